Source: an optimization exercise on an open RTL-to-GDS flow (aim: small area and few clock cycles per item). Production flows keep margins and buffers that such runs may drop. At most, simulation tests tie the RTL to the original design; equivalence was not proved. Order is by start time. A run may have started before the one above it ended, and the first run may already hold edits. The series may have gaps, and a smaller design here may also do less where the tests do not look. Only the layout flow was run in runs 3, 4, 10 to 12, 19, 20 and 22; the RTL was not checked for function there.

**flow/run.sh**
```bash
#!/bin/bash
# synth_recipe.tcl (not shown) runs the flow's synth.tcl, then flattens the netlist and writes it again
# the make line also repeats each setting of config.mk as NAME=value (left out here)
make -C /OpenROAD-flow-scripts/flow DESIGN_CONFIG=/design/flow/config.mk WORK_HOME=/design/flow/orfs CLKGATE_MAP_FILE= SYNTH_SCRIPT=/design/flow/synth_recipe.tcl finish
```
**flow/config.mk**
```make
export PLATFORM = sky130hd
export DESIGN_NAME = stack_with_remove_by_value_unit
export DESIGN_NICKNAME = stack_with_remove_by_value_unit
export VERILOG_FILES = /design/flow/design.v
export SDC_FILE = /design/flow/constraint.sdc
export NUM_CORES = 4
export LEC_CHECK = 0
export CAP_MARGIN = 20
export CORE_MARGIN = 2
export CORE_UTILIZATION = 40
export SLEW_MARGIN = 20
```
**flow/constraint.sdc**
```tcl
create_clock -name core_clock -period 3.2 [get_ports {aclk}]
set_input_delay 0.6400 -clock core_clock [delete_from_list [all_inputs] [get_ports {aclk}]]
set_output_delay 0.6400 -clock core_clock [all_outputs]
set_load 0.01 [all_outputs]
```
**flow/design.v**
```verilog
`timescale 1ns / 1ps
package stkrm_pkg;
    localparam int unsigned DEPTH_DEFAULT = 32;
    localparam int unsigned VALUE_W       = 8;
    localparam int unsigned COUNT_W       = 6;
    localparam int unsigned S_TDATA_W     = 16;
    localparam int unsigned M_TDATA_W     = 24;
    typedef enum logic [1:0] {
        CMD_PUSH   = 2'd0,
        CMD_POP    = 2'd1,
        CMD_PEEK   = 2'd2,
        CMD_REMOVE = 2'd3
    } cmd_t;
    typedef enum logic [1:0] {
        ST_OK    = 2'd0,
        ST_FULL  = 2'd1,
        ST_EMPTY = 2'd2
    } status_t;
    typedef struct packed {
        logic push;
        logic pop;
        logic remove;
    } cell_ctrl_t;
endpackage
`timescale 1ns / 1ps
module stkrm_cell (
    input  logic                              aclk,
    input  logic                              aresetn,
    input  stkrm_pkg::cell_ctrl_t             ctrl,
    input  logic [stkrm_pkg::VALUE_W-1:0]     key,
    input  logic [stkrm_pkg::VALUE_W-1:0]     above_data,
    input  logic                              above_valid,
    input  logic [stkrm_pkg::VALUE_W-1:0]     below_data,
    input  logic                              below_valid,
    input  logic                              hit_in,
    output logic                              hit_out,
    output logic [stkrm_pkg::VALUE_W-1:0]     data_out,
    output logic                              valid_out
);
    logic [stkrm_pkg::VALUE_W-1:0] data_reg;
    logic [stkrm_pkg::VALUE_W-1:0] data_next;
    logic                          valid_reg;
    logic                          valid_next;
    logic                          hit_here;
    assign hit_here = hit_in | (valid_reg & (data_reg == key));
    assign hit_out  = hit_here;
    always_comb begin
        data_next  = data_reg;
        valid_next = valid_reg;
        if (ctrl.push) begin
            data_next  = above_data;
            valid_next = above_valid;
        end else if (ctrl.pop || (ctrl.remove && hit_here)) begin
            data_next  = below_data;
            valid_next = below_valid;
        end
    end
    always_ff @(posedge aclk) begin
        if (!aresetn) begin
            valid_reg <= 1'b0;
        end else begin
            valid_reg <= valid_next;
        end
    end
    always_ff @(posedge aclk) begin
        data_reg <= data_next;
    end
    assign data_out  = data_reg;
    assign valid_out = valid_reg;
endmodule
`timescale 1ns / 1ps
module stack_with_remove_by_value_unit #(
    parameter int unsigned DEPTH = stkrm_pkg::DEPTH_DEFAULT
) (
    input  logic                              aclk,
    input  logic                              aresetn,
    input  logic                              s_tvalid,
    output logic                              s_tready,
    input  logic [stkrm_pkg::S_TDATA_W-1:0]   s_tdata,
    output logic                              m_tvalid,
    input  logic                              m_tready,
    output logic [stkrm_pkg::M_TDATA_W-1:0]   m_tdata
);
    localparam int unsigned FILL_W = $clog2(DEPTH + 1);
    localparam int unsigned VW     = stkrm_pkg::VALUE_W;
    localparam int unsigned CW     = stkrm_pkg::COUNT_W;
    stkrm_pkg::cmd_t        cmd;
    logic [VW-1:0]          value;
    logic                   accept;
    logic                   empty;
    logic                   full;
    logic                   any_hit;
    stkrm_pkg::cell_ctrl_t  ctrl;
    logic [VW-1:0]          cell_data  [DEPTH];
    logic                   cell_valid [DEPTH];
    logic                   cell_hit   [DEPTH];
    logic [FILL_W-1:0]      fill_reg;
    logic [FILL_W-1:0]      fill_next;
    logic                   out_valid_reg;
    logic [VW-1:0]          out_data_reg;
    logic [VW-1:0]          out_data_next;
    stkrm_pkg::status_t     out_status_reg;
    stkrm_pkg::status_t     out_status_next;
    logic                   out_removed_reg;
    logic                   out_removed_next;
    logic [FILL_W+CW-1:0]   count_wide;
    assign cmd    = stkrm_pkg::cmd_t'(s_tdata[1:0]);
    assign value  = s_tdata[VW+1:2];
    assign accept = s_tvalid && s_tready;
    assign empty  = !cell_valid[0];
    assign full   = cell_valid[DEPTH-1];
    assign any_hit = cell_hit[DEPTH-1];
    assign s_tready = !out_valid_reg || m_tready;
    always_comb begin
        ctrl             = '0;
        out_data_next    = '0;
        out_status_next  = stkrm_pkg::ST_OK;
        out_removed_next = 1'b0;
        fill_next        = fill_reg;
        unique case (cmd)
            stkrm_pkg::CMD_PUSH: begin
                if (full) begin
                    out_status_next = stkrm_pkg::ST_FULL;
                end else begin
                    ctrl.push = accept;
                    fill_next = fill_reg + 1'b1;
                end
            end
            stkrm_pkg::CMD_POP: begin
                if (empty) begin
                    out_status_next = stkrm_pkg::ST_EMPTY;
                end else begin
                    ctrl.pop      = accept;
                    out_data_next = cell_data[0];
                    fill_next     = fill_reg - 1'b1;
                end
            end
            stkrm_pkg::CMD_PEEK: begin
                if (empty) begin
                    out_status_next = stkrm_pkg::ST_EMPTY;
                end else begin
                    out_data_next = cell_data[0];
                end
            end
            stkrm_pkg::CMD_REMOVE: begin
                ctrl.remove = accept;
                if (any_hit) begin
                    out_removed_next = 1'b1;
                    fill_next        = fill_reg - 1'b1;
                end
            end
            default: begin
                out_status_next = stkrm_pkg::ST_OK;
            end
        endcase
    end
    for (genvar i = 0; i < DEPTH; i++) begin : g_cell
        logic [VW-1:0] above_data;
        logic          above_valid;
        logic [VW-1:0] below_data;
        logic          below_valid;
        logic          hit_in;
        if (i == 0) begin : g_top
            assign above_data  = value;
            assign above_valid = 1'b1;
            assign hit_in      = 1'b0;
        end else begin : g_mid
            assign above_data  = cell_data[i-1];
            assign above_valid = cell_valid[i-1];
            assign hit_in      = cell_hit[i-1];
        end
        if (i == DEPTH - 1) begin : g_bottom
            assign below_data  = '0;
            assign below_valid = 1'b0;
        end else begin : g_inner
            assign below_data  = cell_data[i+1];
            assign below_valid = cell_valid[i+1];
        end
        stkrm_cell u_cell (
            .aclk        (aclk),
            .aresetn     (aresetn),
            .ctrl        (ctrl),
            .key         (value),
            .above_data  (above_data),
            .above_valid (above_valid),
            .below_data  (below_data),
            .below_valid (below_valid),
            .hit_in      (hit_in),
            .hit_out     (cell_hit[i]),
            .data_out    (cell_data[i]),
            .valid_out   (cell_valid[i])
        );
    end
    always_ff @(posedge aclk) begin
        if (!aresetn) begin
            fill_reg      <= '0;
            out_valid_reg <= 1'b0;
        end else begin
            if (accept) begin
                fill_reg <= fill_next;
            end
            if (accept) begin
                out_valid_reg <= 1'b1;
            end else if (m_tready) begin
                out_valid_reg <= 1'b0;
            end
        end
    end
    always_ff @(posedge aclk) begin
        if (accept) begin
            out_data_reg    <= out_data_next;
            out_status_reg  <= out_status_next;
            out_removed_reg <= out_removed_next;
        end
    end
    assign count_wide = {{CW{1'b0}}, fill_reg};
    assign m_tvalid = out_valid_reg;
    assign m_tdata  = {{(stkrm_pkg::M_TDATA_W - VW - 2 - 1 - CW){1'b0}},
                       count_wide[CW-1:0], out_removed_reg, out_status_reg,
                       out_data_reg};
endmodule
```
==> results by group, run 1 <==
Status
  • Status: no timing/DRC/antenna violations

Synth
  • Post-synthesis sequential area ratio: 51.8%
  • Flop and latch count out of synthesis: 306
  • Compound-gate portion of the synthesized area: approximately 3.5%
  • FFs w/ async S/R, synth: 0%
  • Adder-Cell Fraction of Synth Area: less than 1%
  • Mux cell area share after synthesis: 1.00%
  • Mapped Area: 17000 um^2
  • Yosys top cell area share: 47.2%
  • Yosys cell types: 55
  • Simple-gate share of the synthesized area: 25.0%
  • YS warnings: 5
  • Most used DFF post-synth: edfxtp_1
  • Largest family of logic cells by synthesized area: simple AND/OR/NAND/NOR gates
  • Number of synthesized flops with an enable pin: 267
  • Xor/xnor cell area share of the yosys netlist: 13.4%
  • Mean Syn Cell Area: 9.27 um^2
  • Yosys top cell by area: edfxtp_1
  • Mapped Cells: around 1800
  • Synth top area cells: edfxtp_1 (47%), nand2_1 (18%), xnor2_1 (6.9%)

GRT
  • Largest net degree at the start of global routing: 90
  • Grt total ovfl: 0
  • First-pass GRT wire length: 69800 um
  • All-layer global routing usage: 19.6%
  • Initial antenna violation count: 0
  • Vias in the first global route: 13200

Flow run
  • Max Cap Viol: 0

Clock tree
  • Clk sinks: roughly 300
  • Clock transition at path regs: around 0.06 ns
  • Clock latency (worst-skew pair): about 0.53 ns
  • CTS root buf: clkbuf_16
  • Post-CTS Setup Repair Bufs: 0
  • Worst-case clock buffer depth: 3
  • Post-CTS sizing: 0
  • # H-tree levels: 2
  • CTS Hold Buffers Added: 0
  • CTS tree: built
  • Cts bufs inserted: 35

Worst setup path
  • WS Path Type: flop to flop
  • Critical Path AT: between 3 and 4 ns
  • CP required: 3.43 ns
  • Crit. End Element: flop
  • Slowest-stage cell, CP: or3_1
  • Critical path launch point type: flop
  • CP max FO: 8
  • Crit-path cells: xor2_1 > nor4_1 > a31oi_2 > nand3_1 > or3_1 > or3_4 > o31ai_4 > inv_1
  • Crit-path max cell delay: 0.48 ns

Route
  • Vias per std cell: around 5.2
  • Residual DRC count: 0
  • Drt first-iter violations: 1174
  • Drt wl/cell: 17.2 um
  • Via count: 12900
  • Routed Antenna Nets: 0
  • DRT Pass-1 Iters: 5
  • DRT Wirelength: 43000 um

STA
  • Max frequency: 338 MHz
  • RSZ-0062 raised after global routing: no
  • Hold WS: 0.473 ns
  • Slew HR: around two fifths
  • Final setup vio count: 0
  • Period Utilization, post-route: 92.4%
  • Max-slew violation count: 0
  • Slew @ Worst Pin: 0.909 ns
  • Hold Fails Final Rpt: 0
  • Post-Route Skew: 0.0176 ns
  • Minimum clock period: 2.96 ns

Finish
  • Max reg flops: approximately 260
  • Antenna fix cells: 0
  • Share of layout cells above drive strength 1: 10.6%
  • Final nets: just under 2000
  • P&R area growth vs syn: 16.5%

Worst hold path
  • HP Class: flop to flop

Placed design
  • Dpl hpwl: 30200 um
  • Routability Congestion: 0.788
  • Port Buf Inserts: 32

Floorplan
  • # IOs: 46
  • Core area: around 42000 um^2
  • Die Span X: 210 um
  • Rows: 75
  • Die Ht: 210 um
  • Die area: ~44000 um^2
  • Initial Utilization: 40.5%
placed cells by master (no fill, tap or decap), types with 11 or more instances in the layout:
cell	instances
nand4_1	25
nand2_1	824
or3_1	12
clkbuf_16	36
nor2_1	38
xnor2_1	133
buf_12	28
a21oi_1	12
buf_4	107
clkbuf_1	11
and2_1	22
o21ai_0	16
mux2i_1	17
nor4_1	26
xor2_1	127
dfxtp_1	39
edfxtp_1	267
a311oi_1	15
nand3_1	22
inv_1	12
nor3_1	25
clkdlybuf4s50_1	24
synth_stat cells (5+ instances only):
cell and instances:
inv_1 12, or3_1 12, nor4_1 26, nand2_1 824, clkbuf_1 71, a21o_1 5
and2_1 22, mux2i_1 17, o21ai_0 17, xnor2_1 133, ha_1 10, xor2_1 127
nand4_1 25, buf_4 19, dfxtp_1 39, nand3_1 22, nand2b_1 8, a31oi_1 7
nor3_1 25, buf_6 11, edfxtp_1 267, nor2_1 38, buf_8 5, and3_1 10
a311oi_1 15, a21oi_1 12
critical path, delay by kind of cell, from the launching register on:
family | cells | cell delay (ns)
compound gates | 2 | 0.54
xor+xnor | 1 | 0.23
buf+inv | 1 | 0.22
simple gates | 4 | 1.23
flops | 1 | 0.45
layout make-up:
type | instances | area (um^2)
fillers | 3970 | 22200
flip-flops and latches | 306 | 8800
multi-input cells | 1403 | 7470
repair buffers | 167 | 1640
clock buffers | 47 | 942
well taps | 539 | 674
clock inverters | 17 | 200
inverters | 12 | 45.0
routing by layer:
metal  up-vias  routed length, um  GRT usage [%]
li1       6235                  -              -
met1      6344              20400           28.1
met2       276              19800           31.5
met3        66               1850           2.50
met4         0                858           4.89
met5         -                  0              0
cell families after synthesis:
| family | count (synthesis) |
|---|---|
| other | 1 |
| xor gates and xnor gates | 260 |
| adders and majority gates | 11 |
| and+or+nand+nor | 1026 |
| buffers and inverters | 128 |
| AOI/OAI and AO/OA | 82 |
| muxes | 17 |
| DFF | 306 |
worst paths after layout:
check | from | endpoint | slack (ns) | cells after the start
setup reg to reg | g_cell[1].u_cell.data_reg[2]$_DFFE_PP_ | g_cell[27].u_cell.data_reg[7]$_DFFE_PP_ | 0.24 | 8
setup / recovery | g_cell[1].u_cell.data_reg[2]$_DFFE_PP_ | g_cell[27].u_cell.data_reg[7]$_DFFE_PP_ | 0.24 | 8
hold / removal | fill_reg[5]$_SDFFE_PN0P_ | fill_reg[5]$_SDFFE_PN0P_ | 0.47 | 2
hold reg to reg | fill_reg[5]$_SDFFE_PN0P_ | fill_reg[5]$_SDFFE_PN0P_ | 0.47 | 2
per-stage QoR:
stage / worst slack [ns] / cell area, um^2 / std cells / utilization (%) / setup TNS, ns
3_5_place_dp: -0.238 / 18600 / 2427 / 44.4 / -21.60
4_1_cts: 0.267 / 19800 / 2491 / 47.1 / 0
5_1_grt: 0.0480 / 19800 / 2491 / 47.1 / 0
2_1_floorplan: -0.0640 / 17000 / 1837 / - / -1.14
3_3_place_gp: -0.217 / 18600 / 2427 / 44.4 / -22.80
6_report: 0.243 / 19800 / 2491 / 47.1 / 0
Testbench counts, summed over its fixed seeds: cycles 16,008, items 16,000.
Power of run 1 is not shown: the default activity estimate is doubtful for this run.
==> run 2, diff against run 1 <==
==> flow/design.v (replaced) <==
`timescale 1ns / 1ps
package stkrm_pkg;
    localparam int unsigned DEPTH_DEFAULT = 32;
    localparam int unsigned VALUE_W       = 8;
    localparam int unsigned COUNT_W       = 6;
    localparam int unsigned S_TDATA_W     = 16;
    localparam int unsigned M_TDATA_W     = 24;
    typedef enum logic [1:0] {
        CMD_PUSH   = 2'd0,
        CMD_POP    = 2'd1,
        CMD_PEEK   = 2'd2,
        CMD_REMOVE = 2'd3
    } cmd_t;
    typedef enum logic [1:0] {
        ST_OK    = 2'd0,
        ST_FULL  = 2'd1,
        ST_EMPTY = 2'd2
    } status_t;
    typedef struct packed {
        logic push;
        logic pop;
        logic remove;
    } cell_ctrl_t;
endpackage
`timescale 1ns / 1ps
module stkrm_cell (
    input  logic                              aclk,
    input  logic                              hold,       
    input  logic                              from_up,    
    input  logic                              from_dn,    
    input  logic [stkrm_pkg::VALUE_W-1:0]     key_s,      
    input  logic [stkrm_pkg::VALUE_W-1:0]     above_s,    
    input  logic [stkrm_pkg::VALUE_W-1:0]     below_s,    
    output logic                              match,
    output logic [stkrm_pkg::VALUE_W-1:0]     data_s
);
    localparam int unsigned VW = stkrm_pkg::VALUE_W;
    logic [VW-1:0] data_reg;
    assign match  = (data_reg == key_s);
    assign data_s = data_reg;
    always_ff @(posedge aclk) begin
        data_reg <= ~(({VW{hold}}    & data_reg) |
                      ({VW{from_up}} & above_s)  |
                      ({VW{from_dn}} & below_s));
    end
endmodule
`timescale 1ns / 1ps
module stack_with_remove_by_value_unit #(
    parameter int unsigned DEPTH = stkrm_pkg::DEPTH_DEFAULT
) (
    input  logic                              aclk,
    input  logic                              aresetn,
    input  logic                              s_tvalid,
    output logic                              s_tready,
    input  logic [stkrm_pkg::S_TDATA_W-1:0]   s_tdata,
    output logic                              m_tvalid,
    input  logic                              m_tready,
    output logic [stkrm_pkg::M_TDATA_W-1:0]   m_tdata
);
    localparam int unsigned FILL_W = $clog2(DEPTH + 1);
    localparam int unsigned VW     = stkrm_pkg::VALUE_W;
    localparam int unsigned CW     = stkrm_pkg::COUNT_W;
    logic [1:0]             cmd;
    logic [VW-1:0]          value;
    logic [VW-1:0]          value_s;       
    logic                   accept;
    logic                   empty;
    logic                   full;
    logic                   any_hit;
    logic                   is_push;
    logic                   is_pop;
    logic                   is_peek;
    logic                   is_remove;
    logic                   shift_dn;      
    logic                   shift_up;      
    logic                   rm_go;         
    logic                   phase;
    logic [VW-1:0]          cell_s   [DEPTH];
    logic                   match    [DEPTH];
    logic                   hit_pre  [DEPTH];    
    logic                   occ      [DEPTH];    
    logic [FILL_W-1:0]      fill_reg;
    logic [FILL_W-1:0]      fill_next;
    logic                   out_valid_reg;
    logic [VW-1:0]          out_data_reg;
    logic [1:0]             out_status_reg;
    logic                   out_removed_reg;
    logic [FILL_W+CW-1:0]   count_wide;
    assign cmd       = s_tdata[1:0];
    assign value     = s_tdata[VW+1:2];
    assign value_s   = value ^ {VW{phase}};
    assign accept    = s_tvalid && s_tready;
    assign empty     = (fill_reg == '0);
    assign full      = (fill_reg == FILL_W'(DEPTH));
    assign is_push   = (cmd == stkrm_pkg::CMD_PUSH);
    assign is_pop    = (cmd == stkrm_pkg::CMD_POP);
    assign is_peek   = (cmd == stkrm_pkg::CMD_PEEK);
    assign is_remove = (cmd == stkrm_pkg::CMD_REMOVE);
    assign s_tready = !out_valid_reg || m_tready;
    assign shift_dn = accept && is_push && !full;
    assign shift_up = accept && is_pop;           
    assign rm_go    = accept && is_remove;
    for (genvar i = 0; i < DEPTH; i++) begin : g_cell
        logic [VW-1:0] above_s;
        logic [VW-1:0] below_s;
        logic          dn;
        if (i == 0) begin : g_top
            assign above_s = value_s;
            assign hit_pre[i] = match[i];
        end else begin : g_mid
            assign above_s = cell_s[i-1];
            assign hit_pre[i] = hit_pre[i-1] | match[i];
        end
        if (i == DEPTH - 1) begin : g_bottom
            assign below_s = '0;
        end else begin : g_inner
            assign below_s = cell_s[i+1];
        end
        assign occ[i] = (fill_reg > FILL_W'(i));
        assign dn     = shift_up || (rm_go && hit_pre[i]);
        stkrm_cell u_cell (
            .aclk    (aclk),
            .hold    (!(shift_dn || dn)),
            .from_up (shift_dn),
            .from_dn (dn),
            .key_s   (value_s),
            .above_s (above_s),
            .below_s (below_s),
            .match   (match[i]),
            .data_s  (cell_s[i])
        );
    end
    always_comb begin
        any_hit = 1'b0;
        for (int i = 0; i < DEPTH; i++) any_hit = any_hit | (match[i] & occ[i]);
    end
    always_comb begin
        fill_next = fill_reg;
        if (shift_dn)                                        fill_next = fill_reg + 1'b1;
        else if ((shift_up && !empty) || (rm_go && any_hit)) fill_next = fill_reg - 1'b1;
    end
    always_ff @(posedge aclk) begin
        if (!aresetn) begin
            phase         <= 1'b0;
            fill_reg      <= '0;
            out_valid_reg <= 1'b0;
        end else begin
            phase    <= !phase;
            fill_reg <= fill_next;
            if (accept) begin
                out_valid_reg <= 1'b1;
            end else if (m_tready) begin
                out_valid_reg <= 1'b0;
            end
        end
    end
    always_ff @(posedge aclk) begin
        if (accept) begin
            out_data_reg    <= ((is_pop || is_peek) && !empty) ? (cell_s[0] ^ {VW{phase}}) : '0;
            out_status_reg  <= (is_push && full)                ? stkrm_pkg::ST_FULL  :
                               ((is_pop || is_peek) && empty)   ? stkrm_pkg::ST_EMPTY :
                                                                  stkrm_pkg::ST_OK;
            out_removed_reg <= is_remove && any_hit;
        end
    end
    assign count_wide = {{CW{1'b0}}, fill_reg};
    assign m_tvalid = out_valid_reg;
    assign m_tdata  = {{(stkrm_pkg::M_TDATA_W - VW - 2 - 1 - CW){1'b0}},
                       count_wide[CW-1:0], out_removed_reg, out_status_reg,
                       out_data_reg};
endmodule
--- a/flow/config.mk
+++ b/flow/config.mk
@@ -10,2 +10,4 @@
 export CORE_UTILIZATION = 40
 export SLEW_MARGIN = 20
+export SYNTH_HIERARCHICAL = 1
+export SYNTH_MINIMUM_KEEP_SIZE = 0
==> results by group, run 2 <==
Status
  • Status: complete, but fails checks (was no timing/DRC/antenna violations)
  • Fail Reasons: setup timing

Worst setup path
  • Crit. End Element: flop (unchanged)
  • Buf/Inv on CP: 4 (was 1)
  • End of the worst register-to-register path: g_cell[30].u_cell.data_reg[3]$_DFF_P_ (was g_cell[27].u_cell.data_reg[7]$_DFFE_PP_)
  • Delay-heaviest family, CP: simple AND/OR/NAND/NOR gates (unchanged)
  • Critical R2R Launch: phase$_SDFF_PN0_ (was g_cell[1].u_cell.data_reg[2]$_DFFE_PP_)
  • Critical Path AT: 4.08 ns (was 3.18 ns)
  • Crit-path max cell delay: 0.54 ns (was 0.48 ns)
  • CP max FO: 7 (was 8)
  • Worst R2R Setup Slack: -0.44 ns (was 0.24 ns)
  • Critical path launch point type: flop (unchanged)
  • WS Path Type: flop to flop (unchanged)
  • Slowest-stage cell, CP: or4_4 (was or3_1)
  • CP required: 3.64 ns (was 3.43 ns)
  • Crit-path cells: buf_16 > xor2_4 > buf_12 > buf_12 > xnor2_1 > nand4_1 > nor2_2 > or3_4 > or3_4 > or4_4 > o41ai_4 > and2_4 > o21ai_4 > buf_6 > a222oi_1 (was xor2_1 > nor4_1 > a31oi_2 > nand3_1 > or3_1 > or3_4 > o31ai_4 > inv_1)
  • Reg2Reg Depth: 15 (was 8)

Synth
  • Yosys cell types: 67 (was 55)
  • Top post-synthesis cells by count: dfxtp_1 (264), xnor2_1 (264), a222oi_1 (256) (was nand2_1 (824), edfxtp_1 (267), xnor2_1 (133))
  • Post-synthesis sequential area ratio: 41.5% (was 51.8%)
  • Synth top area cells: dfxtp_1 (39%), a222oi_1 (19%), xnor2_1 (17%) (was edfxtp_1 (47%), nand2_1 (18%), xnor2_1 (6.9%))
  • Most used DFF post-synth: dfxtp_1 (was edfxtp_1)
  • YS warnings: 14 (was 5)
  • FFs w/ async S/R, synth: 0% (unchanged)
  • Flop and latch count out of synthesis: 275 (was 306)
  • Mapped Cells: 1318 (was 1831)
  • Mapped Area: 13500 um^2 (was 17000 um^2)
  • Yosys top cell area share: 39.0% (was 47.2%)
  • Yosys top cell by area: dfxtp_1 (was edfxtp_1)
  • Mean Syn Cell Area: 10.3 um^2 (was 9.27 um^2)
  • Number of synthesized flops with an enable pin: 11 (was 267)

STA
  • Max frequency: 275 MHz (was 338 MHz)
  • RSZ-0062 raised after global routing: yes (was no)
  • Final setup vio count: 103 (was 0)
  • Setup TNS: -28.80 ns (was 0 ns)
  • Hold Fails Final Rpt: 0 (unchanged)
  • Slew HR: 30.2% (was 39.2%)
  • Max-slew violation count: 0 (unchanged)
  • Minimum clock period: 3.64 ns (was 2.96 ns)
  • Post-Route Skew: 0.0169 ns (was 0.0176 ns)
  • Slew @ Worst Pin: 1.04 ns (was 0.909 ns)
  • Setup ws final: -0.439 ns (was 0.243 ns)
  • Period Utilization, post-route: 114% (was 92.4%)

Flow run
  • Max Cap Viol: 0 (unchanged)

Route
  • Routed Antenna Nets: 0 (unchanged)
  • Residual DRC count: 0 (unchanged)
  • Drt first-iter violations: 1974 (was 1174)
  • DRT Wirelength: 41000 um (was 43000 um)
  • Vias per std cell: 6.15 (was 5.19)
  • Via count: 12200 (was 12900)
  • DRT Pass-1 Iters: 10 (was 5)
  • Drt wl/cell: 20.6 um (was 17.2 um)

Clock tree
  • Clock transition at path regs: 0.06 ns (about the same)
  • Clk sinks: 275 (was 306)
  • Worst-case clock buffer depth: 3 (unchanged)
  • Cts bufs inserted: 30 (was 35)
  • Clock latency (worst-skew pair): 0.57 ns (was 0.53 ns)
  • CTS tree: built (unchanged)
  • CTS root buf: clkbuf_16 (unchanged)
  • # H-tree levels: 1 (was 2)

Finish
  • Share of layout cells above drive strength 1: 25.4% (was 10.6%)
  • Commonest non-fill, non-tap cell in the layout: dfxtp_1 (was nand2_1)
  • Max reg flops: 256 (unchanged)
  • Fin util: 52.3% (was 47.1%)
  • Final nets: 1546 (was 1956)
  • P&R area growth vs syn: 29.3% (was 16.5%)
  • Most frequent cells in the layout: dfxtp_1 (263), xnor2_1 (260), a222oi_1 (256) (was nand2_1 (824), edfxtp_1 (267), xnor2_1 (133))
  • Antenna fix cells: 0 (unchanged)

Floorplan
  • Die Ht: 188 um (was 210 um)
  • # IOs: 46 (unchanged)
  • Die area: 35300 um^2 (was 44100 um^2)
  • Rows: 67 (was 75)
  • Die Span X: 188 um (was 210 um)
  • Core area: 33400 um^2 (was 41900 um^2)
  • Initial Utilization: 40.5% (about the same)

GRT
  • All-layer global routing usage: 22.6% (was 19.6%)
  • GR peak layer: met2 (unchanged)
  • Largest net degree at the start of global routing: 52 (was 90)
  • Vias in the first global route: 11800 (was 13200)
  • Grt total ovfl: 0 (unchanged)
  • Initial antenna violation count: 0 (unchanged)
  • Grt met3 use: 3.93% (was 2.50%)
  • GR Util met1: 30.8% (was 28.1%)
  • First-pass GRT wire length: 65600 um (was 69800 um)
  • Global Route met2 Usage: 36.7% (was 31.5%)

Placed design
  • Setup WS pre-CTS: -1.20 ns (was -0.238 ns)
  • Routability Congestion: 0.840 (was 0.788)
  • Port Buf Inserts: 32 (unchanged)
  • Dpl hpwl: 29100 um (was 30200 um)

Worst hold path
  • HP Class: flop to flop (unchanged)
  • Worst Hold Launch: phase$_SDFF_PN0_ (was fill_reg[5]$_SDFFE_PN0P_)
  • WHS Endpoint: phase$_SDFF_PN0_ (was fill_reg[5]$_SDFFE_PN0P_)
  • Hold path depth: 1 (was 2)
## run 2: cell types whose count changed after synthesis, moves of 19 or more
| cell | previous run | this run |
|---|---|---|
| dfxtp_1 | 39 | 264 |
| nor4_1 | 26 | 7 |
| nor2_1 | 38 | 93 |
| xor2_1 | 127 | 8 |
| and2_1 | 22 | 3 |
| edfxtp_1 | 267 | 11 |
| clkbuf_2 | 0 | 65 |
| xnor2_1 | 133 | 264 |
| a222oi_1 | 0 | 256 |
| nand4_1 | 25 | 67 |
| buf_6 | 11 | 32 |
| clkbuf_1 | 71 | 20 |
| nand2_1 | 824 | 39 |
## run 2: how the worst max path moves through the flow
stage,start,slack (ns),end,cells past startpoint
CTS,phase$_SDFF_PN0_,-0.39,g_cell[30].u_cell.data_reg[3]$_DFF_P_,15
global placement,s_tdata[5],-1.13,g_cell[25].u_cell.data_reg[1]$_DFF_P_,16
finish,phase$_SDFF_PN0_,-0.44,g_cell[30].u_cell.data_reg[3]$_DFF_P_,15
detailed placement,s_tdata[5],-1.20,g_cell[30].u_cell.data_reg[3]$_DFF_P_,14
floorplan,phase$_SDFF_PN0_,-0.94,g_cell[30].u_cell.data_reg[6]$_DFF_P_,15
global route,phase$_SDFF_PN0_,-0.59,g_cell[25].u_cell.data_reg[0]$_DFF_P_,16
## run 2: cells by family (layout without fill, tap and decap cells)
logic type      Yosys count  after routing  synth area share, %
compound gates          348            348                 23.5
buf+inv                 150            360                 6.79
fa+ha+maj                 8              8                0.740
xor+xnor                272            272                 17.6
simple gates            264            264                 9.85
other cells               1             15               0.0277
flops                   275            275                 41.5
## run 2: layout make-up
type	count	area (um^2)
Clock inverter	12	219
Fill cell	2994	15900
Timing Repair Buffer	284	2540
Clock buffer	44	946
Multi-Input combinational cell	907	7530
Tap cell	448	561
Sequential cell	275	5620
Inverter	20	86.3
## run 2: stage by stage
stage | area [um^2] | hold slack (ns) | std cells
finish | 17500 | 0.482 | 1990
CTS | 17300 | 0.484 | 1980
global route | 17500 | 0.505 | 1990
global placement | 15700 | 0.422 | 1904
detailed placement | 15700 | 0.426 | 1904
floorplan | 13900 | 0.462 | 1332
## run 2: Yosys stat by module (local to each module, per instance)
module	area (um^2)	cells inside	copies in the design
stack_with_remove_by_value_unit	2400	358	1
stkrm_cell	348	30	32
## run 2: routing by layer
metal,up-vias,part of all wire [%]
li1,5654,-
met1,6030,43
met2,481,46
met3,79,7.2
met4,0,3.0
met5,-,0
## run 2: timing repair
action	CTS	global route
hold buffers	0	0
setup buffers	19	16
gates resized for setup	62	42
setup endpoints to repair	120	188
pin swaps	29	50
cloned	2	0
Testbench counts for the RTL of run 2, summed over its fixed seeds: cycles 16,008, items 16,000.
Power of run 2 is not shown: the default activity estimate is doubtful for this run.
==> run 3, diff against run 2 <==
--- a/flow/design.v
+++ b/flow/design.v
@@ -29,13 +29,10 @@
     input  logic                              from_up,    
     input  logic                              from_dn,    
-    input  logic [stkrm_pkg::VALUE_W-1:0]     key_s,      
     input  logic [stkrm_pkg::VALUE_W-1:0]     above_s,    
     input  logic [stkrm_pkg::VALUE_W-1:0]     below_s,    
-    output logic                              match,
     output logic [stkrm_pkg::VALUE_W-1:0]     data_s
 );
     localparam int unsigned VW = stkrm_pkg::VALUE_W;
     logic [VW-1:0] data_reg;
-    assign match  = (data_reg == key_s);
     assign data_s = data_reg;
     always_ff @(posedge aclk) begin
@@ -107,8 +104,6 @@
         if (i == 0) begin : g_top
             assign above_s = value_s;
-            assign hit_pre[i] = match[i];
         end else begin : g_mid
             assign above_s = cell_s[i-1];
-            assign hit_pre[i] = hit_pre[i-1] | match[i];
         end
         if (i == DEPTH - 1) begin : g_bottom
@@ -117,5 +112,6 @@
             assign below_s = cell_s[i+1];
         end
-        assign occ[i] = (fill_reg > FILL_W'(i));
+        assign match[i] = (cell_s[i] == value_s);
+        assign occ[i]   = (fill_reg > FILL_W'(i));
         assign dn     = shift_up || (rm_go && hit_pre[i]);
         stkrm_cell u_cell (
@@ -124,10 +120,18 @@
             .from_up (shift_dn),
             .from_dn (dn),
-            .key_s   (value_s),
             .above_s (above_s),
             .below_s (below_s),
-            .match   (match[i]),
             .data_s  (cell_s[i])
         );
+    end
+    always_comb begin
+        logic pre [DEPTH];
+        for (int i = 0; i < DEPTH; i++) pre[i] = match[i];
+        for (int s = 1; s < DEPTH; s = s * 2) begin
+            for (int i = 0; i < DEPTH; i++) begin
+                if ((i / s) % 2 == 1) pre[i] = pre[i] | pre[(i / s) * s - 1];
+            end
+        end
+        for (int i = 0; i < DEPTH; i++) hit_pre[i] = pre[i];
     end
     always_comb begin
==> results by group, run 3 <==
Status
  • Status: no timing/DRC/antenna violations (was complete, but fails checks)

Finish
  • Antenna fix cells: 0 (unchanged)
  • Final nets: 1727 (was 1546)
  • Share of layout cells above drive strength 1: 23.1% (was 25.4%)
  • P&R area growth vs syn: 22.6% (was 29.3%)
  • FILL cells: 3323 (was 2994)
  • Most frequent cells in the layout: dfxtp_1 (260), buf_4 (260), a222oi_1 (256) (was dfxtp_1 (263), xnor2_1 (260), a222oi_1 (256))
  • Fin util: 49.9% (was 52.3%)
  • Max reg flops: 256 (unchanged)

GRT
  • Initial antenna violation count: 0 (unchanged)
  • Largest net degree at the start of global routing: 57 (was 52)
  • Grt total ovfl: 0 (unchanged)
  • All-layer global routing usage: 24.0% (was 22.6%)
  • Vias in the first global route: 13400 (was 11800)
  • First-pass GRT wire length: 75000 um (was 65600 um)

STA
  • Hold WS: 0.503 ns (was 0.482 ns)
  • Max-slew violation count: 0 (unchanged)
  • Slew @ Worst Pin: 0.600 ns (was 1.04 ns)
  • Hold Fails Final Rpt: 0 (unchanged)
  • Slew HR: 59.0% (was 30.2%)
  • Post-Route Skew: 0.0228 ns (was 0.0169 ns)
  • Setup TNS: 0 ns (was -28.80 ns)
  • Period Utilization, post-route: 95.7% (was 114%)
  • Final setup vio count: 0 (was 103)
  • Minimum clock period: 3.06 ns (was 3.64 ns)
  • Max frequency: 327 MHz (was 275 MHz)

Synth
  • YS warnings: 17 (was 14)
  • Most used DFF post-synth: dfxtp_1 (unchanged)
  • FFs w/ async S/R, synth: 0% (unchanged)
  • Yosys top cell area share: 35.4% (was 39.0%)
  • Yosys cell types: 78 (was 67)
  • Top post-synthesis cells by count: dfxtp_1 (264), a222oi_1 (256), xnor2_1 (183) (was dfxtp_1 (264), xnor2_1 (264), a222oi_1 (256))
  • Mean Syn Cell Area: 9.91 um^2 (was 10.3 um^2)
  • Most frequent cell after synthesis: dfxtp_1
  • Mapped Cells: 1506 (was 1318)
  • Mapped Area: 14900 um^2 (was 13500 um^2)
  • Yosys top cell by area: dfxtp_1 (unchanged)
  • Synth top area cells: dfxtp_1 (35%), a222oi_1 (17%), xnor2_1 (11%) (was dfxtp_1 (39%), a222oi_1 (19%), xnor2_1 (17%))
  • Post-synthesis sequential area ratio: 37.6% (was 41.5%)
  • Number of synthesized flops with an enable pin: 11 (unchanged)
  • Flop and latch count out of synthesis: 275 (unchanged)

Route
  • Via count: 13900 (was 12200)
  • Residual DRC count: 0 (unchanged)
  • Drt first-iter violations: 2417 (was 1974)
  • Vias per std cell: 6.34 (was 6.15)
  • DRT Wirelength: 47700 um (was 41000 um)
  • Routed Antenna Nets: 0 (unchanged)
  • Drt wl/cell: 21.8 um (was 20.6 um)
  • DRT Pass-1 Iters: 10 (unchanged)

Worst setup path
  • Crit. End Element: flop (unchanged)
  • Most common cell on crit path: buf_4
  • WS Path Type: input pin to flop (was flop to flop)
  • Crit-path max cell delay: 0.38 ns (was 0.54 ns)
  • Delay-heaviest family, CP: buffers and inverters (was simple AND/OR/NAND/NOR gates)
  • Crit-path cells: buf_2 > buf_12 > buf_4 > xnor2_2 > nor4_1 > buf_4 > mux2_2 > a2111oi_4 > o211ai_1 > nor4_2 > o21ai_2 > buf_6 > buf_4 > nor3_2 > buf_4 > a222oi_1 (was buf_16 > xor2_4 > buf_12 > buf_12 > xnor2_1 > nand4_1 > nor2_2 > or3_4 > or3_4 > or4_4 > o41ai_4 > and2_4 > o21ai_4 > buf_6 > a222oi_1)
  • Critical Path AT: 3.52 ns (was 4.08 ns)
  • Buf/Inv on CP: 7 (was 4)
  • Slowest-stage cell, CP: nor4_2 (was or4_4)
  • CP required: 3.65 ns (was 3.64 ns)
  • CP max FO: 9 (was 7)
  • Critical path launch point type: input pin (was flop)

Floorplan
  • Core area: 36700 um^2 (was 33400 um^2)
  • Die Ht: 197 um (was 188 um)
  • Initial Utilization: 40.7% (was 40.5%)
  • Rows: 70 (was 67)
  • Die area: 38900 um^2 (was 35300 um^2)
  • # IOs: 46 (unchanged)
  • Die Span X: 197 um (was 188 um)

Clock tree
  • CTS root buf: clkbuf_16 (unchanged)
  • Cts bufs inserted: 31 (was 30)
  • Clock transition at path regs: 0.06 ns (about the same)
  • Clock latency (worst-skew pair): 0.58 ns (was 0.57 ns)
  • # H-tree levels: 1 (unchanged)
  • CTS tree: built (unchanged)
  • Worst-case clock buffer depth: 3 (unchanged)
  • Clk sinks: 275 (unchanged)

Placed design
  • Port Buf Inserts: 32 (unchanged)
  • Dpl hpwl: 35300 um (was 29100 um)
  • Routability Congestion: 0.941 (was 0.840)

Flow run
  • Max Cap Viol: 0 (unchanged)

Worst hold path
  • HP Class: flop to flop (unchanged)
## run 3: cell types whose count changed after synthesis, moves of 10 or more
cell and delta:
o21ai_0 -14, xor2_1 +82, xnor2_1 -81, buf_6 +18
nor4_1 +50, nand2_1 +28, and3_1 +10
## run 3: Yosys stat by module, one instance, submodules excluded
module	cells	copies in the design
stack_with_remove_by_value_unit	898	1
stkrm_cell	19	32
## run 3: cells by family (layout without fill, tap and decap cells)
group                    after synthesis  count (layout)  share of synthesized area, %
AO/OA/AOI/OAI                        377             377                          22.9
XOR/XNOR                             273             273                          16.0
adder cells (fa/ha/maj)                8               8                         0.670
buffers and inverters                179             383                          8.57
flip-flops                           275             275                          37.6
multiplexers                          11              11                         0.779
other                                  1              15                        0.0251
AND/OR/NAND/NOR                      382             382                          13.4
## run 3: path summary, 6_finish.rpt
check | startpoint | to | slack, ns | depth (start not counted)
max | s_tdata[3] | g_cell[28].u_cell.data_reg[1]$_DFF_P_ | 0.14 | 16
max reg2reg | g_cell[18].u_cell.data_reg[0]$_DFF_P_ | g_cell[28].u_cell.data_reg[1]$_DFF_P_ | 0.16 | 13
min reg2reg | g_cell[18].u_cell.data_reg[1]$_DFF_P_ | g_cell[17].u_cell.data_reg[1]$_DFF_P_ | 0.50 | 1
min | g_cell[18].u_cell.data_reg[1]$_DFF_P_ | g_cell[17].u_cell.data_reg[1]$_DFF_P_ | 0.50 | 1
## run 3: what timing repair did
item	in CTS	in global routing
setup endpoints to repair	0	66
gates resized for setup	0	37
hold buffers	0	0
setup buffers	0	4
## run 3: area by class of cell
class / count / area (um^2) / area share (%)
repair buffers: 313 / 2630 / 14.4
multi-input cells: 1066 / 8290 / 45.3
flip-flops and latches: 275 / 5620 / 30.7
clock inverters: 16 / 230 / 1.26
clock buffers: 42 / 888 / 4.85
inverters: 12 / 56.3 / 0.308
well taps: 468 / 586 / 3.20
## run 3: through the flow
stage | instance area, um^2 | setup WS [ns] | instances
detailed placement | 17000 | -0.565 | 2130
floorplan | 15100 | 0.00276 | 1520
global route | 18300 | -0.0143 | 2192
finish | 18300 | 0.138 | 2192
CTS | 18100 | 0.0333 | 2188
global placement | 17000 | -0.471 | 2130
## run 3: metal layers
layer | global-route usage, % | vias up | share of wire (%)
met5 | 0 | - | 0
li1 | - | 6369 | -
met4 | 5.79 | 0 | 1.9
met1 | 33.4 | 6824 | 44
met2 | 39.0 | 626 | 47
met3 | 3.62 | 69 | 7.6
Power of run 3 is not shown: the default activity estimate is doubtful for this run.
==> run 4, diff against run 3 <==
--- a/flow/design.v
+++ b/flow/design.v
@@ -29,10 +29,13 @@
     input  logic                              from_up,    
     input  logic                              from_dn,    
+    input  logic [stkrm_pkg::VALUE_W-1:0]     key_s,      
     input  logic [stkrm_pkg::VALUE_W-1:0]     above_s,    
     input  logic [stkrm_pkg::VALUE_W-1:0]     below_s,    
+    output logic                              match,
     output logic [stkrm_pkg::VALUE_W-1:0]     data_s
 );
     localparam int unsigned VW = stkrm_pkg::VALUE_W;
     logic [VW-1:0] data_reg;
+    assign match  = (data_reg == key_s);
     assign data_s = data_reg;
     always_ff @(posedge aclk) begin
@@ -112,6 +115,5 @@
             assign below_s = cell_s[i+1];
         end
-        assign match[i] = (cell_s[i] == value_s);
-        assign occ[i]   = (fill_reg > FILL_W'(i));
+        assign occ[i] = (fill_reg > FILL_W'(i));
         assign dn     = shift_up || (rm_go && hit_pre[i]);
         stkrm_cell u_cell (
@@ -120,6 +122,8 @@
             .from_up (shift_dn),
             .from_dn (dn),
+            .key_s   (value_s),
             .above_s (above_s),
             .below_s (below_s),
+            .match   (match[i]),
             .data_s  (cell_s[i])
         );
==> results by group, run 4 <==
GRT
  • Global Route met2 Usage: 36.2% (was 39.0%)
  • GR peak layer: met2 (unchanged)
  • Initial antenna violation count: 0 (unchanged)
  • Grt total ovfl: 0 (unchanged)
  • Grt met3 use: 3.00% (was 3.62%)
  • Largest net degree at the start of global routing: 105 (was 57)
  • All-layer global routing usage: 22.1% (was 24.0%)
  • GR Util met1: 30.7% (was 33.4%)
  • First-pass GRT wire length: 64700 um (was 75000 um)
  • Vias in the first global route: 11600 (was 13400)

Synth
  • Post-synthesis sequential area ratio: 41.2% (was 37.6%)
  • Mean Syn Cell Area: 10.3 um^2 (was 9.91 um^2)
  • Yosys top cell by area: dfxtp_1 (unchanged)
  • Most frequent cell after synthesis: xnor2_1 (was dfxtp_1)
  • Flop and latch count out of synthesis: 275 (unchanged)
  • Yosys top cell area share: 38.7% (was 35.4%)
  • YS warnings: 16 (was 17)
  • Synth top area cells: dfxtp_1 (39%), a222oi_1 (19%), xnor2_1 (17%) (was dfxtp_1 (35%), a222oi_1 (17%), xnor2_1 (11%))
  • Number of synthesized flops with an enable pin: 11 (unchanged)
  • Mapped Area: 13600 um^2 (was 14900 um^2)
  • Top post-synthesis cells by count: xnor2_1 (265), dfxtp_1 (264), a222oi_1 (256) (was dfxtp_1 (264), a222oi_1 (256), xnor2_1 (183))
  • Most used DFF post-synth: dfxtp_1 (unchanged)
  • FFs w/ async S/R, synth: 0% (unchanged)
  • Yosys cell types: 63 (was 78)
  • Mapped Cells: 1330 (was 1506)

Route
  • DRT Wirelength: 41000 um (was 47700 um)
  • Via count: 12300 (was 13900)
  • Routed Antenna Nets: 0 (unchanged)
  • Drt first-iter violations: 2027 (was 2417)
  • Drt wl/cell: 20.9 um (was 21.8 um)
  • Vias per std cell: 6.28 (was 6.34)
  • DRT Pass-1 Iters: 10 (unchanged)
  • Residual DRC count: 0 (unchanged)

Clock tree
  • Clock latency (worst-skew pair): 0.57 ns (was 0.58 ns)
  • CTS tree: built (unchanged)
  • Clk sinks: 275 (unchanged)
  • CTS root buf: clkbuf_16 (unchanged)
  • Clock transition at path regs: 0.06 ns (about the same)
  • Worst-case clock buffer depth: 3 (unchanged)
  • # H-tree levels: 1 (unchanged)
  • Cts bufs inserted: 30 (was 31)

Status
  • Fail Reasons: setup timing
  • Status: complete, but fails checks (was no timing/DRC/antenna violations)

STA
  • Slew HR: 33.5% (was 59.0%)
  • RSZ-0062 raised after global routing: yes
  • Slew @ Worst Pin: 0.986 ns (was 0.600 ns)
  • Setup ws final: -0.364 ns (was 0.138 ns)
  • Max frequency: 281 MHz (was 327 MHz)
  • Final setup vio count: 193 (was 0)
  • Post-Route Skew: 0.00892 ns (was 0.0228 ns)
  • Period Utilization, post-route: 111% (was 95.7%)
  • Minimum clock period: 3.56 ns (was 3.06 ns)
  • Max-slew violation count: 0 (unchanged)
  • Hold Fails Final Rpt: 0 (unchanged)
  • Hold WS: 0.505 ns (was 0.503 ns)

Worst hold path
  • HP Class: flop to flop (unchanged)
  • Worst Hold Launch: g_cell[31].u_cell.data_reg[3]$_DFF_P_ (was g_cell[18].u_cell.data_reg[1]$_DFF_P_)
  • WHS Endpoint: g_cell[30].u_cell.data_reg[3]$_DFF_P_ (was g_cell[17].u_cell.data_reg[1]$_DFF_P_)
  • Hold path depth: 1 (unchanged)

Finish
  • Final nets: 1515 (was 1727)
  • P&R area growth vs syn: 29.0% (was 22.6%)
  • Share of layout cells above drive strength 1: 24.0% (was 23.1%)
  • Most frequent cells in the layout: dfxtp_1 (263), xnor2_1 (260), a222oi_1 (256) (was dfxtp_1 (260), buf_4 (260), a222oi_1 (256))
  • Fin util: 52.5% (was 49.9%)
  • Finished Cell Area: 17600 um^2 (was 18300 um^2)
  • FILL cells: 2949 (was 3323)
  • Max reg flops: 256 (unchanged)
  • Antenna fix cells: 0 (unchanged)
  • Commonest non-fill, non-tap cell in the layout: dfxtp_1

Worst setup path
  • Critical path launch point type: flop (was input pin)
  • End of the worst register-to-register path: fill_reg[2]$_SDFFE_PN0P_ (was g_cell[28].u_cell.data_reg[1]$_DFF_P_)
  • Crit. End Element: flop (unchanged)
  • Worst R2R Setup Slack: -0.36 ns (was 0.16 ns)
  • CP required: 3.65 ns (about the same)
  • Critical R2R Launch: phase$_SDFF_PN0_ (was g_cell[18].u_cell.data_reg[0]$_DFF_P_)
  • CP max FO: 6 (was 9)
  • WS Path Type: flop to flop (was input pin to flop)
  • Reg2Reg Depth: 13 (unchanged)
  • Critical Path AT: 4.01 ns (was 3.52 ns)

Floorplan
  • Die Span X: 189 um (was 197 um)
  • # IOs: 46 (unchanged)
  • Die Ht: 189 um (was 197 um)
  • Die area: 35600 um^2 (was 38900 um^2)
  • Core area: 33500 um^2 (was 36700 um^2)
  • Initial Utilization: 40.7% (about the same)
  • Rows: 67 (was 70)

Placed design
  • DP Area: 15500 um^2 (was 17000 um^2)
  • Dpl hpwl: 28200 um (was 35300 um)
  • Port Buf Inserts: 32 (unchanged)
  • Setup WS pre-CTS: -1.09 ns (was -0.565 ns)
  • Routability Congestion: 0.944 (was 0.941)

Flow run
  • Max Cap Viol: 0 (unchanged)
run 4: timing repair:
item	CTS	global route
gates cloned	2	1
pin swaps	29	41
endpoints found under the setup margin	191	231
setup buffers	19	20
resized for setup	108	73
hold buffers	0	0
run 4: cell families (layout without fill, tap and decap cells):
group | after synthesis | in the layout | synth area share [%]
compound gates | 358 | 358 | 23.7
xor+xnor | 273 | 273 | 17.5
fa+ha+maj | 8 | 8 | 0.734
buf+inv | 154 | 318 | 6.94
flops | 275 | 275 | 41.2
mux | 2 | 2 | 0.147
other cells | 1 | 15 | 0.0275
simple gates | 259 | 259 | 9.78
run 4: worst max-delay path, cell delays in order, from the launching register on:
cell       delay (ns)
dfxtp_4          0.44
buf_6            0.14
xor2_4           0.24
buf_12           0.18
xnor2_1          0.08
nand4_1          0.12
nor2_2           0.09
or4_4            0.51
o21ai_2          0.16
o2111ai_2        0.14
a2111o_1         0.32
or4_4            0.42
or2_4            0.27
a221o_1          0.35
run 4: worst max-delay path by stage:
stage | startpoint | to | slack [ns]
after floorplan | phase$_SDFF_PN0_ | fill_reg[2]$_SDFFE_PN0P_ | -0.88
after global placement | s_tdata[7] | fill_reg[4]$_SDFFE_PN0P_ | -0.95
after detailed placement | s_tdata[9] | fill_reg[2]$_SDFFE_PN0P_ | -1.09
after CTS | phase$_SDFF_PN0_ | fill_reg[4]$_SDFFE_PN0P_ | -0.33
after global routing | phase$_SDFF_PN0_ | g_cell[15].u_cell.data_reg[4]$_DFF_P_ | -0.50
final | phase$_SDFF_PN0_ | fill_reg[2]$_SDFFE_PN0P_ | -0.36
run 4: final cells by class:
cell class                      count  area (um^2)  share of cell area (%)
Tap cell                          448          561                    3.18
Sequential cell                   275         5620                    31.9
Inverter                           22          114                   0.647
Clock buffer                       44          917                    5.21
Clock inverter                      9          105                   0.597
Timing Repair Buffer              243         2430                    13.8
Multi-Input combinational cell    915         7850                    44.6
run 4: metal layers:
| layer | share of wire [%] | vias up |
|---|---|---|
| met2 | 47 | 500 |
| met5 | 0 | - |
| met3 | 6.7 | 76 |
| li1 | - | 5628 |
| met4 | 2.5 | 0 |
| met1 | 44 | 6087 |
run 4: per-stage QoR:
| stage | instances | setup TNS, ns |
|---|---|---|
| final | 1956 | -41.91 |
| after global routing | 1956 | -76.06 |
| after detailed placement | 1865 | -161.81 |
| after global placement | 1865 | -151.44 |
| after CTS | 1939 | -32.34 |
| after floorplan | 1344 | -76.32 |
run 4: per-module statistics from Yosys, one instance, submodules excluded:
module / times used / cells / area (um^2)
stack_with_remove_by_value_unit: 1 / 370 / 2510
stkrm_cell: 32 / 30 / 348
Power of run 4 is not shown: the default activity estimate is doubtful for this run.
==> run 5, diff against run 4 <==
--- a/flow/design.v
+++ b/flow/design.v
@@ -29,19 +29,80 @@
     input  logic                              from_up,    
     input  logic                              from_dn,    
-    input  logic [stkrm_pkg::VALUE_W-1:0]     key_s,      
     input  logic [stkrm_pkg::VALUE_W-1:0]     above_s,    
     input  logic [stkrm_pkg::VALUE_W-1:0]     below_s,    
-    output logic                              match,
     output logic [stkrm_pkg::VALUE_W-1:0]     data_s
 );
-    localparam int unsigned VW = stkrm_pkg::VALUE_W;
-    logic [VW-1:0] data_reg;
-    assign match  = (data_reg == key_s);
+    for (genvar b = 0; b < stkrm_pkg::VALUE_W; b++) begin : g_bit
+        stkrm_bit u_bit (
+            .aclk    (aclk),
+            .hold    (hold),
+            .from_up (from_up),
+            .from_dn (from_dn),
+            .above_s (above_s[b]),
+            .below_s (below_s[b]),
+            .data_s  (data_s[b])
+        );
+    end
+endmodule
+module stkrm_bit (
+    input  logic aclk,
+    input  logic hold,
+    input  logic from_up,
+    input  logic from_dn,
+    input  logic above_s,
+    input  logic below_s,
+    output logic data_s
+);
+    logic data_reg;
     assign data_s = data_reg;
     always_ff @(posedge aclk) begin
-        data_reg <= ~(({VW{hold}}    & data_reg) |
-                      ({VW{from_up}} & above_s)  |
-                      ({VW{from_dn}} & below_s));
-    end
+        data_reg <= ~((hold & data_reg) | (from_up & above_s) | (from_dn & below_s));
+    end
+endmodule
+module stkrm_eq8 (
+    input  logic [7:0] a,
+    input  logic [7:0] b,
+    output logic       lo_n,
+    output logic       hi_n
+);
+    logic [7:0] x;
+    for (genvar k = 0; k < 8; k++) begin : g_x
+        stkrm_xnor2 u_x (.a(a[k]), .b(b[k]), .y(x[k]));
+    end
+    stkrm_nand4 u_lo (.a(x[0]), .b(x[1]), .c(x[2]), .d(x[3]), .y(lo_n));
+    stkrm_nand4 u_hi (.a(x[4]), .b(x[5]), .c(x[6]), .d(x[7]), .y(hi_n));
+endmodule
+module stkrm_xnor2 (input logic a, input logic b, output logic y);
+    assign y = ~(a ^ b);
+endmodule
+module stkrm_inv (input logic a, output logic y);
+    assign y = ~a;
+endmodule
+module stkrm_nand2 (input logic a, input logic b, output logic y);
+    assign y = ~(a & b);
+endmodule
+module stkrm_nand3 (input logic a, input logic b, input logic c, output logic y);
+    assign y = ~(a & b & c);
+endmodule
+module stkrm_nand4 (input logic a, input logic b, input logic c, input logic d, output logic y);
+    assign y = ~(a & b & c & d);
+endmodule
+module stkrm_nor2 (input logic a, input logic b, output logic y);
+    assign y = ~(a | b);
+endmodule
+module stkrm_nor3 (input logic a, input logic b, input logic c, output logic y);
+    assign y = ~(a | b | c);
+endmodule
+module stkrm_nor4 (input logic a, input logic b, input logic c, input logic d, output logic y);
+    assign y = ~(a | b | c | d);
+endmodule
+module stkrm_and2 (input logic a, input logic b, output logic y);
+    assign y = a & b;
+endmodule
+module stkrm_and3 (input logic a, input logic b, input logic c, output logic y);
+    assign y = a & b & c;
+endmodule
+module stkrm_and4 (input logic a, input logic b, input logic c, input logic d, output logic y);
+    assign y = a & b & c & d;
 endmodule
 `timescale 1ns / 1ps
@@ -61,4 +122,5 @@
     localparam int unsigned VW     = stkrm_pkg::VALUE_W;
     localparam int unsigned CW     = stkrm_pkg::COUNT_W;
+    localparam int unsigned NG     = DEPTH / 4;         
     logic [1:0]             cmd;
     logic [VW-1:0]          value;
@@ -67,5 +129,5 @@
     logic                   empty;
     logic                   full;
-    logic                   any_hit;
+    logic                   any_hit;       
     logic                   is_push;
     logic                   is_pop;
@@ -74,9 +136,18 @@
     logic                   shift_dn;      
     logic                   shift_up;      
+    logic                   shift_up_n;
     logic                   rm_go;         
     logic                   phase;
     logic [VW-1:0]          cell_s   [DEPTH];
-    logic                   match    [DEPTH];
-    logic                   hit_pre  [DEPTH];    
+    logic                   lo_n     [DEPTH];    
+    logic                   hi_n     [DEPTH];    
+    logic                   look_n   [DEPTH];    
+    logic                   hit      [DEPTH];    
+    logic                   grp_n    [DEPTH];    
+    logic                   dn       [DEPTH];    
+    logic                   hold     [DEPTH];    
+    logic                   tot_n    [NG];       
+    logic                   pre_a_n  [NG+1];     
+    logic                   pre_b_n  [NG+1];     
     logic                   occ      [DEPTH];    
     logic [FILL_W-1:0]      fill_reg;
@@ -98,11 +169,11 @@
     assign is_remove = (cmd == stkrm_pkg::CMD_REMOVE);
     assign s_tready = !out_valid_reg || m_tready;
-    assign shift_dn = accept && is_push && !full;
-    assign shift_up = accept && is_pop;           
-    assign rm_go    = accept && is_remove;
+    assign shift_dn   = accept && is_push && !full;
+    assign shift_up   = accept && is_pop;         
+    assign shift_up_n = !shift_up;
+    assign rm_go      = accept && is_remove;
     for (genvar i = 0; i < DEPTH; i++) begin : g_cell
         logic [VW-1:0] above_s;
         logic [VW-1:0] below_s;
-        logic          dn;
         if (i == 0) begin : g_top
             assign above_s = value_s;
@@ -116,35 +187,57 @@
         end
         assign occ[i] = (fill_reg > FILL_W'(i));
-        assign dn     = shift_up || (rm_go && hit_pre[i]);
+        stkrm_eq8   u_eq   (.a(cell_s[i]), .b(value_s), .lo_n(lo_n[i]), .hi_n(hi_n[i]));
+        stkrm_nand2 u_look (.a(occ[i]), .b(rm_go), .y(look_n[i]));
+        stkrm_nor3  u_hit  (.a(lo_n[i]), .b(hi_n[i]), .c(look_n[i]), .y(hit[i]));
         stkrm_cell u_cell (
             .aclk    (aclk),
-            .hold    (!(shift_dn || dn)),
+            .hold    (hold[i]),
             .from_up (shift_dn),
-            .from_dn (dn),
-            .key_s   (value_s),
+            .from_dn (dn[i]),
             .above_s (above_s),
             .below_s (below_s),
-            .match   (match[i]),
             .data_s  (cell_s[i])
         );
     end
-    always_comb begin
-        logic pre [DEPTH];
-        for (int i = 0; i < DEPTH; i++) pre[i] = match[i];
-        for (int s = 1; s < DEPTH; s = s * 2) begin
-            for (int i = 0; i < DEPTH; i++) begin
-                if ((i / s) % 2 == 1) pre[i] = pre[i] | pre[(i / s) * s - 1];
-            end
-        end
-        for (int i = 0; i < DEPTH; i++) hit_pre[i] = pre[i];
-    end
-    always_comb begin
-        any_hit = 1'b0;
-        for (int i = 0; i < DEPTH; i++) any_hit = any_hit | (match[i] & occ[i]);
+    for (genvar j = 0; j < NG; j++) begin : g_grp
+        stkrm_inv  u_p0 (.a(hit[4*j]), .y(grp_n[4*j]));
+        stkrm_nor2 u_p1 (.a(hit[4*j]), .b(hit[4*j+1]), .y(grp_n[4*j+1]));
+        stkrm_nor3 u_p2 (.a(hit[4*j]), .b(hit[4*j+1]), .c(hit[4*j+2]), .y(grp_n[4*j+2]));
+        stkrm_nor4 u_p3 (.a(hit[4*j]), .b(hit[4*j+1]), .c(hit[4*j+2]), .d(hit[4*j+3]),
+                         .y(grp_n[4*j+3]));
+        assign tot_n[j] = grp_n[4*j+3];
+    end
+    assign pre_a_n[0] = 1'b1;
+    assign pre_a_n[1] = tot_n[0];
+    stkrm_and2 u_a2 (.a(tot_n[0]), .b(tot_n[1]), .y(pre_a_n[2]));
+    stkrm_and3 u_a3 (.a(tot_n[0]), .b(tot_n[1]), .c(tot_n[2]), .y(pre_a_n[3]));
+    stkrm_and4 u_a4 (.a(tot_n[0]), .b(tot_n[1]), .c(tot_n[2]), .d(tot_n[3]), .y(pre_a_n[4]));
+    for (genvar j = 0; j <= 4; j++) begin : g_pb_lo
+        assign pre_b_n[j] = 1'b1;
+    end
+    for (genvar j = 5; j <= NG; j++) begin : g_pa_hi
+        assign pre_a_n[j] = pre_a_n[4];
+    end
+    assign pre_b_n[5] = tot_n[4];
+    stkrm_and2 u_b6 (.a(tot_n[4]), .b(tot_n[5]), .y(pre_b_n[6]));
+    stkrm_and3 u_b7 (.a(tot_n[4]), .b(tot_n[5]), .c(tot_n[6]), .y(pre_b_n[7]));
+    stkrm_and4 u_b8 (.a(tot_n[4]), .b(tot_n[5]), .c(tot_n[6]), .d(tot_n[7]), .y(pre_b_n[8]));
+    stkrm_nand2 u_any (.a(pre_a_n[NG]), .b(pre_b_n[NG]), .y(any_hit));
+    for (genvar i = 0; i < DEPTH; i++) begin : g_sel
+        localparam int J = i / 4;
+        if (J == 0) begin : g_j0
+            stkrm_nand2 u_dn (.a(grp_n[i]), .b(shift_up_n), .y(dn[i]));
+        end else if (J <= 4) begin : g_jlo
+            stkrm_nand3 u_dn (.a(grp_n[i]), .b(pre_a_n[J]), .c(shift_up_n), .y(dn[i]));
+        end else begin : g_jhi
+            stkrm_nand4 u_dn (.a(grp_n[i]), .b(pre_a_n[J]), .c(pre_b_n[J]), .d(shift_up_n),
+                              .y(dn[i]));
+        end
+        stkrm_nor2 u_hold (.a(dn[i]), .b(shift_dn), .y(hold[i]));
     end
     always_comb begin
         fill_next = fill_reg;
-        if (shift_dn)                                        fill_next = fill_reg + 1'b1;
-        else if ((shift_up && !empty) || (rm_go && any_hit)) fill_next = fill_reg - 1'b1;
+        if (shift_dn)                                fill_next = fill_reg + 1'b1;
+        else if ((shift_up && !empty) || any_hit)    fill_next = fill_reg - 1'b1;
     end
     always_ff @(posedge aclk) begin
@@ -169,5 +262,5 @@
                                ((is_pop || is_peek) && empty)   ? stkrm_pkg::ST_EMPTY :
                                                                   stkrm_pkg::ST_OK;
-            out_removed_reg <= is_remove && any_hit;
+            out_removed_reg <= any_hit;
         end
     end
--- a/flow/config.mk
+++ b/flow/config.mk
@@ -9,4 +9,5 @@
 export CORE_MARGIN = 2
 export CORE_UTILIZATION = 40
+export GPL_TIMING_DRIVEN = 0
 export SLEW_MARGIN = 20
 export SYNTH_HIERARCHICAL = 1
==> results by group, run 5 <==
Clock tree
  • CTS Hold Buffers Added: 0 (unchanged)
  • # H-tree levels: 1 (unchanged)
  • Clock latency (worst-skew pair): 0.58 ns (was 0.57 ns)
  • Cts bufs inserted: 30 (unchanged)
  • CTS tree: built (unchanged)
  • Clk sinks: 275 (unchanged)
  • Clock transition at path regs: 0.06 ns (about the same)
  • CTS root buf: clkbuf_16 (unchanged)
  • Worst-case clock buffer depth: 3 (unchanged)

Synth
  • Simple-gate share of the synthesized area: 13.1% (was 9.78%)
  • Adder-Cell Fraction of Synth Area: 0.682% (was 0.734%)
  • Flop and latch count out of synthesis: 275 (unchanged)
  • Mapped Cells: 1170 (was 1330)
  • YS warnings: 24 (was 16)
  • Most frequent cell after synthesis: xnor2_1 (unchanged)
  • Largest family of logic cells by synthesized area: compound AO/OA/AOI/OAI gates (unchanged)
  • Compound-gate portion of the synthesized area: 21.9% (was 23.7%)
  • FFs w/ async S/R, synth: 0% (unchanged)
  • Yosys top cell area share: 41.2% (was 38.7%)
  • Mux cell area share after synthesis: 0.390% (was 0.147%)
  • Mean Syn Cell Area: 11.0 um^2 (was 10.3 um^2)
  • Xor/xnor cell area share of the yosys netlist: 18.7% (was 17.5%)
  • Yosys top cell by area: dfxtp_1 (unchanged)
  • Number of synthesized flops with an enable pin: 11 (unchanged)
  • Most used DFF post-synth: dfxtp_1 (unchanged)
  • Synth top area cells: dfxtp_1 (41%), a222oi_1 (20%), xnor2_1 (18%) (was dfxtp_1 (39%), a222oi_1 (19%), xnor2_1 (17%))
  • Yosys cell types: 42 (was 63)
  • Post-synthesis sequential area ratio: 43.8% (was 41.2%)
  • Mapped Area: 12800 um^2 (was 13600 um^2)
  • Top post-synthesis cells by count: xnor2_1 (266), dfxtp_1 (264), a222oi_1 (256) (was xnor2_1 (265), dfxtp_1 (264), a222oi_1 (256))

Finish
  • Commonest non-fill, non-tap cell in the layout: dfxtp_1 (unchanged)
  • Max reg flops: 256 (unchanged)
  • Final nets: 1403 (was 1515)
  • P&R area growth vs syn: 32.3% (was 29.0%)
  • FILL cells: 2690 (was 2949)
  • Most frequent cells in the layout: dfxtp_1 (261), xnor2_1 (260), a222oi_1 (256) (was dfxtp_1 (263), xnor2_1 (260), a222oi_1 (256))
  • Antenna fix cells: 0 (unchanged)
  • Finished Layout Cells: 1800 (was 1956)
  • Share of layout cells above drive strength 1: 22.2% (was 24.0%)

Placed design
  • Routability Congestion: 0.790 (was 0.944)
  • Dpl hpwl: 24600 um (was 28200 um)
  • Setup WS pre-CTS: -1.23 ns (was -1.09 ns)
  • Port Buf Inserts: 32 (unchanged)
  • Placed Cells: 1635 (was 1865)

GRT
  • Vias in the first global route: 10900 (was 11600)
  • All-layer global routing usage: 21.5% (was 22.1%)
  • Initial antenna violation count: 0 (unchanged)
  • First-pass GRT wire length: 59100 um (was 64700 um)
  • Largest net degree at the start of global routing: 147 (was 105)
  • Grt total ovfl: 0 (unchanged)

Status
  • Fail Reasons: setup timing (unchanged)
  • Status: complete, but fails checks (unchanged)

Worst setup path
  • Worst R2R Setup Slack: -0.07 ns (was -0.36 ns)
  • Crit. End Element: flop (unchanged)
  • Critical Path AT: 3.71 ns (was 4.01 ns)
  • CP required: 3.64 ns (was 3.65 ns)
  • WS Path Type: flop to flop (unchanged)
  • Reg2Reg Depth: 16 (was 13)
  • CP max FO: 8 (was 6)
  • End of the worst register-to-register path: g_cell[30].u_cell.g_bit[7].u_bit.data_reg$_DFF_P_ (was fill_reg[2]$_SDFFE_PN0P_)
  • Critical R2R Launch: phase$_SDFF_PN0_ (unchanged)
  • Critical path launch point type: flop (unchanged)

STA
  • Final setup vio count: 17 (was 193)
  • Hold WS: 0.515 ns (was 0.505 ns)
  • Period Utilization, post-route: 102% (was 111%)
  • RSZ-0062 raised after global routing: yes (unchanged)
  • Post-Route Skew: 0.0225 ns (was 0.00892 ns)
  • Setup ws final: -0.0713 ns (was -0.364 ns)
  • Slew HR: 51.6% (was 33.5%)
  • Hold Fails Final Rpt: 0 (unchanged)
  • Max-slew violation count: 0 (unchanged)
  • Max frequency: 306 MHz (was 281 MHz)
  • Minimum clock period: 3.27 ns (was 3.56 ns)
  • Slew @ Worst Pin: 0.726 ns (was 0.986 ns)

Route
  • Vias per std cell: 6.30 (was 6.28)
  • DRT Pass-1 Iters: 8 (was 10)
  • Drt wl/cell: 21.2 um (was 20.9 um)
  • Residual DRC count: 0 (unchanged)
  • Drt first-iter violations: 1908 (was 2027)
  • Routed Antenna Nets: 0 (unchanged)
  • Via count: 11300 (was 12300)
  • DRT Wirelength: 38200 um (was 41000 um)

Worst hold path
  • HP Class: flop to flop (unchanged)
  • Worst Hold Launch: g_cell[31].u_cell.g_bit[0].u_bit.data_reg$_DFF_P_ (was g_cell[31].u_cell.data_reg[3]$_DFF_P_)
  • WHS Endpoint: g_cell[31].u_cell.g_bit[0].u_bit.data_reg$_DFF_P_ (was g_cell[30].u_cell.data_reg[3]$_DFF_P_)
  • Hold path depth: 1 (unchanged)

Floorplan
  • Die Span X: 183 um (was 189 um)
  • Rows: 65 (was 67)
  • Die Ht: 183 um (was 189 um)
  • # IOs: 46 (unchanged)
  • Core area: 31600 um^2 (was 33500 um^2)
  • Die area: 33500 um^2 (was 35600 um^2)
  • Initial Utilization: 40.7% (about the same)

Flow run
  • Max Cap Viol: 0 (unchanged)
-- run 5: worst max path at each step --
stage,from,endpoint,slack [ns]
floorplan,phase$_SDFF_PN0_,g_cell[21].u_cell.g_bit[0].u_bit.data_reg$_DFF_P_,-0.25
CTS,phase$_SDFF_PN0_,g_cell[21].u_cell.g_bit[1].u_bit.data_reg$_DFF_P_,0.004
finish,phase$_SDFF_PN0_,g_cell[30].u_cell.g_bit[7].u_bit.data_reg$_DFF_P_,-0.07
detailed placement,m_tready,g_cell[10].u_cell.g_bit[7].u_bit.data_reg$_DFF_P_,-1.23
global route,phase$_SDFF_PN0_,g_cell[30].u_cell.g_bit[7].u_bit.data_reg$_DFF_P_,-0.20
global placement,s_tdata[3],g_cell[31].u_cell.g_bit[3].u_bit.data_reg$_DFF_P_,-1.89
-- run 5: cells by family after synthesis --
| kind of cell | Yosys count |
|---|---|
| AND/OR/NAND/NOR | 281 |
| AO/OA/AOI/OAI | 288 |
| adder cells (fa/ha/maj) | 7 |
| multiplexers | 5 |
| flip-flops | 275 |
| other | 1 |
| buffers and inverters | 39 |
| XOR/XNOR | 274 |
-- run 5: worst max-delay path, stage by stage (launching register included) --
cell and delay, ns:
dfxtp_4 0.37, buf_12 0.13, xor2_4 0.16, buf_12 0.14
buf_16 0.14, buf_12 0.14, buf_6 0.12, xnor2_2 0.12
nand4_1 0.09, nor3_2 0.06, nor4_2 0.27, buf_4 0.16
and4_4 0.33, buf_12 0.15, nand4_1 0.13, buf_4 0.19
a222oi_1 0.40
-- run 5: per-stage QoR --
step           TNS [ns]  utilization (%)  cell area (um^2)
3_5_place_dp    -289.98             45.7             14400
4_1_cts               0             51.3             16200
3_3_place_gp    -431.64             44.2             14000
6_report         -0.602             53.8             17000
2_1_floorplan    -40.98                -             13100
5_1_grt          -12.04             53.8             17000
-- run 5: per-module statistics from Yosys (local to each module, per instance), a selection --
| module | cell area [um^2] | copies in the design | flip-flops and latches | cells |
|---|---|---|---|---|
| stack_with_remove_by_value_unit | 1490 | 1 | 19 | 171 |
| stkrm_bit | 30.0 | 256 | 1 | 2 |
| stkrm_nor3 | 10.0 | 40 | 0 | 1 |
| stkrm_and4 | 8.76 | 2 | 0 | 1 |
| stkrm_and2 | 6.26 | 2 | 0 | 1 |
| stkrm_and3 | 6.26 | 2 | 0 | 1 |
| stkrm_nand3 | 5.00 | 16 | 0 | 1 |
| stkrm_inv | 3.75 | 8 | 0 | 1 |
| stkrm_nand2 | 3.75 | 37 | 0 | 1 |
-- run 5: what timing repair did --
action,4_1_cts,5_1_grt
pin swaps,33,93
gates cloned,4,1
setup endpoints to repair,263,254
setup buffers,48,64
resized for setup,50,83
-- run 5: metal layers --
layer / global-route usage [%] / up-vias / part of all wire, %
met5: 0 / - / 0
met4: 5.63 / 0 / 2.4
met3: 3.34 / 65 / 5.4
met2: 36.8 / 346 / 49
met1: 28.3 / 5625 / 43
li1: - / 5301 / -
-- run 5: layout make-up --
| class | count | area [um^2] | share of cell area [%] |
|---|---|---|---|
| multi-input cells | 870 | 7710 | 45.4 |
| flip-flops and latches | 275 | 5620 | 33.1 |
| repair buffers | 163 | 1940 | 11.4 |
| clock buffers | 45 | 887 | 5.22 |
| well taps | 402 | 503 | 2.96 |
| plain buffers | 17 | 131 | 0.774 |
| clock inverters | 9 | 106 | 0.626 |
| inverters | 19 | 83.8 | 0.494 |
Testbench counts for the RTL of run 5, summed over its fixed seeds: cycles 16,008, items 16,000.
Power of run 5 is not shown: the default activity estimate is doubtful for this run.
==> run 6, diff against run 5 <==
--- a/flow/config.mk
+++ b/flow/config.mk
@@ -8,6 +8,7 @@
 export CAP_MARGIN = 20
 export CORE_MARGIN = 2
-export CORE_UTILIZATION = 40
+export CORE_UTILIZATION = 30
 export GPL_TIMING_DRIVEN = 0
+export SETUP_SLACK_MARGIN = 0.08
 export SLEW_MARGIN = 20
 export SYNTH_HIERARCHICAL = 1
==> results by group, run 6 <==
Status
  • Status: complete, but fails checks (unchanged)
  • Fail Reasons: setup timing (unchanged)

Placed design
  • Dpl hpwl: 24700 um (was 24600 um)
  • Routability Congestion: 0.778 (was 0.790)
  • Placed Cells: 1772 (was 1635)
  • DP Area: 14600 um^2 (was 14400 um^2)
  • Port Buf Inserts: 32 (unchanged)

Clock tree
  • Clock latency (worst-skew pair): 0.57 ns (was 0.58 ns)
  • # H-tree levels: 1 (unchanged)
  • Cts bufs inserted: 28 (was 30)
  • CTS root buf: clkbuf_16 (unchanged)
  • Clk sinks: 275 (unchanged)
  • CTS tree: built (unchanged)
  • Worst-case clock buffer depth: 3 (unchanged)
  • Clock transition at path regs: 0.06 ns (about the same)

GRT
  • All-layer global routing usage: 16.5% (was 21.5%)
  • Largest net degree at the start of global routing: 113 (was 147)
  • Initial antenna violation count: 0 (unchanged)
  • First-pass GRT wire length: 60600 um (was 59100 um)
  • Vias in the first global route: 10900 (about the same)
  • Grt total ovfl: 0 (unchanged)

Worst setup path
  • CP max FO: 8 (unchanged)
  • Crit. End Element: flop (unchanged)
  • Slowest-stage cell, CP: dfxtp_4 (was a222oi_1)
  • Most common cell on crit path: buf_6 (was buf_12)
  • Crit-path max cell delay: 0.36 ns (was 0.40 ns)
  • Crit-path cells: clkbuf_16 > xor2_4 > clkbuf_16 > buf_6 > xnor2_2 > nand4_1 > nor3_4 > nor4_4 > buf_4 > and4_4 > buf_6 > nand4_1 > buf_6 > nor2_4 > a222oi_1 (was buf_12 > xor2_4 > buf_12 > buf_16 > buf_12 > buf_6 > xnor2_2 > nand4_1 > nor3_2 > nor4_2 > buf_4 > and4_4 > buf_12 > nand4_1 > buf_4 > a222oi_1)
  • Critical Path AT: 3.63 ns (was 3.71 ns)
  • Delay-heaviest family, CP: simple AND/OR/NAND/NOR gates (was buffers and inverters)
  • Worst R2R Setup Slack: -0.007 ns (was -0.07 ns)
  • Buf/Inv on CP: 6 (was 8)
  • Critical path launch point type: flop (unchanged)
  • CP required: 3.62 ns (was 3.64 ns)
  • WS Path Type: flop to flop (unchanged)

Route
  • DRT Wirelength: 38600 um (was 38200 um)
  • DRT Pass-1 Iters: 9 (was 8)
  • Drt wl/cell: 20.1 um (was 21.2 um)
  • Drt first-iter violations: 1932 (was 1908)
  • Routed Antenna Nets: 0 (unchanged)
  • Residual DRC count: 0 (unchanged)
  • Via count: 11400 (was 11300)
  • Vias per std cell: 5.94 (was 6.30)

STA
  • Max frequency: 312 MHz (was 306 MHz)
  • Slew HR: 58.0% (was 51.6%)
  • Minimum clock period: 3.21 ns (was 3.27 ns)
  • Period Utilization, post-route: 100% (was 102%)
  • Setup ws final: -0.00672 ns (was -0.0713 ns)
  • RSZ-0062 raised after global routing: yes (unchanged)
  • Final setup vio count: 4 (was 17)
  • Hold Fails Final Rpt: 0 (unchanged)
  • Slew @ Worst Pin: 0.627 ns (was 0.726 ns)
  • Max-slew violation count: 0 (unchanged)
  • Post-Route Skew: 0.0250 ns (was 0.0225 ns)

Floorplan
  • # IOs: 46 (unchanged)
  • Die area: 44500 um^2 (was 33500 um^2)
  • Die Span X: 211 um (was 183 um)
  • Die Ht: 211 um (was 183 um)
  • Rows: 75 (was 65)
  • Core area: 42100 um^2 (was 31600 um^2)
  • Initial Utilization: 30.5% (was 40.7%)

Synth
  • Mapped Cells: 1170 (unchanged)
  • Mapped Area: 12800 um^2 (unchanged)
  • Yosys top cell by area: dfxtp_1 (unchanged)
  • FFs w/ async S/R, synth: 0% (unchanged)
  • Most used DFF post-synth: dfxtp_1 (unchanged)
  • Post-synthesis sequential area ratio: 43.8% (unchanged)
  • Mean Syn Cell Area: 11.0 um^2 (unchanged)
  • Synth top area cells: dfxtp_1 (41%), a222oi_1 (20%), xnor2_1 (18%) (unchanged)
  • Flop and latch count out of synthesis: 275 (unchanged)
  • Number of synthesized flops with an enable pin: 11 (unchanged)
  • Yosys cell types: 42 (unchanged)
  • Yosys top cell area share: 41.2% (unchanged)
  • YS warnings: 24 (unchanged)
  • Top post-synthesis cells by count: xnor2_1 (266), dfxtp_1 (264), a222oi_1 (256) (unchanged)
  • Most frequent cell after synthesis: xnor2_1 (unchanged)

Finish
  • Final nets: 1388 (was 1403)
  • Max reg flops: 256 (unchanged)
  • Share of layout cells above drive strength 1: 20.3% (was 22.2%)
  • Finished Layout Cells: 1919 (was 1800)
  • Most frequent cells in the layout: xnor2_1 (265), dfxtp_1 (263), a222oi_1 (256) (was dfxtp_1 (261), xnor2_1 (260), a222oi_1 (256))
  • Commonest non-fill, non-tap cell in the layout: xnor2_1 (was dfxtp_1)
  • Finished Cell Area: 16900 um^2 (was 17000 um^2)
  • P&R area growth vs syn: 31.6% (was 32.3%)
  • Antenna fix cells: 0 (unchanged)

Flow run
  • Max Cap Viol: 0 (unchanged)

Worst hold path
  • HP Class: flop to flop (unchanged)
[run 6: final cells by class]
type	count	area [um^2]
buffer	19	149
clock buffer	45	836
clock inverter	4	60.1
fill	3941	25200
inverter	19	97.6
multi-input combinational	871	7680
sequential	275	5620
tap	539	674
timing repair buffer	147	1780
[run 6: worst paths after layout]
check | cells past startpoint | from | to
setup / recovery | 15 | phase$_SDFF_PN0_ | g_cell[24].u_cell.g_bit[1].u_bit.data_reg$_DFF_P_
hold / removal | 1 | g_cell[19].u_cell.g_bit[7].u_bit.data_reg$_DFF_P_ | g_cell[20].u_cell.g_bit[7].u_bit.data_reg$_DFF_P_
setup reg to reg | 15 | phase$_SDFF_PN0_ | g_cell[24].u_cell.g_bit[1].u_bit.data_reg$_DFF_P_
hold reg to reg | 1 | g_cell[19].u_cell.g_bit[7].u_bit.data_reg$_DFF_P_ | g_cell[20].u_cell.g_bit[7].u_bit.data_reg$_DFF_P_
[run 6: cell families (layout without fill, tap and decap cells)]
family / count (synthesis) / count (layout) / share of synthesized area, %
AOI/OAI and AO/OA: 288 / 288 / 21.9
xor gates and xnor gates: 274 / 274 / 18.7
adders and majority gates: 7 / 7 / 0.682
buffers and inverters: 39 / 234 / 1.45
DFF: 275 / 275 / 43.8
muxes: 5 / 5 / 0.390
other: 1 / 15 / 0.0292
and+or+nand+nor: 281 / 282 / 13.1
[run 6: stage by stage]
| stage | setup TNS [ns] | hold WS (ns) | util, % | setup WS, ns |
|---|---|---|---|---|
| floorplan | -40.98 | 0.480 | - | -0.251 |
| global placement | -426.71 | 0.495 | 33.5 | -1.96 |
| detailed placement | -288.32 | 0.506 | 34.7 | -1.25 |
| CTS | 0 | 0.515 | 39.2 | 0.0442 |
| global route | -8.65 | 0.542 | 40.1 | -0.150 |
| finish | -0.0111 | 0.521 | 40.1 | -0.00672 |
[run 6: per-layer routing]
| metal | wire length (um) | share of wire, % | track usage (%) | up-vias |
|---|---|---|---|---|
| met1 | 16900 | 44 | 22.9 | 5624 |
| met4 | 890 | 2.3 | 3.93 | 0 |
| met3 | 2570 | 6.7 | 2.56 | 70 |
| li1 | - | - | - | 5259 |
| met2 | 18200 | 47 | 27.1 | 448 |
| met5 | 0 | 0 | 0 | - |
[run 6: Yosys stat by module (local to each module, per instance), a selection]
module	cells	cell area (um^2)	copies in the design	flops+latches
stkrm_inv	1	3.75	8	0
stkrm_nand4	1	6.26	76	0
stkrm_nor2	1	3.75	40	0
stkrm_nor4	1	12.5	8	0
stkrm_and2	1	6.26	2	0
stkrm_and4	1	8.76	2	0
stkrm_xnor2	1	8.76	256	0
[run 6: what timing repair did]
item,4_1_cts,5_1_grt
pin swaps,60,86
hold buffers,0,0
cloned,5,4
gates resized for setup,88,37
endpoints found under the setup margin,263,238
setup buffers,66,26
Power of run 6 is not shown: the default activity estimate is doubtful for this run.
==> run 7, diff against run 6 <==
--- a/flow/design.v
+++ b/flow/design.v
@@ -106,4 +106,14 @@
     assign y = a & b & c & d;
 endmodule
+module stkrm_phase (
+    input  logic aclk,
+    input  logic aresetn,
+    output logic phase
+);
+    always_ff @(posedge aclk) begin
+        if (!aresetn) phase <= 1'b0;
+        else          phase <= !phase;
+    end
+endmodule
 `timescale 1ns / 1ps
 module stack_with_remove_by_value_unit #(
@@ -139,4 +149,5 @@
     logic                   rm_go;         
     logic                   phase;
+    logic [VW-1:0]          key_phase;     
     logic [VW-1:0]          cell_s   [DEPTH];
     logic                   lo_n     [DEPTH];    
@@ -160,5 +171,5 @@
     assign cmd       = s_tdata[1:0];
     assign value     = s_tdata[VW+1:2];
-    assign value_s   = value ^ {VW{phase}};
+    assign value_s   = value ^ key_phase;
     assign accept    = s_tvalid && s_tready;
     assign empty     = (fill_reg == '0);
@@ -173,4 +184,7 @@
     assign shift_up_n = !shift_up;
     assign rm_go      = accept && is_remove;
+    for (genvar b = 0; b < VW; b++) begin : g_kph
+        stkrm_phase u_ph (.aclk(aclk), .aresetn(aresetn), .phase(key_phase[b]));
+    end
     for (genvar i = 0; i < DEPTH; i++) begin : g_cell
         logic [VW-1:0] above_s;
@@ -210,12 +224,12 @@
     assign pre_a_n[0] = 1'b1;
     assign pre_a_n[1] = tot_n[0];
+    for (genvar j = 0; j <= 4; j++) begin : g_pb_lo
+        assign pre_b_n[j] = 1'b1;
+    end
     stkrm_and2 u_a2 (.a(tot_n[0]), .b(tot_n[1]), .y(pre_a_n[2]));
     stkrm_and3 u_a3 (.a(tot_n[0]), .b(tot_n[1]), .c(tot_n[2]), .y(pre_a_n[3]));
-    stkrm_and4 u_a4 (.a(tot_n[0]), .b(tot_n[1]), .c(tot_n[2]), .d(tot_n[3]), .y(pre_a_n[4]));
-    for (genvar j = 0; j <= 4; j++) begin : g_pb_lo
-        assign pre_b_n[j] = 1'b1;
-    end
-    for (genvar j = 5; j <= NG; j++) begin : g_pa_hi
-        assign pre_a_n[j] = pre_a_n[4];
+    for (genvar j = 4; j <= NG; j++) begin : g_pa_hi
+        stkrm_and4 u_a4 (.a(tot_n[0]), .b(tot_n[1]), .c(tot_n[2]), .d(tot_n[3]),
+                         .y(pre_a_n[j]));
     end
     assign pre_b_n[5] = tot_n[4];
--- a/flow/config.mk
+++ b/flow/config.mk
@@ -10,5 +10,4 @@
 export CORE_UTILIZATION = 30
 export GPL_TIMING_DRIVEN = 0
-export SETUP_SLACK_MARGIN = 0.08
 export SLEW_MARGIN = 20
 export SYNTH_HIERARCHICAL = 1
==> results by group, run 7 <==
Finish
  • Share of layout cells above drive strength 1: 20.7% (was 20.3%)
  • Fin util: 39.2% (was 40.1%)
  • FILL cells: 4209 (was 3941)
  • Commonest non-fill, non-tap cell in the layout: dfxtp_1 (was xnor2_1)
  • Final nets: 1370 (was 1388)
  • P&R area growth vs syn: 29.0% (was 31.6%)
  • Max reg flops: 256 (unchanged)
  • Antenna fix cells: 0 (unchanged)
  • Most frequent cells in the layout: dfxtp_1 (267), xnor2_1 (266), a222oi_1 (256) (was xnor2_1 (265), dfxtp_1 (263), a222oi_1 (256))
  • Finished Layout Cells: 1950 (was 1919)

Floorplan
  • Initial Utilization: 30.4% (was 30.5%)
  • Die Ht: 213 um (was 211 um)
  • Die area: 45400 um^2 (was 44500 um^2)
  • Rows: 76 (was 75)
  • # IOs: 46 (unchanged)
  • Die Span X: 213 um (was 211 um)
  • Core area: 43200 um^2 (was 42100 um^2)

STA
  • Final setup vio count: 0 (was 4)
  • Max frequency: 328 MHz (was 312 MHz)
  • Post-Route Skew: 0.0127 ns (was 0.0250 ns)
  • Period Utilization, post-route: 95.4% (was 100%)
  • Slew HR: 51.7% (was 58.0%)
  • Minimum clock period: 3.05 ns (was 3.21 ns)
  • Max-slew violation count: 0 (unchanged)
  • Hold WS: 0.487 ns (was 0.521 ns)
  • Hold Fails Final Rpt: 0 (unchanged)
  • Slew @ Worst Pin: 0.722 ns (was 0.627 ns)

GRT
  • Grt total ovfl: 0 (unchanged)
  • Largest net degree at the start of global routing: 136 (was 113)
  • GR Util met1: 21.4% (was 22.9%)
  • First-pass GRT wire length: 59900 um (was 60600 um)
  • Grt met3 use: 2.12% (was 2.56%)
  • Vias in the first global route: 11000 (was 10900)
  • Global Route met2 Usage: 27.0% (was 27.1%)
  • All-layer global routing usage: 15.9% (was 16.5%)
  • GR peak layer: met2 (unchanged)
  • Initial antenna violation count: 0 (unchanged)

Synth
  • Number of synthesized flops with an enable pin: 11 (unchanged)
  • Yosys cell types: 44 (was 42)
  • Most used DFF post-synth: dfxtp_1 (unchanged)
  • Mapped Cells: 1190 (was 1170)
  • Synth top area cells: dfxtp_1 (41%), a222oi_1 (20%), xnor2_1 (18%) (unchanged)
  • Mean Syn Cell Area: 11.0 um^2 (about the same)
  • Mapped Area: 13100 um^2 (was 12800 um^2)
  • Most frequent cell after synthesis: dfxtp_1 (was xnor2_1)
  • Top post-synthesis cells by count: dfxtp_1 (272), xnor2_1 (266), a222oi_1 (256) (was xnor2_1 (266), dfxtp_1 (264), a222oi_1 (256))
  • Yosys top cell area share: 41.5% (was 41.2%)
  • Flop and latch count out of synthesis: 283 (was 275)
  • YS warnings: 25 (was 24)
  • FFs w/ async S/R, synth: 0% (unchanged)
  • Post-synthesis sequential area ratio: 44.0% (was 43.8%)
  • Yosys top cell by area: dfxtp_1 (unchanged)

Worst setup path
  • CP required: 3.69 ns (was 3.62 ns)
  • Critical path launch point type: input pin (was flop)
  • Crit. End Element: flop (unchanged)
  • WS Path Type: input pin to flop (was flop to flop)
  • Critical Path AT: 3.54 ns (was 3.63 ns)
  • CP max FO: 16 (was 8)

Clock tree
  • Clock transition at path regs: 0.06 ns (about the same)
  • Clk sinks: 283 (was 275)
  • CTS Hold Buffers Added: 0 (unchanged)
  • CTS tree: built (unchanged)
  • # H-tree levels: 1 (unchanged)
  • CTS root buf: clkbuf_16 (unchanged)
  • Clock latency (worst-skew pair): 0.56 ns (was 0.57 ns)
  • Cts bufs inserted: 31 (was 28)
  • Worst-case clock buffer depth: 3 (unchanged)

Status
  • Status: no timing/DRC/antenna violations (was complete, but fails checks)

Route
  • Routed Antenna Nets: 0 (unchanged)
  • Via count: 11300 (was 11400)
  • Drt first-iter violations: 1885 (was 1932)
  • Vias per std cell: 5.77 (was 5.94)
  • Residual DRC count: 0 (unchanged)
  • DRT Wirelength: 37000 um (was 38600 um)
  • Drt wl/cell: 19.0 um (was 20.1 um)
  • DRT Pass-1 Iters: 7 (was 9)

Flow run
  • Max Cap Viol: 0 (unchanged)

Placed design
  • Port Buf Inserts: 32 (unchanged)
  • Placed Cells: 1838 (was 1772)
  • Dpl hpwl: 25200 um (was 24700 um)
  • Routability Congestion: 0.795 (was 0.778)

Worst hold path
  • HP Class: flop to flop (unchanged)
run 7: metal layers:
| metal | share of wire, % | wire length [um] |
|---|---|---|
| met4 | 2.0 | 757 |
| met3 | 5.1 | 1880 |
| met1 | 44 | 16400 |
| met5 | 0 | 0 |
| met2 | 49 | 18000 |
run 7: cell type report:
cell class	count	area [um^2]	area share, %
Clock buffer	43	922	5.45
Sequential cell	283	5780	34.2
Timing Repair Buffer	106	1340	7.89
Inverter	21	95.1	0.562
Tap cell	585	732	4.32
Buffer	17	103	0.606
Multi-Input combinational cell	883	7860	46.5
Clock inverter	12	91.3	0.540
run 7: kinds of logic after synthesis:
| family | synth area share (%) |
|---|---|
| compound gates | 21.4 |
| xor+xnor | 18.3 |
| fa+ha+maj | 0.667 |
| buf+inv | 1.37 |
| flops | 44.0 |
| mux | 0.381 |
| other cells | 0.0286 |
| simple gates | 13.8 |
run 7: Yosys stat by module (local to each module, per instance), a selection:
module,flip-flops and latches,cell area (um^2),times used
stack_with_remove_by_value_unit,19,1470,1
stkrm_and3,0,6.26,2
stkrm_and4,0,8.76,6
stkrm_nand3,0,5.00,16
stkrm_nor2,0,3.75,40
stkrm_phase,1,33.8,8
run 7: metrics by stage:
step	setup slack, ns	cell area [um^2]	TNS, ns
6_report	0.147	16900	0
3_3_place_gp	-1.85	14500	-419.18
5_1_grt	-0.00186	16900	-0.00186
3_5_place_dp	-1.24	15000	-283.01
4_1_cts	0.000872	16600	0
2_1_floorplan	-0.154	13500	-25.11
run 7: worst max-delay path: stages:
cell and delay [ns]:
clkdlybuf4s50_1 0.44, nand2b_1 0.30, and3_2 0.45, nand2_1 0.17, nor3_4 0.27, nor4_2 0.10
and4_1 0.23, nand2_2 0.11, a311oi_4 0.04, buf_4 0.19, or3_2 0.45, a21boi_1 0.14
run 7: worst paths after layout:
kind / start / endpoint / slack, ns / cells past startpoint
max: m_tready / fill_reg[3]$_SDFFE_PN0P_ / 0.15 / 12
min: g_kph[2].u_ph.phase$_SDFF_PN0_ / g_kph[2].u_ph.phase$_SDFF_PN0_ / 0.49 / 1
max reg2reg: fill_reg[0]$_SDFFE_PN0P_ / fill_reg[1]$_SDFFE_PN0P_ / 0.16 / 14
min reg2reg: g_kph[2].u_ph.phase$_SDFF_PN0_ / g_kph[2].u_ph.phase$_SDFF_PN0_ / 0.49 / 1
run 7: what timing repair did:
item,4_1_cts,5_1_grt
endpoints found under the setup margin,262,262
resized for setup,52,56
setup buffers,37,18
pin swaps,25,18
gates cloned,2,1
Testbench counts for the RTL of run 7, summed over its fixed seeds: cycles 16,008, items 16,000.
Power of run 7 is not shown: the default activity estimate is doubtful for this run.
==> run 8, diff against run 7 <==
--- a/flow/config.mk
+++ b/flow/config.mk
@@ -9,4 +9,6 @@
 export CORE_MARGIN = 2
 export CORE_UTILIZATION = 30
+export CTS_CLUSTER_DIAMETER = 100
+export CTS_CLUSTER_SIZE = 24
 export GPL_TIMING_DRIVEN = 0
 export SLEW_MARGIN = 20
==> results by group, run 8 <==
STA
  • Hold Fails Final Rpt: 0 (unchanged)
  • Max frequency: 318 MHz (was 328 MHz)
  • Max-slew violation count: 0 (unchanged)
  • Period Utilization, post-route: 98.3% (was 95.4%)
  • Slew @ Worst Pin: 0.702 ns (was 0.722 ns)
  • Post-Route Skew: 0.0159 ns (was 0.0127 ns)
  • Final setup vio count: 0 (unchanged)
  • Minimum clock period: 3.15 ns (was 3.05 ns)
  • Setup TNS: 0 ns (unchanged)
  • Slew HR: 53.1% (was 51.7%)

Clock tree
  • CTS tree: built (unchanged)
  • Worst-case clock buffer depth: 3 (unchanged)
  • CTS Hold Buffers Added: 0 (unchanged)
  • Cts bufs inserted: 15 (was 31)
  • CTS root buf: clkbuf_16 (unchanged)
  • # H-tree levels: 1 (unchanged)
  • Clk sinks: 283 (unchanged)
  • Clock latency (worst-skew pair): 0.50 ns (was 0.56 ns)
  • Clock transition at path regs: 0.10 ns (was 0.06 ns)

Finish
  • FF/Latch Area: 5780 um^2 (about the same)
  • Final nets: 1351 (was 1370)
  • FILL cells: 4264 (was 4209)
  • Max reg flops: 256 (unchanged)
  • Share of layout cells above drive strength 1: 18.0% (was 20.7%)
  • Finished Layout Cells: 1912 (was 1950)
  • Area of the multi-input gates: 7870 um^2 (was 7860 um^2)
  • Antenna fix cells: 0 (unchanged)
  • Fin util: 37.9% (was 39.2%)
  • P&R area growth vs syn: 24.7% (was 29.0%)
  • Most frequent cells in the layout: xnor2_1 (266), dfxtp_1 (266), a222oi_1 (256) (was dfxtp_1 (267), xnor2_1 (266), a222oi_1 (256))

GRT
  • Grt total ovfl: 0 (unchanged)
  • First-pass GRT wire length: 59400 um (was 59900 um)
  • Vias in the first global route: 10900 (was 11000)
  • Initial antenna violation count: 0 (unchanged)
  • Largest net degree at the start of global routing: 136 (unchanged)
  • All-layer global routing usage: 15.9% (about the same)

Synth
  • Adder-Cell Fraction of Synth Area: 0.667% (unchanged)
  • Compound-gate portion of the synthesized area: 21.4% (unchanged)
  • Mean Syn Cell Area: 11.0 um^2 (unchanged)
  • Mux cell area share after synthesis: 0.381% (unchanged)
  • Xor/xnor cell area share of the yosys netlist: 18.3% (unchanged)
  • Simple-gate share of the synthesized area: 13.8% (unchanged)
  • YS warnings: 25 (unchanged)
  • Post-synthesis sequential area ratio: 44.0% (unchanged)
  • Yosys cell types: 44 (unchanged)
  • Most used DFF post-synth: dfxtp_1 (unchanged)
  • Top post-synthesis cells by count: dfxtp_1 (272), xnor2_1 (266), a222oi_1 (256) (unchanged)
  • Largest family of logic cells by synthesized area: compound AO/OA/AOI/OAI gates (unchanged)
  • Mapped Area: 13100 um^2 (unchanged)
  • Yosys top cell area share: 41.5% (unchanged)
  • Mapped Cells: 1190 (unchanged)
  • Synth top area cells: dfxtp_1 (41%), a222oi_1 (20%), xnor2_1 (18%) (unchanged)
  • Number of synthesized flops with an enable pin: 11 (unchanged)
  • FFs w/ async S/R, synth: 0% (unchanged)
  • Flop and latch count out of synthesis: 283 (unchanged)
  • Most frequent cell after synthesis: dfxtp_1 (unchanged)
  • Yosys top cell by area: dfxtp_1 (unchanged)

Route
  • Routed Antenna Nets: 0 (unchanged)
  • Drt wl/cell: 19.5 um (was 19.0 um)
  • Drt first-iter violations: 1993 (was 1885)
  • Vias per std cell: 5.88 (was 5.77)
  • DRT Pass-1 Iters: 8 (was 7)
  • Residual DRC count: 0 (unchanged)
  • Via count: 11200 (was 11300)
  • DRT Wirelength: 37300 um (was 37000 um)

Worst setup path
  • Buf/Inv on CP: 3 (was 2)
  • Critical path launch point type: input pin (unchanged)
  • Worst R2R Setup Slack: 0.13 ns (was 0.16 ns)
  • Crit-path max cell delay: 0.46 ns (was 0.45 ns)
  • WS Path Type: input pin to flop (unchanged)
  • CP required: 3.64 ns (was 3.69 ns)
  • Critical Path AT: 3.58 ns (was 3.54 ns)
  • Crit. End Element: flop (unchanged)
  • Most common cell on crit path: buf_4
  • Slowest-stage cell, CP: or3_2 (was and3_2)
  • Delay-heaviest family, CP: simple AND/OR/NAND/NOR gates (unchanged)
  • Crit-path cells: clkdlybuf4s50_1 > nand2b_1 > and3_4 > nand2_1 > nor3_4 > nor4_4 > buf_4 > and4_1 > nand2_2 > a311oi_4 > buf_4 > or3_2 > a21boi_1 (was clkdlybuf4s50_1 > nand2b_1 > and3_2 > nand2_1 > nor3_4 > nor4_2 > and4_1 > nand2_2 > a311oi_4 > buf_4 > or3_2 > a21boi_1)
  • CP max FO: 12 (was 16)

Floorplan
  • Die Span X: 213 um (unchanged)
  • Initial Utilization: 30.4% (unchanged)
  • Rows: 76 (unchanged)
  • Core area: 43200 um^2 (unchanged)
  • Die area: 45400 um^2 (unchanged)
  • Die Ht: 213 um (unchanged)
  • # IOs: 46 (unchanged)

Placed design
  • Dpl hpwl: 25200 um (unchanged)
  • Port Buf Inserts: 32 (unchanged)
  • Routability Congestion: 0.795 (unchanged)
  • Placed Cells: 1838 (unchanged)

Status
  • Status: no timing/DRC/antenna violations (unchanged)

Worst hold path
  • HP Class: flop to flop (unchanged)

Flow run
  • Max Cap Viol: 0 (unchanged)
## run 8: per-module statistics from Yosys, one instance, submodules excluded, a selection
module                           cells inside  flip-flops and latches  cell area [um^2]  times used
stack_with_remove_by_value_unit           171                      19              1470           1
stkrm_and2                                  1                       0              6.26           2
stkrm_and3                                  1                       0              6.26           2
stkrm_and4                                  1                       0              8.76           6
stkrm_bit                                   2                       1              30.0         256
stkrm_inv                                   1                       0              3.75           8
stkrm_nand2                                 1                       0              3.75          37
stkrm_nand3                                 1                       0              5.00          16
stkrm_nand4                                 1                       0              6.26          76
stkrm_nor3                                  1                       0              10.0          40
stkrm_nor4                                  1                       0              12.5           8
stkrm_phase                                 2                       1              33.8           8
stkrm_xnor2                                 1                       0              8.76         256
## run 8: metrics by stage
step,hold slack (ns),area (um^2),setup slack (ns)
5_1_grt,0.497,16400,-0.0142
4_1_cts,0.522,16200,-0.00214
3_5_place_dp,0.505,15000,-1.24
2_1_floorplan,0.480,13500,-0.154
6_report,0.486,16400,0.0528
3_3_place_gp,0.496,14500,-1.85
## run 8: cells by family (layout without fill, tap and decap cells)
family / Yosys count / in the layout
xor+xnor: 274 / 274
fa+ha+maj: 7 / 7
other cells: 1 / 15
compound gates: 288 / 288
simple gates: 293 / 295
mux: 5 / 5
flops: 283 / 283
buf+inv: 39 / 160
## run 8: final timing paths
path,from,endpoint,depth (start not counted)
worst min register to register,g_kph[4].u_ph.phase$_SDFF_PN0_,g_kph[4].u_ph.phase$_SDFF_PN0_,1
worst max-delay path,m_tready,fill_reg[5]$_SDFFE_PN0P_,13
worst min-delay path,g_kph[4].u_ph.phase$_SDFF_PN0_,g_kph[4].u_ph.phase$_SDFF_PN0_,1
worst max register to register,g_kph[6].u_ph.phase$_SDFF_PN0_,fill_reg[5]$_SDFFE_PN0P_,14
## run 8: area by class of cell
cell class | instances | share of cell area [%]
Timing Repair Buffer | 103 | 8.32
Clock buffer | 19 | 2.38
Tap cell | 585 | 4.47
Sequential cell | 283 | 35.3
Clock inverter | 1 | 0.183
Buffer | 16 | 0.619
Multi-Input combinational cell | 884 | 48.1
Inverter | 21 | 0.596
## run 8: what timing repair did
item | 4_1_cts | 5_1_grt
gates cloned | 3 | 4
setup buffers | 40 | 9
pin swaps | 30 | 17
gates resized for setup | 57 | 48
setup endpoints to repair | 262 | 262
## run 8: routing by layer
layer	up-vias	GRT usage (%)	share of wire (%)	routed length [um]
met3	58	1.76	5.0	1860
met1	5604	21.4	44	16500
met4	0	4.60	2.4	908
li1	5195	-	-	-
met2	376	26.8	48	18000
met5	-	0	0	0
## run 8: worst reg2reg max path, stage by stage, from the launching register on
cell and delay [ns]:
dfxtp_1 0.49, xor2_4 0.19, buf_12 0.15, buf_16 0.16, xnor2_1 0.15, nand4_1 0.20
nor3_4 0.28, nor4_4 0.07, buf_4 0.18, and4_1 0.18, nand2_2 0.12, a311oi_4 0.04
buf_4 0.20, or3_2 0.46, a21boi_1 0.15
Power of run 8 is not shown: the default activity estimate is doubtful for this run.
==> run 9, diff against run 8 <==
==> flow/flow/run.sh (new file) <==
#!/bin/bash
# Own flow: the standard layout (standard.sh, unchanged synthesis and
# steps), except that the port buffers are plain buf_2 cells instead of the
# delay buffers buffer_ports picks by default. Every port still gets a buffer.
set -euo pipefail
export BUFFER_PORTS_ARGS="-buffer_cell sky130_fd_sc_hd__buf_2"
bash standard.sh finish > standard_flow.log 2>&1
==> flow/standard.sh (new file) <==
#!/bin/bash
# synth_recipe.tcl (not shown) runs the flow's synth.tcl, then flattens the netlist and writes it again
# the make line also repeats each setting of config.mk as NAME=value (left out here)
make -C /OpenROAD-flow-scripts/flow DESIGN_CONFIG=/design/flow/config.mk WORK_HOME=/design/flow/orfs CLKGATE_MAP_FILE= SYNTH_SCRIPT=/design/flow/synth_recipe.tcl "${@:-finish}"
removed: flow/run.sh
==> results by group, run 9 <==
GRT
  • GR peak layer: met2 (unchanged)
  • All-layer global routing usage: 15.8% (was 15.9%)
  • First-pass GRT wire length: 59000 um (was 59400 um)
  • Initial antenna violation count: 0 (unchanged)
  • Grt total ovfl: 0 (unchanged)
  • Global Route met2 Usage: 27.1% (was 26.8%)
  • Largest net degree at the start of global routing: 79 (was 136)
  • GR Util met1: 21.4% (about the same)
  • Grt met3 use: 1.50% (was 1.76%)
  • Vias in the first global route: 10700 (was 10900)

STA
  • Minimum clock period: 3.07 ns (was 3.15 ns)
  • Setup ws final: 0.132 ns (was 0.0528 ns)
  • Slew @ Worst Pin: 0.715 ns (was 0.702 ns)
  • Post-Route Skew: 0.0252 ns (was 0.0159 ns)
  • Hold Fails Final Rpt: 0 (unchanged)
  • Final setup vio count: 0 (unchanged)
  • Period Utilization, post-route: 95.9% (was 98.3%)
  • Max-slew violation count: 0 (unchanged)
  • Max frequency: 326 MHz (was 318 MHz)
  • Slew HR: 52.3% (was 53.1%)

Finish
  • P&R area growth vs syn: 22.6% (was 24.7%)
  • Most frequent cells in the layout: dfxtp_1 (267), xnor2_1 (266), a222oi_1 (256) (was xnor2_1 (266), dfxtp_1 (266), a222oi_1 (256))
  • Share of layout cells above drive strength 1: 19.5% (was 18.0%)
  • FILL cells: 4277 (was 4264)
  • Final nets: 1342 (was 1351)
  • FF/Latch Area: 5780 um^2 (about the same)
  • Finished Cell Area: 16100 um^2 (was 16400 um^2)
  • Area of the multi-input gates: 7840 um^2 (was 7870 um^2)
  • Max reg flops: 256 (unchanged)
  • Antenna fix cells: 0 (unchanged)
  • Commonest non-fill, non-tap cell in the layout: dfxtp_1

Clock tree
  • # H-tree levels: 1 (unchanged)
  • Cts bufs inserted: 15 (unchanged)
  • CTS tree: built (unchanged)
  • Worst-case clock buffer depth: 3 (unchanged)
  • Clk sinks: 283 (unchanged)
  • Clock transition at path regs: 0.10 ns (about the same)
  • CTS root buf: clkbuf_16 (unchanged)
  • Clock latency (worst-skew pair): 0.51 ns (was 0.50 ns)

Synth
  • Mapped Area: 13100 um^2 (unchanged)
  • Post-synthesis sequential area ratio: 44.0% (unchanged)
  • Top post-synthesis cells by count: dfxtp_1 (272), xnor2_1 (266), a222oi_1 (256) (unchanged)
  • Mapped Cells: 1190 (unchanged)
  • Mean Syn Cell Area: 11.0 um^2 (unchanged)
  • Synth top area cells: dfxtp_1 (41%), a222oi_1 (20%), xnor2_1 (18%) (unchanged)
  • YS warnings: 25 (unchanged)
  • Yosys top cell area share: 41.5% (unchanged)
  • FFs w/ async S/R, synth: 0% (unchanged)
  • Yosys cell types: 44 (unchanged)
  • Number of synthesized flops with an enable pin: 11 (unchanged)
  • Flop and latch count out of synthesis: 283 (unchanged)
  • Most frequent cell after synthesis: dfxtp_1 (unchanged)
  • Most used DFF post-synth: dfxtp_1 (unchanged)
  • Yosys top cell by area: dfxtp_1 (unchanged)

Route
  • Drt wl/cell: 19.3 um (was 19.5 um)
  • Drt first-iter violations: 1917 (was 1993)
  • DRT Wirelength: 36800 um (was 37300 um)
  • Via count: 11100 (was 11200)
  • Residual DRC count: 0 (unchanged)
  • Vias per std cell: 5.82 (was 5.88)
  • DRT Pass-1 Iters: 10 (was 8)
  • Routed Antenna Nets: 0 (unchanged)

Worst hold path
  • Hold path depth: 3 (was 1)
  • HP Class: input pin to flop (was flop to flop)

Floorplan
  • Die Ht: 213 um (unchanged)
  • Initial Utilization: 30.4% (unchanged)
  • Die Span X: 213 um (unchanged)
  • Core area: 43200 um^2 (unchanged)
  • Rows: 76 (unchanged)
  • Die area: 45400 um^2 (unchanged)
  • # IOs: 46 (unchanged)

Placed design
  • Port Buf Inserts: 32 (unchanged)
  • Setup WS pre-CTS: -0.917 ns (was -1.24 ns)
  • Routability Congestion: 0.818 (was 0.795)
  • DP Area: 14800 um^2 (was 15000 um^2)
  • Dpl hpwl: 24900 um (was 25200 um)

Worst setup path
  • CP max FO: 16 (was 12)
  • Slowest-stage cell, CP: dfxtp_1 (was or3_2)
  • Crit-path max cell delay: 0.47 ns (was 0.46 ns)
  • Critical path launch point type: flop (was input pin)
  • Critical Path AT: 3.52 ns (was 3.58 ns)
  • Crit. End Element: flop (unchanged)
  • Crit-path cells: xor2_4 > buf_4 > buf_16 > xnor2_1 > nand4_1 > nor3_4 > nor4_2 > and4_1 > nand2_2 > a311oi_4 > buf_4 > or3_2 > a21boi_1 (was clkdlybuf4s50_1 > nand2b_1 > and3_4 > nand2_1 > nor3_4 > nor4_4 > buf_4 > and4_1 > nand2_2 > a311oi_4 > buf_4 > or3_2 > a21boi_1)
  • WS Path Type: flop to flop (was input pin to flop)
  • CP required: 3.65 ns (was 3.64 ns)
  • Reg2Reg Depth: 13 (was 14)
  • Most common cell on crit path: buf_4 (unchanged)

Status
  • Status: no timing/DRC/antenna violations (unchanged)

Flow run
  • Max Cap Viol: 0 (unchanged)
run 9: cell counts after synthesis:
No cell type changed its count.
run 9: layout make-up:
type	instances	area share (%)
buffer	17	0.638
timing repair buffer	92	6.73
inverter	21	0.653
clock inverter	1	0.0544
timing repair inverter	3	0.163
tap	585	4.55
multi-input combinational	882	48.7
sequential	283	35.9
clock buffer	19	2.55
run 9: cells by family after synthesis:
kind of cell / synth area share, %
AND/OR/NAND/NOR: 13.8
flip-flops: 44.0
adder cells (fa/ha/maj): 0.667
other: 0.0286
AO/OA/AOI/OAI: 21.4
buffers and inverters: 1.37
multiplexers: 0.381
XOR/XNOR: 18.3
run 9: path summary, 6_finish.rpt:
path,start,slack [ns],to
min reg2reg,g_kph[7].u_ph.phase$_SDFF_PN0_,0.49,g_kph[7].u_ph.phase$_SDFF_PN0_
max reg2reg,g_kph[0].u_ph.phase$_SDFF_PN0_,0.13,fill_reg[5]$_SDFFE_PN0P_
max,g_kph[0].u_ph.phase$_SDFF_PN0_,0.13,fill_reg[5]$_SDFFE_PN0P_
min,s_tvalid,0.44,out_valid_reg$_SDFFE_PN0P_
run 9: through the flow:
step / TNS (ns) / std cells / hold WS, ns / utilization (%)
after floorplan: -25.11 / 1204 / 0.480 / -
after global placement: -303.43 / 1821 / 0.496 / 33.3
after detailed placement: -185.39 / 1838 / 0.507 / 34.4
after CTS: 0 / 1885 / 0.421 / 36.2
after global routing: -0.0444 / 1903 / 0.428 / 37.3
final: 0 / 1903 / 0.437 / 37.3
run 9: critical path: cells and delay by family (launching register included):
family,cells,cell delay (ns)
and+or+nand+nor,6,1.47
DFF,1,0.47
buffers and inverters,3,0.56
xor gates and xnor gates,2,0.31
AOI/OAI and AO/OA,2,0.20
run 9: metal layers:
metal	part of all wire (%)	up-vias
li1	-	5181
met1	45	5532
met2	49	329
met3	4.6	39
met4	2.0	0
met5	0	-
run 9: repair_timing:
item | CTS | global route
setup buffers | 22 | 19
endpoints found under the setup margin | 262 | 262
cloned | 5 | 0
pin swaps | 17 | 21
gates resized for setup | 23 | 66
hold endpoints to repair | 0 | 0
hold buffers | 0 | 0
run 9: per-module statistics from Yosys (local to each module, per instance), excerpt:
module	cell area, um^2	cells inside
stack_with_remove_by_value_unit	1470	171
stkrm_nor4	12.5	1
stkrm_and4	8.76	1
stkrm_and3	6.26	1
stkrm_nand3	5.00	1
stkrm_inv	3.75	1
stkrm_nor2	3.75	1
Power of run 9 is not shown: the default activity estimate is doubtful for this run.
==> run 10, diff against run 9 <==
--- a/flow/design.v
+++ b/flow/design.v
@@ -116,4 +116,7 @@
     end
 endmodule
+module stkrm_mux2 (input logic s, input logic a, input logic b, output logic y);
+    assign y = s ? b : a;
+endmodule
 `timescale 1ns / 1ps
 module stack_with_remove_by_value_unit #(
@@ -146,5 +149,5 @@
     logic                   shift_dn;      
     logic                   shift_up;      
-    logic                   shift_up_n;
+    logic                   shift_any;     
     logic                   rm_go;         
     logic                   phase;
@@ -159,9 +162,13 @@
     logic                   hold     [DEPTH];    
     logic                   tot_n    [NG];       
-    logic                   pre_a_n  [NG+1];     
-    logic                   pre_b_n  [NG+1];     
+    logic                   blk      [DEPTH];    
+    logic                   blk0_hit [NG];       
+    logic                   none_lo;             
+    logic                   none_hi;             
     logic                   occ      [DEPTH];    
     logic [FILL_W-1:0]      fill_reg;
     logic [FILL_W-1:0]      fill_next;
+    logic [FILL_W-1:0]      fill_early;    
+    logic [FILL_W-1:0]      fill_dec;
     logic                   out_valid_reg;
     logic [VW-1:0]          out_data_reg;
@@ -182,5 +189,5 @@
     assign shift_dn   = accept && is_push && !full;
     assign shift_up   = accept && is_pop;         
-    assign shift_up_n = !shift_up;
+    assign shift_any  = shift_dn || shift_up;
     assign rm_go      = accept && is_remove;
     for (genvar b = 0; b < VW; b++) begin : g_kph
@@ -222,36 +229,46 @@
         assign tot_n[j] = grp_n[4*j+3];
     end
-    assign pre_a_n[0] = 1'b1;
-    assign pre_a_n[1] = tot_n[0];
-    for (genvar j = 0; j <= 4; j++) begin : g_pb_lo
-        assign pre_b_n[j] = 1'b1;
-    end
-    stkrm_and2 u_a2 (.a(tot_n[0]), .b(tot_n[1]), .y(pre_a_n[2]));
-    stkrm_and3 u_a3 (.a(tot_n[0]), .b(tot_n[1]), .c(tot_n[2]), .y(pre_a_n[3]));
-    for (genvar j = 4; j <= NG; j++) begin : g_pa_hi
-        stkrm_and4 u_a4 (.a(tot_n[0]), .b(tot_n[1]), .c(tot_n[2]), .d(tot_n[3]),
-                         .y(pre_a_n[j]));
-    end
-    assign pre_b_n[5] = tot_n[4];
-    stkrm_and2 u_b6 (.a(tot_n[4]), .b(tot_n[5]), .y(pre_b_n[6]));
-    stkrm_and3 u_b7 (.a(tot_n[4]), .b(tot_n[5]), .c(tot_n[6]), .y(pre_b_n[7]));
-    stkrm_and4 u_b8 (.a(tot_n[4]), .b(tot_n[5]), .c(tot_n[6]), .d(tot_n[7]), .y(pre_b_n[8]));
-    stkrm_nand2 u_any (.a(pre_a_n[NG]), .b(pre_b_n[NG]), .y(any_hit));
+    for (genvar i = 0; i < DEPTH; i++) begin : g_blk
+        localparam int J  = i / 4;          
+        localparam int JJ = J % 4;          
+        localparam int J0 = J - JJ;         
+        if (JJ == 0) begin : g_b0
+            stkrm_inv   u_b (.a(grp_n[i]), .y(blk[i]));
+        end else if (JJ == 1) begin : g_b1
+            stkrm_nand2 u_b (.a(grp_n[i]), .b(tot_n[J0]), .y(blk[i]));
+        end else if (JJ == 2) begin : g_b2
+            stkrm_nand3 u_b (.a(grp_n[i]), .b(tot_n[J0]), .c(tot_n[J0+1]), .y(blk[i]));
+        end else begin : g_b3
+            stkrm_nand4 u_b (.a(grp_n[i]), .b(tot_n[J0]), .c(tot_n[J0+1]), .d(tot_n[J0+2]),
+                             .y(blk[i]));
+        end
+    end
+    for (genvar j = 4; j < NG; j++) begin : g_b0hit
+        stkrm_nand4 u_h (.a(tot_n[0]), .b(tot_n[1]), .c(tot_n[2]), .d(tot_n[3]),
+                         .y(blk0_hit[j]));
+    end
+    stkrm_and4  u_n0  (.a(tot_n[0]), .b(tot_n[1]), .c(tot_n[2]), .d(tot_n[3]), .y(none_lo));
+    stkrm_and4  u_n1  (.a(tot_n[4]), .b(tot_n[5]), .c(tot_n[6]), .d(tot_n[7]), .y(none_hi));
+    stkrm_nand2 u_any (.a(none_lo), .b(none_hi), .y(any_hit));
     for (genvar i = 0; i < DEPTH; i++) begin : g_sel
         localparam int J = i / 4;
-        if (J == 0) begin : g_j0
-            stkrm_nand2 u_dn (.a(grp_n[i]), .b(shift_up_n), .y(dn[i]));
-        end else if (J <= 4) begin : g_jlo
-            stkrm_nand3 u_dn (.a(grp_n[i]), .b(pre_a_n[J]), .c(shift_up_n), .y(dn[i]));
-        end else begin : g_jhi
-            stkrm_nand4 u_dn (.a(grp_n[i]), .b(pre_a_n[J]), .c(pre_b_n[J]), .d(shift_up_n),
-                              .y(dn[i]));
-        end
-        stkrm_nor2 u_hold (.a(dn[i]), .b(shift_dn), .y(hold[i]));
+        logic dn_n;
+        if (i < 16) begin : g_k0
+            stkrm_nor2 u_dn   (.a(blk[i]), .b(shift_up),  .y(dn_n));
+            stkrm_nor2 u_hold (.a(blk[i]), .b(shift_any), .y(hold[i]));
+        end else begin : g_k1
+            stkrm_nor3 u_dn   (.a(blk[i]), .b(blk0_hit[J]), .c(shift_up),  .y(dn_n));
+            stkrm_nor3 u_hold (.a(blk[i]), .b(blk0_hit[J]), .c(shift_any), .y(hold[i]));
+        end
+        stkrm_inv u_dn_p (.a(dn_n), .y(dn[i]));
     end
     always_comb begin
-        fill_next = fill_reg;
-        if (shift_dn)                                fill_next = fill_reg + 1'b1;
-        else if ((shift_up && !empty) || any_hit)    fill_next = fill_reg - 1'b1;
+        fill_early = fill_reg;
+        if (shift_dn)                    fill_early = fill_reg + 1'b1;
+        else if (shift_up && !empty)     fill_early = fill_reg - 1'b1;
+    end
+    assign fill_dec = fill_reg - 1'b1;
+    for (genvar b = 0; b < FILL_W; b++) begin : g_fill
+        stkrm_mux2 u_m (.s(any_hit), .a(fill_early[b]), .b(fill_dec[b]), .y(fill_next[b]));
     end
     always_ff @(posedge aclk) begin
==> results by group, run 10 <==
Status
  • Status: no timing/DRC/antenna violations (unchanged)

Synth
  • Mapped Cells: 1281 (was 1190)
  • Post-synthesis sequential area ratio: 42.1% (was 44.0%)
  • Yosys top cell by area: dfxtp_1 (unchanged)
  • Number of synthesized flops with an enable pin: 11 (unchanged)
  • Top post-synthesis cells by count: dfxtp_1 (272), xnor2_1 (267), a222oi_1 (256) (was dfxtp_1 (272), xnor2_1 (266), a222oi_1 (256))
  • Yosys cell types: 53 (was 44)
  • Synth top area cells: dfxtp_1 (40%), a222oi_1 (19%), xnor2_1 (17%) (was dfxtp_1 (41%), a222oi_1 (20%), xnor2_1 (18%))
  • Yosys top cell area share: 39.7% (was 41.5%)
  • Mean Syn Cell Area: 10.7 um^2 (was 11.0 um^2)
  • YS warnings: 23 (was 25)
  • Most frequent cell after synthesis: dfxtp_1 (unchanged)
  • Flop and latch count out of synthesis: 283 (unchanged)
  • Mapped Area: 13700 um^2 (was 13100 um^2)
  • Most used DFF post-synth: dfxtp_1 (unchanged)
  • FFs w/ async S/R, synth: 0% (unchanged)

GRT
  • Vias in the first global route: 11400 (was 10700)
  • All-layer global routing usage: 15.4% (was 15.8%)
  • Largest net degree at the start of global routing: 33 (was 79)
  • First-pass GRT wire length: 61600 um (was 59000 um)
  • Grt total ovfl: 0 (unchanged)
  • Initial antenna violation count: 0 (unchanged)

Clock tree
  • # H-tree levels: 1 (unchanged)
  • CTS root buf: clkbuf_16 (unchanged)
  • CTS Hold Buffers Added: 0 (unchanged)
  • CTS tree: built (unchanged)
  • Cts bufs inserted: 15 (unchanged)
  • Worst-case clock buffer depth: 3 (unchanged)
  • Clock latency (worst-skew pair): 0.50 ns (was 0.51 ns)
  • Clock transition at path regs: 0.10 ns (about the same)
  • Clk sinks: 283 (unchanged)

Finish
  • Max reg flops: 256 (unchanged)
  • Commonest non-fill, non-tap cell in the layout: dfxtp_1 (unchanged)
  • Final nets: 1446 (was 1342)
  • Share of layout cells above drive strength 1: 20.6% (was 19.5%)
  • P&R area growth vs syn: 20.9% (was 22.6%)
  • Most frequent cells in the layout: dfxtp_1 (270), xnor2_1 (267), a222oi_1 (256) (was dfxtp_1 (267), xnor2_1 (266), a222oi_1 (256))
  • Finished Cell Area: 16600 um^2 (was 16100 um^2)
  • Antenna fix cells: 0 (unchanged)

Route
  • Vias per std cell: 5.75 (was 5.82)
  • DRT Wirelength: 37800 um (was 36800 um)
  • Via count: 11600 (was 11100)
  • DRT Pass-1 Iters: 7 (was 10)
  • Routed Antenna Nets: 0 (unchanged)
  • Drt first-iter violations: 1834 (was 1917)
  • Drt wl/cell: 18.7 um (was 19.3 um)
  • Residual DRC count: 0 (unchanged)

Worst setup path
  • WS Path Type: flop to flop (unchanged)
  • CP required: 3.60 ns (was 3.65 ns)
  • Critical R2R Launch: g_kph[7].u_ph.phase$_SDFF_PN0_ (was g_kph[0].u_ph.phase$_SDFF_PN0_)
  • Worst setup startpoint: g_kph[7].u_ph.phase$_SDFF_PN0_ (was g_kph[0].u_ph.phase$_SDFF_PN0_)
  • CP max FO: 13 (was 16)
  • Critical Path AT: 3.51 ns (was 3.52 ns)
  • Critical path launch point type: flop (unchanged)
  • Crit. End Element: flop (unchanged)

Flow run
  • Max Cap Viol: 0 (unchanged)

STA
  • Post-Route Skew: 0.0122 ns (was 0.0252 ns)
  • Slew HR: 30.3% (was 52.3%)
  • Max-slew violation count: 0 (unchanged)
  • Final setup vio count: 0 (unchanged)
  • Period Utilization, post-route: 97.3% (was 95.9%)
  • Hold Fails Final Rpt: 0 (unchanged)
  • Slew @ Worst Pin: 1.04 ns (was 0.715 ns)
  • Max frequency: 321 MHz (was 326 MHz)
  • Minimum clock period: 3.11 ns (was 3.07 ns)

Placed design
  • Routability Congestion: 0.830 (was 0.818)
  • Dpl hpwl: 27800 um (was 24900 um)
  • DP Area: 15700 um^2 (was 14800 um^2)
  • Port Buf Inserts: 32 (unchanged)

Floorplan
  • Die Ht: 218 um (was 213 um)
  • Rows: 78 (was 76)
  • Die Span X: 218 um (was 213 um)
  • Initial Utilization: 30.3% (was 30.4%)
  • # IOs: 46 (unchanged)
  • Core area: 45300 um^2 (was 43200 um^2)
  • Die area: 47400 um^2 (was 45400 um^2)

Worst hold path
  • Worst Hold Launch: m_tready (was s_tvalid)
  • HP Class: input pin to flop (unchanged)
-- run 10: cell families (layout without fill, tap and decap cells) --
kind of cell | count (synthesis) | in the layout | share of synthesized area, %
AND/OR/NAND/NOR | 326 | 326 | 15.6
AO/OA/AOI/OAI | 298 | 298 | 20.7
flip-flops | 283 | 283 | 42.1
XOR/XNOR | 275 | 275 | 17.6
buffers and inverters | 83 | 208 | 2.50
multiplexers | 8 | 8 | 0.839
adder cells (fa/ha/maj) | 7 | 7 | 0.639
other | 1 | 15 | 0.0273
-- run 10: final cells by class --
| type | count | area (um^2) |
|---|---|---|
| timing repair buffer | 108 | 1190 |
| inverter | 63 | 256 |
| buffer | 19 | 128 |
| sequential | 283 | 5780 |
| fill | 4529 | 28700 |
| clock buffer | 18 | 408 |
| tap | 600 | 751 |
| multi-input combinational | 929 | 8060 |
-- run 10: per-layer routing --
metal	track usage, %	vias to the layer above	part of all wire [%]
li1	-	5468	-
met1	21.3	5807	46
met2	26.3	304	48
met3	1.56	34	4.6
met4	2.59	0	1.3
met5	0	-	0
-- run 10: final timing paths --
path | cells past startpoint | slack [ns] | to
setup / recovery | 12 | 0.09 | fill_reg[0]$_SDFF_PN0_
hold / removal | 4 | 0.48 | out_valid_reg$_SDFFE_PN0P_
setup reg to reg | 12 | 0.09 | fill_reg[0]$_SDFF_PN0_
hold reg to reg | 1 | 0.52 | g_cell[22].u_cell.g_bit[6].u_bit.data_reg$_DFF_P_
-- run 10: timing repair --
| action | CTS | global route |
|---|---|---|
| gates cloned | 0 | 0 |
| pin swaps | 9 | 29 |
| gates resized for setup | 10 | 35 |
| setup endpoints to repair | 239 | 238 |
| setup buffers | 15 | 23 |
-- run 10: modules after synthesis (local to each module, per instance), a selection --
module | cells inside | flops+latches
stkrm_nor3 | 1 | 0
stkrm_nor4 | 1 | 0
stkrm_and4 | 1 | 0
stkrm_phase | 2 | 1
stkrm_inv | 1 | 0
stkrm_nand4 | 1 | 0
-- run 10: through the flow --
| step | TNS [ns] | setup WS [ns] | hold slack, ns | utilization, % | instances |
|---|---|---|---|---|---|
| global placement | -2581.02 | -9.94 | 0.494 | 33.1 | 1927 |
| finish | 0 | 0.0865 | 0.478 | 36.6 | 2020 |
| detailed placement | -249.14 | -1.45 | 0.508 | 34.6 | 1965 |
| CTS | 0 | 0.0162 | 0.466 | 35.9 | 1998 |
| floorplan | -1562.35 | -6.01 | 0.480 | - | 1295 |
| global route | -0.0582 | -0.0224 | 0.505 | 36.6 | 2020 |
-- run 10: worst max-delay path: stages, from the launching register on --
cell	delay (ns)
dfxtp_1	0.47
xor2_4	0.31
buf_4	0.20
buf_16	0.16
xnor2_1	0.13
nand4_1	0.17
nor3_2	0.42
nor4_4	0.08
buf_4	0.18
and4_1	0.24
nand2_4	0.15
mux2_4	0.31
and2_1	0.16
Power of run 10 is not shown: the default activity estimate is doubtful for this run.
==> run 11, diff against run 10 <==
--- a/flow/design.v
+++ b/flow/design.v
@@ -119,4 +119,7 @@
     assign y = s ? b : a;
 endmodule
+module stkrm_xor2 (input logic a, input logic b, output logic y);
+    assign y = a ^ b;
+endmodule
 `timescale 1ns / 1ps
 module stack_with_remove_by_value_unit #(
@@ -149,8 +152,9 @@
     logic                   shift_dn;      
     logic                   shift_up;      
-    logic                   shift_any;     
+    logic                   shift_up_n;
     logic                   rm_go;         
     logic                   phase;
     logic [VW-1:0]          key_phase;     
+    logic [VW-1:0]          key_s    [NG/2];   
     logic [VW-1:0]          cell_s   [DEPTH];
     logic                   lo_n     [DEPTH];    
@@ -162,8 +166,6 @@
     logic                   hold     [DEPTH];    
     logic                   tot_n    [NG];       
-    logic                   blk      [DEPTH];    
-    logic                   blk0_hit [NG];       
-    logic                   none_lo;             
-    logic                   none_hi;             
+    logic                   pre_a_n  [NG+1];     
+    logic                   pre_b_n  [NG+1];     
     logic                   occ      [DEPTH];    
     logic [FILL_W-1:0]      fill_reg;
@@ -189,8 +191,11 @@
     assign shift_dn   = accept && is_push && !full;
     assign shift_up   = accept && is_pop;         
-    assign shift_any  = shift_dn || shift_up;
+    assign shift_up_n = !shift_up;
     assign rm_go      = accept && is_remove;
     for (genvar b = 0; b < VW; b++) begin : g_kph
         stkrm_phase u_ph (.aclk(aclk), .aresetn(aresetn), .phase(key_phase[b]));
+        for (genvar c = 0; c < NG / 2; c++) begin : g_kc
+            stkrm_xor2 u_k (.a(value[b]), .b(key_phase[b]), .y(key_s[c][b]));
+        end
     end
     for (genvar i = 0; i < DEPTH; i++) begin : g_cell
@@ -208,5 +213,5 @@
         end
         assign occ[i] = (fill_reg > FILL_W'(i));
-        stkrm_eq8   u_eq   (.a(cell_s[i]), .b(value_s), .lo_n(lo_n[i]), .hi_n(hi_n[i]));
+        stkrm_eq8   u_eq   (.a(cell_s[i]), .b(key_s[i/8]), .lo_n(lo_n[i]), .hi_n(hi_n[i]));
         stkrm_nand2 u_look (.a(occ[i]), .b(rm_go), .y(look_n[i]));
         stkrm_nor3  u_hit  (.a(lo_n[i]), .b(hi_n[i]), .c(look_n[i]), .y(hit[i]));
@@ -229,37 +234,31 @@
         assign tot_n[j] = grp_n[4*j+3];
     end
-    for (genvar i = 0; i < DEPTH; i++) begin : g_blk
-        localparam int J  = i / 4;          
-        localparam int JJ = J % 4;          
-        localparam int J0 = J - JJ;         
-        if (JJ == 0) begin : g_b0
-            stkrm_inv   u_b (.a(grp_n[i]), .y(blk[i]));
-        end else if (JJ == 1) begin : g_b1
-            stkrm_nand2 u_b (.a(grp_n[i]), .b(tot_n[J0]), .y(blk[i]));
-        end else if (JJ == 2) begin : g_b2
-            stkrm_nand3 u_b (.a(grp_n[i]), .b(tot_n[J0]), .c(tot_n[J0+1]), .y(blk[i]));
-        end else begin : g_b3
-            stkrm_nand4 u_b (.a(grp_n[i]), .b(tot_n[J0]), .c(tot_n[J0+1]), .d(tot_n[J0+2]),
-                             .y(blk[i]));
-        end
-    end
-    for (genvar j = 4; j < NG; j++) begin : g_b0hit
-        stkrm_nand4 u_h (.a(tot_n[0]), .b(tot_n[1]), .c(tot_n[2]), .d(tot_n[3]),
-                         .y(blk0_hit[j]));
-    end
-    stkrm_and4  u_n0  (.a(tot_n[0]), .b(tot_n[1]), .c(tot_n[2]), .d(tot_n[3]), .y(none_lo));
-    stkrm_and4  u_n1  (.a(tot_n[4]), .b(tot_n[5]), .c(tot_n[6]), .d(tot_n[7]), .y(none_hi));
-    stkrm_nand2 u_any (.a(none_lo), .b(none_hi), .y(any_hit));
+    assign pre_a_n[0] = 1'b1;
+    assign pre_a_n[1] = tot_n[0];
+    for (genvar j = 0; j <= 4; j++) begin : g_pb_lo
+        assign pre_b_n[j] = 1'b1;
+    end
+    stkrm_and2 u_a2 (.a(tot_n[0]), .b(tot_n[1]), .y(pre_a_n[2]));
+    stkrm_and3 u_a3 (.a(tot_n[0]), .b(tot_n[1]), .c(tot_n[2]), .y(pre_a_n[3]));
+    for (genvar j = 4; j <= NG; j++) begin : g_pa_hi
+        stkrm_and4 u_a4 (.a(tot_n[0]), .b(tot_n[1]), .c(tot_n[2]), .d(tot_n[3]),
+                         .y(pre_a_n[j]));
+    end
+    assign pre_b_n[5] = tot_n[4];
+    stkrm_and2 u_b6 (.a(tot_n[4]), .b(tot_n[5]), .y(pre_b_n[6]));
+    stkrm_and3 u_b7 (.a(tot_n[4]), .b(tot_n[5]), .c(tot_n[6]), .y(pre_b_n[7]));
+    stkrm_and4 u_b8 (.a(tot_n[4]), .b(tot_n[5]), .c(tot_n[6]), .d(tot_n[7]), .y(pre_b_n[8]));
+    stkrm_nand2 u_any (.a(pre_a_n[NG]), .b(pre_b_n[NG]), .y(any_hit));
     for (genvar i = 0; i < DEPTH; i++) begin : g_sel
         localparam int J = i / 4;
-        logic dn_n;
-        if (i < 16) begin : g_k0
-            stkrm_nor2 u_dn   (.a(blk[i]), .b(shift_up),  .y(dn_n));
-            stkrm_nor2 u_hold (.a(blk[i]), .b(shift_any), .y(hold[i]));
-        end else begin : g_k1
-            stkrm_nor3 u_dn   (.a(blk[i]), .b(blk0_hit[J]), .c(shift_up),  .y(dn_n));
-            stkrm_nor3 u_hold (.a(blk[i]), .b(blk0_hit[J]), .c(shift_any), .y(hold[i]));
+        if (J == 0) begin : g_j0
+            stkrm_nand2 u_dn (.a(grp_n[i]), .b(shift_up_n), .y(dn[i]));
+        end else if (J <= 4) begin : g_jlo
+            stkrm_nand3 u_dn (.a(grp_n[i]), .b(pre_a_n[J]), .c(shift_up_n), .y(dn[i]));
+        end else begin : g_jhi
+            stkrm_nand4 u_dn (.a(grp_n[i]), .b(pre_a_n[J]), .c(pre_b_n[J]), .d(shift_up_n),
+                              .y(dn[i]));
         end
-        stkrm_inv u_dn_p (.a(dn_n), .y(dn[i]));
+        stkrm_nor2 u_hold (.a(dn[i]), .b(shift_dn), .y(hold[i]));
     end
     always_comb begin
==> results by group, run 11 <==
Clock tree
  • Clock latency (worst-skew pair): 0.51 ns (was 0.50 ns)
  • CTS root buf: clkbuf_16 (unchanged)
  • Clk sinks: 283 (unchanged)
  • Worst-case clock buffer depth: 3 (unchanged)
  • Clock transition at path regs: 0.10 ns (about the same)
  • # H-tree levels: 1 (unchanged)
  • CTS tree: built (unchanged)
  • Cts bufs inserted: 15 (unchanged)

Finish
  • P&R area growth vs syn: 21.6% (was 20.9%)
  • FILL cells: 4432 (was 4529)
  • Max reg flops: 256 (unchanged)
  • FF/Latch Area: 5810 um^2 (was 5780 um^2)
  • Final nets: 1384 (was 1446)
  • Share of layout cells above drive strength 1: 21.0% (was 20.6%)
  • Finished Layout Cells: 1958 (was 2020)
  • Commonest non-fill, non-tap cell in the layout: xnor2_1 (was dfxtp_1)
  • Finished Cell Area: 16500 um^2 (was 16600 um^2)
  • Antenna fix cells: 0 (unchanged)
  • Most frequent cells in the layout: xnor2_1 (266), dfxtp_1 (261), a222oi_1 (256) (was dfxtp_1 (270), xnor2_1 (267), a222oi_1 (256))
  • Area of the multi-input gates: 8760 um^2 (was 8060 um^2)

Floorplan
  • Initial Utilization: 30.2% (was 30.3%)
  • Core area: 45100 um^2 (was 45300 um^2)
  • Die Span X: 217 um (was 218 um)
  • # IOs: 46 (unchanged)
  • Rows: 78 (unchanged)
  • Die Ht: 217 um (was 218 um)
  • Die area: 47100 um^2 (was 47400 um^2)

Route
  • Routed Antenna Nets: 0 (unchanged)
  • Via count: 11600 (about the same)
  • Residual DRC count: 0 (unchanged)
  • Drt first-iter violations: 1899 (was 1834)
  • DRT Pass-1 Iters: 11 (was 7)
  • Vias per std cell: 5.90 (was 5.75)
  • DRT Wirelength: 39100 um (was 37800 um)
  • Drt wl/cell: 20.0 um (was 18.7 um)

Flow run
  • Max Cap Viol: 0 (unchanged)

STA
  • Setup TNS: 0 ns (unchanged)
  • Post-Route Skew: 0.0200 ns (was 0.0122 ns)
  • Period Utilization, post-route: 96.5% (was 97.3%)
  • Max frequency: 324 MHz (was 321 MHz)
  • Minimum clock period: 3.09 ns (was 3.11 ns)
  • Hold WS: 0.478 ns (about the same)
  • Hold Fails Final Rpt: 0 (unchanged)
  • RSZ-0062 raised after global routing: yes
  • Max-slew violation count: 0 (unchanged)
  • Slew @ Worst Pin: 0.700 ns (was 1.04 ns)
  • Final setup vio count: 0 (unchanged)
  • Slew HR: 53.3% (was 30.3%)

Status
  • Status: no timing/DRC/antenna violations (unchanged)

Synth
  • Top post-synthesis cells by count: dfxtp_1 (272), xnor2_1 (266), a222oi_1 (256) (was dfxtp_1 (272), xnor2_1 (267), a222oi_1 (256))
  • Mapped Cells: 1248 (was 1281)
  • Mapped Area: 13600 um^2 (was 13700 um^2)
  • Yosys top cell by area: dfxtp_1 (unchanged)
  • Flop and latch count out of synthesis: 283 (unchanged)
  • Yosys cell types: 54 (was 53)
  • Mean Syn Cell Area: 10.9 um^2 (was 10.7 um^2)
  • FFs w/ async S/R, synth: 0% (unchanged)
  • Synth top area cells: dfxtp_1 (40%), a222oi_1 (19%), xnor2_1 (17%) (unchanged)
  • Yosys top cell area share: 40.0% (was 39.7%)
  • Most used DFF post-synth: dfxtp_1 (unchanged)
  • Post-synthesis sequential area ratio: 42.4% (was 42.1%)
  • Most frequent cell after synthesis: dfxtp_1 (unchanged)
  • Number of synthesized flops with an enable pin: 11 (unchanged)
  • YS warnings: 26 (was 23)

Worst setup path
  • Delay-heaviest family, CP: simple AND/OR/NAND/NOR gates (unchanged)
  • Buf/Inv on CP: 3 (unchanged)
  • WS Path Type: flop to flop (unchanged)
  • Most common cell on crit path: buf_2 (was buf_4)
  • Slowest-stage cell, CP: a222oi_1 (was dfxtp_1)
  • Crit. End Element: flop (unchanged)
  • Crit-path max cell delay: 0.45 ns (was 0.47 ns)
  • CP max FO: 10 (was 13)
  • CP required: 3.59 ns (was 3.60 ns)
  • Critical path launch point type: flop (unchanged)
  • Critical Path AT: 3.48 ns (was 3.51 ns)
  • Crit-path cells: buf_4 > buf_2 > nor2_2 > o21ai_0 > or2_2 > nand2_1 > nor3_2 > nor4_4 > buf_2 > and3_4 > nand3_2 > a222oi_1 (was xor2_4 > buf_4 > buf_16 > xnor2_1 > nand4_1 > nor3_2 > nor4_4 > buf_4 > and4_1 > nand2_4 > mux2_4 > and2_1)

GRT
  • All-layer global routing usage: 16.0% (was 15.4%)
  • Largest net degree at the start of global routing: 33 (unchanged)
  • Grt total ovfl: 0 (unchanged)
  • Initial antenna violation count: 1 (was 0)
  • First-pass GRT wire length: 62600 um (was 61600 um)
  • Vias in the first global route: 11200 (was 11400)

Placed design
  • Dpl hpwl: 28200 um (was 27800 um)
  • Port Buf Inserts: 32 (unchanged)
  • Placed Cells: 1912 (was 1965)
  • DP Area: 14900 um^2 (was 15700 um^2)
  • Routability Congestion: 0.840 (was 0.830)

Worst hold path
  • HP Class: input pin to flop (unchanged)
run 11: metal layers:
metal | GRT usage, % | part of all wire, %
met1 | 22.3 | 46
met3 | 2.10 | 5.2
met2 | 26.3 | 47
met5 | 0 | 0.046
met4 | 3.70 | 1.7
run 11: worst register-to-register path: stages, from the launching register on:
cell,delay (ns)
dfxtp_1,0.36
buf_4,0.19
buf_2,0.20
nor2_2,0.10
o21ai_0,0.12
or2_2,0.30
nand2_1,0.10
nor3_2,0.07
nor4_4,0.36
buf_2,0.25
and3_4,0.26
nand3_2,0.20
a222oi_1,0.45
run 11: kinds of logic (layout without fill, tap and decap cells):
group / after synthesis / after routing / synth area share (%)
buf+inv: 38 / 134 / 1.36
other cells: 1 / 15 / 0.0276
fa+ha+maj: 7 / 7 / 0.644
simple gates: 314 / 314 / 14.4
compound gates: 293 / 293 / 20.7
xor+xnor: 306 / 306 / 19.7
flops: 283 / 283 / 42.4
mux: 6 / 6 / 0.662
run 11: stage by stage:
step / utilization, % / setup slack, ns
finish: 36.7 / 0.112
global route: 36.7 / -0.0614
CTS: 36.0 / -0.0860
detailed placement: 33.1 / -1.36
global placement: 32.5 / -8.08
floorplan: - / -4.53
run 11: path summary, 6_finish.rpt:
path | from | cells after the start | slack, ns | endpoint
min reg2reg | g_cell[12].u_cell.g_bit[5].u_bit.data_reg$_DFF_P_ | 1 | 0.51 | g_cell[13].u_cell.g_bit[5].u_bit.data_reg$_DFF_P_
min | m_tready | 3 | 0.48 | out_valid_reg$_SDFFE_PN0P_
max | fill_reg[3]$_SDFF_PN0_ | 12 | 0.11 | g_cell[15].u_cell.g_bit[6].u_bit.data_reg$_DFF_P_
max reg2reg | fill_reg[3]$_SDFF_PN0_ | 12 | 0.11 | g_cell[15].u_cell.g_bit[6].u_bit.data_reg$_DFF_P_
run 11: cell type report:
cell class | instances | share of cell area (%)
clock inverters | 1 | 0.0454
clock buffers | 17 | 2.31
inverters | 19 | 0.522
repair buffers | 78 | 3.76
well taps | 600 | 4.54
flip-flops and latches | 283 | 35.1
multi-input cells | 941 | 52.9
plain buffers | 19 | 0.726
run 11: Yosys stat by module (local to each module, per instance), a selection:
| module | cells | flip-flops and latches |
|---|---|---|
| stkrm_nor4 | 1 | 0 |
| stkrm_nand3 | 1 | 0 |
| stkrm_bit | 2 | 1 |
| stkrm_nand2 | 1 | 0 |
| stkrm_and3 | 1 | 0 |
| stkrm_inv | 1 | 0 |
| stkrm_nor2 | 1 | 0 |
| stkrm_and4 | 1 | 0 |
| stkrm_nor3 | 1 | 0 |
| stkrm_mux2 | 1 | 0 |
| stack_with_remove_by_value_unit | 191 | 19 |
| stkrm_and2 | 1 | 0 |
| stkrm_nand4 | 1 | 0 |
run 11: what timing repair did:
item / CTS / global route
hold buffers: 0 / 0
gates resized for setup: 132 / 53
gates cloned: 0 / 1
endpoints found under the setup margin: 244 / 238
setup buffers: 15 / 12
pin swaps: 14 / 27
Power of run 11 is not shown: the default activity estimate is doubtful for this run.
==> run 12, diff against run 11 <==
--- a/flow/design.v
+++ b/flow/design.v
@@ -119,7 +119,4 @@
     assign y = s ? b : a;
 endmodule
-module stkrm_xor2 (input logic a, input logic b, output logic y);
-    assign y = a ^ b;
-endmodule
 `timescale 1ns / 1ps
 module stack_with_remove_by_value_unit #(
@@ -156,5 +153,4 @@
     logic                   phase;
     logic [VW-1:0]          key_phase;     
-    logic [VW-1:0]          key_s    [NG/2];   
     logic [VW-1:0]          cell_s   [DEPTH];
     logic                   lo_n     [DEPTH];    
@@ -195,7 +191,4 @@
     for (genvar b = 0; b < VW; b++) begin : g_kph
         stkrm_phase u_ph (.aclk(aclk), .aresetn(aresetn), .phase(key_phase[b]));
-        for (genvar c = 0; c < NG / 2; c++) begin : g_kc
-            stkrm_xor2 u_k (.a(value[b]), .b(key_phase[b]), .y(key_s[c][b]));
-        end
     end
     for (genvar i = 0; i < DEPTH; i++) begin : g_cell
@@ -213,5 +206,5 @@
         end
         assign occ[i] = (fill_reg > FILL_W'(i));
-        stkrm_eq8   u_eq   (.a(cell_s[i]), .b(key_s[i/8]), .lo_n(lo_n[i]), .hi_n(hi_n[i]));
+        stkrm_eq8   u_eq   (.a(cell_s[i]), .b(value_s), .lo_n(lo_n[i]), .hi_n(hi_n[i]));
         stkrm_nand2 u_look (.a(occ[i]), .b(rm_go), .y(look_n[i]));
         stkrm_nor3  u_hit  (.a(lo_n[i]), .b(hi_n[i]), .c(look_n[i]), .y(hit[i]));
==> results by group, run 12 <==
Synth
  • Mean Syn Cell Area: 11.0 um^2 (was 10.9 um^2)
  • Most used DFF post-synth: dfxtp_1 (unchanged)
  • Mapped Area: 13300 um^2 (was 13600 um^2)
  • Yosys cell types: 47 (was 54)
  • Yosys top cell by area: dfxtp_1 (unchanged)
  • Number of synthesized flops with an enable pin: 11 (unchanged)
  • Synth top area cells: dfxtp_1 (41%), a222oi_1 (19%), xnor2_1 (18%) (was dfxtp_1 (40%), a222oi_1 (19%), xnor2_1 (17%))
  • Yosys top cell area share: 41.0% (was 40.0%)
  • YS warnings: 25 (was 26)
  • Flop and latch count out of synthesis: 283 (unchanged)
  • FFs w/ async S/R, synth: 0% (unchanged)
  • Most frequent cell after synthesis: dfxtp_1 (unchanged)
  • Mapped Cells: 1202 (was 1248)
  • Post-synthesis sequential area ratio: 43.5% (was 42.4%)
  • Top post-synthesis cells by count: dfxtp_1 (272), xnor2_1 (269), a222oi_1 (256) (was dfxtp_1 (272), xnor2_1 (266), a222oi_1 (256))

Route
  • Post-Route M1 WL: 16600 um (was 17900 um)
  • Via count: 11100 (was 11600)
  • Vias per std cell: 5.74 (was 5.90)
  • DRT Pass-1 Iters: 7 (was 11)
  • Top Layer Used: met4 (was met5)
  • WL met3: 1580 um (was 2050 um)
  • Drt wl/cell: 18.5 um (was 20.0 um)
  • Residual DRC count: 0 (unchanged)
  • Routed Antenna Nets: 0 (unchanged)
  • DRT Wirelength: 35800 um (was 39100 um)
  • Drt first-iter violations: 1776 (was 1899)
  • Met2 WL: 17000 um (was 18500 um)

Floorplan
  • Die Span X: 214 um (was 217 um)
  • Core area: 43900 um^2 (was 45100 um^2)
  • Rows: 77 (was 78)
  • Die Ht: 214 um (was 217 um)
  • # IOs: 46 (unchanged)
  • Die area: 45900 um^2 (was 47100 um^2)
  • Initial Utilization: 30.2% (about the same)

Placed design
  • Setup WS pre-CTS: -1.64 ns (was -1.36 ns)
  • Port Buf Inserts: 32 (unchanged)
  • Routability Congestion: 0.791 (was 0.840)
  • Dpl hpwl: 25900 um (was 28200 um)

Clock tree
  • Clock transition at path regs: 0.10 ns (about the same)
  • CTS root buf: clkbuf_16 (unchanged)
  • # H-tree levels: 1 (unchanged)
  • Clk sinks: 283 (unchanged)
  • Worst-case clock buffer depth: 3 (unchanged)
  • CTS tree: built (unchanged)
  • Cts bufs inserted: 15 (unchanged)
  • CTS Hold Buffers Added: 0 (unchanged)
  • Clock latency (worst-skew pair): 0.50 ns (was 0.51 ns)

Finish
  • Fin util: 37.1% (was 36.7%)
  • FILL cells: 4336 (was 4432)
  • Area of the multi-input gates: 8010 um^2 (was 8760 um^2)
  • Most frequent cells in the layout: xnor2_1 (269), dfxtp_1 (269), a222oi_1 (256) (was xnor2_1 (266), dfxtp_1 (261), a222oi_1 (256))
  • Max reg flops: 256 (unchanged)
  • P&R area growth vs syn: 22.9% (was 21.6%)
  • FF/Latch Area: 5780 um^2 (was 5810 um^2)
  • Antenna fix cells: 0 (unchanged)
  • Final nets: 1371 (was 1384)
  • Share of layout cells above drive strength 1: 21.4% (was 21.0%)

Worst setup path
  • End of the worst register-to-register path: g_cell[27].u_cell.g_bit[1].u_bit.data_reg$_DFF_P_ (was g_cell[15].u_cell.g_bit[6].u_bit.data_reg$_DFF_P_)
  • Slowest-stage cell, CP: dfxtp_1 (was a222oi_1)
  • Worst setup startpoint: g_kph[6].u_ph.phase$_SDFF_PN0_ (was fill_reg[3]$_SDFF_PN0_)
  • Critical Path AT: 3.46 ns (was 3.48 ns)
  • Critical R2R Launch: g_kph[6].u_ph.phase$_SDFF_PN0_ (was fill_reg[3]$_SDFF_PN0_)
  • WS Path Type: flop to flop (unchanged)
  • Reg2Reg Depth: 12 (unchanged)
  • CP required: 3.57 ns (was 3.59 ns)
  • Critical path launch point type: flop (unchanged)
  • Worst Setup EP: g_cell[27].u_cell.g_bit[1].u_bit.data_reg$_DFF_P_ (was g_cell[15].u_cell.g_bit[6].u_bit.data_reg$_DFF_P_)
  • Crit-path cells: xor2_4 > buf_16 > buf_16 > xnor2_1 > nand4_1 > nor3_2 > nor4_4 > and4_2 > nand4_1 > buf_4 > nor2_4 > a222oi_1 (was buf_4 > buf_2 > nor2_2 > o21ai_0 > or2_2 > nand2_1 > nor3_2 > nor4_4 > buf_2 > and3_4 > nand3_2 > a222oi_1)
  • Worst R2R Setup Slack: 0.11 ns (about the same)
  • CP max FO: 17 (was 10)
  • Crit. End Element: flop (unchanged)
  • Crit-path max cell delay: 0.48 ns (was 0.45 ns)

Status
  • Status: no timing/DRC/antenna violations (unchanged)

GRT
  • Vias in the first global route: 10600 (was 11200)
  • Initial antenna violation count: 0 (was 1)
  • First-pass GRT wire length: 57500 um (was 62600 um)
  • Largest net degree at the start of global routing: 36 (was 33)
  • Grt total ovfl: 0 (unchanged)
  • All-layer global routing usage: 14.7% (was 16.0%)

STA
  • Slew HR: 30.0% (was 53.3%)
  • Period Utilization, post-route: 96.5% (about the same)
  • Post-Route Skew: 0.0166 ns (was 0.0200 ns)
  • Setup ws final: 0.111 ns (was 0.112 ns)
  • Max-slew violation count: 0 (unchanged)
  • Slew @ Worst Pin: 1.05 ns (was 0.700 ns)
  • Minimum clock period: 3.09 ns (about the same)
  • Max frequency: 324 MHz (about the same)
  • Hold Fails Final Rpt: 0 (unchanged)
  • Setup TNS: 0 ns (unchanged)
  • Final setup vio count: 0 (unchanged)

Worst hold path
  • HP Class: flop to flop (was input pin to flop)

Flow run
  • Max Cap Viol: 0 (unchanged)
[run 12: logic make-up (layout without fill, tap and decap cells)]
family,Yosys count,in the layout,synth area share (%)
adder cells (fa/ha/maj),7,7,0.660
multiplexers,7,7,0.764
other,1,15,0.0283
AO/OA/AOI/OAI,286,286,21.0
buffers and inverters,41,171,1.48
XOR/XNOR,279,279,18.4
flip-flops,283,283,43.5
AND/OR/NAND/NOR,298,298,14.1
[run 12: layout make-up]
cell class / instances / share of cell area [%]
buffer: 18 / 0.721
clock buffer: 18 / 2.37
clock inverter: 1 / 0.0460
inverter: 22 / 0.537
multi-input combinational: 892 / 49.1
sequential: 283 / 35.5
tap: 592 / 4.54
timing repair buffer: 112 / 7.17
[run 12: per-layer routing]
layer  global-route usage (%)  vias up
met5                        0        -
met4                     2.89        0
met3                     1.48       34
met2                     24.4      287
met1                     20.7     5542
li1                         -     5252
[run 12: per-stage QoR]
| step | area, um^2 | instances | hold slack, ns |
|---|---|---|---|
| detailed placement | 15100 | 1880 | 0.507 |
| finish | 16300 | 1938 | 0.520 |
| global route | 16300 | 1938 | 0.538 |
| global placement | 14400 | 1840 | 0.505 |
| floorplan | 13500 | 1216 | 0.482 |
| CTS | 16000 | 1922 | 0.523 |
[run 12: modules after synthesis (local to each module, per instance), a selection]
module,copies in the design,flip-flops and latches
stkrm_inv,8,0
stkrm_nand2,37,0
stkrm_bit,256,1
stkrm_nand4,76,0
stkrm_and2,2,0
stkrm_nor3,40,0
[run 12: what timing repair did]
item / 4_1_cts / 5_1_grt
gates cloned: 0 / 2
setup buffers: 23 / 15
pin swaps: 23 / 33
resized for setup: 90 / 45
endpoints found under the setup margin: 239 / 241
[run 12: how the worst min path moves through the flow]
stage          cells after the start                                                 to                                         startpoint  slack [ns]
3_5_place_dp                       1  g_cell[13].u_cell.g_bit[1].u_bit.data_reg$_DFF_P_  g_cell[12].u_cell.g_bit[1].u_bit.data_reg$_DFF_P_        0.51
4_1_cts                            1  g_cell[13].u_cell.g_bit[1].u_bit.data_reg$_DFF_P_  g_cell[12].u_cell.g_bit[1].u_bit.data_reg$_DFF_P_        0.52
6_report                           1  g_cell[10].u_cell.g_bit[2].u_bit.data_reg$_DFF_P_   g_cell[9].u_cell.g_bit[2].u_bit.data_reg$_DFF_P_        0.52
2_1_floorplan                      1  g_cell[31].u_cell.g_bit[0].u_bit.data_reg$_DFF_P_  g_cell[31].u_cell.g_bit[0].u_bit.data_reg$_DFF_P_        0.48
3_3_place_gp                       1  g_cell[31].u_cell.g_bit[7].u_bit.data_reg$_DFF_P_  g_cell[31].u_cell.g_bit[7].u_bit.data_reg$_DFF_P_        0.50
5_1_grt                            2                     g_kph[4].u_ph.phase$_SDFF_PN0_                                            aresetn        0.54
[run 12: worst max-delay path: cells and delay by family, from the launching register on]
family	cells	cell delay (ns)
compound gates	1	0.13
buf+inv	3	0.58
flops	1	0.48
xor+xnor	2	0.31
simple gates	6	1.41
Power of run 12 is not shown: the default activity estimate is doubtful for this run.
==> run 13, diff against run 12 <==
--- a/flow/design.v
+++ b/flow/design.v
@@ -115,7 +115,4 @@
         else          phase <= !phase;
     end
-endmodule
-module stkrm_mux2 (input logic s, input logic a, input logic b, output logic y);
-    assign y = s ? b : a;
 endmodule
 `timescale 1ns / 1ps
@@ -167,6 +164,4 @@
     logic [FILL_W-1:0]      fill_reg;
     logic [FILL_W-1:0]      fill_next;
-    logic [FILL_W-1:0]      fill_early;    
-    logic [FILL_W-1:0]      fill_dec;
     logic                   out_valid_reg;
     logic [VW-1:0]          out_data_reg;
@@ -256,11 +251,7 @@
     end
     always_comb begin
-        fill_early = fill_reg;
-        if (shift_dn)                    fill_early = fill_reg + 1'b1;
-        else if (shift_up && !empty)     fill_early = fill_reg - 1'b1;
-    end
-    assign fill_dec = fill_reg - 1'b1;
-    for (genvar b = 0; b < FILL_W; b++) begin : g_fill
-        stkrm_mux2 u_m (.s(any_hit), .a(fill_early[b]), .b(fill_dec[b]), .y(fill_next[b]));
+        fill_next = fill_reg;
+        if (shift_dn)                                fill_next = fill_reg + 1'b1;
+        else if ((shift_up && !empty) || any_hit)    fill_next = fill_reg - 1'b1;
     end
     always_ff @(posedge aclk) begin
--- a/flow/config.mk
+++ b/flow/config.mk
@@ -8,5 +8,5 @@
 export CAP_MARGIN = 20
 export CORE_MARGIN = 2
-export CORE_UTILIZATION = 30
+export CORE_UTILIZATION = 40
 export CTS_CLUSTER_DIAMETER = 100
 export CTS_CLUSTER_SIZE = 24
==> results by group, run 13 <==
Status
  • Status: no timing/DRC/antenna violations (unchanged)

STA
  • Post-Route Skew: 0.0317 ns (was 0.0166 ns)
  • Final setup vio count: 0 (unchanged)
  • Period Utilization, post-route: 96.9% (was 96.5%)
  • RSZ-0062 raised after global routing: yes
  • Hold Fails Final Rpt: 0 (unchanged)
  • Slew @ Worst Pin: 0.850 ns (was 1.05 ns)
  • Slew HR: 43.3% (was 30.0%)
  • Max frequency: 322 MHz (was 324 MHz)
  • Max-slew violation count: 0 (unchanged)
  • Minimum clock period: 3.10 ns (was 3.09 ns)
  • Setup ws final: 0.0990 ns (was 0.111 ns)

Floorplan
  • Die area: 34300 um^2 (was 45900 um^2)
  • # IOs: 46 (unchanged)
  • Rows: 66 (was 77)
  • Die Ht: 185 um (was 214 um)
  • Core area: 32500 um^2 (was 43900 um^2)
  • Die Span X: 185 um (was 214 um)
  • Initial Utilization: 40.4% (was 30.2%)

Synth
  • Yosys top cell by area: dfxtp_1 (unchanged)
  • Number of synthesized flops with an enable pin: 11 (unchanged)
  • Mapped Cells: 1190 (was 1202)
  • Post-synthesis sequential area ratio: 44.0% (was 43.5%)
  • Flop and latch count out of synthesis: 283 (unchanged)
  • Top post-synthesis cells by count: dfxtp_1 (272), xnor2_1 (266), a222oi_1 (256) (was dfxtp_1 (272), xnor2_1 (269), a222oi_1 (256))
  • Yosys top cell area share: 41.5% (was 41.0%)
  • Simple-gate share of the synthesized area: 13.8% (was 14.1%)
  • Most used DFF post-synth: dfxtp_1 (unchanged)
  • Most frequent cell after synthesis: dfxtp_1 (unchanged)
  • Compound-gate portion of the synthesized area: 21.4% (was 21.0%)
  • Yosys cell types: 44 (was 47)
  • Mux cell area share after synthesis: 0.381% (was 0.764%)
  • Mean Syn Cell Area: 11.0 um^2 (about the same)
  • Synth top area cells: dfxtp_1 (41%), a222oi_1 (20%), xnor2_1 (18%) (was dfxtp_1 (41%), a222oi_1 (19%), xnor2_1 (18%))
  • Mapped Area: 13100 um^2 (was 13300 um^2)
  • Xor/xnor cell area share of the yosys netlist: 18.3% (was 18.4%)
  • Largest family of logic cells by synthesized area: compound AO/OA/AOI/OAI gates (unchanged)
  • Adder-Cell Fraction of Synth Area: 0.667% (was 0.660%)
  • FFs w/ async S/R, synth: 0% (unchanged)
  • YS warnings: 25 (unchanged)

GRT
  • First-pass GRT wire length: 57400 um (was 57500 um)
  • Grt total ovfl: 0 (unchanged)
  • Largest net degree at the start of global routing: 104 (was 36)
  • Vias in the first global route: 10500 (was 10600)
  • Global Route met2 Usage: 34.8% (was 24.4%)
  • All-layer global routing usage: 20.5% (was 14.7%)
  • Initial antenna violation count: 0 (unchanged)
  • GR Util met1: 27.8% (was 20.7%)
  • Grt met3 use: 2.38% (was 1.48%)
  • GR peak layer: met2 (unchanged)

Clock tree
  • Cts bufs inserted: 15 (unchanged)
  • CTS root buf: clkbuf_16 (unchanged)
  • CTS tree: built (unchanged)
  • Worst-case clock buffer depth: 3 (unchanged)
  • Clock latency (worst-skew pair): 0.52 ns (was 0.50 ns)
  • Clk sinks: 283 (unchanged)
  • # H-tree levels: 1 (unchanged)
  • Clock transition at path regs: 0.10 ns (about the same)

Worst setup path
  • Crit-path cells: xor2_4 > buf_12 > buf_16 > xnor2_1 > nand4_1 > nor3_4 > nor4_4 > and4_4 > nand4_1 > buf_4 > buf_2 > a222oi_1 (was xor2_4 > buf_16 > buf_16 > xnor2_1 > nand4_1 > nor3_2 > nor4_4 > and4_2 > nand4_1 > buf_4 > nor2_4 > a222oi_1)
  • WS Path Type: flop to flop (unchanged)
  • Critical Path AT: 3.50 ns (was 3.46 ns)
  • CP max FO: 17 (unchanged)
  • Worst R2R Setup Slack: 0.1 ns (was 0.11 ns)
  • Critical R2R Launch: g_kph[4].u_ph.phase$_SDFF_PN0_ (was g_kph[6].u_ph.phase$_SDFF_PN0_)
  • Crit path depth: 12 (unchanged)
  • Critical path launch point type: flop (unchanged)
  • Slowest-stage cell, CP: dfxtp_1 (unchanged)
  • Delay-heaviest family, CP: simple AND/OR/NAND/NOR gates (unchanged)
  • Crit. End Element: flop (unchanged)
  • Worst setup startpoint: g_kph[4].u_ph.phase$_SDFF_PN0_ (was g_kph[6].u_ph.phase$_SDFF_PN0_)
  • Most common cell on crit path: nand4_1
  • Buf/Inv on CP: 4 (was 3)
  • Worst Setup EP: g_cell[24].u_cell.g_bit[5].u_bit.data_reg$_DFF_P_ (was g_cell[27].u_cell.g_bit[1].u_bit.data_reg$_DFF_P_)
  • CP required: 3.60 ns (was 3.57 ns)
  • Crit-path max cell delay: 0.47 ns (was 0.48 ns)
  • Reg2Reg Depth: 12 (unchanged)
  • End of the worst register-to-register path: g_cell[24].u_cell.g_bit[5].u_bit.data_reg$_DFF_P_ (was g_cell[27].u_cell.g_bit[1].u_bit.data_reg$_DFF_P_)

Finish
  • Antenna fix cells: 0 (unchanged)
  • P&R area growth vs syn: 21.0% (was 22.9%)
  • Most frequent cells in the layout: xnor2_1 (266), dfxtp_1 (265), a222oi_1 (256) (was xnor2_1 (269), dfxtp_1 (269), a222oi_1 (256))
  • Commonest non-fill, non-tap cell in the layout: xnor2_1
  • Share of layout cells above drive strength 1: 20.1% (was 21.4%)
  • FILL cells: 2955 (was 4336)
  • Max reg flops: 256 (unchanged)
  • Fin util: 49.0% (was 37.1%)
  • Final nets: 1355 (was 1371)

Route
  • DRT Wirelength: 36200 um (was 35800 um)
  • DRT Pass-1 Iters: 11 (was 7)
  • Via count: 11100 (about the same)
  • Drt first-iter violations: 1658 (was 1776)
  • Residual DRC count: 0 (unchanged)
  • Drt wl/cell: 20.4 um (was 18.5 um)
  • Vias per std cell: 6.28 (was 5.74)
  • Routed Antenna Nets: 0 (unchanged)

Flow run
  • Max Cap Viol: 0 (unchanged)

Worst hold path
  • HP Class: input pin to flop (was flop to flop)

Placed design
  • Setup WS pre-CTS: -0.997 ns (was -1.64 ns)
  • Routability Congestion: 0.801 (was 0.791)
  • Dpl hpwl: 25000 um (was 25900 um)
  • Port Buf Inserts: 32 (unchanged)
==> run 13: cell types whose count changed after synthesis, moves of 2 or more <==
cell,change
a21boi_1,+2
and2_1,-5
clkbuf_1,+2
inv_1,-2
mux2_4,-6
mux2i_1,+5
nand2b_1,+4
o21ai_2,-2
or3_2,+2
xnor2_1,-3
xor2_1,-2
==> run 13: how the worst min path moves through the flow <==
| stage | startpoint | to | slack, ns | cells past startpoint |
|---|---|---|---|---|
| 3_3_place_gp | g_cell[31].u_cell.g_bit[6].u_bit.data_reg$_DFF_P_ | g_cell[31].u_cell.g_bit[6].u_bit.data_reg$_DFF_P_ | 0.50 | 1 |
| 5_1_grt | s_tvalid | out_valid_reg$_SDFFE_PN0P_ | 0.40 | 3 |
| 3_5_place_dp | g_cell[31].u_cell.g_bit[0].u_bit.data_reg$_DFF_P_ | g_cell[31].u_cell.g_bit[0].u_bit.data_reg$_DFF_P_ | 0.51 | 1 |
| 4_1_cts | s_tvalid | out_valid_reg$_SDFFE_PN0P_ | 0.39 | 3 |
| 6_report | s_tvalid | out_valid_reg$_SDFFE_PN0P_ | 0.41 | 3 |
| 2_1_floorplan | g_cell[31].u_cell.g_bit[0].u_bit.data_reg$_DFF_P_ | g_cell[31].u_cell.g_bit[0].u_bit.data_reg$_DFF_P_ | 0.48 | 1 |
==> run 13: timing repair <==
item	in CTS	in global routing
cloned	1	1
hold buffers	0	0
pin swaps	20	25
setup buffers	30	26
setup endpoints to repair	262	262
resized for setup	34	51
==> run 13: kinds of logic (layout without fill, tap and decap cells) <==
group	count (synthesis)	after routing
AOI/OAI and AO/OA	288	288
buffers and inverters	39	165
other	1	15
DFF	283	283
xor gates and xnor gates	274	274
adders and majority gates	7	7
muxes	5	5
and+or+nand+nor	293	293
==> run 13: cell type report <==
cell class	count	area (um^2)	share of cell area [%]
inverters	21	95.1	0.599
well taps	442	553	3.48
multi-input cells	882	7790	49.1
plain buffers	18	109	0.685
flip-flops and latches	283	5790	36.4
clock buffers	17	383	2.41
repair buffers	107	1150	7.25
clock inverters	2	16.3	0.102
==> run 13: routing by layer <==
layer / up-vias / wire (um)
li1: 5195 / -
met1: 5551 / 16000
met2: 324 / 17700
met3: 55 / 1810
met4: 0 / 713
met5: - / 0
==> run 13: per-module statistics from Yosys, one instance, submodules excluded, excerpt <==
module / area (um^2) / times used / cells inside
stkrm_phase: 33.8 / 8 / 2
stkrm_nor3: 10.0 / 40 / 1
stkrm_nand4: 6.26 / 76 / 1
stkrm_nand3: 5.00 / 16 / 1
stkrm_nor4: 12.5 / 8 / 1
stkrm_inv: 3.75 / 8 / 1
==> run 13: per-stage QoR <==
stage / cells / hold slack [ns] / instance area, um^2 / TNS [ns]
finish: 1772 / 0.407 / 15900 / 0
global route: 1772 / 0.405 / 15900 / -0.451
CTS: 1745 / 0.392 / 15500 / 0
detailed placement: 1695 / 0.511 / 14700 / -208.61
global placement: 1678 / 0.496 / 14200 / -329.99
floorplan: 1204 / 0.480 / 13500 / -25.11
==> run 13: worst reg2reg max path, cell delays in order (launching register included) <==
cell and delay, ns:
dfxtp_1 0.47, xor2_4 0.27, buf_12 0.16, buf_16 0.17
xnor2_1 0.11, nand4_1 0.15, nor3_4 0.09, nor4_4 0.42
and4_4 0.33, nand4_1 0.16, buf_4 0.19, buf_2 0.15
a222oi_1 0.32
Testbench counts for the RTL of run 13, summed over its fixed seeds: cycles 16,008, items 16,000.
Power of run 13 is not shown: the default activity estimate is doubtful for this run.
==> run 14, diff against run 13 <==
--- a/flow/config.mk
+++ b/flow/config.mk
@@ -8,5 +8,6 @@
 export CAP_MARGIN = 20
 export CORE_MARGIN = 2
-export CORE_UTILIZATION = 40
+export CORE_UTILIZATION = 30
+export CTS_BUF_LIST = sky130_fd_sc_hd__clkbuf_8 sky130_fd_sc_hd__clkbuf_16
 export CTS_CLUSTER_DIAMETER = 100
 export CTS_CLUSTER_SIZE = 24
==> results by group, run 14 <==
Status
  • Status: no timing/DRC/antenna violations (unchanged)

Synth
  • Flop and latch count out of synthesis: 283 (unchanged)
  • Synth top area cells: dfxtp_1 (41%), a222oi_1 (20%), xnor2_1 (18%) (unchanged)
  • FFs w/ async S/R, synth: 0% (unchanged)
  • Most frequent cell after synthesis: dfxtp_1 (unchanged)
  • YS warnings: 25 (unchanged)
  • Top post-synthesis cells by count: dfxtp_1 (272), xnor2_1 (266), a222oi_1 (256) (unchanged)
  • Most used DFF post-synth: dfxtp_1 (unchanged)
  • Yosys cell types: 44 (unchanged)
  • Mapped Area: 13100 um^2 (unchanged)
  • Yosys top cell by area: dfxtp_1 (unchanged)
  • Yosys top cell area share: 41.5% (unchanged)
  • Mapped Cells: 1190 (unchanged)
  • Mean Syn Cell Area: 11.0 um^2 (unchanged)
  • Post-synthesis sequential area ratio: 44.0% (unchanged)
  • Number of synthesized flops with an enable pin: 11 (unchanged)

GRT
  • Vias in the first global route: 10700 (was 10500)
  • Initial antenna violation count: 0 (unchanged)
  • Grt total ovfl: 0 (unchanged)
  • All-layer global routing usage: 15.8% (was 20.5%)
  • First-pass GRT wire length: 59000 um (was 57400 um)
  • Largest net degree at the start of global routing: 79 (was 104)

Placed design
  • Port Buf Inserts: 32 (unchanged)
  • Setup WS pre-CTS: -0.917 ns (was -0.997 ns)
  • Dpl hpwl: 24900 um (was 25000 um)
  • Routability Congestion: 0.818 (was 0.801)

STA
  • Max-slew violation count: 0 (unchanged)
  • Max frequency: 326 MHz (was 322 MHz)
  • Hold Fails Final Rpt: 0 (unchanged)
  • Slew @ Worst Pin: 0.711 ns (was 0.850 ns)
  • Setup ws final: 0.137 ns (was 0.0990 ns)
  • Period Utilization, post-route: 95.7% (was 96.9%)
  • Final setup vio count: 0 (unchanged)
  • Minimum clock period: 3.06 ns (was 3.10 ns)
  • Post-Route Skew: 0.0272 ns (was 0.0317 ns)
  • Slew HR: 52.6% (was 43.3%)

Route
  • DRT Pass-1 Iters: 7 (was 11)
  • Drt first-iter violations: 1928 (was 1658)
  • Via count: 11100 (about the same)
  • Routed Antenna Nets: 0 (unchanged)
  • Residual DRC count: 0 (unchanged)
  • Drt wl/cell: 19.3 um (was 20.4 um)
  • Vias per std cell: 5.82 (was 6.28)
  • DRT Wirelength: 36800 um (was 36200 um)

Finish
  • Max reg flops: 256 (unchanged)
  • Most frequent cells in the layout: dfxtp_1 (267), xnor2_1 (266), a222oi_1 (256) (was xnor2_1 (266), dfxtp_1 (265), a222oi_1 (256))
  • FILL cells: 4277 (was 2955)
  • Final nets: 1342 (was 1355)
  • Share of layout cells above drive strength 1: 19.5% (was 20.1%)
  • Commonest non-fill, non-tap cell in the layout: dfxtp_1 (was xnor2_1)
  • P&R area growth vs syn: 22.6% (was 21.0%)
  • Antenna fix cells: 0 (unchanged)

Floorplan
  • Initial Utilization: 30.4% (was 40.4%)
  • Die Ht: 213 um (was 185 um)
  • Die area: 45400 um^2 (was 34300 um^2)
  • Die Span X: 213 um (was 185 um)
  • # IOs: 46 (unchanged)
  • Core area: 43200 um^2 (was 32500 um^2)
  • Rows: 76 (was 66)

Clock tree
  • # H-tree levels: 1 (unchanged)
  • Clk sinks: 283 (unchanged)
  • Clock latency (worst-skew pair): 0.52 ns (about the same)
  • CTS root buf: clkbuf_16 (unchanged)
  • Clock transition at path regs: 0.11 ns (was 0.10 ns)
  • CTS tree: built (unchanged)
  • CTS Hold Buffers Added: 0 (unchanged)
  • Cts bufs inserted: 15 (unchanged)
  • Worst-case clock buffer depth: 3 (unchanged)

Flow run
  • Max Cap Viol: 0 (unchanged)

Worst setup path
  • CP max FO: 16 (was 17)
  • WS Path Type: flop to flop (unchanged)
  • Critical Path AT: 3.52 ns (was 3.50 ns)
  • Critical path launch point type: flop (unchanged)
  • Crit. End Element: flop (unchanged)
  • CP required: 3.66 ns (was 3.60 ns)

Worst hold path
  • HP Class: input pin to flop (unchanged)
==> run 14: routing by layer <==
layer,global-route usage [%],part of all wire (%),vias up
met5,0,0,-
met4,4.07,2.0,0
met3,1.50,4.9,37
met2,27.1,49,376
met1,21.4,44,5479
li1,-,-,5185
==> run 14: final cells by class <==
cell class	instances	area [um^2]	area share, %
repair buffers	92	1080	6.73
flip-flops and latches	283	5780	35.9
clock buffers	17	403	2.50
repair inverters	3	26.3	0.163
well taps	585	732	4.55
plain buffers	17	103	0.638
inverters	21	105	0.653
clock inverters	3	16.3	0.101
multi-input cells	882	7840	48.7
==> run 14: logic make-up (layout without fill, tap and decap cells) <==
logic type / count (synthesis) / after routing / synth area share, %
flip-flops: 283 / 283 / 44.0
AND/OR/NAND/NOR: 293 / 293 / 13.8
adder cells (fa/ha/maj): 7 / 7 / 0.667
AO/OA/AOI/OAI: 288 / 288 / 21.4
other: 1 / 15 / 0.0286
multiplexers: 5 / 5 / 0.381
XOR/XNOR: 274 / 274 / 18.3
buffers and inverters: 39 / 153 / 1.37
==> run 14: repair_timing <==
item | CTS | global route
pin swaps | 17 | 21
gates resized for setup | 23 | 66
gates cloned | 5 | 0
setup buffers | 22 | 19
hold endpoints to repair | 0 | 0
setup endpoints to repair | 262 | 262
==> run 14: through the flow <==
stage / instances / util (%) / hold slack (ns) / instance area, um^2 / TNS [ns]
4_1_cts: 1885 / 36.2 / 0.421 / 15600 / 0
3_3_place_gp: 1821 / 33.3 / 0.496 / 14400 / -303.43
3_5_place_dp: 1838 / 34.4 / 0.507 / 14800 / -185.39
6_report: 1903 / 37.3 / 0.430 / 16100 / 0
5_1_grt: 1903 / 37.3 / 0.428 / 16100 / -0.0450
2_1_floorplan: 1204 / - / 0.480 / 13500 / -25.11
==> run 14: critical path, cell delays in order (launching register included) <==
cell and delay [ns]:
dfxtp_1 0.47, xor2_4 0.17, buf_4 0.18, buf_16 0.18, xnor2_1 0.14, nand4_1 0.22, nor3_4 0.33, nor4_2 0.12
and4_1 0.23, nand2_2 0.12, a311oi_4 0.05, buf_4 0.20, or3_2 0.44, a21boi_1 0.15
==> run 14: per-module statistics from Yosys (local to each module, per instance), a selection <==
module	flops+latches	cells inside	times used	area [um^2]
stack_with_remove_by_value_unit	19	171	1	1470
stkrm_and3	0	1	2	6.26
stkrm_nand2	0	1	37	3.75
stkrm_nand4	0	1	76	6.26
stkrm_nor2	0	1	40	3.75
stkrm_nor3	0	1	40	10.0
stkrm_nor4	0	1	8	12.5
stkrm_phase	1	2	8	33.8
==> run 14: final timing paths <==
check,start,end,slack (ns),cells past startpoint
max reg2reg,g_kph[0].u_ph.phase$_SDFF_PN0_,fill_reg[5]$_SDFFE_PN0P_,0.14,13
max,g_kph[0].u_ph.phase$_SDFF_PN0_,fill_reg[5]$_SDFFE_PN0P_,0.14,13
min,s_tvalid,out_valid_reg$_SDFFE_PN0P_,0.43,3
min reg2reg,g_kph[7].u_ph.phase$_SDFF_PN0_,g_kph[7].u_ph.phase$_SDFF_PN0_,0.49,1
Power of run 14 is not shown: the default activity estimate is doubtful for this run.
==> run 15, diff against run 14 <==
--- a/flow/config.mk
+++ b/flow/config.mk
@@ -6,12 +6,11 @@
 export NUM_CORES = 4
 export LEC_CHECK = 0
-export CAP_MARGIN = 20
+export CAP_MARGIN = 0
 export CORE_MARGIN = 2
 export CORE_UTILIZATION = 30
-export CTS_BUF_LIST = sky130_fd_sc_hd__clkbuf_8 sky130_fd_sc_hd__clkbuf_16
 export CTS_CLUSTER_DIAMETER = 100
 export CTS_CLUSTER_SIZE = 24
 export GPL_TIMING_DRIVEN = 0
-export SLEW_MARGIN = 20
+export SLEW_MARGIN = 0
 export SYNTH_HIERARCHICAL = 1
 export SYNTH_MINIMUM_KEEP_SIZE = 0
==> results by group, run 15 <==
STA
  • Minimum clock period: 3.06 ns (about the same)
  • Period Utilization, post-route: 95.6% (was 95.7%)
  • Max frequency: 327 MHz (was 326 MHz)
  • Post-Route Skew: 0.0180 ns (was 0.0272 ns)
  • Hold Fails Final Rpt: 0 (unchanged)
  • Slew HR: 51.1% (was 52.6%)
  • Max-slew violation count: 0 (unchanged)
  • Slew @ Worst Pin: 0.733 ns (was 0.711 ns)
  • Final setup vio count: 0 (unchanged)

Finish
  • Share of layout cells above drive strength 1: 18.7% (was 19.5%)
  • FILL cells: 4319 (was 4277)
  • Commonest non-fill, non-tap cell in the layout: dfxtp_1 (unchanged)
  • Finished Cell Area: 15800 um^2 (was 16100 um^2)
  • Antenna fix cells: 0 (unchanged)
  • Max reg flops: 256 (unchanged)
  • Final nets: 1336 (was 1342)
  • Finished Layout Cells: 1896 (was 1903)
  • P&R area growth vs syn: 20.4% (was 22.6%)
  • Most frequent cells in the layout: dfxtp_1 (267), xnor2_1 (266), a222oi_1 (256) (unchanged)
  • Fin util: 36.6% (was 37.3%)

Floorplan
  • Die Ht: 213 um (unchanged)
  • # IOs: 46 (unchanged)
  • Initial Utilization: 30.4% (unchanged)
  • Die area: 45400 um^2 (unchanged)
  • Die Span X: 213 um (unchanged)
  • Core area: 43200 um^2 (unchanged)
  • Rows: 76 (unchanged)

Route
  • Via count: 10900 (was 11100)
  • Vias per std cell: 5.76 (was 5.82)
  • Drt first-iter violations: 1863 (was 1928)
  • DRT Pass-1 Iters: 10 (was 7)
  • Routed Antenna Nets: 0 (unchanged)
  • Residual DRC count: 0 (unchanged)
  • DRT Wirelength: 36300 um (was 36800 um)
  • Drt wl/cell: 19.1 um (was 19.3 um)

Clock tree
  • Clock transition at path regs: 0.11 ns (about the same)
  • Clk sinks: 283 (unchanged)
  • # H-tree levels: 1 (unchanged)
  • Worst-case clock buffer depth: 3 (unchanged)
  • Clock latency (worst-skew pair): 0.50 ns (was 0.52 ns)
  • CTS tree: built (unchanged)
  • CTS Hold Buffers Added: 0 (unchanged)
  • Cts bufs inserted: 15 (unchanged)
  • CTS root buf: clkbuf_16 (unchanged)

Synth
  • Yosys cell types: 44 (unchanged)
  • YS warnings: 25 (unchanged)
  • Mapped Cells: 1190 (unchanged)
  • Top post-synthesis cells by count: dfxtp_1 (272), xnor2_1 (266), a222oi_1 (256) (unchanged)
  • Mean Syn Cell Area: 11.0 um^2 (unchanged)
  • Most frequent cell after synthesis: dfxtp_1 (unchanged)
  • Mapped Area: 13100 um^2 (unchanged)
  • Yosys top cell by area: dfxtp_1 (unchanged)
  • Flop and latch count out of synthesis: 283 (unchanged)
  • Most used DFF post-synth: dfxtp_1 (unchanged)
  • Number of synthesized flops with an enable pin: 11 (unchanged)
  • FFs w/ async S/R, synth: 0% (unchanged)
  • Yosys top cell area share: 41.5% (unchanged)
  • Synth top area cells: dfxtp_1 (41%), a222oi_1 (20%), xnor2_1 (18%) (unchanged)
  • Post-synthesis sequential area ratio: 44.0% (unchanged)

Placed design
  • Dpl hpwl: 24500 um (was 24900 um)
  • DP Area: 14600 um^2 (was 14800 um^2)
  • Port Buf Inserts: 32 (unchanged)
  • Routability Congestion: 0.818 (unchanged)
  • Placed Cells: 1830 (was 1838)

Worst setup path
  • CP required: 3.64 ns (was 3.66 ns)
  • WS Path Type: flop to flop (unchanged)
  • Critical path launch point type: flop (unchanged)
  • Crit. End Element: flop (unchanged)
  • Critical Path AT: 3.50 ns (was 3.52 ns)
  • CP max FO: 12 (was 16)

Flow run
  • Max Cap Viol: 0 (unchanged)

GRT
  • Grt total ovfl: 0 (unchanged)
  • Largest net degree at the start of global routing: 79 (unchanged)
  • Vias in the first global route: 10800 (was 10700)
  • Initial antenna violation count: 0 (unchanged)
  • First-pass GRT wire length: 58700 um (was 59000 um)
  • All-layer global routing usage: 15.7% (was 15.8%)

Status
  • Status: no timing/DRC/antenna violations (unchanged)

Worst hold path
  • HP Class: input pin to flop (unchanged)
run 15: cell counts after synthesis:
Identical to the previous run, type by type.
run 15: kinds of logic after synthesis:
family,after synthesis,synth area share (%)
simple gates,293,13.8
buf+inv,39,1.37
mux,5,0.381
xor+xnor,274,18.3
flops,283,44.0
fa+ha+maj,7,0.667
other cells,1,0.0286
compound gates,288,21.4
run 15: area by class of cell:
class                           instances  area [um^2]  area share (%)
Clock inverter                          1         30.0           0.190
Sequential cell                       283         5780            36.6
Tap cell                              585          732            4.63
Multi-Input combinational cell        882         7820            49.4
Timing Repair Buffer                   85          823            5.21
Inverter                               21          105           0.665
Buffer                                 17          101           0.641
Clock buffer                           18          387            2.45
Timing Repair inverter                  4         35.0           0.222
run 15: metal layers:
layer	wire (um)	up-vias	global-route usage [%]
met1	16300	5396	21.6
met3	1610	42	1.40
li1	-	5169	-
met2	17600	312	26.6
met5	0	-	0
met4	717	0	4.00
run 15: worst paths after layout:
check / start / to / slack [ns] / cells past startpoint
max: g_kph[6].u_ph.phase$_SDFF_PN0_ / fill_reg[5]$_SDFFE_PN0P_ / 0.14 / 13
min reg2reg: g_kph[7].u_ph.phase$_SDFF_PN0_ / g_kph[7].u_ph.phase$_SDFF_PN0_ / 0.49 / 1
max reg2reg: g_kph[6].u_ph.phase$_SDFF_PN0_ / fill_reg[5]$_SDFFE_PN0P_ / 0.14 / 13
min: s_tvalid / out_valid_reg$_SDFFE_PN0P_ / 0.43 / 3
run 15: worst max-delay path, stage by stage (launching register included):
cell      delay (ns)
dfxtp_1         0.47
xor2_4          0.19
buf_12          0.18
buf_4           0.16
xnor2_1         0.12
nand4_1         0.20
nor3_4          0.35
nor4_4          0.11
and4_1          0.23
nand2_2         0.13
a311oi_4        0.05
buf_4           0.20
or3_2           0.44
a21boi_1        0.15
run 15: Yosys stat by module (local to each module, per instance), excerpt:
module | cell area (um^2) | times used | flops+latches
stkrm_nor3 | 10.0 | 40 | 0
stkrm_and4 | 8.76 | 6 | 0
stkrm_phase | 33.8 | 8 | 1
stkrm_and2 | 6.26 | 2 | 0
stkrm_nand2 | 3.75 | 37 | 0
stkrm_nand3 | 5.00 | 16 | 0
stkrm_nor4 | 12.5 | 8 | 0
stkrm_bit | 30.0 | 256 | 1
stkrm_nor2 | 3.75 | 40 | 0
stack_with_remove_by_value_unit | 1470 | 1 | 19
stkrm_xnor2 | 8.76 | 256 | 0
stkrm_and3 | 6.26 | 2 | 0
stkrm_nand4 | 6.26 | 76 | 0
stkrm_inv | 3.75 | 8 | 0
run 15: timing repair:
action / 4_1_cts / 5_1_grt
pin swaps: 22 / 5
resized for setup: 23 / 57
setup endpoints to repair: 262 / 262
gates cloned: 6 / 0
setup buffers: 37 / 5
run 15: metrics by stage:
| stage | worst slack [ns] | TNS, ns | hold slack [ns] |
|---|---|---|---|
| finish | 0.140 | 0 | 0.434 |
| global route | -0.0292 | -0.201 | 0.424 |
| CTS | -0.0462 | -1.04 | 0.424 |
| detailed placement | -1.07 | -209.40 | 0.511 |
| global placement | -1.47 | -303.43 | 0.496 |
| floorplan | -0.154 | -25.11 | 0.480 |
Power of run 15 is not shown: the default activity estimate is doubtful for this run.
==> run 16, diff against run 15 <==
--- a/flow/config.mk
+++ b/flow/config.mk
@@ -6,11 +6,12 @@
 export NUM_CORES = 4
 export LEC_CHECK = 0
-export CAP_MARGIN = 0
+export CAP_MARGIN = 5
 export CORE_MARGIN = 2
 export CORE_UTILIZATION = 30
-export CTS_CLUSTER_DIAMETER = 100
-export CTS_CLUSTER_SIZE = 24
+export CTS_BUF_LIST = sky130_fd_sc_hd__clkbuf_8
+export CTS_CLUSTER_DIAMETER = 70
+export CTS_CLUSTER_SIZE = 14
 export GPL_TIMING_DRIVEN = 0
-export SLEW_MARGIN = 0
+export SLEW_MARGIN = 5
 export SYNTH_HIERARCHICAL = 1
 export SYNTH_MINIMUM_KEEP_SIZE = 0
==> results by group, run 16 <==
Worst setup path
  • Crit-path cells: clkbuf_4 > inv_2 > ha_4 > or3b_4 > a21o_2 > nand2_2 > nor3_4 > nor4_4 > and4_1 > nand2_2 > a311oi_4 > buf_4 > mux2i_1 > nor2b_1 (was xor2_4 > buf_12 > buf_4 > xnor2_1 > nand4_1 > nor3_4 > nor4_4 > and4_1 > nand2_2 > a311oi_4 > buf_4 > or3_2 > a21boi_1)
  • Buf/Inv on CP: 3 (unchanged)
  • End of the worst register-to-register path: fill_reg[1]$_SDFFE_PN0P_ (was fill_reg[5]$_SDFFE_PN0P_)
  • Critical path launch point type: flop (unchanged)
  • Crit. End Element: flop (unchanged)
  • CP required: 3.68 ns (was 3.64 ns)
  • Delay-heaviest family, CP: simple AND/OR/NAND/NOR gates (unchanged)
  • Most common cell on crit path: nand2_2 (was buf_4)
  • Crit-path max cell delay: 0.42 ns (was 0.47 ns)
  • CP max FO: 8 (was 12)
  • Worst R2R Setup Slack: 0.15 ns (was 0.14 ns)
  • Critical R2R Launch: fill_reg[0]$_SDFFE_PN0P_ (was g_kph[6].u_ph.phase$_SDFF_PN0_)
  • Worst setup startpoint: fill_reg[0]$_SDFFE_PN0P_ (was g_kph[6].u_ph.phase$_SDFF_PN0_)
  • Slowest-stage cell, CP: or3b_4 (was dfxtp_1)
  • Reg2Reg Depth: 14 (was 13)
  • WS Path Type: flop to flop (unchanged)
  • Critical Path AT: 3.53 ns (was 3.50 ns)

Route
  • DRT Wirelength: 37200 um (was 36300 um)
  • Routed Antenna Nets: 0 (unchanged)
  • Residual DRC count: 0 (unchanged)
  • WL met3: 1970 um (was 1610 um)
  • Met2 WL: 17900 um (was 17600 um)
  • Top Layer Used: met4 (unchanged)
  • Vias per std cell: 5.85 (was 5.76)
  • Via count: 11200 (was 10900)
  • Drt first-iter violations: 1889 (was 1863)
  • Drt wl/cell: 19.4 um (was 19.1 um)
  • Post-Route M1 WL: 16400 um (was 16300 um)
  • DRT Pass-1 Iters: 9 (was 10)

GRT
  • Vias in the first global route: 11000 (was 10800)
  • Grt total ovfl: 0 (unchanged)
  • Largest net degree at the start of global routing: 79 (unchanged)
  • Initial antenna violation count: 0 (unchanged)
  • First-pass GRT wire length: 59900 um (was 58700 um)
  • All-layer global routing usage: 16.1% (was 15.7%)

Finish
  • Finished Layout Cells: 1914 (was 1896)
  • Max reg flops: 256 (unchanged)
  • Most frequent cells in the layout: xnor2_1 (266), dfxtp_1 (265), a222oi_1 (256) (was dfxtp_1 (267), xnor2_1 (266), a222oi_1 (256))
  • P&R area growth vs syn: 20.7% (was 20.4%)
  • Final nets: 1351 (was 1336)
  • Share of layout cells above drive strength 1: 20.3% (was 18.7%)
  • Antenna fix cells: 0 (unchanged)
  • Fin util: 36.7% (was 36.6%)
  • Commonest non-fill, non-tap cell in the layout: xnor2_1 (was dfxtp_1)

Placed design
  • Dpl hpwl: 24600 um (was 24500 um)
  • Placed Cells: 1830 (unchanged)
  • Routability Congestion: 0.818 (unchanged)
  • Port Buf Inserts: 32 (unchanged)

STA
  • Hold WS: 0.379 ns (was 0.434 ns)
  • Max frequency: 328 MHz (was 327 MHz)
  • Slew @ Worst Pin: 0.850 ns (was 0.733 ns)
  • Final setup vio count: 0 (unchanged)
  • Post-Route Skew: 0.0294 ns (was 0.0180 ns)
  • Period Utilization, post-route: 95.2% (was 95.6%)
  • Slew HR: 43.3% (was 51.1%)
  • Hold Fails Final Rpt: 0 (unchanged)
  • Minimum clock period: 3.05 ns (was 3.06 ns)
  • Max-slew violation count: 0 (unchanged)

Synth
  • Adder-Cell Fraction of Synth Area: 0.667% (unchanged)
  • FFs w/ async S/R, synth: 0% (unchanged)
  • YS warnings: 25 (unchanged)
  • Mean Syn Cell Area: 11.0 um^2 (unchanged)
  • Yosys top cell by area: dfxtp_1 (unchanged)
  • Xor/xnor cell area share of the yosys netlist: 18.3% (unchanged)
  • Simple-gate share of the synthesized area: 13.8% (unchanged)
  • Largest family of logic cells by synthesized area: compound AO/OA/AOI/OAI gates (unchanged)
  • Number of synthesized flops with an enable pin: 11 (unchanged)
  • Post-synthesis sequential area ratio: 44.0% (unchanged)
  • Top post-synthesis cells by count: dfxtp_1 (272), xnor2_1 (266), a222oi_1 (256) (unchanged)
  • Flop and latch count out of synthesis: 283 (unchanged)
  • Yosys top cell area share: 41.5% (unchanged)
  • Mapped Cells: 1190 (unchanged)
  • Most frequent cell after synthesis: dfxtp_1 (unchanged)
  • Yosys cell types: 44 (unchanged)
  • Synth top area cells: dfxtp_1 (41%), a222oi_1 (20%), xnor2_1 (18%) (unchanged)
  • Compound-gate portion of the synthesized area: 21.4% (unchanged)
  • Most used DFF post-synth: dfxtp_1 (unchanged)
  • Mux cell area share after synthesis: 0.381% (unchanged)
  • Mapped Area: 13100 um^2 (unchanged)

Clock tree
  • Worst-case clock buffer depth: 3 (unchanged)
  • # H-tree levels: 1 (unchanged)
  • Clk sinks: 283 (unchanged)
  • Clock latency (worst-skew pair): 0.58 ns (was 0.50 ns)
  • CTS Hold Buffers Added: 0 (unchanged)
  • Clock transition at path regs: 0.10 ns (was 0.11 ns)
  • Cts bufs inserted: 24 (was 15)
  • CTS root buf: clkbuf_8 (was clkbuf_16)
  • CTS tree: built (unchanged)

Worst hold path
  • Hold path depth: 3 (unchanged)
  • WHS Endpoint: out_valid_reg$_SDFFE_PN0P_ (unchanged)
  • Worst Hold Launch: s_tvalid (unchanged)
  • HP Class: input pin to flop (unchanged)

Floorplan
  • Core area: 43200 um^2 (unchanged)
  • Initial Utilization: 30.4% (unchanged)
  • Die Ht: 213 um (unchanged)
  • # IOs: 46 (unchanged)
  • Die area: 45400 um^2 (unchanged)
  • Die Span X: 213 um (unchanged)
  • Rows: 76 (unchanged)

Flow run
  • Max Cap Viol: 0 (unchanged)

Status
  • Status: no timing/DRC/antenna violations (unchanged)
==> run 16: cell counts after synthesis <==
Identical to the previous run, type by type.
==> run 16: cell families after synthesis <==
group	count (synthesis)
buffers and inverters	39
adders and majority gates	7
xor gates and xnor gates	274
other	1
AOI/OAI and AO/OA	288
DFF	283
and+or+nand+nor	293
muxes	5
==> run 16: cell type report <==
| class | count | area (um^2) |
|---|---|---|
| buffer | 18 | 106 |
| clock buffer | 27 | 372 |
| clock inverter | 4 | 17.5 |
| fill | 4342 | 27300 |
| inverter | 21 | 105 |
| multi-input combinational | 883 | 7850 |
| sequential | 283 | 5780 |
| tap | 585 | 732 |
| timing repair buffer | 89 | 845 |
| timing repair inverter | 4 | 35.0 |
==> run 16: per-stage QoR <==
step	setup WS, ns	area [um^2]	TNS (ns)
global route	-0.0106	15800	-0.0106
CTS	-0.00571	15500	-0.0120
global placement	-1.47	14400	-303.43
detailed placement	-1.06	14600	-212.15
floorplan	-0.154	13500	-25.11
finish	0.152	15800	0
==> run 16: what timing repair did <==
item,4_1_cts,5_1_grt
setup buffers,33,13
endpoints found under the setup margin,262,262
pin swaps,22,14
resized for setup,35,54
gates cloned,7,0
==> run 16: Yosys stat by module, one instance, submodules excluded, excerpt <==
module / cells / cell area (um^2) / copies in the design
stkrm_and2: 1 / 6.26 / 2
stkrm_xnor2: 1 / 8.76 / 256
stkrm_and4: 1 / 8.76 / 6
stkrm_nand4: 1 / 6.26 / 76
stkrm_nor4: 1 / 12.5 / 8
stkrm_nor3: 1 / 10.0 / 40
stkrm_bit: 2 / 30.0 / 256
stkrm_nand3: 1 / 5.00 / 16
stkrm_phase: 2 / 33.8 / 8
==> run 16: worst max-delay path by stage <==
| stage | to | slack [ns] | cells after the start |
|---|---|---|---|
| global placement | g_cell[30].u_cell.g_bit[7].u_bit.data_reg$_DFF_P_ | -1.47 | 10 |
| finish | fill_reg[1]$_SDFFE_PN0P_ | 0.15 | 14 |
| detailed placement | g_cell[30].u_cell.g_bit[6].u_bit.data_reg$_DFF_P_ | -1.06 | 11 |
| floorplan | g_cell[23].u_cell.g_bit[0].u_bit.data_reg$_DFF_P_ | -0.15 | 9 |
| CTS | fill_reg[1]$_SDFFE_PN0P_ | -0.006 | 14 |
| global route | g_cell[26].u_cell.g_bit[7].u_bit.data_reg$_DFF_P_ | -0.01 | 12 |
==> run 16: tightest hold or removal path, cell delays in order <==
cell	delay, ns
buf_2	0.13
inv_1	0.05
a21boi_0	0.07
==> run 16: routing by layer <==
| layer | GRT usage, % | vias up |
|---|---|---|
| met5 | 0 | - |
| met4 | 4.72 | 0 |
| met3 | 1.76 | 62 |
| met2 | 27.5 | 360 |
| met1 | 21.4 | 5566 |
| li1 | - | 5200 |
Power of run 16 is not shown: the default activity estimate is doubtful for this run.
==> run 17, diff against run 16 <==
--- a/flow/config.mk
+++ b/flow/config.mk
@@ -9,7 +9,6 @@
 export CORE_MARGIN = 2
 export CORE_UTILIZATION = 30
-export CTS_BUF_LIST = sky130_fd_sc_hd__clkbuf_8
-export CTS_CLUSTER_DIAMETER = 70
-export CTS_CLUSTER_SIZE = 14
+export CTS_CLUSTER_DIAMETER = 100
+export CTS_CLUSTER_SIZE = 24
 export GPL_TIMING_DRIVEN = 0
 export SLEW_MARGIN = 5
==> results by group, run 17 <==
Finish
  • Final nets: 1337 (was 1351)
  • Commonest non-fill, non-tap cell in the layout: dfxtp_1 (was xnor2_1)
  • Fin util: 36.6% (was 36.7%)
  • Share of layout cells above drive strength 1: 18.9% (was 20.3%)
  • Max reg flops: 256 (unchanged)
  • Most frequent cells in the layout: dfxtp_1 (268), xnor2_1 (266), a222oi_1 (256) (was xnor2_1 (266), dfxtp_1 (265), a222oi_1 (256))
  • Antenna fix cells: 0 (unchanged)
  • P&R area growth vs syn: 20.3% (was 20.7%)

Clock tree
  • Clock latency (worst-skew pair): 0.50 ns (was 0.58 ns)
  • CTS Hold Buffers Added: 0 (unchanged)
  • CTS tree: built (unchanged)
  • CTS root buf: clkbuf_16 (was clkbuf_8)
  • Worst-case clock buffer depth: 3 (unchanged)
  • # H-tree levels: 1 (unchanged)
  • Cts bufs inserted: 15 (was 24)
  • Clk sinks: 283 (unchanged)
  • Clock transition at path regs: 0.10 ns (about the same)

Worst setup path
  • CP max FO: 8 (unchanged)
  • Crit. End Element: flop (unchanged)
  • WS Path Type: flop to flop (unchanged)
  • Delay-heaviest family, CP: simple AND/OR/NAND/NOR gates (unchanged)
  • Critical Path AT: 3.47 ns (was 3.53 ns)
  • Buf/Inv on CP: 3 (unchanged)
  • Critical path launch point type: flop (unchanged)
  • Crit-path max cell delay: 0.42 ns (about the same)
  • Slowest-stage cell, CP: or3b_4 (unchanged)
  • CP required: 3.60 ns (was 3.68 ns)
  • Crit-path cells: buf_4 > inv_4 > ha_4 > or3b_4 > a21o_2 > nand2_2 > nor3_4 > nor4_4 > and4_1 > nand2_2 > a311oi_4 > buf_4 > mux2i_1 > nor2b_1 (was clkbuf_4 > inv_2 > ha_4 > or3b_4 > a21o_2 > nand2_2 > nor3_4 > nor4_4 > and4_1 > nand2_2 > a311oi_4 > buf_4 > mux2i_1 > nor2b_1)

Synth
  • YS warnings: 25 (unchanged)
  • Top post-synthesis cells by count: dfxtp_1 (272), xnor2_1 (266), a222oi_1 (256) (unchanged)
  • Most frequent cell after synthesis: dfxtp_1 (unchanged)
  • Yosys top cell by area: dfxtp_1 (unchanged)
  • Mean Syn Cell Area: 11.0 um^2 (unchanged)
  • Synth top area cells: dfxtp_1 (41%), a222oi_1 (20%), xnor2_1 (18%) (unchanged)
  • Mapped Area: 13100 um^2 (unchanged)
  • Most used DFF post-synth: dfxtp_1 (unchanged)
  • Number of synthesized flops with an enable pin: 11 (unchanged)
  • Mapped Cells: 1190 (unchanged)
  • FFs w/ async S/R, synth: 0% (unchanged)
  • Yosys top cell area share: 41.5% (unchanged)
  • Yosys cell types: 44 (unchanged)
  • Flop and latch count out of synthesis: 283 (unchanged)
  • Post-synthesis sequential area ratio: 44.0% (unchanged)

Status
  • Status: no timing/DRC/antenna violations (unchanged)

STA
  • Setup ws final: 0.124 ns (was 0.152 ns)
  • Slew HR: 42.1% (was 43.3%)
  • Final setup vio count: 0 (unchanged)
  • Post-Route Skew: 0.0148 ns (was 0.0294 ns)
  • Max-slew violation count: 0 (unchanged)
  • Hold Fails Final Rpt: 0 (unchanged)
  • Period Utilization, post-route: 96.1% (was 95.2%)
  • Minimum clock period: 3.08 ns (was 3.05 ns)
  • RSZ-0062 raised after global routing: yes
  • Max frequency: 325 MHz (was 328 MHz)
  • Hold WS: 0.428 ns (was 0.379 ns)
  • Slew @ Worst Pin: 0.869 ns (was 0.850 ns)

Floorplan
  • Rows: 76 (unchanged)
  • Die Ht: 213 um (unchanged)
  • Initial Utilization: 30.4% (unchanged)
  • Die Span X: 213 um (unchanged)
  • Core area: 43200 um^2 (unchanged)
  • # IOs: 46 (unchanged)
  • Die area: 45400 um^2 (unchanged)

GRT
  • Largest net degree at the start of global routing: 79 (unchanged)
  • Initial antenna violation count: 0 (unchanged)
  • All-layer global routing usage: 15.7% (was 16.1%)
  • Vias in the first global route: 10800 (was 11000)
  • First-pass GRT wire length: 58600 um (was 59900 um)
  • Grt total ovfl: 0 (unchanged)

Route
  • Routed Antenna Nets: 0 (unchanged)
  • Drt first-iter violations: 1958 (was 1889)
  • DRT Wirelength: 36500 um (was 37200 um)
  • DRT Pass-1 Iters: 12 (was 9)
  • Vias per std cell: 5.81 (was 5.85)
  • Via count: 11000 (was 11200)
  • Residual DRC count: 0 (unchanged)
  • Drt wl/cell: 19.2 um (was 19.4 um)

Placed design
  • Dpl hpwl: 24600 um (unchanged)
  • Setup WS pre-CTS: -1.06 ns (unchanged)
  • Port Buf Inserts: 32 (unchanged)
  • Routability Congestion: 0.818 (unchanged)

Flow run
  • Max Cap Viol: 0 (unchanged)

Worst hold path
  • HP Class: input pin to flop (unchanged)
run 17: Yosys stat by module (local to each module, per instance), excerpt:
module	cell area, um^2	flops+latches
stack_with_remove_by_value_unit	1470	19
stkrm_nand4	6.26	0
stkrm_inv	3.75	0
stkrm_phase	33.8	1
stkrm_nand2	3.75	0
stkrm_bit	30.0	1
stkrm_and4	8.76	0
stkrm_and3	6.26	0
stkrm_nand3	5.00	0
stkrm_nor3	10.0	0
stkrm_xnor2	8.76	0
stkrm_nor4	12.5	0
stkrm_nor2	3.75	0
run 17: timing repair:
action	in CTS	in global routing
pin swaps	22	12
setup buffers	32	11
gates cloned	5	0
resized for setup	29	55
setup endpoints to repair	262	262
run 17: layout make-up:
type / instances / area, um^2
buffer: 18 / 105
sequential: 283 / 5780
timing repair inverter: 3 / 26.3
clock inverter: 1 / 5.00
timing repair buffer: 86 / 822
inverter: 21 / 108
fill: 4335 / 27400
clock buffer: 18 / 397
tap: 585 / 732
multi-input combinational: 882 / 7810
run 17: cell families (layout without fill, tap and decap cells):
group           after synthesis  count (layout)  synth area share, %
xor+xnor                    274             274                 18.3
buf+inv                      39             147                 1.37
fa+ha+maj                     7               7                0.667
simple gates                293             293                 13.8
other cells                   1              15               0.0286
mux                           5               5                0.381
flops                       283             283                 44.0
compound gates              288             288                 21.4
run 17: worst reg2reg max path: stages, from the launching register on:
cell and delay (ns):
dfxtp_2 0.35, buf_4 0.17, inv_4 0.07, ha_4 0.18
or3b_4 0.42, a21o_2 0.23, nand2_2 0.08, nor3_4 0.06
nor4_4 0.31, and4_1 0.28, nand2_2 0.11, a311oi_4 0.31
buf_4 0.18, mux2i_1 0.17, nor2b_1 0.06
run 17: metal layers:
metal / vias to the layer above / GRT usage (%) / routed length [um] / part of all wire (%)
met3: 43 / 1.43 / 1680 / 4.6
met1: 5500 / 21.3 / 16400 / 45
met5: - / 0 / 0 / 0
met2: 310 / 26.7 / 17600 / 48
li1: 5165 / - / - / -
met4: 0 / 4.00 / 738 / 2.0
run 17: through the flow:
step           TNS (ns)  cell area, um^2  instances
6_report              0            15800       1897
5_1_grt         -0.0206            15800       1897
4_1_cts               0            15500       1886
3_5_place_dp    -212.15            14600       1830
3_3_place_gp    -303.43            14400       1821
2_1_floorplan    -25.11            13500       1204
run 17: worst paths after layout:
kind / startpoint / end / slack, ns / depth (start not counted)
worst max-delay path: fill_reg[0]$_SDFFE_PN0P_ / fill_reg[1]$_SDFFE_PN0P_ / 0.12 / 14
worst min-delay path: s_tvalid / out_valid_reg$_SDFFE_PN0P_ / 0.43 / 3
worst max register to register: fill_reg[0]$_SDFFE_PN0P_ / fill_reg[1]$_SDFFE_PN0P_ / 0.12 / 14
worst min register to register: g_kph[0].u_ph.phase$_SDFF_PN0_ / g_kph[0].u_ph.phase$_SDFF_PN0_ / 0.48 / 1
Power of run 17 is not shown: the default activity estimate is doubtful for this run.
==> run 18, diff against run 17 <==
--- a/flow/config.mk
+++ b/flow/config.mk
@@ -12,4 +12,5 @@
 export CTS_CLUSTER_SIZE = 24
 export GPL_TIMING_DRIVEN = 0
+export SETUP_SLACK_MARGIN = -0.06
 export SLEW_MARGIN = 5
 export SYNTH_HIERARCHICAL = 1
==> results by group, run 18 <==
Route
  • Drt first-iter violations: 1838 (was 1958)
  • Residual DRC count: 0 (unchanged)
  • Vias per std cell: 5.80 (was 5.81)
  • Drt wl/cell: 19.2 um (about the same)
  • DRT Wirelength: 36200 um (was 36500 um)
  • Via count: 11000 (about the same)
  • Routed Antenna Nets: 0 (unchanged)
  • DRT Pass-1 Iters: 9 (was 12)

Finish
  • Area of the multi-input gates: 7770 um^2 (was 7810 um^2)
  • FF/Latch Area: 5780 um^2 (about the same)
  • Final nets: 1328 (was 1337)
  • Antenna fix cells: 0 (unchanged)
  • FILL cells: 4350 (was 4335)
  • Finished Cell Area: 15700 um^2 (was 15800 um^2)
  • Most frequent cells in the layout: dfxtp_1 (271), xnor2_1 (266), a222oi_1 (256) (was dfxtp_1 (268), xnor2_1 (266), a222oi_1 (256))
  • Share of layout cells above drive strength 1: 18.0% (was 18.9%)
  • P&R area growth vs syn: 19.3% (was 20.3%)
  • Finished Layout Cells: 1888 (was 1897)
  • Commonest non-fill, non-tap cell in the layout: dfxtp_1 (unchanged)
  • Max reg flops: 256 (unchanged)

Placed design
  • Placed Cells: 1830 (unchanged)
  • Setup WS pre-CTS: -1.06 ns (unchanged)
  • Dpl hpwl: 24600 um (unchanged)
  • Port Buf Inserts: 32 (unchanged)
  • Routability Congestion: 0.818 (unchanged)
  • DP Area: 14600 um^2 (unchanged)

STA
  • Period Utilization, post-route: 97.4% (was 96.1%)
  • Setup ws final: 0.0826 ns (was 0.124 ns)
  • Max frequency: 321 MHz (was 325 MHz)
  • Minimum clock period: 3.12 ns (was 3.08 ns)
  • Max-slew violation count: 0 (unchanged)
  • Slew HR: 42.5% (was 42.1%)
  • Slew @ Worst Pin: 0.862 ns (was 0.869 ns)
  • Post-Route Skew: 0.0153 ns (was 0.0148 ns)
  • RSZ-0062 raised after global routing: yes (unchanged)
  • Final setup vio count: 0 (unchanged)
  • Hold Fails Final Rpt: 0 (unchanged)

GRT
  • First-pass GRT wire length: 58400 um (was 58600 um)
  • Largest net degree at the start of global routing: 79 (unchanged)
  • Vias in the first global route: 10800 (about the same)
  • All-layer global routing usage: 15.6% (was 15.7%)
  • Grt total ovfl: 0 (unchanged)
  • Initial antenna violation count: 0 (unchanged)

Clock tree
  • CTS root buf: clkbuf_16 (unchanged)
  • CTS Hold Buffers Added: 0 (unchanged)
  • Clock latency (worst-skew pair): 0.50 ns (about the same)
  • Clock transition at path regs: 0.11 ns (was 0.10 ns)
  • Worst-case clock buffer depth: 3 (unchanged)
  • CTS tree: built (unchanged)
  • Clk sinks: 283 (unchanged)
  • Cts bufs inserted: 15 (unchanged)
  • # H-tree levels: 1 (unchanged)

Synth
  • Mapped Cells: 1190 (unchanged)
  • Number of synthesized flops with an enable pin: 11 (unchanged)
  • Yosys top cell area share: 41.5% (unchanged)
  • Mean Syn Cell Area: 11.0 um^2 (unchanged)
  • YS warnings: 25 (unchanged)
  • Mapped Area: 13100 um^2 (unchanged)
  • Yosys top cell by area: dfxtp_1 (unchanged)
  • Yosys cell types: 44 (unchanged)
  • Most used DFF post-synth: dfxtp_1 (unchanged)
  • Post-synthesis sequential area ratio: 44.0% (unchanged)
  • Top post-synthesis cells by count: dfxtp_1 (272), xnor2_1 (266), a222oi_1 (256) (unchanged)
  • Most frequent cell after synthesis: dfxtp_1 (unchanged)
  • Synth top area cells: dfxtp_1 (41%), a222oi_1 (20%), xnor2_1 (18%) (unchanged)
  • FFs w/ async S/R, synth: 0% (unchanged)
  • Flop and latch count out of synthesis: 283 (unchanged)

Floorplan
  • Rows: 76 (unchanged)
  • Die area: 45400 um^2 (unchanged)
  • Die Ht: 213 um (unchanged)
  • Core area: 43200 um^2 (unchanged)
  • Initial Utilization: 30.4% (unchanged)
  • # IOs: 46 (unchanged)
  • Die Span X: 213 um (unchanged)

Worst setup path
  • WS Path Type: flop to flop (unchanged)
  • Critical Path AT: 3.56 ns (was 3.47 ns)
  • Most common cell on crit path: buf_4
  • CP required: 3.64 ns (was 3.60 ns)
  • Critical path launch point type: flop (unchanged)
  • Crit. End Element: flop (unchanged)
  • Crit-path cells: xor2_4 > buf_4 > xnor2_1 > nand4_1 > nor3_2 > nor4_2 > and4_1 > nand2_2 > a311oi_4 > buf_4 > or3_2 > a21boi_1 (was buf_4 > inv_4 > ha_4 > or3b_4 > a21o_2 > nand2_2 > nor3_4 > nor4_4 > and4_1 > nand2_2 > a311oi_4 > buf_4 > mux2i_1 > nor2b_1)
  • Critical R2R Launch: g_kph[3].u_ph.phase$_SDFF_PN0_ (was fill_reg[0]$_SDFFE_PN0P_)
  • Crit-path max cell delay: 0.47 ns (was 0.42 ns)
  • Worst Setup EP: fill_reg[5]$_SDFFE_PN0P_ (was fill_reg[1]$_SDFFE_PN0P_)
  • CP max FO: 13 (was 8)
  • Slowest-stage cell, CP: dfxtp_1 (was or3b_4)
  • Worst setup startpoint: g_kph[3].u_ph.phase$_SDFF_PN0_ (was fill_reg[0]$_SDFFE_PN0P_)
  • Reg2Reg Depth: 12 (was 14)
  • Worst R2R Setup Slack: 0.08 ns (was 0.12 ns)
  • End of the worst register-to-register path: fill_reg[5]$_SDFFE_PN0P_ (was fill_reg[1]$_SDFFE_PN0P_)

Status
  • Status: no timing/DRC/antenna violations (unchanged)

Worst hold path
  • HP Class: input pin to flop (unchanged)

Flow run
  • Max Cap Viol: 0 (unchanged)
-- run 18: cell counts after synthesis --
Identical to the previous run, type by type.
-- run 18: routing by layer --
metal	global-route usage, %	vias to the layer above	share of wire, %
li1	-	5141	-
met2	26.5	288	48
met5	0	-	0
met3	1.43	47	4.4
met1	21.3	5483	45
met4	4.09	0	2.1
-- run 18: metrics by stage --
| stage | setup TNS (ns) | utilization, % | hold slack, ns |
|---|---|---|---|
| final | 0 | 36.3 | 0.428 |
| after CTS | -5.07 | 35.8 | 0.410 |
| after floorplan | -25.11 | - | 0.480 |
| after global routing | -1.08 | 36.3 | 0.423 |
| after global placement | -303.43 | 33.3 | 0.496 |
| after detailed placement | -212.15 | 33.7 | 0.505 |
-- run 18: area by class of cell --
| type | instances | area share, % |
|---|---|---|
| Buffer | 17 | 0.639 |
| Clock buffer | 18 | 2.53 |
| Clock inverter | 1 | 0.0320 |
| Inverter | 21 | 0.671 |
| Multi-Input combinational cell | 882 | 49.6 |
| Sequential cell | 283 | 36.9 |
| Tap cell | 585 | 4.67 |
| Timing Repair Buffer | 78 | 4.79 |
| Timing Repair inverter | 3 | 0.168 |
-- run 18: modules after synthesis, one instance, submodules excluded, excerpt --
module / flops+latches / cells / cell area [um^2] / copies in the design
stack_with_remove_by_value_unit: 19 / 171 / 1470 / 1
stkrm_and2: 0 / 1 / 6.26 / 2
stkrm_and4: 0 / 1 / 8.76 / 6
stkrm_bit: 1 / 2 / 30.0 / 256
stkrm_inv: 0 / 1 / 3.75 / 8
stkrm_nand2: 0 / 1 / 3.75 / 37
stkrm_nand3: 0 / 1 / 5.00 / 16
stkrm_nand4: 0 / 1 / 6.26 / 76
stkrm_nor2: 0 / 1 / 3.75 / 40
stkrm_nor3: 0 / 1 / 10.0 / 40
stkrm_nor4: 0 / 1 / 12.5 / 8
stkrm_phase: 1 / 2 / 33.8 / 8
-- run 18: worst min-delay path by stage --
stage / startpoint / to / slack [ns] / cells after the start
after global placement: g_cell[31].u_cell.g_bit[2].u_bit.data_reg$_DFF_P_ / g_cell[31].u_cell.g_bit[2].u_bit.data_reg$_DFF_P_ / 0.50 / 1
after detailed placement: g_cell[30].u_cell.g_bit[1].u_bit.data_reg$_DFF_P_ / g_cell[31].u_cell.g_bit[1].u_bit.data_reg$_DFF_P_ / 0.51 / 1
after CTS: s_tvalid / out_valid_reg$_SDFFE_PN0P_ / 0.41 / 3
after global routing: s_tvalid / out_valid_reg$_SDFFE_PN0P_ / 0.42 / 3
after floorplan: g_cell[31].u_cell.g_bit[0].u_bit.data_reg$_DFF_P_ / g_cell[31].u_cell.g_bit[0].u_bit.data_reg$_DFF_P_ / 0.48 / 1
final: s_tvalid / out_valid_reg$_SDFFE_PN0P_ / 0.43 / 3
-- run 18: repair_timing --
action,CTS,global route
pin swaps,22,6
endpoints found under the setup margin,262,260
setup buffers,31,4
gates cloned,5,0
gates resized for setup,23,43
-- run 18: cell families after synthesis --
logic type / Yosys count / synth area share [%]
multiplexers: 5 / 0.381
buffers and inverters: 39 / 1.37
XOR/XNOR: 274 / 18.3
AND/OR/NAND/NOR: 293 / 13.8
AO/OA/AOI/OAI: 288 / 21.4
other: 1 / 0.0286
adder cells (fa/ha/maj): 7 / 0.667
flip-flops: 283 / 44.0
-- run 18: worst max-delay path: cells and delay by family, from the launching register on --
family,cells,cell delay (ns)
and+or+nand+nor,6,1.48
buffers and inverters,2,0.53
DFF,1,0.47
xor gates and xnor gates,2,0.37
AOI/OAI and AO/OA,2,0.20
Power of run 18 is not shown: the default activity estimate is doubtful for this run.
==> run 19, diff against run 18 <==
--- a/flow/design.v
+++ b/flow/design.v
@@ -196,5 +196,5 @@
         end
         if (i == DEPTH - 1) begin : g_bottom
-            assign below_s = '0;
+            assign below_s = cell_s[i];           
         end else begin : g_inner
             assign below_s = cell_s[i+1];
--- a/flow/config.mk
+++ b/flow/config.mk
@@ -8,9 +8,8 @@
 export CAP_MARGIN = 5
 export CORE_MARGIN = 2
-export CORE_UTILIZATION = 30
+export CORE_UTILIZATION = 50
 export CTS_CLUSTER_DIAMETER = 100
 export CTS_CLUSTER_SIZE = 24
 export GPL_TIMING_DRIVEN = 0
-export SETUP_SLACK_MARGIN = -0.06
 export SLEW_MARGIN = 5
 export SYNTH_HIERARCHICAL = 1
==> results by group, run 19 <==
Status
  • Status: no timing/DRC/antenna violations (unchanged)

Route
  • DRT Wirelength: 35900 um (was 36200 um)
  • Via count: 11000 (about the same)
  • Routed Antenna Nets: 0 (unchanged)
  • Vias per std cell: 6.70 (was 5.80)
  • WL met3: 1670 um (was 1580 um)
  • Drt wl/cell: 21.9 um (was 19.2 um)
  • Top Layer Used: met4 (unchanged)
  • Drt first-iter violations: 1657 (was 1838)
  • Residual DRC count: 0 (unchanged)
  • DRT Pass-1 Iters: 8 (was 9)
  • Post-Route M1 WL: 15900 um (was 16400 um)
  • Met2 WL: 17700 um (was 17500 um)

GRT
  • Vias in the first global route: 10800 (about the same)
  • Initial antenna violation count: 0 (unchanged)
  • Grt total ovfl: 0 (unchanged)
  • Largest net degree at the start of global routing: 148 (was 79)
  • First-pass GRT wire length: 58200 um (was 58400 um)
  • All-layer global routing usage: 25.1% (was 15.6%)

STA
  • Post-Route Skew: 0.0140 ns (was 0.0153 ns)
  • Slew @ Worst Pin: 0.747 ns (was 0.862 ns)
  • RSZ-0062 raised after global routing: no (was yes)
  • Final setup vio count: 0 (unchanged)
  • Max frequency: 323 MHz (was 321 MHz)
  • Period Utilization, post-route: 96.6% (was 97.4%)
  • Max-slew violation count: 0 (unchanged)
  • Hold WS: 0.427 ns (was 0.428 ns)
  • Setup ws final: 0.107 ns (was 0.0826 ns)
  • Slew HR: 50.2% (was 42.5%)
  • Hold Fails Final Rpt: 0 (unchanged)
  • Minimum clock period: 3.09 ns (was 3.12 ns)

Placed design
  • Port Buf Inserts: 32 (unchanged)
  • Dpl hpwl: 24200 um (was 24600 um)
  • Setup WS pre-CTS: -1.04 ns (was -1.06 ns)
  • Routability Congestion: 0.854 (was 0.818)
  • Placed Cells: 1572 (was 1830)

Synth
  • Mapped Area: 13100 um^2 (unchanged)
  • Mean Syn Cell Area: 11.0 um^2 (unchanged)
  • FFs w/ async S/R, synth: 0% (unchanged)
  • Most frequent cell after synthesis: dfxtp_1 (unchanged)
  • Top post-synthesis cells by count: dfxtp_1 (272), xnor2_1 (266), a222oi_1 (256) (unchanged)
  • Mapped Cells: 1190 (unchanged)
  • Post-synthesis sequential area ratio: 44.0% (unchanged)
  • Most used DFF post-synth: dfxtp_1 (unchanged)
  • Yosys cell types: 44 (unchanged)
  • Yosys top cell by area: dfxtp_1 (unchanged)
  • Yosys top cell area share: 41.5% (unchanged)
  • Flop and latch count out of synthesis: 283 (unchanged)
  • YS warnings: 25 (unchanged)
  • Number of synthesized flops with an enable pin: 11 (unchanged)
  • Synth top area cells: dfxtp_1 (41%), a222oi_1 (20%), xnor2_1 (18%) (unchanged)

Finish
  • Finished Layout Cells: 1640 (was 1888)
  • Commonest non-fill, non-tap cell in the layout: dfxtp_1 (unchanged)
  • FILL cells: 2221 (was 4350)
  • Antenna fix cells: 0 (unchanged)
  • Fin util: 59.5% (was 36.3%)
  • FF/Latch Area: 5780 um^2 (about the same)
  • Share of layout cells above drive strength 1: 19.3% (was 18.0%)
  • Area of the multi-input gates: 7760 um^2 (was 7770 um^2)
  • Most frequent cells in the layout: dfxtp_1 (267), xnor2_1 (266), a222oi_1 (256) (was dfxtp_1 (271), xnor2_1 (266), a222oi_1 (256))
  • Final nets: 1331 (was 1328)
  • Max reg flops: 256 (unchanged)
  • P&R area growth vs syn: 17.5% (was 19.3%)

Worst setup path
  • Critical path launch point type: flop (unchanged)
  • Worst Setup EP: fill_reg[5]$_SDFFE_PN0P_ (unchanged)
  • CP max FO: 15 (was 13)
  • Crit. End Element: flop (unchanged)
  • Worst R2R Setup Slack: 0.11 ns (was 0.08 ns)
  • Worst setup startpoint: g_kph[2].u_ph.phase$_SDFF_PN0_ (was g_kph[3].u_ph.phase$_SDFF_PN0_)
  • Critical R2R Launch: g_kph[2].u_ph.phase$_SDFF_PN0_ (was g_kph[3].u_ph.phase$_SDFF_PN0_)
  • CP required: 3.63 ns (was 3.64 ns)
  • End of the worst register-to-register path: fill_reg[5]$_SDFFE_PN0P_ (unchanged)
  • Reg2Reg Depth: 14 (was 12)
  • Critical Path AT: 3.53 ns (was 3.56 ns)
  • WS Path Type: flop to flop (unchanged)

Clock tree
  • CTS root buf: clkbuf_16 (unchanged)
  • Cts bufs inserted: 15 (unchanged)
  • Clock latency (worst-skew pair): 0.50 ns (about the same)
  • CTS Hold Buffers Added: 0 (unchanged)
  • # H-tree levels: 1 (unchanged)
  • Worst-case clock buffer depth: 3 (unchanged)
  • Clk sinks: 283 (unchanged)
  • CTS tree: built (unchanged)
  • Clock transition at path regs: 0.10 ns (was 0.11 ns)

Floorplan
  • # IOs: 46 (unchanged)
  • Initial Utilization: 50.7% (was 30.4%)
  • Die Span X: 166 um (was 213 um)
  • Core area: 25900 um^2 (was 43200 um^2)
  • Die Ht: 166 um (was 213 um)
  • Rows: 59 (was 76)
  • Die area: 27600 um^2 (was 45400 um^2)

Flow run
  • Max Cap Viol: 0 (unchanged)

Worst hold path
  • HP Class: input pin to flop (unchanged)
run 19: cell counts after synthesis:
Identical to the previous run, type by type.
run 19: through the flow:
step	TNS [ns]	area (um^2)
2_1_floorplan	-25.11	13400
3_3_place_gp	-327.03	14000
3_5_place_dp	-222.61	14200
4_1_cts	-0.0106	15100
5_1_grt	0	15400
6_report	0	15400
run 19: Yosys stat by module (local to each module, per instance), excerpt:
| module | area, um^2 | cells inside |
|---|---|---|
| stkrm_nor3 | 10.0 | 1 |
| stkrm_nor4 | 12.5 | 1 |
| stack_with_remove_by_value_unit | 1470 | 171 |
| stkrm_and2 | 6.26 | 1 |
| stkrm_xnor2 | 8.76 | 1 |
| stkrm_and4 | 8.76 | 1 |
| stkrm_nand4 | 6.26 | 1 |
| stkrm_nand3 | 5.00 | 1 |
| stkrm_nor2 | 3.75 | 1 |
| stkrm_and3 | 6.26 | 1 |
| stkrm_bit | 30.0 | 2 |
| stkrm_nand2 | 3.75 | 1 |
| stkrm_inv | 3.75 | 1 |
run 19: timing repair:
action	in CTS	in global routing
endpoints found under the setup margin	262	262
gates cloned	2	1
pin swaps	23	14
resized for setup	26	54
setup buffers	39	10
run 19: routing by layer:
metal / vias to the layer above / GRT usage, %
met2: 315 / 42.8
met1: 5467 / 34.9
li1: 5161 / -
met5: - / 0
met3: 38 / 2.60
met4: 0 / 4.99
run 19: cells by family after synthesis:
logic type,share of synthesized area (%)
AOI/OAI and AO/OA,21.4
xor gates and xnor gates,18.3
adders and majority gates,0.667
buffers and inverters,1.37
DFF,44.0
muxes,0.381
other,0.0286
and+or+nand+nor,13.8
run 19: worst max-delay path, stage by stage (launching register included):
cell	delay, ns
dfxtp_1	0.48
xor2_4	0.24
buf_12	0.21
buf_4	0.13
xnor2_1	0.13
nand4_1	0.17
nor3_4	0.26
nor4_4	0.05
buf_4	0.17
and4_1	0.23
nand2_2	0.11
a311oi_4	0.05
buf_6	0.18
or3_2	0.45
a21boi_1	0.15
run 19: worst min-delay path by stage:
stage	start	endpoint	slack [ns]	cells after the start
finish	s_tvalid	out_valid_reg$_SDFFE_PN0P_	0.43	3
detailed placement	g_cell[1].u_cell.g_bit[5].u_bit.data_reg$_DFF_P_	g_cell[2].u_cell.g_bit[5].u_bit.data_reg$_DFF_P_	0.51	1
global route	s_tvalid	out_valid_reg$_SDFFE_PN0P_	0.44	3
global placement	g_cell[11].u_cell.g_bit[0].u_bit.data_reg$_DFF_P_	g_cell[12].u_cell.g_bit[0].u_bit.data_reg$_DFF_P_	0.51	1
floorplan	g_cell[19].u_cell.g_bit[2].u_bit.data_reg$_DFF_P_	g_cell[20].u_cell.g_bit[2].u_bit.data_reg$_DFF_P_	0.48	1
CTS	s_tvalid	out_valid_reg$_SDFFE_PN0P_	0.41	3
run 19: layout make-up:
type	instances	share of cell area (%)
multi-input cells	874	50.3
clock inverters	1	0.0405
clock buffers	17	2.48
repair inverters	1	0.0730
flip-flops and latches	283	37.5
plain buffers	16	0.633
inverters	21	0.681
repair buffers	92	5.62
well taps	335	2.72
Power of run 19 is not shown: the default activity estimate is doubtful for this run.
==> run 20, diff against run 19 <==
--- a/flow/config.mk
+++ b/flow/config.mk
@@ -12,4 +12,5 @@
 export CTS_CLUSTER_SIZE = 24
 export GPL_TIMING_DRIVEN = 0
+export SETUP_SLACK_MARGIN = -0.04
 export SLEW_MARGIN = 5
 export SYNTH_HIERARCHICAL = 1
==> results by group, run 20 <==
Finish
  • Max reg flops: 256 (unchanged)
  • FILL cells: 2223 (was 2221)
  • P&R area growth vs syn: 17.2% (was 17.5%)
  • Antenna fix cells: 0 (unchanged)
  • Most frequent cells in the layout: dfxtp_1 (270), xnor2_1 (266), a222oi_1 (256) (was dfxtp_1 (267), xnor2_1 (266), a222oi_1 (256))
  • Final nets: 1331 (unchanged)
  • Commonest non-fill, non-tap cell in the layout: dfxtp_1 (unchanged)
  • Share of layout cells above drive strength 1: 18.9% (was 19.3%)

STA
  • Hold WS: 0.427 ns (about the same)
  • Final setup vio count: 0 (unchanged)
  • Max-slew violation count: 0 (unchanged)
  • Slew @ Worst Pin: 0.883 ns (was 0.747 ns)
  • Post-Route Skew: 0.0151 ns (was 0.0140 ns)
  • Hold Fails Final Rpt: 0 (unchanged)
  • Period Utilization, post-route: 97.5% (was 96.6%)
  • Slew HR: 41.1% (was 50.2%)
  • Max frequency: 321 MHz (was 323 MHz)
  • Minimum clock period: 3.12 ns (was 3.09 ns)
  • RSZ-0062 raised after global routing: yes (was no)

Worst setup path
  • Critical path launch point type: flop (unchanged)
  • Delay-heaviest family, CP: simple AND/OR/NAND/NOR gates (unchanged)
  • Worst setup startpoint: g_kph[5].u_ph.phase$_SDFF_PN0_ (was g_kph[2].u_ph.phase$_SDFF_PN0_)
  • CP max FO: 13 (was 15)
  • Crit. End Element: flop (unchanged)
  • Crit-path cells: xor2_4 > buf_12 > buf_4 > xnor2_1 > nand4_1 > nor3_2 > nor4_4 > buf_4 > and4_1 > nand2_2 > a311oi_4 > buf_6 > or3_2 > a21boi_1 (was xor2_4 > buf_12 > buf_4 > xnor2_1 > nand4_1 > nor3_4 > nor4_4 > buf_4 > and4_1 > nand2_2 > a311oi_4 > buf_6 > or3_2 > a21boi_1)
  • CP required: 3.63 ns (about the same)
  • Most common cell on crit path: buf_4 (unchanged)
  • Critical Path AT: 3.55 ns (was 3.53 ns)
  • Buf/Inv on CP: 4 (unchanged)
  • Slowest-stage cell, CP: dfxtp_1 (unchanged)
  • Critical R2R Launch: g_kph[5].u_ph.phase$_SDFF_PN0_ (was g_kph[2].u_ph.phase$_SDFF_PN0_)
  • WS Path Type: flop to flop (unchanged)
  • Crit-path max cell delay: 0.47 ns (was 0.48 ns)
  • Worst R2R Setup Slack: 0.08 ns (was 0.11 ns)

Clock tree
  • # H-tree levels: 1 (unchanged)
  • Clock latency (worst-skew pair): 0.50 ns (about the same)
  • CTS tree: built (unchanged)
  • Clock transition at path regs: 0.10 ns (about the same)
  • Clk sinks: 283 (unchanged)
  • Worst-case clock buffer depth: 3 (unchanged)
  • Cts bufs inserted: 15 (unchanged)
  • CTS root buf: clkbuf_16 (unchanged)

Floorplan
  • Die Span X: 166 um (unchanged)
  • # IOs: 46 (unchanged)
  • Die Ht: 166 um (unchanged)
  • Rows: 59 (unchanged)
  • Die area: 27600 um^2 (unchanged)
  • Core area: 25900 um^2 (unchanged)
  • Initial Utilization: 50.7% (unchanged)

Synth
  • Top post-synthesis cells by count: dfxtp_1 (272), xnor2_1 (266), a222oi_1 (256) (unchanged)
  • Number of synthesized flops with an enable pin: 11 (unchanged)
  • YS warnings: 25 (unchanged)
  • Yosys top cell by area: dfxtp_1 (unchanged)
  • Most used DFF post-synth: dfxtp_1 (unchanged)
  • Mean Syn Cell Area: 11.0 um^2 (unchanged)
  • Mapped Cells: 1190 (unchanged)
  • Most frequent cell after synthesis: dfxtp_1 (unchanged)
  • Flop and latch count out of synthesis: 283 (unchanged)
  • Synth top area cells: dfxtp_1 (41%), a222oi_1 (20%), xnor2_1 (18%) (unchanged)
  • Yosys top cell area share: 41.5% (unchanged)
  • Yosys cell types: 44 (unchanged)
  • Mapped Area: 13100 um^2 (unchanged)
  • Post-synthesis sequential area ratio: 44.0% (unchanged)
  • FFs w/ async S/R, synth: 0% (unchanged)

GRT
  • Vias in the first global route: 10800 (about the same)
  • Largest net degree at the start of global routing: 148 (unchanged)
  • First-pass GRT wire length: 58300 um (was 58200 um)
  • Grt total ovfl: 0 (unchanged)
  • All-layer global routing usage: 25.1% (about the same)
  • Initial antenna violation count: 0 (unchanged)

Route
  • Drt first-iter violations: 1685 (was 1657)
  • DRT Wirelength: 35800 um (was 35900 um)
  • Via count: 11000 (about the same)
  • Routed Antenna Nets: 0 (unchanged)
  • Drt wl/cell: 21.8 um (was 21.9 um)
  • DRT Pass-1 Iters: 9 (was 8)
  • Residual DRC count: 0 (unchanged)
  • Vias per std cell: 6.73 (was 6.70)

Placed design
  • Port Buf Inserts: 32 (unchanged)
  • Dpl hpwl: 24200 um (unchanged)
  • Routability Congestion: 0.854 (unchanged)

Worst hold path
  • Worst Hold Launch: s_tvalid (unchanged)
  • HP Class: input pin to flop (unchanged)

Flow run
  • Max Cap Viol: 0 (unchanged)

Status
  • Status: no timing/DRC/antenna violations (unchanged)
[run 20: cell types whose count changed in the layout (fill, tap and decap cells not counted), moves of 2 or more]
cell,before,now
dfxtp_1,267,270
nand3_1,7,10
nand3_2,12,9
dfxtp_2,4,2
[run 20: repair_timing]
item,CTS,global route
setup buffers,38,10
cloned,2,1
setup endpoints to repair,262,262
pin swaps,23,9
resized for setup,21,49
hold buffers,0,0
[run 20: area by class of cell]
| class | instances | area (um^2) | share of cell area, % |
|---|---|---|---|
| Multi-Input combinational cell | 874 | 7730 | 50.2 |
| Tap cell | 335 | 419 | 2.72 |
| Clock inverter | 1 | 6.26 | 0.0407 |
| Timing Repair Buffer | 91 | 856 | 5.56 |
| Buffer | 17 | 98.8 | 0.642 |
| Timing Repair inverter | 1 | 11.3 | 0.0732 |
| Inverter | 21 | 105 | 0.683 |
| Sequential cell | 283 | 5780 | 37.5 |
| Clock buffer | 17 | 383 | 2.49 |
[run 20: logic make-up (layout without fill, tap and decap cells)]
kind of cell    after synthesis  in the layout  share of synthesized area [%]
xor+xnor                    274            274                           18.3
mux                           5              5                          0.381
other cells                   1              7                         0.0286
fa+ha+maj                     7              7                          0.667
buf+inv                      39            148                           1.37
compound gates              288            288                           21.4
flops                       283            283                           44.0
simple gates                293            293                           13.8
[run 20: path summary, 6_finish.rpt]
kind | to | depth (start not counted)
min | out_valid_reg$_SDFFE_PN0P_ | 3
max | fill_reg[5]$_SDFFE_PN0P_ | 14
max reg2reg | fill_reg[5]$_SDFFE_PN0P_ | 14
min reg2reg | g_kph[0].u_ph.phase$_SDFF_PN0_ | 1
[run 20: worst reg2reg max path: cells and delay by family (launching register included)]
family | cells | cell delay [ns]
buffers and inverters | 4 | 0.69
and+or+nand+nor | 6 | 1.35
DFF | 1 | 0.47
AOI/OAI and AO/OA | 2 | 0.20
xor gates and xnor gates | 2 | 0.35
[run 20: metal layers]
metal / up-vias / track usage, % / share of wire, %
met5: - / 0 / 0
met4: 0 / 4.73 / 1.7
met2: 331 / 42.8 / 49
met1: 5495 / 34.9 / 45
met3: 38 / 2.60 / 4.8
li1: 5168 / - / -
[run 20: per-stage QoR]
stage | instance area [um^2] | setup WS, ns | setup TNS [ns] | util [%] | instances
2_1_floorplan | 13400 | -0.154 | -25.11 | - | 1196
3_3_place_gp | 14000 | -1.52 | -327.03 | 54.1 | 1563
3_5_place_dp | 14200 | -1.04 | -222.61 | 54.9 | 1572
4_1_cts | 15100 | -0.0227 | -0.0364 | 58.3 | 1630
5_1_grt | 15400 | -0.0576 | -0.313 | 59.4 | 1640
6_report | 15400 | 0.0799 | 0 | 59.4 | 1640
[run 20: per-module statistics from Yosys (local to each module, per instance), excerpt]
| module | area [um^2] | flops+latches | cells inside |
|---|---|---|---|
| stkrm_nand2 | 3.75 | 0 | 1 |
| stkrm_and2 | 6.26 | 0 | 1 |
| stkrm_and4 | 8.76 | 0 | 1 |
| stkrm_nand3 | 5.00 | 0 | 1 |
| stkrm_xnor2 | 8.76 | 0 | 1 |
| stkrm_phase | 33.8 | 1 | 2 |
| stkrm_bit | 30.0 | 1 | 2 |
| stkrm_and3 | 6.26 | 0 | 1 |
| stkrm_nand4 | 6.26 | 0 | 1 |
| stkrm_nor3 | 10.0 | 0 | 1 |
| stack_with_remove_by_value_unit | 1470 | 19 | 171 |
| stkrm_nor2 | 3.75 | 0 | 1 |
Power of run 20 is not shown: the default activity estimate is doubtful for this run.
==> run 21, diff against run 20 <==
--- a/flow/design.v
+++ b/flow/design.v
@@ -196,5 +196,5 @@
         end
         if (i == DEPTH - 1) begin : g_bottom
-            assign below_s = cell_s[i];           
+            assign below_s = '0;
         end else begin : g_inner
             assign below_s = cell_s[i+1];
--- a/flow/config.mk
+++ b/flow/config.mk
@@ -12,5 +12,4 @@
 export CTS_CLUSTER_SIZE = 24
 export GPL_TIMING_DRIVEN = 0
-export SETUP_SLACK_MARGIN = -0.04
 export SLEW_MARGIN = 5
 export SYNTH_HIERARCHICAL = 1
==> results by group, run 21 <==
Clock tree
  • CTS tree: built (unchanged)
  • Clk sinks: 283 (unchanged)
  • Cts bufs inserted: 15 (unchanged)
  • Worst-case clock buffer depth: 3 (unchanged)
  • CTS root buf: clkbuf_16 (unchanged)
  • Clock transition at path regs: 0.10 ns (about the same)
  • CTS Hold Buffers Added: 0 (unchanged)
  • Clock latency (worst-skew pair): 0.50 ns (about the same)
  • # H-tree levels: 1 (unchanged)

STA
  • Slew @ Worst Pin: 0.747 ns (was 0.883 ns)
  • Max-slew violation count: 0 (unchanged)
  • Hold Fails Final Rpt: 0 (unchanged)
  • Slew HR: 50.2% (was 41.1%)
  • Post-Route Skew: 0.0185 ns (was 0.0151 ns)
  • Setup TNS: 0 ns (unchanged)
  • Minimum clock period: 3.10 ns (was 3.12 ns)
  • Final setup vio count: 0 (unchanged)
  • Period Utilization, post-route: 96.9% (was 97.5%)
  • Max frequency: 323 MHz (was 321 MHz)

Flow run
  • Max Cap Viol: 0 (unchanged)

GRT
  • All-layer global routing usage: 24.6% (was 25.1%)
  • Largest net degree at the start of global routing: 148 (unchanged)
  • First-pass GRT wire length: 57100 um (was 58300 um)
  • Grt total ovfl: 0 (unchanged)
  • Vias in the first global route: 10600 (was 10800)
  • Initial antenna violation count: 0 (unchanged)

Worst setup path
  • Critical Path AT: 3.54 ns (was 3.55 ns)
  • Critical R2R Launch: g_kph[7].u_ph.phase$_SDFF_PN0_ (was g_kph[5].u_ph.phase$_SDFF_PN0_)
  • Reg2Reg Depth: 13 (was 14)
  • End of the worst register-to-register path: fill_reg[5]$_SDFFE_PN0P_ (unchanged)
  • Crit. End Element: flop (unchanged)
  • Worst R2R Setup Slack: 0.10 ns (was 0.08 ns)
  • CP required: 3.64 ns (was 3.63 ns)
  • Critical path launch point type: flop (unchanged)
  • Worst Setup EP: fill_reg[5]$_SDFFE_PN0P_ (unchanged)
  • WS Path Type: flop to flop (unchanged)
  • Worst setup startpoint: g_kph[7].u_ph.phase$_SDFF_PN0_ (was g_kph[5].u_ph.phase$_SDFF_PN0_)
  • CP max FO: 13 (unchanged)

Placed design
  • Dpl hpwl: 24000 um (was 24200 um)
  • Port Buf Inserts: 32 (unchanged)
  • Routability Congestion: 0.856 (was 0.854)

Finish
  • Most frequent cells in the layout: dfxtp_1 (269), xnor2_1 (266), a222oi_1 (256) (was dfxtp_1 (270), xnor2_1 (266), a222oi_1 (256))
  • Share of layout cells above drive strength 1: 18.3% (was 18.9%)
  • Final nets: 1327 (was 1331)
  • FILL cells: 2244 (was 2223)
  • P&R area growth vs syn: 17.0% (was 17.2%)
  • Commonest non-fill, non-tap cell in the layout: dfxtp_1 (unchanged)
  • Max reg flops: 256 (unchanged)
  • FF/Latch Area: 5780 um^2 (about the same)
  • Area of the multi-input gates: 7790 um^2 (was 7730 um^2)
  • Antenna fix cells: 0 (unchanged)

Synth
  • FFs w/ async S/R, synth: 0% (unchanged)
  • Top post-synthesis cells by count: dfxtp_1 (272), xnor2_1 (266), a222oi_1 (256) (unchanged)
  • Yosys top cell by area: dfxtp_1 (unchanged)
  • Flop and latch count out of synthesis: 283 (unchanged)
  • Most frequent cell after synthesis: dfxtp_1 (unchanged)
  • Post-synthesis sequential area ratio: 44.0% (unchanged)
  • Mean Syn Cell Area: 11.0 um^2 (unchanged)
  • Mapped Cells: 1190 (unchanged)
  • Yosys cell types: 44 (unchanged)
  • Synth top area cells: dfxtp_1 (41%), a222oi_1 (20%), xnor2_1 (18%) (unchanged)
  • Mapped Area: 13100 um^2 (unchanged)
  • Most used DFF post-synth: dfxtp_1 (unchanged)
  • YS warnings: 25 (unchanged)
  • Number of synthesized flops with an enable pin: 11 (unchanged)
  • Yosys top cell area share: 41.5% (unchanged)

Route
  • Routed Antenna Nets: 0 (unchanged)
  • Drt first-iter violations: 1660 (was 1685)
  • Vias per std cell: 6.61 (was 6.73)
  • Residual DRC count: 0 (unchanged)
  • Via count: 10800 (was 11000)
  • DRT Pass-1 Iters: 10 (was 9)
  • Drt wl/cell: 21.3 um (was 21.8 um)
  • DRT Wirelength: 34900 um (was 35800 um)

Worst hold path
  • Hold path depth: 3 (unchanged)
  • HP Class: input pin to flop (unchanged)

Floorplan
  • Die Ht: 166 um (unchanged)
  • Core area: 25900 um^2 (unchanged)
  • Die Span X: 166 um (unchanged)
  • Rows: 59 (unchanged)
  • Initial Utilization: 50.7% (unchanged)
  • Die area: 27600 um^2 (unchanged)
  • # IOs: 46 (unchanged)

Status
  • Status: no timing/DRC/antenna violations (unchanged)
[run 21: worst min-delay path by stage]
stage	startpoint	to
global placement	g_cell[31].u_cell.g_bit[2].u_bit.data_reg$_DFF_P_	g_cell[31].u_cell.g_bit[2].u_bit.data_reg$_DFF_P_
finish	s_tvalid	out_valid_reg$_SDFFE_PN0P_
floorplan	g_cell[31].u_cell.g_bit[0].u_bit.data_reg$_DFF_P_	g_cell[31].u_cell.g_bit[0].u_bit.data_reg$_DFF_P_
detailed placement	g_cell[31].u_cell.g_bit[2].u_bit.data_reg$_DFF_P_	g_cell[31].u_cell.g_bit[2].u_bit.data_reg$_DFF_P_
CTS	s_tvalid	out_valid_reg$_SDFFE_PN0P_
global route	s_tvalid	out_valid_reg$_SDFFE_PN0P_
[run 21: stage by stage]
stage          instance area (um^2)  hold slack, ns  setup WS, ns  std cells  utilization [%]
2_1_floorplan                 13500           0.480        -0.154       1204                -
3_3_place_gp                  14100           0.498         -1.51       1571             54.3
3_5_place_dp                  14200           0.509         -1.10       1580             55.0
4_1_cts                       15200           0.402       0.00341       1634             58.6
5_1_grt                       15400           0.428       -0.0353       1637             59.3
6_report                      15400           0.426         0.100       1637             59.3
[run 21: area by class of cell]
class	instances	share of cell area (%)
flip-flops and latches	283	37.7
repair buffers	80	4.90
inverters	21	0.595
multi-input cells	882	50.7
plain buffers	17	0.668
clock inverters	1	0.196
clock buffers	18	2.52
well taps	335	2.73
[run 21: per-module statistics from Yosys, one instance, submodules excluded, excerpt]
module                           cells inside  flops+latches  cell area, um^2
stkrm_and3                                  1              0             6.26
stkrm_and2                                  1              0             6.26
stkrm_nand2                                 1              0             3.75
stkrm_and4                                  1              0             8.76
stack_with_remove_by_value_unit           171             19             1470
stkrm_phase                                 2              1             33.8
stkrm_inv                                   1              0             3.75
stkrm_nor4                                  1              0             12.5
stkrm_nand4                                 1              0             6.26
stkrm_nor2                                  1              0             3.75
stkrm_nand3                                 1              0             5.00
stkrm_xnor2                                 1              0             8.76
[run 21: metal layers]
| layer | up-vias | track usage (%) | wire length, um |
|---|---|---|---|
| li1 | 5146 | - | - |
| met1 | 5374 | 34.3 | 15900 |
| met2 | 270 | 41.7 | 17000 |
| met3 | 35 | 2.22 | 1360 |
| met4 | 0 | 5.56 | 585 |
| met5 | - | 0 | 0 |
[run 21: repair_timing]
action / CTS / global route
setup buffers: 34 / 4
setup endpoints to repair: 262 / 240
cloned: 1 / 0
resized for setup: 36 / 43
pin swaps: 23 / 11
[run 21: worst max-delay path: stages, from the launching register on]
cell      delay, ns
dfxtp_1        0.47
xor2_4         0.26
buf_12         0.20
buf_4          0.15
xnor2_1        0.13
nand4_1        0.22
nor3_4         0.31
nor4_4         0.11
and4_1         0.22
nand2_2        0.12
a311oi_4       0.05
buf_6          0.18
or3_2          0.45
a21boi_1       0.15
[run 21: cells by family (layout without fill, tap and decap cells)]
logic type / after synthesis / in the layout / share of synthesized area, %
xor gates and xnor gates: 274 / 274 / 18.3
buffers and inverters: 39 / 137 / 1.37
and+or+nand+nor: 293 / 293 / 13.8
AOI/OAI and AO/OA: 288 / 288 / 21.4
muxes: 5 / 5 / 0.381
other: 1 / 15 / 0.0286
adders and majority gates: 7 / 7 / 0.667
DFF: 283 / 283 / 44.0
Testbench counts for the RTL of run 21, summed over its fixed seeds: cycles 16,008, items 16,000.
Power of run 21 is not shown: the default activity estimate is doubtful for this run.
==> run 22, diff against run 21 <==
--- a/flow/design.v
+++ b/flow/design.v
@@ -106,14 +106,4 @@
     assign y = a & b & c & d;
 endmodule
-module stkrm_phase (
-    input  logic aclk,
-    input  logic aresetn,
-    output logic phase
-);
-    always_ff @(posedge aclk) begin
-        if (!aresetn) phase <= 1'b0;
-        else          phase <= !phase;
-    end
-endmodule
 `timescale 1ns / 1ps
 module stack_with_remove_by_value_unit #(
@@ -149,5 +139,4 @@
     logic                   rm_go;         
     logic                   phase;
-    logic [VW-1:0]          key_phase;     
     logic [VW-1:0]          cell_s   [DEPTH];
     logic                   lo_n     [DEPTH];    
@@ -171,5 +160,5 @@
     assign cmd       = s_tdata[1:0];
     assign value     = s_tdata[VW+1:2];
-    assign value_s   = value ^ key_phase;
+    assign value_s   = value ^ {VW{phase}};
     assign accept    = s_tvalid && s_tready;
     assign empty     = (fill_reg == '0);
@@ -184,7 +173,4 @@
     assign shift_up_n = !shift_up;
     assign rm_go      = accept && is_remove;
-    for (genvar b = 0; b < VW; b++) begin : g_kph
-        stkrm_phase u_ph (.aclk(aclk), .aresetn(aresetn), .phase(key_phase[b]));
-    end
     for (genvar i = 0; i < DEPTH; i++) begin : g_cell
         logic [VW-1:0] above_s;
@@ -196,5 +182,5 @@
         end
         if (i == DEPTH - 1) begin : g_bottom
-            assign below_s = '0;
+            assign below_s = cell_s[i];           
         end else begin : g_inner
             assign below_s = cell_s[i+1];
==> results by group, run 22 <==
GRT
  • Initial antenna violation count: 0 (unchanged)
  • Global Route met2 Usage: 44.9% (was 41.7%)
  • GR Util met1: 37.0% (was 34.3%)
  • First-pass GRT wire length: 58100 um (was 57100 um)
  • All-layer global routing usage: 26.5% (was 24.6%)
  • Grt met3 use: 2.41% (was 2.22%)
  • GR peak layer: met2 (unchanged)
  • Largest net degree at the start of global routing: 89 (was 148)
  • Vias in the first global route: 10500 (was 10600)
  • Grt total ovfl: 0 (unchanged)

Finish
  • Final nets: 1353 (was 1327)
  • Antenna fix cells: 0 (unchanged)
  • Commonest non-fill, non-tap cell in the layout: dfxtp_1 (unchanged)
  • Share of layout cells above drive strength 1: 22.3% (was 18.3%)
  • Most frequent cells in the layout: dfxtp_1 (261), a222oi_1 (256), xnor2_1 (255) (was dfxtp_1 (269), xnor2_1 (266), a222oi_1 (256))
  • Max reg flops: 256 (unchanged)
  • P&R area growth vs syn: 23.0% (was 17.0%)

STA
  • Setup ws final: 0.0426 ns (was 0.100 ns)
  • RSZ-0062 raised after global routing: yes
  • Post-Route Skew: 0.0192 ns (was 0.0185 ns)
  • Hold Fails Final Rpt: 0 (unchanged)
  • Max frequency: 317 MHz (was 323 MHz)
  • Max-slew violation count: 0 (unchanged)
  • Slew @ Worst Pin: 0.891 ns (was 0.747 ns)
  • Slew HR: 40.6% (was 50.2%)
  • Minimum clock period: 3.16 ns (was 3.10 ns)
  • Final setup vio count: 0 (unchanged)
  • Period Utilization, post-route: 98.7% (was 96.9%)

Worst hold path
  • Worst Hold Launch: s_tvalid (unchanged)
  • HP Class: input pin to flop (unchanged)

Clock tree
  • Cts bufs inserted: 15 (unchanged)
  • # H-tree levels: 1 (unchanged)
  • Clock latency (worst-skew pair): 0.51 ns (was 0.50 ns)
  • Worst-case clock buffer depth: 3 (unchanged)
  • CTS root buf: clkbuf_16 (unchanged)
  • Clk sinks: 275 (was 283)
  • Clock transition at path regs: 0.09 ns (was 0.10 ns)
  • CTS tree: built (unchanged)

Flow run
  • Max Cap Viol: 0 (unchanged)

Synth
  • Yosys top cell by area: dfxtp_1 (unchanged)
  • Mapped Area: 12900 um^2 (was 13100 um^2)
  • Top post-synthesis cells by count: xnor2_1 (266), dfxtp_1 (264), a222oi_1 (256) (was dfxtp_1 (272), xnor2_1 (266), a222oi_1 (256))
  • Mean Syn Cell Area: 10.9 um^2 (was 11.0 um^2)
  • Yosys top cell area share: 41.1% (was 41.5%)
  • Post-synthesis sequential area ratio: 43.7% (was 44.0%)
  • Number of synthesized flops with an enable pin: 11 (unchanged)
  • Mapped Cells: 1175 (was 1190)
  • YS warnings: 24 (was 25)
  • Most used DFF post-synth: dfxtp_1 (unchanged)
  • Flop and latch count out of synthesis: 275 (was 283)
  • Yosys cell types: 43 (was 44)
  • FFs w/ async S/R, synth: 0% (unchanged)
  • Synth top area cells: dfxtp_1 (41%), a222oi_1 (20%), xnor2_1 (18%) (unchanged)
  • Most frequent cell after synthesis: xnor2_1 (was dfxtp_1)

Placed design
  • Port Buf Inserts: 32 (unchanged)
  • Setup WS pre-CTS: -1.17 ns (was -1.10 ns)
  • Dpl hpwl: 24100 um (was 24000 um)
  • Routability Congestion: 0.811 (was 0.856)

Worst setup path
  • Crit. End Element: flop (unchanged)
  • CP required: 3.64 ns (about the same)
  • WS Path Type: flop to flop (unchanged)
  • Critical path launch point type: flop (unchanged)
  • Worst setup startpoint: phase$_SDFF_PN0_ (was g_kph[7].u_ph.phase$_SDFF_PN0_)
  • Critical Path AT: 3.60 ns (was 3.54 ns)
  • Critical R2R Launch: phase$_SDFF_PN0_ (was g_kph[7].u_ph.phase$_SDFF_PN0_)
  • CP max FO: 8 (was 13)

Route
  • Routed Antenna Nets: 0 (unchanged)
  • Vias per std cell: 6.77 (was 6.61)
  • Drt wl/cell: 22.3 um (was 21.3 um)
  • Via count: 11200 (was 10800)
  • Residual DRC count: 0 (unchanged)
  • Drt first-iter violations: 1847 (was 1660)
  • DRT Wirelength: 37000 um (was 34900 um)
  • DRT Pass-1 Iters: 8 (was 10)

Floorplan
  • Die area: 27000 um^2 (was 27600 um^2)
  • Die Span X: 164 um (was 166 um)
  • Initial Utilization: 51.1% (was 50.7%)
  • Core area: 25200 um^2 (was 25900 um^2)
  • Rows: 58 (was 59)
  • # IOs: 46 (unchanged)
  • Die Ht: 164 um (was 166 um)

Status
  • Status: no timing/DRC/antenna violations (unchanged)
run 22: cell types whose count changed in the layout (fill, tap and decap cells not counted), moves of 4 or more:
| cell | previous run | this run |
|---|---|---|
| nor3_2 | 32 | 20 |
| xnor2_1 | 266 | 255 |
| conb_1 | 15 | 7 |
| buf_12 | 14 | 18 |
| nor2b_4 | 8 | 0 |
| buf_4 | 37 | 72 |
| clkbuf_16 | 15 | 20 |
| xnor2_2 | 0 | 11 |
| nor3_4 | 8 | 20 |
| dfxtp_1 | 269 | 261 |
run 22: per-stage QoR:
step                      std cells  util (%)  cell area (um^2)  setup TNS (ns)  hold WS [ns]
after floorplan                1181         -             13200          -43.18         0.483
after global placement         1543      54.6             13700         -345.26         0.511
after detailed placement       1552      55.4             13900         -249.50         0.507
after CTS                      1626      60.5             15200               0         0.416
after global routing           1657      62.8             15800          -0.859         0.436
final                          1657      62.8             15800               0         0.417
run 22: modules after synthesis (local to each module, per instance), a selection:
module	cell area, um^2	copies in the design
stkrm_bit	30.0	256
stack_with_remove_by_value_unit	1480	1
stkrm_nand3	5.00	16
stkrm_nor4	12.5	8
stkrm_xnor2	8.76	256
stkrm_and2	6.26	2
stkrm_nand2	3.75	37
stkrm_nor3	10.0	40
stkrm_nor2	3.75	40
stkrm_and3	6.26	2
stkrm_inv	3.75	8
run 22: repair_timing:
item                       in CTS  in global routing
pin swaps                      38                 46
resized for setup              75                 58
cloned                          3                  4
hold buffers                    0                  0
setup endpoints to repair     263                260
setup buffers                  56                 29
run 22: final cells by class:
class	count	area (um^2)
repair inverters	1	8.76
well taps	330	413
fillers	2038	9370
multi-input cells	866	7840
clock inverters	2	13.8
clock buffers	16	389
repair buffers	128	1300
flip-flops and latches	275	5620
plain buffers	18	125
inverters	21	105
run 22: critical path, stage by stage (launching register included):
cell	delay [ns]
dfxtp_4	0.37
clkbuf_16	0.17
xor2_4	0.16
buf_12	0.14
buf_16	0.14
buf_12	0.15
xnor2_2	0.14
nand4_1	0.21
nor3_4	0.32
nor4_4	0.08
buf_4	0.15
and4_4	0.19
nand2_4	0.08
a311oi_4	0.04
buf_6	0.18
or3_2	0.44
a21boi_1	0.14
run 22: worst paths after layout:
kind,to,slack [ns],depth (start not counted)
worst max register to register,fill_reg[5]$_SDFFE_PN0P_,0.04,16
worst min-delay path,out_valid_reg$_SDFFE_PN0P_,0.42,3
worst min register to register,g_cell[21].u_cell.g_bit[7].u_bit.data_reg$_DFF_P_,0.52,1
worst max-delay path,fill_reg[5]$_SDFFE_PN0P_,0.04,16
run 22: cells by family (layout without fill, tap and decap cells):
| group | after synthesis | after routing | share of synthesized area (%) |
|---|---|---|---|
| simple gates | 285 | 285 | 13.3 |
| flops | 275 | 275 | 43.7 |
| compound gates | 288 | 288 | 21.9 |
| mux | 5 | 5 | 0.389 |
| fa+ha+maj | 7 | 7 | 0.681 |
| buf+inv | 40 | 186 | 1.43 |
| xor+xnor | 274 | 274 | 18.7 |
| other cells | 1 | 7 | 0.0292 |
run 22: layer usage:
layer / wire (um) / vias up
li1: - / 5203
met1: 16000 / 5574
met2: 18100 / 376
met3: 1960 / 57
met4: 876 / 0
met5: 0 / -
Power of run 22 is not shown: the default activity estimate is doubtful for this run.

## port drivers added, routing unchanged
No port has a modelled driver above. Below, the same layouts with a new extraction and two added sets of constraints. Step 1: set_driving_cell puts a clkbuf_16 on aclk and a buf_2 on each other input, an assumption about the parent block. Step 2 adds t to the input delays and takes it off the output delays; t is the mean of the earliest and latest rising clock arrival at the registers after step 1. Input paths then give back, and output paths get back, about the clock's delay inside the block. Slacks: ideal ports / drivers / drivers and shift; pairs: ideal ports / drivers.
run | t (ns) | setup slack, ns | worst setup path after step 2 | worst data-port slew with drivers (ns)
run 1 | 0.573 | 0.243 / 0.243 / -0.257 | input to register | 0.03
run 2 | 0.613 | -0.439 / -0.439 / -0.911 | input to register | 0.06
run 3 | 0.623 | 0.138 / 0.163 / -0.457 | input to register | 0.04
run 4 | 0.615 | -0.364 / -0.364 / -0.790 | input to register | 0.03
run 5 | 0.622 | -0.071 / -0.071 / -0.603 | input to register | 0.05
run 6 | 0.613 | -0.007 / -0.007 / -0.555 | input to register | 0.05
run 7 | 0.607 | 0.147 / 0.162 / -0.440 | input to register | 0.05
run 8 | 0.549 | 0.053 / 0.079 / -0.470 | input to register | 0.05
run 9 | 0.553 | 0.132 / 0.132 / -0.229 | input to register | 0.05
run 10 | 0.540 | 0.087 / 0.087 / -0.222 | input to register | 0.04
run 11 | 0.551 | 0.112 / 0.112 / -0.383 | input to register | 0.10
run 12 | 0.544 | 0.111 / 0.111 / -0.205 | input to register | 0.03
run 13 | 0.559 | 0.099 / 0.099 / -0.243 | input to register | 0.04
run 14 | 0.556 | 0.137 / 0.137 / -0.223 | input to register | 0.05
run 15 | 0.548 | 0.140 / 0.140 / -0.205 | input to register | 0.05
run 16 | 0.612 | 0.152 / 0.152 / -0.218 | input to register | 0.04
run 17 | 0.544 | 0.124 / 0.124 / -0.250 | input to register | 0.04
run 18 | 0.548 | 0.083 / 0.083 / -0.233 | input to register | 0.04
run 19 | 0.542 | 0.107 / 0.107 / -0.219 | input to register | 0.04
run 20 | 0.542 | 0.080 / 0.080 / -0.284 | input to register | 0.04
run 21 | 0.538 | 0.100 / 0.100 / -0.210 | input to register | 0.03
run 22 | 0.548 | 0.043 / 0.043 / -0.268 | input to register | 0.04
With both steps, setup timing fails in 18 of these runs, where it was met with ideal ports. For run 3, which loses most, drivers alone change the setup slack by +0.025 ns; drivers and shift together by -0.595 ns.
